Background: an optimization exercise with open tools, aiming at small area. Do not read the settings as production practice.
Where RTL was checked, it was by simulation tests only, not by an equivalence proof against the original.
Order is by start time. A run may have started before the one above it ended, and the first run may already hold edits.
The series may have gaps, and a smaller design here may also do less where the tests do not look.
For run 15, only the layout was checked, not whether the RTL still works.

$ cat flow/config.mk
export PLATFORM = sky130hd
export DESIGN_NAME = cpuTop
export DESIGN_NICKNAME = cpuTop
export VERILOG_FILES = /design/flow/design.v
export SDC_FILE = /design/flow/constraint.sdc
export NUM_CORES = 4
export LEC_CHECK = 0
export CAP_MARGIN = 20
export CORE_MARGIN = 2
export CORE_UTILIZATION = 40
export SLEW_MARGIN = 20
$ cat flow/design.v
`timescale 1ns/1ps
`default_nettype none
package cpuPkg;
	typedef logic [15:0] word_t;
	typedef logic [3:0] regIndex_t;
	typedef logic [4:0] flags_t;
	localparam int flagCarry = 0;
	localparam int flagLow = 1;
	localparam int flagFlag = 2;  
	localparam int flagZero = 3;
	localparam int flagNeg = 4;
	typedef enum logic [1:0] {
		stateFetch = 2'b00,
		stateDecode = 2'b01,
		stateExecute = 2'b10,
		stateWriteBack = 2'b11
	} state_t;
	typedef enum logic [3:0] {
		opRType = 4'b0000,
		opAndi = 4'b0001,
		opOri = 4'b0010,
		opXori = 4'b0011,
		opSpecial = 4'b0100,  
		opAddi = 4'b0101,
		opLshi = 4'b1000,
		opSubi = 4'b1001,
		opCmpi = 4'b1011,
		opBcond = 4'b1100,
		opMovi = 4'b1101,
		opLui = 4'b1111
	} opcode_t;
	typedef logic [3:0] extCode_t;
	localparam extCode_t extAnd = 4'b0001;
	localparam extCode_t extOr = 4'b0010;
	localparam extCode_t extXor = 4'b0011;
	localparam extCode_t extLsh = 4'b0100;
	localparam extCode_t extAdd = 4'b0101;
	localparam extCode_t extSub = 4'b1001;
	localparam extCode_t extCmp = 4'b1011;
	localparam extCode_t extMov = 4'b1101;
	localparam extCode_t extLoad = 4'b0000;
	localparam extCode_t extStor = 4'b0100;
	localparam extCode_t extJal = 4'b1000;
	localparam extCode_t extJcond = 4'b1100;
	typedef enum logic [3:0] {
		condEq, condNe, condCs, condCc,
		condHi, condLs, condGt, condLe,
		condFs, condFc, condLo, condHs,
		condLt, condGe, condUc, condNv
	} cond_t;
	typedef enum logic [2:0] {
		aluAdd, aluSub, aluAnd, aluOr, aluXor, aluMov, aluLsh, aluLui
	} aluOp_t;
	typedef enum logic [1:0] {
		immShift4,  
		immSigned8,
		immZero8,
		immUpper  
	} immType_t;
	typedef enum logic [1:0] {
		wbAlu = 2'b00,
		wbMemory = 2'b01,
		wbReturn = 2'b10
	} wbSource_t;
endpackage
`default_nettype wire
`timescale 1ns/1ps
`default_nettype none
module alu (
	input cpuPkg::word_t a,
	input cpuPkg::word_t b,
	input cpuPkg::aluOp_t op,
	output cpuPkg::word_t result,
	output cpuPkg::flags_t flagsOut
);
	logic [16:0] sum;
	logic [16:0] diff;
	cpuPkg::word_t negAmount;
	cpuPkg::word_t shifted;
	assign sum = {1'b0, a} + {1'b0, b};
	assign diff = {1'b0, a} - {1'b0, b};
	assign negAmount = ~b + 16'd1;
	assign shifted = b[15] ? (a >> negAmount) : (a << b);
	always_comb begin
		unique case (op)
			cpuPkg::aluAdd: result = sum[15:0];
			cpuPkg::aluSub: result = diff[15:0];
			cpuPkg::aluAnd: result = a & b;
			cpuPkg::aluOr: result = a | b;
			cpuPkg::aluXor: result = a ^ b;
			cpuPkg::aluMov: result = b;
			cpuPkg::aluLsh: result = shifted;
			cpuPkg::aluLui: result = {b[15:8], a[7:0]};  
		endcase
	end
	always_comb begin
		flagsOut = '0;
		flagsOut[cpuPkg::flagLow] = b < a;  
		flagsOut[cpuPkg::flagNeg] = $signed(b) < $signed(a);
		flagsOut[cpuPkg::flagZero] = a == b;
		if (op == cpuPkg::aluAdd) begin
			flagsOut[cpuPkg::flagCarry] = sum[16];
			flagsOut[cpuPkg::flagFlag] = (a[15] == b[15]) && (sum[15] != a[15]);
		end
		else if (op == cpuPkg::aluSub) begin
			flagsOut[cpuPkg::flagCarry] = diff[16];  
			flagsOut[cpuPkg::flagFlag] = (a[15] != b[15]) && (diff[15] != a[15]);
		end
	end
endmodule
`default_nettype wire
`timescale 1ns/1ps
`default_nettype none
module registerFile (
	input logic clock,
	input logic we,
	input cpuPkg::regIndex_t writeIndex,
	input cpuPkg::regIndex_t readIndexA,
	input cpuPkg::regIndex_t readIndexB,
	input cpuPkg::word_t writeData,
	output cpuPkg::word_t readDataA,
	output cpuPkg::word_t readDataB
);
	cpuPkg::word_t regs [0:15];
	always_ff @(posedge clock) begin
		if (we)
			regs[writeIndex] <= writeData;
	end
	assign readDataA = regs[readIndexA];
	assign readDataB = regs[readIndexB];
endmodule
`default_nettype wire
`timescale 1ns/1ps
`default_nettype none
module controlFsm (
	input logic clock,
	input logic reset,
	input cpuPkg::word_t instruction,  
	input cpuPkg::flags_t flags,  
	output logic fetch,
	output logic irEn,
	output logic pcEn,
	output logic pcSet,  
	output logic rfWe,
	output logic psrEn,
	output logic memWe,
	output cpuPkg::wbSource_t wbSource,
	output logic operandImm,  
	output cpuPkg::immType_t immType,
	output cpuPkg::aluOp_t aluOp,
	output logic baseIsPc
);
	cpuPkg::state_t state;
	cpuPkg::state_t nextState;
	cpuPkg::opcode_t opcode;
	cpuPkg::extCode_t extCode;
	cpuPkg::cond_t cond;
	logic writesReg;
	logic setsFlags;
	logic isStore;
	logic isJump;  
	logic isJal;
	logic condTrue;
	assign opcode = cpuPkg::opcode_t'(instruction[15:12]);
	assign extCode = instruction[7:4];
	assign cond = cpuPkg::cond_t'(instruction[11:8]);
	always_ff @(posedge clock) begin
		if (!reset)
			state <= cpuPkg::stateFetch;
		else
			state <= nextState;
	end
	always_comb begin
		aluOp = cpuPkg::aluMov;
		operandImm = 1'b1;
		immType = cpuPkg::immZero8;
		wbSource = cpuPkg::wbAlu;
		baseIsPc = 1'b0;
		writesReg = 1'b1;
		setsFlags = 1'b0;
		isStore = 1'b0;
		isJump = 1'b0;
		isJal = 1'b0;
		case (opcode)
			cpuPkg::opRType: begin
				operandImm = 1'b0;
				case (extCode)
					cpuPkg::extAnd: aluOp = cpuPkg::aluAnd;
					cpuPkg::extOr: aluOp = cpuPkg::aluOr;
					cpuPkg::extXor: aluOp = cpuPkg::aluXor;
					cpuPkg::extLsh: aluOp = cpuPkg::aluLsh;
					cpuPkg::extMov: aluOp = cpuPkg::aluMov;
					cpuPkg::extAdd: begin
						aluOp = cpuPkg::aluAdd;
						setsFlags = 1'b1;
					end
					cpuPkg::extSub: begin
						aluOp = cpuPkg::aluSub;
						setsFlags = 1'b1;
					end
					cpuPkg::extCmp: begin
						aluOp = cpuPkg::aluSub;
						setsFlags = 1'b1;
						writesReg = 1'b0;  
					end
					default: writesReg = 1'b0;
				endcase
			end
			cpuPkg::opAndi: aluOp = cpuPkg::aluAnd;
			cpuPkg::opOri: aluOp = cpuPkg::aluOr;
			cpuPkg::opXori: aluOp = cpuPkg::aluXor;
			cpuPkg::opMovi: aluOp = cpuPkg::aluMov;
			cpuPkg::opAddi, cpuPkg::opSubi, cpuPkg::opCmpi: begin
				aluOp = (opcode == cpuPkg::opAddi) ? cpuPkg::aluAdd : cpuPkg::aluSub;
				immType = cpuPkg::immSigned8;
				setsFlags = 1'b1;
				writesReg = (opcode != cpuPkg::opCmpi);
			end
			cpuPkg::opLshi: begin
				aluOp = cpuPkg::aluLsh;
				immType = cpuPkg::immShift4;
			end
			cpuPkg::opLui: begin
				aluOp = cpuPkg::aluLui;
				immType = cpuPkg::immUpper;
			end
			cpuPkg::opBcond: begin
				immType = cpuPkg::immSigned8;  
				baseIsPc = 1'b1;
				isJump = 1'b1;
				writesReg = 1'b0;
			end
			cpuPkg::opSpecial: begin
				writesReg = 1'b0;
				case (extCode)
					cpuPkg::extLoad: begin
						wbSource = cpuPkg::wbMemory;
						writesReg = 1'b1;
					end
					cpuPkg::extStor: isStore = 1'b1;
					cpuPkg::extJal: begin
						wbSource = cpuPkg::wbReturn;  
						writesReg = 1'b1;
						isJal = 1'b1;
					end
					cpuPkg::extJcond: isJump = 1'b1;
					default: ;
				endcase
			end
			default: writesReg = 1'b0;  
		endcase
	end
	always_comb begin
		unique case (cond)
			cpuPkg::condEq: condTrue = flags[cpuPkg::flagZero];
			cpuPkg::condNe: condTrue = !flags[cpuPkg::flagZero];
			cpuPkg::condCs: condTrue = flags[cpuPkg::flagCarry];
			cpuPkg::condCc: condTrue = !flags[cpuPkg::flagCarry];
			cpuPkg::condHi: condTrue = flags[cpuPkg::flagLow];
			cpuPkg::condLs: condTrue = !flags[cpuPkg::flagLow];
			cpuPkg::condGt: condTrue = flags[cpuPkg::flagNeg];
			cpuPkg::condLe: condTrue = !flags[cpuPkg::flagNeg];
			cpuPkg::condFs: condTrue = flags[cpuPkg::flagFlag];
			cpuPkg::condFc: condTrue = !flags[cpuPkg::flagFlag];
			cpuPkg::condLo: condTrue = !flags[cpuPkg::flagLow] && !flags[cpuPkg::flagZero];
			cpuPkg::condHs: condTrue = flags[cpuPkg::flagLow] || flags[cpuPkg::flagZero];
			cpuPkg::condLt: condTrue = !flags[cpuPkg::flagNeg] && !flags[cpuPkg::flagZero];
			cpuPkg::condGe: condTrue = flags[cpuPkg::flagNeg] || flags[cpuPkg::flagZero];
			cpuPkg::condUc: condTrue = 1'b1;
			cpuPkg::condNv: condTrue = 1'b0;
		endcase
	end
	always_comb begin
		fetch = 1'b0;
		irEn = 1'b0;
		pcEn = 1'b0;
		pcSet = 1'b0;
		rfWe = 1'b0;
		psrEn = 1'b0;
		memWe = 1'b0;
		nextState = cpuPkg::stateFetch;
		unique case (state)
			cpuPkg::stateFetch: begin
				fetch = 1'b1;
				nextState = cpuPkg::stateDecode;
			end
			cpuPkg::stateDecode: begin
				irEn = 1'b1;  
				nextState = cpuPkg::stateExecute;
			end
			cpuPkg::stateExecute: begin
				psrEn = setsFlags;
				memWe = isStore;
				nextState = cpuPkg::stateWriteBack;
			end
			cpuPkg::stateWriteBack: begin
				rfWe = writesReg;
				pcEn = 1'b1;
				pcSet = isJal || (isJump && condTrue);
			end
		endcase
	end
endmodule
`default_nettype wire
`timescale 1ns/1ps
`default_nettype none
module datapath (
	input logic clock,
	input logic reset,
	output cpuPkg::word_t instruction,
	output cpuPkg::flags_t flags,
	input logic fetch,
	input logic irEn,
	input logic pcEn,
	input logic pcSet,
	input logic rfWe,
	input logic psrEn,
	input logic memWeIn,
	input cpuPkg::wbSource_t wbSource,
	input logic operandImm,
	input cpuPkg::immType_t immType,
	input cpuPkg::aluOp_t aluOp,
	input logic baseIsPc,
	input cpuPkg::word_t memReadData,
	output cpuPkg::word_t memAddr,
	output cpuPkg::word_t memWriteData,
	output logic memWe,
	output logic fetchStrobe
);
	cpuPkg::word_t pc;
	cpuPkg::word_t pcPlusOne;
	cpuPkg::word_t ir;
	cpuPkg::flags_t psr;
	cpuPkg::regIndex_t destIndex;
	cpuPkg::regIndex_t srcIndex;
	cpuPkg::word_t destData;
	cpuPkg::word_t srcData;
	cpuPkg::word_t immValue;
	cpuPkg::word_t operandB;
	cpuPkg::word_t aluResult;
	cpuPkg::flags_t aluFlags;
	cpuPkg::word_t writeData;
	cpuPkg::word_t branchTarget;
	assign destIndex = ir[11:8];
	assign srcIndex = ir[3:0];  
	assign pcPlusOne = pc + 16'd1;
	assign branchTarget = baseIsPc ? pc + immValue : srcData;
	always_ff @(posedge clock) begin
		if (!reset)
			pc <= '0;
		else if (pcEn)
			pc <= pcSet ? branchTarget : pcPlusOne;
	end
	always_ff @(posedge clock) begin
		if (irEn)
			ir <= memReadData;
	end
	always_ff @(posedge clock) begin
		if (!reset)
			psr <= '0;
		else if (psrEn)
			psr <= aluFlags;
	end
	always_comb begin
		unique case (immType)
			cpuPkg::immShift4: immValue = {{12{ir[3]}}, ir[3:0]};
			cpuPkg::immSigned8: immValue = {{8{ir[7]}}, ir[7:0]};
			cpuPkg::immZero8: immValue = {8'h00, ir[7:0]};
			cpuPkg::immUpper: immValue = {ir[7:0], 8'h00};
		endcase
	end
	assign operandB = operandImm ? immValue : srcData;
	always_comb begin
		case (wbSource)
			cpuPkg::wbMemory: writeData = memReadData;  
			cpuPkg::wbReturn: writeData = pcPlusOne;
			default: writeData = aluResult;
		endcase
	end
	alu alu_inst (
		.a(destData),
		.b(operandB),
		.op(aluOp),
		.result(aluResult),
		.flagsOut(aluFlags)
	);
	registerFile registerFile_inst (
		.clock(clock),
		.we(rfWe),
		.writeIndex(destIndex),
		.readIndexA(srcIndex),
		.readIndexB(destIndex),
		.writeData(writeData),
		.readDataA(srcData),
		.readDataB(destData)
	);
	assign instruction = ir;
	assign flags = psr;
	assign memAddr = fetch ? pc : srcData;
	assign memWriteData = destData;  
	assign memWe = memWeIn;
	assign fetchStrobe = fetch;
endmodule
`default_nettype wire
`timescale 1ns/1ps
`default_nettype none
module cpuTop (
	input logic clock,
	input logic reset,
	input cpuPkg::word_t memReadData,
	output cpuPkg::word_t memAddr,
	output cpuPkg::word_t memWriteData,
	output logic memWe,
	output logic fetchStrobe
);
	cpuPkg::word_t instruction;  
	cpuPkg::flags_t flags;  
	logic fetch;
	logic irEn;
	logic pcEn;
	logic pcSet;  
	logic rfWe;
	logic psrEn;
	logic ctlMemWe;
	cpuPkg::wbSource_t wbSource;
	logic operandImm;  
	cpuPkg::immType_t immType;
	cpuPkg::aluOp_t aluOp;
	logic baseIsPc;
	controlFsm controlFsm_inst (
		.clock(clock),
		.reset(reset),
		.instruction(instruction),
		.flags(flags),
		.fetch(fetch),
		.irEn(irEn),
		.pcEn(pcEn),
		.pcSet(pcSet),
		.rfWe(rfWe),
		.psrEn(psrEn),
		.memWe(ctlMemWe),
		.wbSource(wbSource),
		.operandImm(operandImm),
		.immType(immType),
		.aluOp(aluOp),
		.baseIsPc(baseIsPc)
	);
	datapath datapath_inst (
		.clock(clock),
		.reset(reset),
		.instruction(instruction),
		.flags(flags),
		.fetch(fetch),
		.irEn(irEn),
		.pcEn(pcEn),
		.pcSet(pcSet),
		.rfWe(rfWe),
		.psrEn(psrEn),
		.memWeIn(ctlMemWe),
		.wbSource(wbSource),
		.operandImm(operandImm),
		.immType(immType),
		.aluOp(aluOp),
		.baseIsPc(baseIsPc),
		.memReadData(memReadData),
		.memAddr(memAddr),
		.memWriteData(memWriteData),
		.memWe(memWe),
		.fetchStrobe(fetchStrobe)
	);
endmodule
`default_nettype wire
$ cat flow/constraint.sdc
create_clock -name core_clock -period 10.0 [get_ports {clock}]
set_input_delay 2.0000 -clock core_clock [delete_from_list [all_inputs] [get_ports {clock}]]
set_output_delay 2.0000 -clock core_clock [all_outputs]
set_load 0.01 [all_outputs]
$ cat flow/run.sh
#!/bin/bash
# synth_recipe.tcl (not shown) runs the flow's synth.tcl, then flattens the netlist and writes it again
# the make line also repeats each setting of config.mk as NAME=value (left out here)
make -C /OpenROAD-flow-scripts/flow DESIGN_CONFIG=/design/flow/config.mk WORK_HOME=/design/flow/orfs CLKGATE_MAP_FILE= SYNTH_SCRIPT=/design/flow/synth_recipe.tcl finish
==> results of run 1 <==
## path summary, 6_finish.rpt
kind | from | endpoint
max | datapath_inst.ir[13] | datapath_inst.registerFile_inst.regs[3][12]
min | datapath_inst.psr[4] | datapath_inst.psr[4]
max reg2reg | datapath_inst.ir[13] | datapath_inst.registerFile_inst.regs[3][12]
min reg2reg | datapath_inst.psr[4] | datapath_inst.psr[4]
## metrics by stage
| step | hold WS, ps | utilization | instance area (sq um) | setup WS (ps) |
|---|---|---|---|---|
| floorplan | 463.5 | - | 21360 | 4705 |
| global placement | 526.2 | 0.4314 | 22720 | 3327 |
| detailed placement | 550.7 | 0.4315 | 22720 | 3114 |
| CTS | 557.1 | 0.4527 | 23840 | 3070 |
| global route | 579.3 | 0.4533 | 23870 | 2500 |
| finish | 568.9 | 0.4533 | 23870 | 2915 |
## worst max-delay path, cell delays in order (launching register included)
cell      delay [ps]
edfxtp_1         840
nand4_1          650
nand3_1          350
o31ai_2          240
nor2_2           620
inv_2            360
ha_1             340
fa_1             450
nor2b_1          180
o21a_1           190
o21ai_0          200
a211oi_1         490
nand3b_1         190
nand2_1           70
xor2_1           150
o221ai_1         370
o21ai_0          150
nor2_1           850
## kinds of logic after synthesis
group / Yosys count / share of synthesized area
buffers and inverters: 185 / 0.03655
AO/OA/AOI/OAI: 476 / 0.1555
AND/OR/NAND/NOR: 485 / 0.1133
XOR/XNOR: 54 / 0.02214
flip-flops: 308 / 0.4161
adder cells (fa/ha/maj): 103 / 0.06138
multiplexers: 249 / 0.1950
## cells in the final DEF, fill, tap and decap left out, drive strengths merged, types with 13 or more instances in the layout
master         Yosys  layout
dfxtp             36      36
clkbuf            75      45
or3               18      18
a22oi             15      15
edfxtp           272     272
and2              14      14
o211ai            25      25
nand2b            20      20
buf               39      49
xnor2             41      41
clkdlybuf4s50      0      51
xor2              13      13
a31oi             15      15
inv               70      73
mux2i             73      73
a21oi             94      94
o21a              15      15
a21o              19      19
a221oi            28      28
ha               100     100
nor2b             31      31
a211oi            14      14
mux2              48      48
o21bai            13      13
nand2            127     127
o21ai            108     108
mux4             128     128
nor2             109     109
nand3             48      48
nor3              53      53
## sequential cells by signal, summed over array words and instances (netlist names), named ones only
| signal | cells |
|---|---|
| controlFsm_inst.state | 2 |
| datapath_inst.ir | 16 |
| datapath_inst.pc | 16 |
| datapath_inst.psr | 5 |
| datapath_inst.registerFile_inst.regs | 256 |
## area by class of cell
type / instances / area, sq um
fillers: 4773 / 28790
multi-input cells: 1367 / 11850
flip-flops and latches: 308 / 8901
clock buffers: 45 / 934.6
repair buffers: 100 / 878.3
well taps: 688 / 860.8
inverters: 71 / 266.5
clock inverters: 16 / 181.4
## routing by layer
metal,track usage,vias up,routed length [microns]
met2,0.4363,973,35470
met5,0,-,0
met3,0.04585,204,6873
li1,-,7348,-
met4,0.1172,0,3728
met1,0.3686,8504,30880
==> summary.txt, run 1 <==
Antenna Cells 0; gpl congestion roughly 1; routed len/inst between 20 and 30 microns; Core Area 52660 sq um; Clk Latency, worst-skew pair 560 ps; most frequent cell after synthesis edfxtp_1; total CTS buffers 36; Mean Syn Cell Area 11.49 sq um; clock root cell clkbuf_16; DIE HEIGHT around 240 microns; main area contributors after synthesis edfxtp_1 (38%), mux4_2 (13%), ha_1 (5.9%), dfxtp_1 (3.4%), mux2i_1 (3.4%); r2r worst-path depth 17; CTS tree built; Clock Tree Buf Depth 3; post-CTS sizing 0; post-CTS setup buffer count 0; status no timing/DRC/antenna violations; RSZ-0062 raised after global routing false; global route total overflow 0; placed insts 2534; Clock transition at path regs 60 ps; largest net degree at the start of global routing 65; Area Growth Syn to Fin 11.73%; vias in the first global route approximately 17000; most frequent cells after synthesis edfxtp_1 (272), mux4_2 (128), nand2_1 (126), nor2_1 (106), o21ai_0 (103); GRT Util Overall 0.2734; final WL between 70 and 80 mm; final slew viol count 0; synthesized flop and latch total about 310; worst slew pin tran around 1100 ps; Synth Flop Type edfxtp_1; post-synth top area share 0.3823; FMAX roughly 140 MHz; fin cells ~2600; endpoints failing hold 0; setup TNS 0 ps; DR DRC count 0; relative slew slack 0.2479; # nets final around 2000; # port buffers 51; Post-synth ARST share 0; share of cells above drive strength 1 0.1830; Hold-fix buffers, CTS 0; first-pass GRT wire length around 110 mm; Netlist cell types 94; final worst path period need 7085 ps; Mapped Area ~21000 sq um; DRT iter0 DRCs roughly 2400; Syn. warnings 4; num ports between 50 and 60; hold path depth 2; initial antenna violation count 0; die area 55270 sq um; # Max-Cap Violations 0; total clock sinks around 310; Synth Instances between 1500 and 2000; worst min-delay path category flop to flop; Worst Setup Start Kind flop; Critical Path RT 10190 ps; Die X between 200 and 250 microns; Worst Path Max Fanout 24; crit share post-route 0.7085; Initial Util 0.4057; Site Rows 84; sequential-to-total area share from yosys stat 0.4161; Vias per Instance ~6.6; post-route ant nets 0; via count roughly 17000; area leader, netlist edfxtp_1; Synthesized Nets between 1500 and 2000; final setup fails 0; CP Class flop to flop; r2r setup slk a little under 3000 ps; clock skew around 29 ps; Post-synth EDFFs 272; H-tree depth 2; worst endpoint data arrival time 7280 ps; post-DP HPWL about 55 mm; Initial DRT Pass Iterations 6; critical path endpoint category flop
Power of run 1 is not shown: the default activity estimate is doubtful for this run.
==> run 2: changes to the inputs <==
==> flow/design.v (replaced) <==
`timescale 1ns/1ps
`default_nettype none
module cpuTop (
	input logic clock,
	input logic reset,
	input logic [15:0] memReadData,
	output logic [15:0] memAddr,
	output logic [15:0] memWriteData,
	output logic memWe,
	output logic fetchStrobe
);
	localparam int flagCarry = 0;
	localparam int flagLow = 1;
	localparam int flagFlag = 2;
	localparam int flagZero = 3;
	localparam int flagNeg = 4;
	logic [3:0] phase;
	logic ex1;  
	logic ex2;  
	logic [255:0] rf;  
	logic [15:0] ir;
	logic [15:0] pcq;  
	logic [15:0] tq;  
	logic [4:0] psr;
	logic carry;  
	logic incCarry;  
	logic fEq;  
	logic fLt;  
	wire first = phase == 4'd0;
	wire last = phase == 4'd15;
	wire [15:0] inst = (ex1 && first) ? memReadData : ir;
	wire [3:0] op = inst[15:12];
	wire [3:0] ext = inst[7:4];
	wire [3:0] rdIndex = inst[11:8];
	wire [3:0] rsIndex = inst[3:0];
	wire [3:0] cond = inst[11:8];
	wire opR = op == 4'h0;
	wire opS = op == 4'h4;
	wire isAnd = (opR && ext == 4'h1) || op == 4'h1;
	wire isOr = (opR && ext == 4'h2) || op == 4'h2;
	wire isXor = (opR && ext == 4'h3) || op == 4'h3;
	wire isMov = (opR && ext == 4'hD) || op == 4'hD;
	wire isAdd = (opR && ext == 4'h5) || op == 4'h5;
	wire isCmp = (opR && ext == 4'hB) || op == 4'hB;
	wire isSub = (opR && ext == 4'h9) || op == 4'h9 || isCmp;
	wire isLui = op == 4'hF;
	wire isLsh = (opR && ext == 4'h4) || op == 4'h8;
	wire isBcc = op == 4'hC;
	wire isLoad = opS && ext == 4'h0;
	wire isStor = opS && ext == 4'h4;
	wire isJal = opS && ext == 4'h8;
	wire isJcc = opS && ext == 4'hC;
	wire isLong = isLoad || isStor || isLsh;
	wire setsFlags = isAdd || isSub;
	wire aluWrites = isAnd || isOr || isXor || isMov || isAdd || (isSub && !isCmp) || isLui;
	logic [15:0] lsb;
	always_comb
		for (int r = 0; r < 16; r++)
			lsb[r] = rf[16 * r];
	wire rsBit = lsb[rsIndex];
	wire rdBit = lsb[rdIndex];
	wire immLow = inst[phase[2:0]];
	wire immSigned8 = op == 4'h5 || op == 4'h9 || op == 4'hB || op == 4'hC;
	wire immShift = op == 4'h8;
	logic immBit;
	always_comb begin
		if (phase[3])
			immBit = immSigned8 ? inst[7] : (immShift && inst[3]);
		else if (immShift && phase[2])
			immBit = inst[3];
		else
			immBit = immLow;
	end
	wire bBit = opR ? rsBit : immBit;
	wire aBit = isBcc ? pcq[0] : rdBit;
	wire bEff = bBit ^ isSub;
	wire cin = first ? isSub : carry;
	wire sum = aBit ^ bEff ^ cin;
	wire cout = (aBit & bEff) | (aBit & cin) | (bEff & cin);
	logic aluBit;
	always_comb begin
		if (isAnd)
			aluBit = aBit & bBit;
		else if (isOr)
			aluBit = aBit | bBit;
		else if (isXor)
			aluBit = aBit ^ bBit;
		else if (isMov)
			aluBit = bBit;
		else if (isLui)
			aluBit = phase[3] ? immLow : aBit;
		else
			aluBit = sum;
	end
	wire incSrc = ex2 ? rdBit : pcq[0];
	wire incIn = first | incCarry;
	wire incBit = incSrc ^ incIn;
	wire eqIn = first | fEq;
	wire ltIn = !first & fLt;
	wire differ = aBit ^ bBit;
	logic [4:0] newFlags;
	always_comb begin
		newFlags[flagCarry] = cout ^ isSub;
		newFlags[flagLow] = differ ? aBit : ltIn;
		newFlags[flagFlag] = (aBit == bEff) && (sum != aBit);
		newFlags[flagZero] = eqIn && !differ;
		newFlags[flagNeg] = differ ? bBit : ltIn;
	end
	logic condBase;
	always_comb begin
		case (cond[3:1])
			3'd0: condBase = psr[flagZero];
			3'd1: condBase = psr[flagCarry];
			3'd2: condBase = psr[flagLow];
			3'd3: condBase = psr[flagNeg];
			3'd4: condBase = psr[flagFlag];
			3'd5: condBase = !(psr[flagLow] || psr[flagZero]);
			3'd6: condBase = !(psr[flagNeg] || psr[flagZero]);
			default: condBase = 1'b1;
		endcase
	end
	wire condTrue = condBase ^ cond[0];
	wire [3:0] shAmount = ir[3:0];
	logic [15:0] tapByAmount;
	always_comb
		for (int k = 0; k < 16; k++)
			tapByAmount[k] = tq[(16 - k) % 16];
	wire shLow = phase >= shAmount;
	wire shBit = tapByAmount[shAmount] && (fEq ? shLow : (fLt && !shLow));
	logic rfWe;
	logic rfBit;
	always_comb begin
		rfWe = 1'b0;
		rfBit = aluBit;
		if (ex1) begin
			rfWe = aluWrites || isJal || isLong;
			if (isLong)
				rfBit = pcq[0];
			else if (isJal)
				rfBit = incBit;
		end
		else if (ex2) begin
			rfWe = 1'b1;
			if (isLoad)
				rfBit = first ? memReadData[0] : tq[0];
			else if (isStor)
				rfBit = tq[0];
			else
				rfBit = shBit;
		end
	end
	logic pcBit;
	always_comb begin
		pcBit = incBit;
		if (!ex1 && !ex2)
			pcBit = 1'b0;
		else if (ex1) begin
			if (isLsh)
				pcBit = bBit;
			else if (isLoad || isStor || isJal)
				pcBit = rsBit;
			else if (isJcc && condTrue)
				pcBit = rsBit;
			else if (isBcc && condTrue)
				pcBit = sum;
		end
	end
	wire tBit = ex1 ? rdBit : tq[0];
	wire loadData = ex2 && first && isLoad;
	always_ff @(posedge clock) begin
		for (int r = 0; r < 16; r++)
			rf[16 * r +: 16] <= {(rfWe && rdIndex == 4'(r)) ? rfBit : rf[16 * r],
				rf[16 * r + 1 +: 15]};
		pcq <= {pcBit, pcq[15:1]};
		tq <= {tBit, loadData ? memReadData[15:1] : tq[15:1]};
		ir <= inst;
		if (ex1 && last && isLsh)
			ir[3:0] <= pcq[4:1];  
		carry <= cout;
		incCarry <= incSrc & incIn;
		if (ex1) begin
			if (isLsh) begin
				fEq <= (phase < 4'd4) || (fEq && !bBit);
				fLt <= (phase < 4'd4) || (fLt && bBit);
			end
			else begin
				fEq <= eqIn && !differ;
				fLt <= differ ? aBit : ltIn;
			end
		end
	end
	always_ff @(posedge clock) begin
		if (!reset) begin
			phase <= 4'd0;
			ex1 <= 1'b0;
			ex2 <= 1'b0;
			psr <= '0;
		end
		else begin
			phase <= phase + 4'd1;
			if (last) begin
				ex1 <= !ex1 || !isLong;
				ex2 <= ex1 && isLong;
			end
			if (ex1 && last && setsFlags)
				psr <= newFlags;
		end
	end
	assign memAddr = {pcBit, pcq[15:1]};
	assign memWriteData = {tBit, tq[15:1]};
	assign memWe = ex1 && last && isStor;
	assign fetchStrobe = !(ex1 && isLoad);
endmodule
`default_nettype wire
==> run 2 against run 1 <==
Against the previous run:
- first-iteration DRC count fell by 79%
- worst setup slack got worse by 1400 ps
- fmax fell by 16%
- wire length fell by 74%
- hold slack got worse by 250 ps
- register-to-register slack improved by 1600 ps
- final area fell by 52%
- clock skew fell by 15 ps
- global-route usage fell by 12 points
- final cell count fell by 54%
==> summary.txt, run 2 <==
DRT iter0 DRCs 508 (was 2442); Worst Setup Start Kind input port (was flop); most frequent cell after synthesis dfxtp_1 (was edfxtp_1); final slew viol count 0 (unchanged); main area contributors after synthesis dfxtp_1 (65%), mux2i_1 (3.3%), mux2_2 (2.9%), buf_4 (2.5%), a21oi_1 (2.5%) (was edfxtp_1 (38%), mux4_2 (13%), ha_1 (5.9%), dfxtp_1 (3.4%), mux2i_1 (3.4%)); Critical Path Max Stage Delay 560 ps (was 850 ps); compound-cell area share of the yosys netlist 0.09656 (was 0.1555); worst path cell trace clkdlybuf4s50_1 > a21oi_2 > inv_1 > a221oi_1 > a21oi_1 > mux2_2 > fa_1 > or4_1 > a221oi_1 > or3b_1 > clkdlybuf4s50_1 (was nand4_1 > nand3_1 > o31ai_2 > nor2_2 > inv_2 > ha_1 > fa_1 > nor2b_1 > o21a_1 > o21ai_0 > a211oi_1 > nand3b_1 > nand2_1 > xor2_1 > o221ai_1 > o21ai_0 > nor2_1); num ports 52 (unchanged); post-DP HPWL 14.25 mm (was 54.66 mm); initial antenna violation count 0 (unchanged); area leader, netlist dfxtp_1 (was edfxtp_1); register area 6406 sq um (was 8901 sq um); Initial Util 0.4051 (was 0.4057); most common cell after layout, fill and taps aside dfxtp_1 (was edfxtp_1); post-CTS sizing 0 (unchanged); Clk Latency, worst-skew pair 550 ps (was 560 ps); gpl congestion 0.9352 (was 0.9909); most frequent cells after synthesis dfxtp_1 (317), a21oi_1 (49), nor2_1 (46), nand2_1 (38), buf_4 (33) (was edfxtp_1 (272), mux4_2 (128), nand2_1 (126), nor2_1 (106), o21ai_0 (103)); first-pass GRT wire length 31.31 mm (was 112.8 mm); crit share post-route 0.8458 (was 0.7085); Synthesized Nets 847 (was 1981); Mapped Area 9822 sq um (was 21360 sq um); GRT Util Overall 0.1545 (was 0.2734); status no timing/DRC/antenna violations (unchanged); CP Class input port to output pin (was flop to flop); largest family of logic cells by synthesized area simple AND/OR/NAND/NOR gates (was multiplexers); adder-cell area share of the yosys netlist 0.01580 (was 0.06138); worst slew pin tran 872.8 ps (was 1127 ps); worst min-delay path category flop to flop (unchanged); max reg flops 256 (unchanged); slowest library cell on the worst path a21oi_2 (was nor2_1); via count 6002 (was 17030); die area 25820 sq um (was 55270 sq um); total clock sinks 319 (was 308); # Max-Cap Violations 0 (unchanged); Syn. warnings 1 (was 4); vias in the first global route 5616 (was 16550); setup TNS 0 ps (unchanged); FMAX 118.2 MHz (was 141.2 MHz); Die X 160.7 microns (was 235.1 microns); total CTS buffers 30 (was 36); Critical Path RT 8000 ps (was 10190 ps); Top delay family on crit path buffers and inverters (was simple AND/OR/NAND/NOR gates); Post-synth ARST share 0 (unchanged); global route total overflow 0 (unchanged); xor/xnor share of the synthesized area 0.003567 (was 0.02214); relative slew slack 0.4181 (was 0.2479); post-route cell area 11350 sq um (was 23870 sq um); final WL 20.38 mm (was 76.96 mm); DIE HEIGHT 160.7 microns (was 235.1 microns); clock root cell clkbuf_16 (unchanged); H-tree depth 1 (was 2); worst endpoint data arrival time 6460 ps (was 7280 ps); Core Area 24250 sq um (was 52660 sq um); RSZ-0062 raised after global routing false (unchanged); post-route ant nets 0 (unchanged); critical path endpoint category output pin (was flop); fillers 2238 (was 4773); Initial DRT Pass Iterations 5 (was 6); Worst Path Max Fanout 15 (was 24); Largest Register rf (was datapath_inst.registerFile_inst.regs); routed len/inst 17.16 microns (was 29.66 microns); Synth Flop Type dfxtp_1 (was edfxtp_1); Clock transition at path regs 60 ps (about the same); multiplexer share of the synthesized area 0.07847 (was 0.1950); share of cells above drive strength 1 0.1134 (was 0.1830); CTS tree built (unchanged); post-synth top area share 0.6461 (was 0.3823); final worst path period need 8458 ps (was 7085 ps); # port buffers 51 (unchanged); Area Growth Syn to Fin 15.60% (was 11.73%); synthesized flop and latch total 319 (was 308); largest net degree at the start of global routing 39 (was 65); # nets final 870 (was 2005); DR DRC count 0 (unchanged); CP bufs+invs 3 (was 1); post-CTS setup buffer count 0 (unchanged); Placed Area 10350 sq um (was 22720 sq um); Clock Tree Buf Depth 3 (unchanged); Post-synth EDFFs 2 (was 272); Site Rows 57 (was 84); sequential-to-total area share from yosys stat 0.6522 (was 0.4161); final setup fails 0 (unchanged); Netlist cell types 78 (was 94); Synth Instances 818 (was 1860); Vias per Instance 5.052 (was 6.562); endpoints failing hold 0 (unchanged); Mean Syn Cell Area 12.01 sq um (was 11.49 sq um); clock skew 14.34 ps (was 29.39 ps); Core Util, Final 0.4683 (was 0.4533); area occupied by multi-input gates 2913 sq um (was 11850 sq um); Antenna Cells 0 (unchanged); most frequent cells in the layout dfxtp_1 (317), clkdlybuf4s50_1 (51), a21oi_1 (49), nor2_1 (46), nand2_1 (38) (was edfxtp_1 (272), mux4_2 (128), nand2_1 (126), o21ai_0 (103), ha_1 (100)); Hold-fix buffers, CTS 0 (unchanged); simple-gate share of the synthesized area 0.1018 (was 0.1133)
[run 2: cell count changes in the layout (fill, tap and decap cells not counted), moves of 39 or more]
cell,change
edfxtp_1,-270
dfxtp_1,+287
nand2_1,-88
nor2_1,-43
mux2i_1,-40
ha_1,-90
xnor2_1,-39
a21oi_1,-42
buf_4,-46
mux4_2,-123
o21ai_0,-92
[run 2: final timing paths]
check,depth (start not counted),to,slack [ps],from
min,0,rf[157],320,rf[158]
max,11,memAddr[15],1540,memReadData[8]
max reg2reg,16,rf[159],4530,phase[0]
min reg2reg,0,rf[157],320,rf[158]
[run 2: stage by stage]
| step | hold slack, ps | std cells | worst slack [ps] |
|---|---|---|---|
| final | 321.5 | 1188 | 1542 |
| after global routing | 323.9 | 1188 | 1283 |
| after CTS | 319.4 | 1187 | 1379 |
| after detailed placement | 312.1 | 1132 | 1410 |
| after global placement | 309.6 | 1132 | 1448 |
| after floorplan | 309.6 | 818 | 2991 |
[run 2: cells by family after synthesis]
group	after synthesis
adders and majority gates	12
AOI/OAI and AO/OA	138
DFF	319
xor gates and xnor gates	4
and+or+nand+nor	189
muxes	65
buffers and inverters	91
[run 2: layer usage]
metal  part of all wire  vias up  routed length [microns]  global-route usage
met5                  0        -                        0                   0
li1                   -     2893                        -                   -
met3              0.069       38                     1408             0.03254
met2               0.44      200                     8992              0.2406
met4              0.020        0                      402             0.04343
met1               0.47     2871                     9580              0.2186
[run 2: cell type report]
type                       count  share of cell area
timing repair buffer          54             0.04694
inverter                      28            0.009256
clock buffer                  42             0.07449
clock inverter                13             0.01289
multi-input combinational    408              0.2565
tap                          324             0.03570
sequential                   319              0.5642
Power of run 2 is not shown: the default activity estimate is doubtful for this run.
==> run 3: changes to the inputs <==
--- a/flow/config.mk
+++ b/flow/config.mk
@@ -5,7 +5,9 @@
 export SDC_FILE = /design/flow/constraint.sdc
 export NUM_CORES = 4
 export LEC_CHECK = 0
+export ABC_AREA = 1
 export CAP_MARGIN = 20
 export CORE_MARGIN = 2
 export CORE_UTILIZATION = 40
+export CTS_BUF_LIST = sky130_fd_sc_hd__clkbuf_4
 export SLEW_MARGIN = 20
==> run 3 against run 2 <==
Against the previous run:
- worst setup slack better by 410 ps
- critical path type is now flop to output pin
- clock-buffer cell count up 72
- hold slack worse by 36 ps
- register-to-register slack better by 150 ps
- final cell count up 14%
- utilization up 0.48 points
- synthesized cell count up 10%
- final area down 1.9%
- still clean
==> summary.txt, run 3 <==
num ports 52 (unchanged); via count 6159 (was 6002); Die X 159.3 microns (was 160.7 microns); FF-to-FF Start phase[0] (unchanged); start point of the worst hold path rf[225] (was rf[158]); final slew viol count 0 (unchanged); Vias per Instance 4.542 (was 5.052); first-pass GRT wire length 30.59 mm (was 31.31 mm); register area 6406 sq um (unchanged); global route total overflow 0 (unchanged); most frequent cell after synthesis dfxtp_1 (unchanged); Critical Path RT 8000 ps (about the same); main area contributors after synthesis dfxtp_1 (66%), nand2_1 (5.6%), buf_4 (2.9%), inv_1 (2.9%), o21ai_0 (2.5%) (was dfxtp_1 (65%), mux2i_1 (3.3%), mux2_2 (2.9%), buf_4 (2.5%), a21oi_1 (2.5%)); RSZ-0062 raised after global routing false (unchanged); Synth Flop Type dfxtp_1 (unchanged); Synthesized Nets 932 (was 847); Core Area 23540 sq um (was 24250 sq um); Site Rows 56 (was 57); Post-synth ARST share 0 (unchanged); Initial Util 0.4098 (was 0.4051); Initial DRT Pass Iterations 5 (unchanged); most frequent cells in the layout dfxtp_1 (317), nand2_1 (143), clkbuf_4 (114), inv_1 (74), nor2_1 (54) (was dfxtp_1 (317), clkdlybuf4s50_1 (51), a21oi_1 (49), nor2_1 (46), nand2_1 (38)); H-tree depth 3 (was 1); M2 GR Usage 0.2437 (was 0.2406); final setup fails 0 (unchanged); Area Growth Syn to Fin 15.45% (was 15.60%); area leader, netlist dfxtp_1 (unchanged); initial antenna violation count 0 (unchanged); Mean Syn Cell Area 10.68 sq um (was 12.01 sq um); sequential-to-total area share from yosys stat 0.6640 (was 0.6522); clock root cell clkbuf_4 (was clkbuf_16); post-CTS setup buffer count 0 (unchanged); area occupied by multi-input gates 2527 sq um (was 2913 sq um); endpoints failing hold 0 (unchanged); DRT iter0 DRCs 265 (was 508); worst slew pin tran 992.0 ps (was 872.8 ps); status no timing/DRC/antenna violations (unchanged); most frequent cells after synthesis dfxtp_1 (317), nand2_1 (143), inv_1 (74), nor2_1 (54), o21ai_0 (48) (was dfxtp_1 (317), a21oi_1 (49), nor2_1 (46), nand2_1 (38), buf_4 (33)); hold path depth 0 (unchanged); fillers 2251 (was 2238); largest net degree at the start of global routing 28 (was 39); worst endpoint data arrival time 6050 ps (was 6460 ps); FMAX 124.3 MHz (was 118.2 MHz); M3 GR Usage 0.04845 (was 0.03254); DR DRC count 0 (unchanged); post-CTS sizing 0 (unchanged); final WL 18.35 mm (was 20.38 mm); r2r setup slk 4680 ps (was 4530 ps); share of cells above drive strength 1 0.1909 (was 0.1134); max reg flops 256 (unchanged); # Max-Cap Violations 0 (unchanged); Clk Latency, worst-skew pair 680 ps (was 550 ps); Hold-fix buffers, CTS 0 (unchanged); GRT Util Overall 0.1505 (was 0.1545); Clock transition at path regs 60 ps (about the same); Antenna Cells 0 (unchanged); vias in the first global route 6188 (was 5616); Netlist cell types 46 (was 78); DIE HEIGHT 159.3 microns (was 160.7 microns); Largest Register rf (unchanged); post-DP HPWL 12.66 mm (was 14.25 mm); # port buffers 51 (unchanged); total clock sinks 319 (unchanged); setup TNS 0 ps (unchanged); Synth Instances 903 (was 818); crit share post-route 0.8047 (was 0.8458); start point of the critical path phase[0] (was memReadData[8]); Worst Setup Start Kind flop (was input port); met1 GRT Util 0.1856 (was 0.2186); synthesized flop and latch total 319 (unchanged); most common cell after layout, fill and taps aside dfxtp_1 (unchanged); Mapped Area 9648 sq um (was 9822 sq um); routed len/inst 13.53 microns (was 17.16 microns); Syn. warnings 1 (unchanged); r2r worst-path depth 25 (was 16); final worst path period need 8047 ps (was 8458 ps); Clock Tree Buf Depth 3 (unchanged); total CTS buffers 76 (was 30); relative slew slack 0.3368 (was 0.4181); critical path endpoint category output pin (unchanged); Post-synth EDFFs 2 (unchanged); post-synth top area share 0.6578 (was 0.6461); Worst Path Max Fanout 20 (was 15); CP Class flop to output pin (was input port to output pin); gpl congestion 0.8889 (was 0.9352); clock skew 67.31 ps (was 14.34 ps); Most Crowded Layer GR met2 (unchanged); CTS tree built (unchanged); post-route ant nets 0 (unchanged); die area 25380 sq um (was 25820 sq um); # nets final 1013 (was 870); worst min-delay path category flop to flop (unchanged)
run 3: kinds of logic after synthesis:
family          Yosys count  share of synthesized area
xor+xnor                  4                   0.003631
mux                       7                   0.007781
fa+ha+maj                11                    0.01504
compound gates          104                    0.06316
buf+inv                 130                    0.07405
simple gates            328                     0.1723
flops                   319                     0.6640
run 3: cell type report:
type                            instances  area share
Timing Repair Buffer                   52     0.04651
Clock buffer                          114     0.07684
Sequential cell                       319      0.5752
Inverter                               81     0.02797
Multi-Input combinational cell        454      0.2269
Clock inverter                         17     0.01078
Tap cell                              319     0.03583
run 3: critical path, stage by stage, from the launching register on:
cell             delay (ps)
dfxtp_1                 400
inv_1                   230
ha_1                    740
nand3_2                 610
nand2_1                 450
nand2_2                 240
o21ai_0                 210
nand2_1                  70
nand2_1                  70
nand2_1                  50
nand4_2                 120
nand2_2                  80
nand2_1                 170
inv_1                   110
fa_1                    540
or3_1                   380
nand3_1                  80
a31oi_1                  70
nor2_1                  190
clkdlybuf4s50_1         570
run 3: worst paths after layout:
kind | to
min | rf[224]
max reg2reg | rf[223]
max | memAddr[15]
min reg2reg | rf[224]
run 3: per-stage QoR:
step / worst slack, ps / cell area [sq um] / instances / utilization / hold WS [ps]
global placement: 2224 / 10160 / 1225 / 0.4317 / 310.0
CTS: 1853 / 11140 / 1356 / 0.4731 / 276.7
detailed placement: 2185 / 10160 / 1225 / 0.4317 / 312.1
finish: 1953 / 11140 / 1356 / 0.4731 / 285.0
floorplan: 3616 / 9648 / 903 / - / 309.6
global route: 1347 / 11140 / 1356 / 0.4731 / 300.9
run 3: per-layer routing:
| metal | part of all wire | vias to the layer above |
|---|---|---|
| met2 | 0.47 | 162 |
| met4 | 0.022 | 0 |
| met1 | 0.45 | 2855 |
| li1 | - | 3106 |
| met5 | 0 | - |
| met3 | 0.055 | 36 |
Power of run 3 is not shown: the default activity estimate is doubtful for this run.
==> run 4: changes to the inputs <==
==> flow/config.mk (replaced) <==
export PLATFORM = sky130hd
export DESIGN_NAME = cpuTop
export DESIGN_NICKNAME = cpuTop
export VERILOG_FILES = /design/flow/design.v
export SDC_FILE = /design/flow/constraint.sdc
export NUM_CORES = 4
export LEC_CHECK = 0
export ABC_AREA = 1
export CAP_MARGIN = 0
export CORE_MARGIN = 2
export CORE_UTILIZATION = 60
export CTS_BUF_LIST = sky130_fd_sc_hd__clkbuf_2 sky130_fd_sc_hd__clkbuf_4
export SLEW_MARGIN = 0
==> run 4 against run 3 <==
Against the previous run:
- still clean
- worst setup slack worse by 5.3 ps
- synthesized cell count unchanged
- critical path depth unchanged
- global-route usage up 11 points
- sequential share of layout area up 1.1 points
- clock skew down 29 ps
- clock-buffer cell count down 9
==> summary.txt, run 4 <==
DR DRC count 0 (unchanged); Critical Path RT 8000 ps (about the same); Hold-fix buffers, CTS 0 (unchanged); post-route ant nets 0 (unchanged); global route total overflow 0 (unchanged); Mean Syn Cell Area 10.68 sq um (unchanged); sequential-to-total area share from yosys stat 0.6640 (unchanged); critical path endpoint category output pin (unchanged); Core Area 15830 sq um (was 23540 sq um); final slew viol count 0 (unchanged); Die X 130.8 microns (was 159.3 microns); die area 17110 sq um (was 25380 sq um); Area Growth Syn to Fin 13.24% (was 15.45%); total CTS buffers 76 (unchanged); CP Class flop to output pin (unchanged); most common cell after layout, fill and taps aside dfxtp_1 (unchanged); worst hold endpoint rf[116] (was rf[224]); status no timing/DRC/antenna violations (unchanged); Initial Util 0.6096 (was 0.4098); post-CTS setup buffer count 0 (unchanged); start point of the worst hold path rf[117] (was rf[225]); Netlist cell types 46 (unchanged); clock root cell clkbuf_4 (unchanged); FF-to-FF Start phase[0] (unchanged); vias in the first global route 6806 (was 6188); Clk Latency, worst-skew pair 670 ps (was 680 ps); worst min-delay path category flop to flop (unchanged); post-CTS sizing 0 (unchanged); clock skew 38.51 ps (was 67.31 ps); Initial DRT Pass Iterations 4 (was 5); post-synth top area share 0.6578 (unchanged); largest net degree at the start of global routing 27 (was 28); # port buffers 51 (unchanged); # Max-Cap Violations 0 (unchanged); FMAX 124.2 MHz (was 124.3 MHz); Largest Register rf (unchanged); gpl congestion 0.9511 (was 0.8889); share of cells above drive strength 1 0.1873 (was 0.1909); DIE HEIGHT 130.8 microns (was 159.3 microns); Vias per Instance 5.044 (was 4.542); worst slew pin tran 924.4 ps (was 992.0 ps); main area contributors after synthesis dfxtp_1 (66%), nand2_1 (5.6%), buf_4 (2.9%), inv_1 (2.9%), o21ai_0 (2.5%) (unchanged); routed len/inst 16.41 microns (was 13.53 microns); Clock transition at path regs 60 ps (about the same); via count 6265 (was 6159); Synth Instances 903 (unchanged); synthesized flop and latch total 319 (unchanged); Syn. warnings 1 (unchanged); r2r setup slk 4650 ps (was 4680 ps); DRT iter0 DRCs 260 (was 265); RSZ-0062 raised after global routing false (unchanged); final WL 20.39 mm (was 18.35 mm); area leader, netlist dfxtp_1 (unchanged); most frequent cells in the layout dfxtp_1 (317), nand2_1 (143), clkbuf_4 (105), inv_1 (74), nor2_1 (54) (was dfxtp_1 (317), nand2_1 (143), clkbuf_4 (114), inv_1 (74), nor2_1 (54)); Site Rows 46 (was 56); Worst Path Max Fanout 20 (unchanged); Mapped Area 9648 sq um (unchanged); first-pass GRT wire length 33.68 mm (was 30.59 mm); # nets final 1013 (unchanged); post-DP HPWL 13.90 mm (was 12.66 mm); Clock Tree Buf Depth 3 (unchanged); Synth Flop Type dfxtp_1 (unchanged); Post-synth EDFFs 2 (unchanged); final worst path period need 8052 ps (was 8047 ps); most frequent cell after synthesis dfxtp_1 (unchanged); r2r worst-path depth 25 (unchanged); setup TNS 0 ps (unchanged); Top Layer Used met4 (unchanged); final setup fails 0 (unchanged); met1 wire length 8.734 mm (was 8.311 mm); max reg flops 256 (unchanged); CTS tree built (unchanged); relative slew slack 0.3820 (was 0.3368); hold path depth 0 (unchanged); GRT Util Overall 0.2582 (was 0.1505); worst endpoint data arrival time 6050 ps (about the same); Worst Setup Start Kind flop (unchanged); num ports 52 (unchanged); initial antenna violation count 1 (was 0); endpoints failing hold 0 (unchanged); met3 WL 793 microns (was 1.004 mm); total clock sinks 319 (unchanged); H-tree depth 3 (unchanged); Post-synth ARST share 0 (unchanged); most frequent cells after synthesis dfxtp_1 (317), nand2_1 (143), inv_1 (74), nor2_1 (54), o21ai_0 (48) (unchanged); Synthesized Nets 932 (unchanged); R2R Path End rf[255] (was rf[223]); crit share post-route 0.8052 (was 0.8047); met2 wire len 10.17 mm (was 8.622 mm)
## run 4: cell counts after synthesis
Identical to the previous run, type by type.
## run 4: routing by layer
layer | global-route usage | up-vias
li1 | - | 3092
met1 | 0.2986 | 2956
met2 | 0.4449 | 157
met3 | 0.07288 | 60
met4 | 0.1214 | 0
met5 | 0 | -
## run 4: final cells by class
cell class,count,area [sq um]
flip-flops and latches,319,6406
multi-input cells,454,2527
clock buffers,105,788.3
fillers,1191,4902
diodes,1,2.502
clock inverters,14,101.3
repair buffers,52,518.0
well taps,216,270.3
inverters,81,311.5
## run 4: critical path, cell delays in order (launching register included)
cell and delay (ps):
dfxtp_1 410, inv_1 230, ha_1 750, nand3_2 620, nand2_1 450, nand2_2 240
o21ai_0 210, nand2_1 80, nand2_1 70, nand2_1 60, nand4_2 120, nand2_2 80
nand2_1 170, inv_1 120, fa_1 550, or3_1 390, nand3_1 80, a31oi_1 80
nor2_1 140, clkdlybuf4s50_1 550
## run 4: cells by family (layout without fill, tap and decap cells)
kind of cell / after synthesis / after routing / synth area share
multiplexers: 7 / 7 / 0.007781
adder cells (fa/ha/maj): 11 / 11 / 0.01504
AND/OR/NAND/NOR: 328 / 328 / 0.1723
XOR/XNOR: 4 / 4 / 0.003631
buffers and inverters: 130 / 252 / 0.07405
flip-flops: 319 / 319 / 0.6640
AO/OA/AOI/OAI: 104 / 104 / 0.06316
other: 0 / 1 / 0
## run 4: how the worst max path moves through the flow
stage | from | to | slack, ps | depth (start not counted)
after floorplan | memReadData[13] | memAddr[15] | 3620 | 19
after global placement | memReadData[0] | memAddr[15] | 2400 | 17
after detailed placement | memReadData[0] | memAddr[15] | 2240 | 17
after CTS | phase[0] | memAddr[15] | 1950 | 19
after global routing | phase[0] | memAddr[15] | 1450 | 19
final | phase[0] | memAddr[15] | 1950 | 19
## run 4: metrics by stage
| stage | cell area, sq um | hold WS (ps) | util | std cells | worst slack, ps |
|---|---|---|---|---|---|
| CTS | 10920 | 294.6 | 0.6901 | 1241 | 1950 |
| detailed placement | 10030 | 312.1 | 0.6339 | 1122 | 2244 |
| finish | 10930 | 296.0 | 0.6903 | 1242 | 1948 |
| global placement | 10030 | 310.9 | 0.6339 | 1122 | 2404 |
| global route | 10930 | 303.8 | 0.6903 | 1242 | 1455 |
| floorplan | 9648 | 309.6 | - | 903 | 3616 |
Power of run 4 is not shown: the default activity estimate is doubtful for this run.
==> run 5: changes to the inputs <==
==> flow/flow/run.sh (new file) <==
#!/bin/bash
# The standard layout (standard.sh) with two changes: the port buffers
# are buf_1, and clock tree synthesis inserts no dummy loads and clusters
# more sinks per buffer. Each tool's output goes to the ORFS logs under orfs/;
# make's own output goes to standard.log.
set -euo pipefail
export BUFFER_PORTS_ARGS="-buffer_cell sky130_fd_sc_hd__buf_1"
export CTS_ARGS="-sink_clustering_enable -repair_clock_nets -dont_use_dummy_load -buf_list sky130_fd_sc_hd__clkbuf_8 -sink_clustering_size 16 -sink_clustering_max_diameter 60"
bash standard.sh > standard.log 2>&1
==> flow/standard.sh (new file) <==
#!/bin/bash
# synth_recipe.tcl (not shown) runs the flow's synth.tcl, then flattens the netlist and writes it again
# the make line also repeats each setting of config.mk as NAME=value (left out here)
make -C /OpenROAD-flow-scripts/flow DESIGN_CONFIG=/design/flow/config.mk WORK_HOME=/design/flow/orfs CLKGATE_MAP_FILE= SYNTH_SCRIPT=/design/flow/synth_recipe.tcl "${@:-finish}"
--- a/flow/config.mk
+++ b/flow/config.mk
@@ -9,5 +9,4 @@
 export CAP_MARGIN = 0
 export CORE_MARGIN = 2
 export CORE_UTILIZATION = 60
-export CTS_BUF_LIST = sky130_fd_sc_hd__clkbuf_2 sky130_fd_sc_hd__clkbuf_4
 export SLEW_MARGIN = 0
removed: flow/run.sh
==> run 5 against run 4 <==
Against the previous run:
- hold slack got worse by 4.6 ps
- via count fell by 8.1%
- still clean on timing, DRC and antenna
- first-iteration DRC count up 6.9%
- worst setup slack improved by 620 ps
- critical endpoint unchanged
- area after synthesis unchanged
- clock-buffer cell count shrank 80
- utilization fell by 5.5 points
- die area unchanged
- non-clock buffer count unchanged
- wire length fell by 10%
- critical path depth is the same
- final cell count shrank 7.6%
- critical path type unchanged
==> summary.txt, run 5 <==
sequential-to-total area share from yosys stat 0.6640 (unchanged); Initial Util 0.6096 (unchanged); post-synth top area share 0.6578 (unchanged); largest net degree at the start of global routing 27 (unchanged); critical path endpoint category output pin (unchanged); most frequent cells in the layout dfxtp_1 (317), nand2_1 (143), inv_1 (74), nor2_1 (54), buf_1 (51) (was dfxtp_1 (317), nand2_1 (143), clkbuf_4 (105), inv_1 (74), nor2_1 (54)); H-tree depth 1 (was 3); Clock transition at path regs 90 ps (was 60 ps); relative slew slack 0.3783 (was 0.3820); die area 17110 sq um (unchanged); main area contributors after synthesis dfxtp_1 (66%), nand2_1 (5.6%), buf_4 (2.9%), inv_1 (2.9%), o21ai_0 (2.5%) (unchanged); CP bufs+invs 3 (unchanged); first-pass GRT wire length 29.28 mm (was 33.68 mm); Largest Register rf (unchanged); GRT Util Overall 0.2209 (was 0.2582); global route total overflow 0 (unchanged); CTS tree built (unchanged); Synth Flop Type dfxtp_1 (unchanged); Mapped Area 9648 sq um (unchanged); worst min-delay path category flop to flop (unchanged); start point of the worst hold path rf[226] (was rf[117]); worst slew pin tran 929.9 ps (was 924.4 ps); Site Rows 46 (unchanged); # port buffers 51 (unchanged); post-CTS sizing 0 (unchanged); total CTS buffers 25 (was 76); Worst Setup Start Kind flop (unchanged); Die X 130.8 microns (unchanged); Crit path depth 19 (unchanged); Area Growth Syn to Fin 4.254% (was 13.24%); # Max-Cap Violations 0 (unchanged); clock skew 95.75 ps (was 38.51 ps); Synthesized Nets 932 (unchanged); Hold-fix buffers, CTS 0 (unchanged); CP Class flop to output pin (unchanged); initial antenna violation count 0 (was 1); DIE HEIGHT 130.8 microns (unchanged); max reg flops 256 (unchanged); slowest library cell on the worst path ha_1 (unchanged); DR DRC count 0 (unchanged); # nets final 962 (was 1013); Post-synth ARST share 0 (unchanged); DRT iter0 DRCs 278 (was 260); status no timing/DRC/antenna violations (unchanged); final slew viol count 0 (unchanged); Post-synth EDFFs 2 (unchanged); vias in the first global route 5803 (was 6806); final setup fails 0 (unchanged); via count 5755 (was 6265); Critical Path RT 8000 ps (about the same); Mean Syn Cell Area 10.68 sq um (unchanged); post-route ant nets 0 (unchanged); most used cell, CP nand2_1 (unchanged); worst endpoint data arrival time 5430 ps (was 6050 ps); final WL 18.30 mm (was 20.39 mm); Synth Instances 903 (unchanged); Core Area 15830 sq um (unchanged); Critical Path Max Stage Delay 740 ps (was 750 ps); Worst Path Max Fanout 20 (unchanged); most frequent cells after synthesis dfxtp_1 (317), nand2_1 (143), inv_1 (74), nor2_1 (54), o21ai_0 (48) (unchanged); most frequent cell after synthesis dfxtp_1 (unchanged); worst path cell trace inv_1 > ha_1 > nand3_2 > nand2_1 > nand2_2 > o21ai_0 > nand2_1 > nand2_1 > nand2_1 > nand4_2 > nand2_2 > nand2_1 > inv_1 > fa_1 > or3_1 > nand3_1 > a31oi_1 > nor2_1 > buf_1 (was inv_1 > ha_1 > nand3_2 > nand2_1 > nand2_2 > o21ai_0 > nand2_1 > nand2_1 > nand2_1 > nand4_2 > nand2_2 > nand2_1 > inv_1 > fa_1 > or3_1 > nand3_1 > a31oi_1 > nor2_1 > clkdlybuf4s50_1); most common cell after layout, fill and taps aside dfxtp_1 (unchanged); Clk Latency, worst-skew pair 560 ps (was 670 ps); placed insts 1122 (unchanged); Clock Tree Buf Depth 3 (unchanged); r2r worst-path depth 25 (unchanged); Vias per Instance 5.017 (was 5.044); Netlist cell types 46 (unchanged); clock root cell clkbuf_8 (was clkbuf_4); area leader, netlist dfxtp_1 (unchanged); post-CTS setup buffer count 0 (unchanged); endpoints failing hold 0 (unchanged); fin cells 1147 (was 1242); FMAX 134.6 MHz (was 124.2 MHz); Syn. warnings 1 (unchanged); setup TNS 0 ps (unchanged); FF-to-FF Start phase[0] (unchanged); Top delay family on crit path simple AND/OR/NAND/NOR gates (unchanged); final worst path period need 7432 ps (was 8052 ps); synthesized flop and latch total 319 (unchanged); gpl congestion 0.9088 (was 0.9511); share of cells above drive strength 1 0.1128 (was 0.1873); Initial DRT Pass Iterations 7 (was 4); Antenna Cells 0 (was 1); post-DP HPWL 13.22 mm (was 13.90 mm); RSZ-0062 raised after global routing false (unchanged); num ports 52 (unchanged); crit share post-route 0.7432 (was 0.8052); total clock sinks 319 (unchanged); routed len/inst 15.95 microns (was 16.41 microns); final hold slack 291.4 ps (was 296.0 ps); start point of the critical path phase[0] (unchanged); hold path depth 0 (unchanged)
## run 5: cell count changes in the layout (fill, tap and decap cells not counted)
cell and change:
clkbuf_4 -105, buf_1 +51, clkdlybuf4s50_1 -51, clkbuf_8 +25, clkinv_1 -7, clkinvlp_4 -2, inv_6 -2, bufinv_16 -1
clkinv_4 -1, diode_2 -1, inv_2 -1
## run 5: area by class of cell
cell class	count	area, sq um
Clock buffer	25	344.1
Timing Repair Buffer	52	198.9
Multi-Input combinational cell	454	2527
Tap cell	216	270.3
Fill cell	1276	5769
Inverter	81	311.5
Sequential cell	319	6406
## run 5: logic make-up after synthesis
group,Yosys count,synth area share
AO/OA/AOI/OAI,104,0.06316
XOR/XNOR,4,0.003631
adder cells (fa/ha/maj),11,0.01504
buffers and inverters,130,0.07405
flip-flops,319,0.6640
multiplexers,7,0.007781
AND/OR/NAND/NOR,328,0.1723
## run 5: path summary, 6_finish.rpt
path / endpoint / slack (ps)
setup / recovery: memAddr[15] / 2570
hold / removal: rf[225] / 290
setup reg to reg: rf[223] / 4790
hold reg to reg: rf[225] / 290
## run 5: per-layer routing
metal	vias to the layer above	part of all wire	track usage	routed length (microns)
met5	-	0	0	0
met4	0	0.033	0.08010	599
met3	48	0.034	0.03542	622
met2	118	0.48	0.3771	8729
met1	2666	0.46	0.2858	8348
li1	2923	-	-	-
## run 5: stage by stage
step	worst slack (ps)	util	area, sq um
floorplan	3616	-	9648
global placement	3153	0.6138	9714
detailed placement	3028	0.6138	9714
CTS	2565	0.6355	10060
global route	2063	0.6355	10060
finish	2568	0.6355	10060
Power of run 5 is not shown: the default activity estimate is doubtful for this run.
==> run 6: changes to the inputs <==
==> flow/flow/run.sh (replaced) <==
#!/bin/bash
# The standard layout (standard.sh) with two changes: the port buffers
# are buf_1, and clock tree synthesis inserts no dummy loads and clusters
# more sinks per buffer. Each tool's output goes to the ORFS logs under orfs/;
# make's own output goes to standard.log.
set -euo pipefail
export BUFFER_PORTS_ARGS="-buffer_cell sky130_fd_sc_hd__buf_1"
export CTS_ARGS="-sink_clustering_enable -repair_clock_nets -dont_use_dummy_load -buf_list sky130_fd_sc_hd__clkbuf_4 -sink_clustering_size 10 -sink_clustering_max_diameter 60"
bash standard.sh > standard.log 2>&1
==> run 6 against run 5 <==
Against the previous run:
- still clean
- final area decreased by 0.56%
- utilization decreased by 0.36 points
- register-to-register slack got worse by 90 ps
- worst setup slack got worse by 140 ps
- synthesized cell count unchanged
==> summary.txt, run 6 <==
status no timing/DRC/antenna violations (unchanged); Critical Path RT 8000 ps (about the same); area leader, netlist dfxtp_1 (unchanged); post-CTS setup buffer count 0 (unchanged); start point of the worst hold path rf[244] (was rf[226]); r2r worst-path depth 25 (unchanged); H-tree depth 2 (was 1); main area contributors after synthesis dfxtp_1 (66%), nand2_1 (5.6%), buf_4 (2.9%), inv_1 (2.9%), o21ai_0 (2.5%) (unchanged); Initial Util 0.6096 (unchanged); initial antenna violation count 1 (was 0); Clk Latency, worst-skew pair 630 ps (was 560 ps); R2R Path End rf[223] (unchanged); fillers 1290 (was 1276); DR DRC count 0 (unchanged); Synthesized Nets 932 (unchanged); sequential-to-total area share from yosys stat 0.6640 (unchanged); Site Rows 46 (unchanged); Largest Register rf (unchanged); most frequent cells after synthesis dfxtp_1 (317), nand2_1 (143), inv_1 (74), nor2_1 (54), o21ai_0 (48) (unchanged); setup TNS 0 ps (unchanged); die area 17110 sq um (unchanged); Netlist cell types 46 (unchanged); DRT iter0 DRCs 364 (was 278); Mean Syn Cell Area 10.68 sq um (unchanged); worst hold endpoint rf[243] (was rf[225]); vias in the first global route 5954 (was 5803); worst min-delay path category flop to flop (unchanged); total clock sinks 319 (unchanged); Clock Tree Buf Depth 3 (unchanged); Initial DRT Pass Iterations 4 (was 7); Clock transition at path regs 120 ps (was 90 ps); largest net degree at the start of global routing 27 (unchanged); final worst path period need 7567 ps (was 7432 ps); final slew viol count 0 (unchanged); final setup fails 0 (unchanged); CTS tree built (unchanged); most common cell after layout, fill and taps aside dfxtp_1 (unchanged); global route total overflow 0 (unchanged); FF-to-FF Start phase[0] (unchanged); Hold-fix buffers, CTS 0 (unchanged); GRT Util Overall 0.2269 (was 0.2209); post-CTS sizing 0 (unchanged); RSZ-0062 raised after global routing false (unchanged); total CTS buffers 38 (was 25); # Max-Cap Violations 0 (unchanged); # port buffers 51 (unchanged); Post-synth EDFFs 2 (unchanged); share of cells above drive strength 1 0.1250 (was 0.1128); crit share post-route 0.7567 (was 0.7432); Mapped Area 9648 sq um (unchanged); post-DP HPWL 13.22 mm (unchanged); clock skew 53.08 ps (was 95.75 ps); # nets final 975 (was 962); via count 5894 (was 5755); clock root cell clkbuf_4 (was clkbuf_8); r2r setup slk 4700 ps (was 4790 ps); gpl congestion 0.9088 (unchanged); Vias per Instance 5.077 (was 5.017); DIE HEIGHT 130.8 microns (unchanged); final WL 18.52 mm (was 18.30 mm); num ports 52 (unchanged); post-synth top area share 0.6578 (unchanged); CP Class flop to output pin (unchanged); first-pass GRT wire length 29.65 mm (was 29.28 mm); Synth Instances 903 (unchanged); Worst Setup Start Kind flop (unchanged); max reg flops 256 (unchanged); critical path endpoint category output pin (unchanged); post-route ant nets 0 (unchanged); hold path depth 0 (unchanged); Die X 130.8 microns (unchanged); Core Area 15830 sq um (unchanged); relative slew slack 0.3892 (was 0.3783); endpoints failing hold 0 (unchanged); most frequent cell after synthesis dfxtp_1 (unchanged); synthesized flop and latch total 319 (unchanged); worst endpoint data arrival time 5570 ps (was 5430 ps); Synth Flop Type dfxtp_1 (unchanged); FMAX 132.2 MHz (was 134.6 MHz); worst slew pin tran 913.7 ps (was 929.9 ps); Post-synth ARST share 0 (unchanged); Worst Path Max Fanout 20 (unchanged); routed len/inst 15.95 microns (about the same); Area Growth Syn to Fin 3.670% (was 4.254%); Syn. warnings 1 (unchanged); most frequent cells in the layout dfxtp_1 (317), nand2_1 (143), inv_1 (74), nor2_1 (54), buf_1 (51) (unchanged)
## run 6: cell counts after synthesis
No cell type changed its count.
## run 6: routing by layer
layer	vias to the layer above	wire (microns)	GRT usage
met3	40	804	0.04682
met4	0	529	0.09700
met1	2734	8242	0.2833
met5	-	0	0
li1	2969	-	-
met2	151	8943	0.3845
## run 6: worst max-delay path: stages, from the launching register on
cell,delay (ps)
dfxtp_1,410
inv_1,230
ha_1,750
nand3_2,620
nand2_1,450
nand2_2,240
o21ai_0,200
nand2_1,70
nand2_1,60
nand2_1,60
nand4_2,130
nand2_2,80
nand2_1,170
inv_1,110
fa_1,530
or3_1,390
nand3_1,80
a31oi_1,90
nor2_1,150
buf_1,170
## run 6: area by class of cell
class | count | area, sq um | share of cell area
sequential | 319 | 6406 | 0.6405
multi-input combinational | 454 | 2527 | 0.2527
inverter | 81 | 311.5 | 0.03115
clock buffer | 38 | 285.3 | 0.02852
tap | 216 | 270.3 | 0.02702
timing repair buffer | 52 | 198.9 | 0.01989
antenna | 1 | 2.502 | 0.0002502
## run 6: how the worst max path moves through the flow
stage | startpoint | to | slack (ps)
3_3_place_gp | memReadData[8] | memAddr[15] | 3150
3_5_place_dp | memReadData[0] | memAddr[15] | 3030
6_report | phase[0] | memAddr[15] | 2430
5_1_grt | phase[0] | memAddr[15] | 1950
4_1_cts | phase[0] | memAddr[15] | 2440
2_1_floorplan | memReadData[13] | memAddr[15] | 3620
## run 6: logic make-up (layout without fill, tap and decap cells)
kind of cell | Yosys count | count (layout) | share of synthesized area
flip-flops | 319 | 319 | 0.6640
AND/OR/NAND/NOR | 328 | 328 | 0.1723
multiplexers | 7 | 7 | 0.007781
buffers and inverters | 130 | 171 | 0.07405
adder cells (fa/ha/maj) | 11 | 11 | 0.01504
XOR/XNOR | 4 | 4 | 0.003631
other | 0 | 1 | 0
AO/OA/AOI/OAI | 104 | 104 | 0.06316
## run 6: stage by stage
step	hold WS, ps	utilization	std cells	cell area, sq um	setup WS, ps
after floorplan	309.6	-	903	9648	3616
after global placement	310.1	0.6138	1122	9714	3153
after detailed placement	312.1	0.6138	1122	9714	3028
after CTS	311.0	0.6318	1160	10000	2440
after global routing	325.0	0.6319	1161	10000	1954
final	281.3	0.6319	1161	10000	2433
Power of run 6 is not shown: the default activity estimate is doubtful for this run.
==> run 7: changes to the inputs <==
==> flow/flow/run.sh (replaced) <==
#!/bin/bash
# The standard layout (standard.sh) with three changes:
# - synthesis maps with an area-only ABC script (flow/abc_area.script, in a
#   copy of the ORFS scripts folder); the rest of synthesis is unchanged,
#   so the registers and their names are the standard synthesis's;
# - the port buffers are buf_1;
# - clock tree synthesis inserts no dummy loads and uses clkbuf_4 clusters.
# Each tool's output goes to the ORFS logs under orfs/logs; make's own
# output goes to standard.log.
set -euo pipefail
here=$(pwd)
rm -rf "$here/scripts"
cp -r "$FLOW_HOME/scripts" "$here/scripts"
cp "$here/flow/abc_area.script" "$here/scripts/abc_area.script"
export BUFFER_PORTS_ARGS="-buffer_cell sky130_fd_sc_hd__buf_1"
export CTS_ARGS="-sink_clustering_enable -repair_clock_nets -dont_use_dummy_load -buf_list sky130_fd_sc_hd__clkbuf_4 -sink_clustering_size 8 -sink_clustering_max_diameter 60"
bash standard.sh SCRIPTS_DIR="$here/scripts" finish > standard.log 2>&1
==> flow/flow/abc_area.script (new file) <==
strash
dch -f
amap
==> run 7 against run 6 <==
Against the previous run:
- largest cell class unchanged
- via count decreased by 11%
- utilization increased by 2.3 points
- fmax decreased by 18%
- final cell count decreased by 17%
- synthesized cell count decreased by 21%
- still clean on timing, DRC and antenna
- critical path type unchanged
- first-iteration DRC count increased by 31%
- sequential cell count unchanged
==> summary.txt, run 7 <==
final WL 16.64 mm (was 18.52 mm); Worst Setup Start Kind flop (unchanged); Most Crowded Layer GR met2 (unchanged); CP Class flop to output pin (unchanged); Synth Flop Type dfxtp_1 (unchanged); FF-to-FF Start phase[0] (unchanged); clock skew 75.02 ps (was 53.08 ps); synthesized flop and latch total 319 (unchanged); CTS tree built (unchanged); global route total overflow 0 (unchanged); # Max-Cap Violations 0 (unchanged); Post-synth EDFFs 2 (unchanged); via count 5229 (was 5894); H-tree depth 2 (unchanged); Clock Tree Buf Depth 3 (unchanged); Mapped Area 8630 sq um (was 9648 sq um); share of cells above drive strength 1 0.06170 (was 0.1250); status no timing/DRC/antenna violations (unchanged); Vias per Instance 5.453 (was 5.077); setup TNS 0 ps (unchanged); Core Area 13990 sq um (was 15830 sq um); most frequent cell after synthesis dfxtp_1 (unchanged); clock root cell clkbuf_4 (unchanged); placed insts 913 (was 1122); r2r setup slk 1620 ps (was 4700 ps); Initial DRT Pass Iterations 8 (was 4); most common cell after layout, fill and taps aside dfxtp_1 (unchanged); total CTS buffers 45 (was 38); M3 GR Usage 0.04991 (was 0.04682); Post-synth ARST share 0 (unchanged); r2r worst-path depth 28 (was 25); R2R Path End rf[239] (was rf[223]); worst slew pin tran 1264 ps (was 913.7 ps); total clock sinks 319 (unchanged); post-CTS sizing 0 (unchanged); Synth Instances 713 (was 903); vias in the first global route 5025 (was 5954); # port buffers 51 (unchanged); post-synth top area share 0.7354 (was 0.6578); Clock transition at path regs 100 ps (was 120 ps); largest net degree at the start of global routing 20 (was 27); Netlist cell types 34 (was 46); routed len/inst 17.35 microns (was 15.95 microns); GRT Util Overall 0.2268 (was 0.2269); final worst path period need 9254 ps (was 7567 ps); dpl ws 971.0 ps (was 3028 ps); main area contributors after synthesis dfxtp_1 (74%), nor2_1 (3.4%), buf_4 (2.8%), o22ai_1 (2.6%), clkinv_1 (2.6%) (was dfxtp_1 (66%), nand2_1 (5.6%), buf_4 (2.9%), inv_1 (2.9%), o21ai_0 (2.5%)); Hold-fix buffers, CTS 0 (unchanged); M2 GR Usage 0.3551 (was 0.3845); gpl congestion 0.8579 (was 0.9088); start point of the worst hold path rf[65] (was rf[244]); met1 GRT Util 0.3052 (was 0.2833); Synthesized Nets 742 (was 932); Area Growth Syn to Fin 6.148% (was 3.670%); CP bufs+invs 6 (was 3); initial antenna violation count 1 (unchanged); Die X 123.9 microns (was 130.8 microns); post-CTS setup buffer count 0 (unchanged); critical path endpoint category output pin (unchanged); RSZ-0062 raised after global routing false (unchanged); area leader, netlist dfxtp_1 (unchanged); DRT iter0 DRCs 478 (was 364); endpoints failing hold 0 (unchanged); most frequent cells in the layout dfxtp_1 (317), nor2_1 (78), clkinv_1 (58), buf_1 (51), clkbuf_4 (45) (was dfxtp_1 (317), nand2_1 (143), inv_1 (74), nor2_1 (54), buf_1 (51)); DR DRC count 0 (unchanged); Top delay family on crit path compound AO/OA/AOI/OAI gates (was simple AND/OR/NAND/NOR gates); hold path depth 0 (unchanged); Site Rows 43 (was 46); Initial Util 0.6169 (was 0.6096); # nets final 809 (was 975); most frequent cells after synthesis dfxtp_1 (317), nor2_1 (79), clkinv_1 (59), a21oi_1 (41), o22ai_1 (36) (was dfxtp_1 (317), nand2_1 (143), inv_1 (74), nor2_1 (54), o21ai_0 (48)); first-pass GRT wire length 25.94 mm (was 29.65 mm); sequential-to-total area share from yosys stat 0.7424 (was 0.6640); crit share post-route 0.9254 (was 0.7567); worst path cell trace clkinv_1 > ha_1 > nand3_1 > nor2_2 > clkinvlp_4 > o22ai_1 > clkinv_1 > a22oi_1 > o22a_1 > o22ai_1 > nor2_1 > a211oi_1 > o32ai_1 > clkinv_1 > o22ai_1 > clkinv_1 > fa_1 > o32ai_1 > o221ai_1 > a21oi_1 > a21oi_1 > a21oi_1 > buf_1 (was inv_1 > ha_1 > nand3_2 > nand2_1 > nand2_2 > o21ai_0 > nand2_1 > nand2_1 > nand2_1 > nand4_2 > nand2_2 > nand2_1 > inv_1 > fa_1 > or3_1 > nand3_1 > a31oi_1 > nor2_1 > buf_1); Critical Path Max Stage Delay 690 ps (was 750 ps); die area 15360 sq um (was 17110 sq um); slowest library cell on the worst path nor2_2 (was ha_1); worst hold endpoint rf[64] (was rf[243]); max reg flops 256 (unchanged); Syn. warnings 1 (unchanged); post-DP HPWL 11.92 mm (was 13.22 mm); worst endpoint data arrival time 7250 ps (was 5570 ps); DIE HEIGHT 123.9 microns (was 130.8 microns); Clk Latency, worst-skew pair 630 ps (about the same); relative slew slack 0.1557 (was 0.3892); final setup fails 0 (unchanged); Worst Path Max Fanout 17 (was 20); Largest Register rf (unchanged); most used cell, CP clkinv_1 (was nand2_1); FMAX 108.1 MHz (was 132.2 MHz); fin cells 959 (was 1161); final worst setup slack 745.6 ps (was 2433 ps); post-route ant nets 0 (unchanged); Mean Syn Cell Area 12.10 sq um (was 10.68 sq um); final slew viol count 0 (unchanged); Critical Path RT 8000 ps (about the same); worst min-delay path category flop to flop (unchanged); num ports 52 (unchanged)
-- run 7: cell types whose count changed after synthesis, moves of 32 or more --
cell,change
inv_1,-74
o22ai_1,+32
nand3_1,-42
o21ai_0,-33
nand2_1,-113
clkinv_1,+59
-- run 7: worst max path at each step --
| stage | from | slack [ps] | endpoint | depth (start not counted) |
|---|---|---|---|---|
| 4_1_cts | phase[0] | 230 | memAddr[15] | 23 |
| 3_3_place_gp | phase[0] | 1390 | memAddr[15] | 23 |
| 3_5_place_dp | phase[0] | 970 | memAddr[15] | 23 |
| 5_1_grt | phase[0] | 10 | memAddr[15] | 23 |
| 6_report | phase[0] | 750 | memAddr[15] | 23 |
| 2_1_floorplan | memReadData[2] | 2550 | memAddr[15] | 18 |
-- run 7: routing by layer --
layer | share of wire | vias up | routed length, microns
met4 | 0.029 | 0 | 482
li1 | - | 2555 | -
met5 | 0 | - | 0
met2 | 0.45 | 202 | 7462
met3 | 0.073 | 40 | 1215
met1 | 0.45 | 2432 | 7478
-- run 7: kinds of logic after synthesis --
kind of cell	after synthesis	share of synthesized area
simple gates	136	0.06510
flops	319	0.7424
buf+inv	91	0.05350
fa+ha+maj	11	0.01682
compound gates	156	0.1222
-- run 7: area by class of cell --
type                    count  area [sq um]
inverters                  59         225.2
diodes                      1         2.502
clock buffers              45         337.8
repair buffers             52         198.9
fillers                  1059          4828
multi-input cells         303          1764
well taps                 180         225.2
flip-flops and latches    319          6406
-- run 7: worst register-to-register path: cells and delay by family, from the launching register on --
kind	cells	cell delay [ps]
flops	1	400
simple gates	7	2330
compound gates	14	3160
buf+inv	5	1470
fa+ha+maj	2	770
-- run 7: stage by stage --
stage / area, sq um / util / hold slack (ps)
final: 9160 / 0.6548 / 284.4
after global routing: 9160 / 0.6548 / 289.8
after CTS: 9151 / 0.6542 / 296.9
after detailed placement: 8813 / 0.6301 / 312.1
after global placement: 8813 / 0.6301 / 309.9
after floorplan: 8630 / - / 309.6
Power of run 7 is not shown: the default activity estimate is doubtful for this run.
==> run 8: changes to the inputs <==
--- a/flow/flow/run.sh
+++ b/flow/flow/run.sh
@@ -13,5 +13,5 @@
 cp -r "$FLOW_HOME/scripts" "$here/scripts"
 cp "$here/flow/abc_area.script" "$here/scripts/abc_area.script"
 export BUFFER_PORTS_ARGS="-buffer_cell sky130_fd_sc_hd__buf_1"
-export CTS_ARGS="-sink_clustering_enable -repair_clock_nets -dont_use_dummy_load -buf_list sky130_fd_sc_hd__clkbuf_4 -sink_clustering_size 8 -sink_clustering_max_diameter 60"
+export CTS_ARGS="-sink_clustering_enable -repair_clock_nets -dont_use_dummy_load -buf_list sky130_fd_sc_hd__clkbuf_4 -sink_clustering_size 10 -sink_clustering_max_diameter 40"
 bash standard.sh SCRIPTS_DIR="$here/scripts" finish > standard.log 2>&1
==> run 8 against run 7 <==
Against the previous run:
- still clean on timing, DRC and antenna
- critical path depth did not move
- worst setup slack gained 27 ps
- fmax increased by 0.30%
- critical path type unchanged
- largest cell class unchanged
==> summary.txt, run 8 <==
num ports 52 (unchanged); Netlist cell types 34 (unchanged); status no timing/DRC/antenna violations (unchanged); routed len/inst 17.61 microns (was 17.35 microns); worst path cell trace clkinv_1 > ha_1 > nand3_1 > nor2_2 > clkinvlp_4 > o22ai_1 > clkinv_1 > a22oi_1 > o22a_1 > o22ai_1 > nor2_1 > a211oi_1 > o32ai_1 > clkinv_1 > o22ai_1 > clkinv_1 > fa_1 > o32ai_1 > o221ai_1 > a21oi_1 > a21oi_1 > a21oi_1 > buf_1 (unchanged); Site Rows 43 (unchanged); worst min-delay path category flop to flop (unchanged); # Max-Cap Violations 0 (unchanged); synthesized flop and latch total 319 (unchanged); worst endpoint data arrival time 7230 ps (was 7250 ps); Area Growth Syn to Fin 5.713% (was 6.148%); global route total overflow 0 (unchanged); start point of the critical path phase[0] (unchanged); die area 15360 sq um (unchanged); vias in the first global route 5007 (was 5025); Post-synth ARST share 0 (unchanged); Mean Syn Cell Area 12.10 sq um (unchanged); post-CTS setup buffer count 0 (unchanged); post-DP HPWL 11.92 mm (unchanged); setup TNS 0 ps (unchanged); FF-to-FF Start phase[0] (unchanged); main area contributors after synthesis dfxtp_1 (74%), nor2_1 (3.4%), buf_4 (2.8%), o22ai_1 (2.6%), clkinv_1 (2.6%) (unchanged); Clk Latency, worst-skew pair 630 ps (about the same); Synth Instances 713 (unchanged); Worst Setup Start Kind flop (unchanged); total CTS buffers 40 (was 45); Clock Tree Buf Depth 3 (unchanged); Initial Util 0.6169 (unchanged); RSZ-0062 raised after global routing false (unchanged); Critical Path RT 8000 ps (about the same); Clock transition at path regs 100 ps (about the same); H-tree depth 2 (unchanged); Vias per Instance 5.438 (was 5.453); largest net degree at the start of global routing 20 (unchanged); area occupied by multi-input gates 1764 sq um (unchanged); Synthesized Nets 742 (unchanged); post-route cell area 9123 sq um (was 9160 sq um); FMAX 108.4 MHz (was 108.1 MHz); GRT Util Overall 0.2261 (was 0.2268); crit share post-route 0.9227 (was 0.9254); max reg flops 256 (unchanged); Synth Flop Type dfxtp_1 (unchanged); first-pass GRT wire length 25.91 mm (was 25.94 mm); Largest Register rf (unchanged); slowest library cell on the worst path nor2_2 (unchanged); DIE HEIGHT 123.9 microns (unchanged); post-synth top area share 0.7354 (unchanged); CTS tree built (unchanged); DR DRC count 0 (unchanged); register area 6406 sq um (unchanged); critical path endpoint category output pin (unchanged); post-CTS sizing 0 (unchanged); Mapped Area 8630 sq um (unchanged); final WL 16.80 mm (was 16.64 mm); share of cells above drive strength 1 0.05563 (was 0.06170); start point of the worst hold path rf[62] (was rf[65]); total clock sinks 319 (unchanged); relative slew slack 0.1485 (was 0.1557); most common cell after layout, fill and taps aside dfxtp_1 (unchanged); Syn. warnings 1 (unchanged); CP Class flop to output pin (unchanged); final setup fails 0 (unchanged); final slew viol count 0 (unchanged); Initial DRT Pass Iterations 6 (was 8); area leader, netlist dfxtp_1 (unchanged); clock root cell clkbuf_4 (unchanged); # nets final 804 (was 809); worst slew pin tran 1275 ps (was 1264 ps); most used cell, CP clkinv_1 (unchanged); Critical Path Max Stage Delay 690 ps (about the same); Placed Area 8813 sq um (unchanged); Hold-fix buffers, CTS 0 (unchanged); sequential-to-total area share from yosys stat 0.7424 (unchanged); most frequent cell after synthesis dfxtp_1 (unchanged); DRT iter0 DRCs 527 (was 478); gpl congestion 0.8579 (unchanged); # port buffers 51 (unchanged); Die X 123.9 microns (unchanged); Worst Path Max Fanout 17 (unchanged); post-route ant nets 0 (unchanged); via count 5188 (was 5229); fillers 1071 (was 1059); Core Area 13990 sq um (unchanged); Post-synth EDFFs 2 (unchanged); most frequent cells after synthesis dfxtp_1 (317), nor2_1 (79), clkinv_1 (59), a21oi_1 (41), o22ai_1 (36) (unchanged); most frequent cells in the layout dfxtp_1 (317), nor2_1 (78), clkinv_1 (58), buf_1 (51), a21oi_1 (41) (was dfxtp_1 (317), nor2_1 (78), clkinv_1 (58), buf_1 (51), clkbuf_4 (45)); clock skew 113.0 ps (was 75.02 ps); endpoints failing hold 0 (unchanged); final worst path period need 9227 ps (was 9254 ps); initial antenna violation count 1 (unchanged)
run 8: cell types whose count changed in the layout (fill, tap and decap cells not counted):
cell,change
clkbuf_4,-5
run 8: cell families after synthesis:
kind of cell	Yosys count	synth area share
DFF	319	0.7424
AOI/OAI and AO/OA	156	0.1222
and+or+nand+nor	136	0.06510
buffers and inverters	91	0.05350
adders and majority gates	11	0.01682
run 8: final timing paths:
| kind | to | slack (ps) | depth (start not counted) |
|---|---|---|---|
| hold / removal | rf[61] | 300 | 0 |
| setup / recovery | memAddr[15] | 770 | 23 |
| setup reg to reg | rf[239] | 1690 | 28 |
| hold reg to reg | rf[61] | 300 | 0 |
run 8: cell type report:
type	instances	area share
Antenna cell	1	0.0002743
Clock buffer	40	0.03292
Inverter	59	0.02469
Multi-Input combinational cell	303	0.1934
Sequential cell	319	0.7022
Tap cell	180	0.02469
Timing Repair Buffer	52	0.02181
run 8: critical path, delay by kind of cell (launching register included):
kind / cells / cell delay (ps)
AO/OA/AOI/OAI: 12 / 2840
adder cells (fa/ha/maj): 2 / 710
buffers and inverters: 6 / 1650
flip-flops: 1 / 370
AND/OR/NAND/NOR: 3 / 1060
run 8: routing by layer:
metal / track usage / part of all wire / up-vias
li1: - / - / 2542
met1: 0.3059 / 0.46 / 2397
met2: 0.3516 / 0.44 / 203
met3: 0.04853 / 0.063 / 46
met4: 0.1018 / 0.034 / 0
met5: 0 / 0 / -
run 8: per-stage QoR:
stage / hold WS (ps) / utilization / worst slack [ps] / instances
global route: 286.7 / 0.6521 / 118.2 / 954
floorplan: 309.6 / - / 2552 / 713
global placement: 309.9 / 0.6301 / 1395 / 913
CTS: 294.0 / 0.6515 / 332.3 / 953
detailed placement: 312.1 / 0.6301 / 971.0 / 913
finish: 301.6 / 0.6521 / 773.0 / 954
Power of run 8 is not shown: the default activity estimate is doubtful for this run.
==> run 9: changes to the inputs <==
--- a/flow/flow/run.sh
+++ b/flow/flow/run.sh
@@ -13,5 +13,5 @@
 cp -r "$FLOW_HOME/scripts" "$here/scripts"
 cp "$here/flow/abc_area.script" "$here/scripts/abc_area.script"
 export BUFFER_PORTS_ARGS="-buffer_cell sky130_fd_sc_hd__buf_1"
-export CTS_ARGS="-sink_clustering_enable -repair_clock_nets -dont_use_dummy_load -buf_list sky130_fd_sc_hd__clkbuf_4 -sink_clustering_size 10 -sink_clustering_max_diameter 40"
+export CTS_ARGS="-sink_clustering_enable -repair_clock_nets -dont_use_dummy_load -buf_list sky130_fd_sc_hd__clkbuf_8 -sink_clustering_size 22 -sink_clustering_max_diameter 50"
 bash standard.sh SCRIPTS_DIR="$here/scripts" finish > standard.log 2>&1
==> run 9 against run 8 <==
Against the previous run:
- global-route usage shrank 0.49 points
- register-to-register slack lost 70 ps
- highest routed layer unchanged
- first-iteration DRC count shrank 12%
- synthesized cell count is the same
- still clean
- hold slack gained 2.1 ps
- utilization shrank 0.13 points
==> summary.txt, run 9 <==
status no timing/DRC/antenna violations (unchanged); Post-synth ARST share 0 (unchanged); most frequent cell after synthesis dfxtp_1 (unchanged); Synthesized Nets 742 (unchanged); R2R Path End rf[239] (unchanged); first-pass GRT wire length 25.50 mm (was 25.91 mm); Antenna Cells 0 (was 1); critical path endpoint category output pin (unchanged); final WL 16.50 mm (was 16.80 mm); total CTS buffers 21 (was 40); area leader, netlist dfxtp_1 (unchanged); r2r setup slk 1620 ps (was 1690 ps); clock skew 55.33 ps (was 113.0 ps); largest net degree at the start of global routing 23 (was 20); Critical Path RT 8000 ps (about the same); multiplexer share of the synthesized area 0 (unchanged); Clock transition at path regs 120 ps (was 100 ps); Vias per Instance 5.485 (was 5.438); hold path depth 0 (unchanged); worst hold endpoint rf[99] (was rf[61]); CTS tree built (unchanged); endpoints failing hold 0 (unchanged); final setup fails 0 (unchanged); final hold slack 303.7 ps (was 301.6 ps); Die X 123.9 microns (unchanged); worst slew pin tran 1264 ps (was 1275 ps); Worst Setup Start Kind flop (unchanged); Placed Area 8813 sq um (unchanged); DIE HEIGHT 123.9 microns (unchanged); Synth Instances 713 (unchanged); Mean Syn Cell Area 12.10 sq um (unchanged); FF-to-FF Start phase[0] (unchanged); adder-cell area share of the yosys netlist 0.01682 (unchanged); largest family of logic cells by synthesized area compound AO/OA/AOI/OAI gates (unchanged); post-DP HPWL 11.92 mm (unchanged); compound-cell area share of the yosys netlist 0.1222 (unchanged); routed len/inst 17.66 microns (was 17.61 microns); start point of the critical path phase[0] (unchanged); Synth Flop Type dfxtp_1 (unchanged); Initial Util 0.6169 (unchanged); final worst setup slack 758.4 ps (was 773.0 ps); final worst path period need 9242 ps (was 9227 ps); # nets final 785 (was 804); final slew viol count 0 (unchanged); max reg flops 256 (unchanged); dpl ws 971.0 ps (unchanged); main area contributors after synthesis dfxtp_1 (74%), nor2_1 (3.4%), buf_4 (2.8%), o22ai_1 (2.6%), clkinv_1 (2.6%) (unchanged); initial antenna violation count 0 (was 1); Post-synth EDFFs 2 (unchanged); gpl congestion 0.8579 (unchanged); Site Rows 43 (unchanged); xor/xnor share of the synthesized area 0 (unchanged); r2r worst-path depth 28 (unchanged); num ports 52 (unchanged); global route total overflow 0 (unchanged); die area 15360 sq um (unchanged); H-tree depth 1 (was 2); GRT Util Overall 0.2212 (was 0.2261); Netlist cell types 34 (unchanged); Initial DRT Pass Iterations 6 (unchanged); worst min-delay path category flop to flop (unchanged); setup TNS 0 ps (unchanged); Largest Register rf (unchanged); worst endpoint data arrival time 7240 ps (was 7230 ps); vias in the first global route 4787 (was 5007); sequential-to-total area share from yosys stat 0.7424 (unchanged); Core Area 13990 sq um (unchanged); RSZ-0062 raised after global routing false (unchanged); Mapped Area 8630 sq um (unchanged); # port buffers 51 (unchanged); crit share post-route 0.9242 (was 0.9227); start point of the worst hold path rf[100] (was rf[62]); Clk Latency, worst-skew pair 550 ps (was 630 ps); DRT iter0 DRCs 465 (was 527); total clock sinks 319 (unchanged); FMAX 108.2 MHz (was 108.4 MHz); Worst Path Max Fanout 17 (unchanged); # Max-Cap Violations 0 (unchanged); share of cells above drive strength 1 0.03050 (was 0.05563); CP Class flop to output pin (unchanged); clock root cell clkbuf_8 (was clkbuf_4); post-synth top area share 0.7354 (unchanged); most common cell after layout, fill and taps aside dfxtp_1 (unchanged); synthesized flop and latch total 319 (unchanged); post-route ant nets 0 (unchanged); Clock Tree Buf Depth 3 (unchanged); post-route cell area 9105 sq um (was 9123 sq um); simple-gate share of the synthesized area 0.06510 (unchanged); DR DRC count 0 (unchanged); via count 5123 (was 5188); most frequent cells after synthesis dfxtp_1 (317), nor2_1 (79), clkinv_1 (59), a21oi_1 (41), o22ai_1 (36) (unchanged); Syn. warnings 1 (unchanged); Area Growth Syn to Fin 5.510% (was 5.713%); relative slew slack 0.1556 (was 0.1485); most frequent cells in the layout dfxtp_1 (317), nor2_1 (78), clkinv_1 (59), buf_1 (51), a21oi_1 (41) (was dfxtp_1 (317), nor2_1 (78), clkinv_1 (58), buf_1 (51), a21oi_1 (41))
run 9: logic make-up after synthesis:
| logic type | Yosys count |
|---|---|
| DFF | 319 |
| AOI/OAI and AO/OA | 156 |
| and+or+nand+nor | 136 |
| buffers and inverters | 91 |
| adders and majority gates | 11 |
run 9: worst max-delay path, stage by stage, from the launching register on:
cell,delay [ps]
dfxtp_1,380
clkinv_1,160
ha_1,170
nand3_1,260
nor2_2,660
clkinv_1,640
o22ai_1,610
clkinv_1,320
a22oi_1,250
o22a_1,150
o22ai_1,70
nor2_1,120
a211oi_1,50
o32ai_1,640
clkinv_1,300
o22ai_1,300
clkinv_1,130
fa_1,540
o32ai_1,260
o221ai_1,140
a21oi_1,180
a21oi_1,60
a21oi_1,160
buf_1,170
run 9: what timing repair did:
item                       4_1_cts  5_1_grt
setup buffers                    0        0
hold buffers                     0        0
gates resized for setup          0        1
setup endpoints to repair        0        1
run 9: final cells by class:
class / count / area, sq um
repair buffers: 52 / 198.9
well taps: 180 / 225.2
fillers: 1054 / 4883
clock buffers: 21 / 289.0
multi-input cells: 303 / 1764
flip-flops and latches: 319 / 6406
inverters: 59 / 221.5
run 9: worst max-delay path by stage:
stage	endpoint	slack, ps	cells past startpoint
after floorplan	memAddr[15]	2550	18
after global placement	memAddr[15]	1390	23
after detailed placement	memAddr[15]	970	23
after CTS	memAddr[15]	410	23
after global routing	memAddr[15]	90	23
final	memAddr[15]	760	23
run 9: metrics by stage:
stage	utilization	cells
2_1_floorplan	-	713
3_3_place_gp	0.6301	913
3_5_place_dp	0.6301	913
4_1_cts	0.6507	934
5_1_grt	0.6509	934
6_report	0.6509	934
run 9: layer usage:
metal  global-route usage  part of all wire  up-vias
li1                     -                 -     2485
met1               0.3099              0.47     2403
met2               0.3455              0.44      189
met3              0.03892             0.056       46
met4              0.08497             0.035        0
met5                    0                 0        -
Power of run 9 is not shown: the default activity estimate is doubtful for this run.
==> run 10: changes to the inputs <==
--- a/flow/flow/run.sh
+++ b/flow/flow/run.sh
@@ -13,5 +13,5 @@
 cp -r "$FLOW_HOME/scripts" "$here/scripts"
 cp "$here/flow/abc_area.script" "$here/scripts/abc_area.script"
 export BUFFER_PORTS_ARGS="-buffer_cell sky130_fd_sc_hd__buf_1"
-export CTS_ARGS="-sink_clustering_enable -repair_clock_nets -dont_use_dummy_load -buf_list sky130_fd_sc_hd__clkbuf_8 -sink_clustering_size 22 -sink_clustering_max_diameter 50"
+export CTS_ARGS="-sink_clustering_enable -repair_clock_nets -dont_use_dummy_load -buf_list sky130_fd_sc_hd__clkbuf_4 -sink_clustering_size 12 -sink_clustering_max_diameter 35"
 bash standard.sh SCRIPTS_DIR="$here/scripts" finish > standard.log 2>&1
==> run 10 against run 9 <==
Against the previous run:
- critical endpoint unchanged
- critical path depth did not move
- sequential share of layout area barely moved
- wire length is 0.77% higher
- clock-buffer cell count increased by 16
- register-to-register slack got worse by 40 ps
- first-iteration DRC count up 20%
- global-route usage rose by 0.34 points
- sequential cell count unchanged
- largest cell class unchanged
- area after synthesis unchanged
- worst setup slack got worse by 34 ps
==> summary.txt, run 10 <==
Mapped Area 8630 sq um (unchanged); Clk Latency, worst-skew pair 620 ps (was 550 ps); main area contributors after synthesis dfxtp_1 (74%), nor2_1 (3.4%), buf_4 (2.8%), o22ai_1 (2.6%), clkinv_1 (2.6%) (unchanged); Synth Instances 713 (unchanged); clock root cell clkbuf_4 (was clkbuf_8); Initial DRT Pass Iterations 5 (was 6); final slew viol count 0 (unchanged); Vias per Instance 5.470 (was 5.485); Clock transition at path regs 110 ps (was 120 ps); total CTS buffers 37 (was 21); largest net degree at the start of global routing 20 (was 23); Initial Util 0.6169 (unchanged); worst min-delay path category flop to flop (unchanged); Worst Path Max Fanout 17 (unchanged); Synthesized Nets 742 (unchanged); endpoints failing hold 0 (unchanged); first-pass GRT wire length 25.70 mm (was 25.50 mm); CTS tree built (unchanged); Netlist cell types 34 (unchanged); most common cell after layout, fill and taps aside dfxtp_1 (unchanged); FMAX 107.8 MHz (was 108.2 MHz); Die X 123.9 microns (unchanged); placed insts 913 (unchanged); synthesized flop and latch total 319 (unchanged); Core Area 13990 sq um (unchanged); most frequent cell after synthesis dfxtp_1 (unchanged); Worst Setup Start Kind flop (unchanged); worst endpoint data arrival time 7280 ps (was 7240 ps); via count 5202 (was 5123); RSZ-0062 raised after global routing false (unchanged); num ports 52 (unchanged); Mean Syn Cell Area 12.10 sq um (unchanged); Critical Path RT 8000 ps (about the same); Clock Tree Buf Depth 3 (unchanged); die area 15360 sq um (unchanged); final worst path period need 9275 ps (was 9242 ps); # nets final 801 (was 785); Syn. warnings 1 (unchanged); initial antenna violation count 1 (was 0); CP Class flop to output pin (unchanged); # port buffers 51 (unchanged); DR DRC count 0 (unchanged); Area Growth Syn to Fin 5.452% (was 5.510%); final WL 16.62 mm (was 16.50 mm); setup TNS 0 ps (unchanged); share of cells above drive strength 1 0.05195 (was 0.03050); sequential-to-total area share from yosys stat 0.7424 (unchanged); worst slew pin tran 1249 ps (was 1264 ps); gpl congestion 0.8579 (unchanged); Site Rows 43 (unchanged); hold path depth 0 (unchanged); most frequent cells after synthesis dfxtp_1 (317), nor2_1 (79), clkinv_1 (59), a21oi_1 (41), o22ai_1 (36) (unchanged); Largest Register rf (unchanged); most frequent cells in the layout dfxtp_1 (317), nor2_1 (78), clkinv_1 (58), buf_1 (51), a21oi_1 (41) (was dfxtp_1 (317), nor2_1 (78), clkinv_1 (59), buf_1 (51), a21oi_1 (41)); critical path endpoint category output pin (unchanged); r2r worst-path depth 28 (unchanged); relative slew slack 0.1659 (was 0.1556); total clock sinks 319 (unchanged); vias in the first global route 4934 (was 4787); post-route ant nets 0 (unchanged); crit share post-route 0.9275 (was 0.9242); H-tree depth 2 (was 1); post-CTS sizing 0 (unchanged); DRT iter0 DRCs 560 (was 465); DIE HEIGHT 123.9 microns (unchanged); routed len/inst 17.48 microns (was 17.66 microns); global route total overflow 0 (unchanged); Hold-fix buffers, CTS 0 (unchanged); post-DP HPWL 11.92 mm (unchanged); Post-synth ARST share 0 (unchanged); GRT Util Overall 0.2245 (was 0.2212); post-synth top area share 0.7354 (unchanged); final setup fails 0 (unchanged); area leader, netlist dfxtp_1 (unchanged); # Max-Cap Violations 0 (unchanged); fin cells 951 (was 934); clock skew 67.41 ps (was 55.33 ps); post-CTS setup buffer count 0 (unchanged); status no timing/DRC/antenna violations (unchanged); Post-synth EDFFs 2 (unchanged); max reg flops 256 (unchanged); Synth Flop Type dfxtp_1 (unchanged)
==> run 10: cell count changes in the layout (fill, tap and decap cells not counted), sizes merged <==
cell | before | now
clkbuf | 21 | 37
clkinvlp | 0 | 1
diode | 0 | 1
clkinv | 59 | 58
==> run 10: worst paths after layout <==
kind | slack, ps | from | end
min reg2reg | 270 | rf[239] | rf[238]
max | 720 | phase[0] | memAddr[15]
max reg2reg | 1580 | phase[0] | rf[239]
min | 270 | rf[239] | rf[238]
==> run 10: cells by family after synthesis <==
kind of cell | synth area share
AOI/OAI and AO/OA | 0.1222
adders and majority gates | 0.01682
and+or+nand+nor | 0.06510
DFF | 0.7424
buffers and inverters | 0.05350
==> run 10: area by class of cell <==
type,count,area [sq um]
sequential,319,6406
clock buffer,37,277.8
inverter,59,225.2
fill,1079,4888
antenna,1,2.502
timing repair buffer,52,198.9
tap,180,225.2
multi-input combinational,303,1764
==> run 10: worst max-delay path, cell delays in order (launching register included) <==
cell and delay [ps]:
dfxtp_1 400, clkinv_1 170, ha_1 170, nand3_1 260, nor2_2 700, clkinvlp_4 550, o22ai_1 550, clkinv_1 320
a22oi_1 250, o22a_1 150, o22ai_1 70, nor2_1 120, a211oi_1 50, o32ai_1 640, clkinv_1 310, o22ai_1 300
clkinv_1 130, fa_1 540, o32ai_1 260, o221ai_1 140, a21oi_1 180, a21oi_1 60, a21oi_1 170, buf_1 170
==> run 10: metal layers <==
metal  vias up  global-route usage  part of all wire
met1      2424              0.3081              0.47
met3        44             0.04625             0.056
met4         0             0.09691             0.030
met5         -                   0                 0
li1       2537                   -                 -
met2       197              0.3479              0.45
==> run 10: stage by stage <==
step / utilization / cell area, sq um / hold WS [ps] / worst slack [ps]
floorplan: - / 8630 / 309.6 / 2552
global placement: 0.6301 / 8813 / 309.9 / 1395
detailed placement: 0.6301 / 8813 / 312.1 / 971.0
CTS: 0.6499 / 9091 / 274.6 / 258.7
global route: 0.6505 / 9100 / 274.5 / 53.52
finish: 0.6505 / 9100 / 272.2 / 724.6
Power of run 10 is not shown: the default activity estimate is doubtful for this run.
==> run 11: changes to the inputs <==
--- a/flow/flow/run.sh
+++ b/flow/flow/run.sh
@@ -13,5 +13,5 @@
 cp -r "$FLOW_HOME/scripts" "$here/scripts"
 cp "$here/flow/abc_area.script" "$here/scripts/abc_area.script"
 export BUFFER_PORTS_ARGS="-buffer_cell sky130_fd_sc_hd__buf_1"
-export CTS_ARGS="-sink_clustering_enable -repair_clock_nets -dont_use_dummy_load -buf_list sky130_fd_sc_hd__clkbuf_4 -sink_clustering_size 12 -sink_clustering_max_diameter 35"
+export CTS_ARGS="-sink_clustering_enable -repair_clock_nets -dont_use_dummy_load -buf_list sky130_fd_sc_hd__clkbuf_4 -sink_clustering_size 10 -sink_clustering_max_diameter 40"
 bash standard.sh SCRIPTS_DIR="$here/scripts" finish > standard.log 2>&1
--- a/flow/config.mk
+++ b/flow/config.mk
@@ -8,5 +8,5 @@
 export ABC_AREA = 1
 export CAP_MARGIN = 0
 export CORE_MARGIN = 2
-export CORE_UTILIZATION = 60
+export CORE_UTILIZATION = 75
 export SLEW_MARGIN = 0
==> run 11 against run 10 <==
Against the previous run:
- register-to-register slack got worse by 460 ps
- first-iteration DRC count increased by 42%
- fmax is 4.6% lower
- final cell count is 3.7% lower
- critical path type unchanged
- critical endpoint unchanged
==> summary.txt, run 11 <==
# Max-Cap Violations 0 (unchanged); Initial DRT Pass Iterations 9 (was 5); Clk Latency, worst-skew pair 640 ps (was 620 ps); # nets final 803 (was 801); Core Area 11320 sq um (was 13990 sq um); dpl ws 894.8 ps (was 971.0 ps); Mean Syn Cell Area 12.10 sq um (unchanged); share of cells above drive strength 1 0.05570 (was 0.05195); GRT Util Overall 0.3487 (was 0.2245); clock root cell clkbuf_4 (unchanged); post-route cell area 9075 sq um (was 9100 sq um); num ports 52 (unchanged); most frequent cells after synthesis dfxtp_1 (317), nor2_1 (79), clkinv_1 (59), a21oi_1 (41), o22ai_1 (36) (unchanged); Syn. warnings 1 (unchanged); Worst Setup Start Kind flop (unchanged); Placed Area 8767 sq um (was 8813 sq um); most frequent cell after synthesis dfxtp_1 (unchanged); most frequent cells in the layout dfxtp_1 (317), nor2_1 (78), clkinv_1 (58), buf_1 (51), a21oi_1 (41) (unchanged); post-CTS setup buffer count 0 (unchanged); crit share post-route 0.9721 (was 0.9275); endpoints failing hold 0 (unchanged); Synth Instances 713 (unchanged); setup TNS 0 ps (unchanged); worst slew pin tran 1304 ps (was 1249 ps); Site Rows 39 (was 43); critical path endpoint category output pin (unchanged); relative slew slack 0.1289 (was 0.1659); Largest Register rf (unchanged); Clock transition at path regs 110 ps (about the same); Hold-fix buffers, CTS 0 (unchanged); Synthesized Nets 742 (unchanged); CP Class flop to output pin (unchanged); DRT iter0 DRCs 793 (was 560); clock skew 109.8 ps (was 67.41 ps); Initial Util 0.7623 (was 0.6169); most common cell after layout, fill and taps aside dfxtp_1 (unchanged); initial antenna violation count 1 (unchanged); Clock Tree Buf Depth 3 (unchanged); largest net degree at the start of global routing 20 (unchanged); Post-synth EDFFs 2 (unchanged); worst endpoint data arrival time 7720 ps (was 7280 ps); routed len/inst 23.39 microns (was 17.48 microns); worst min-delay path category flop to flop (unchanged); main area contributors after synthesis dfxtp_1 (74%), nor2_1 (3.4%), buf_4 (2.8%), o22ai_1 (2.6%), clkinv_1 (2.6%) (unchanged); final setup fails 0 (unchanged); status no timing/DRC/antenna violations (unchanged); Netlist cell types 34 (unchanged); total clock sinks 319 (unchanged); final slew viol count 0 (unchanged); Area Growth Syn to Fin 5.162% (was 5.452%); global route total overflow 0 (unchanged); Vias per Instance 6.274 (was 5.470); synthesized flop and latch total 319 (unchanged); DIE HEIGHT 111.3 microns (was 123.9 microns); post-DP HPWL 13.94 mm (was 11.92 mm); final hold slack 246.8 ps (was 272.2 ps); CTS tree built (unchanged); Mapped Area 8630 sq um (unchanged); die area 12380 sq um (was 15360 sq um); total CTS buffers 39 (was 37); area leader, netlist dfxtp_1 (unchanged); post-synth top area share 0.7354 (unchanged); # port buffers 51 (unchanged); r2r setup slk 1120 ps (was 1580 ps); vias in the first global route 5824 (was 4934); FMAX 102.9 MHz (was 107.8 MHz); Post-synth ARST share 0 (unchanged); Worst Path Max Fanout 17 (unchanged); DR DRC count 0 (unchanged); H-tree depth 2 (unchanged); Critical Path RT 8000 ps (about the same); max reg flops 256 (unchanged); post-route ant nets 0 (unchanged); gpl congestion 0.9033 (was 0.8579); final worst path period need 9721 ps (was 9275 ps); Synth Flop Type dfxtp_1 (unchanged); first-pass GRT wire length 33.01 mm (was 25.70 mm); sequential-to-total area share from yosys stat 0.7424 (unchanged); via count 5747 (was 5202); final worst setup slack 278.7 ps (was 724.6 ps); final WL 21.42 mm (was 16.62 mm); Die X 111.3 microns (was 123.9 microns)
[run 11: cell counts after synthesis]
Identical to the previous run, type by type.
[run 11: kinds of logic (layout without fill, tap and decap cells)]
kind of cell,after synthesis,in the layout,share of synthesized area
AO/OA/AOI/OAI,156,156,0.1222
AND/OR/NAND/NOR,136,136,0.06510
buffers and inverters,91,150,0.05350
adder cells (fa/ha/maj),11,11,0.01682
other,0,1,0
flip-flops,319,319,0.7424
[run 11: layout make-up]
type / count / area [sq um]
tap: 143 / 178.9
antenna: 1 / 2.502
clock buffer: 39 / 292.8
timing repair buffer: 52 / 198.9
sequential: 319 / 6406
inverter: 59 / 225.2
multi-input combinational: 303 / 1770
fill: 569 / 2246
[run 11: worst max-delay path, cell delays in order, from the launching register on]
cell and delay [ps]:
dfxtp_1 400, clkinv_1 160, ha_1 170, nand3_1 210, nor2_2 710, clkinvlp_4 580, o22ai_1 800, clkinv_1 580
nor2_1 500, a222oi_1 240, o22ai_1 240, nor2_1 150, o22ai_1 380, clkinv_1 320, fa_1 650, o32ai_1 260
o221ai_1 150, a21oi_1 170, a21oi_1 60, a21oi_1 190, buf_1 180
[run 11: path summary, 6_finish.rpt]
| kind | startpoint | to | cells after the start |
|---|---|---|---|
| worst min-delay path | rf[212] | rf[211] | 0 |
| worst min register to register | rf[212] | rf[211] | 0 |
| worst max register to register | phase[0] | rf[47] | 25 |
| worst max-delay path | phase[0] | memAddr[15] | 20 |
[run 11: metal layers]
metal | routed length [microns] | vias to the layer above | part of all wire | GRT usage
met5 | 0 | - | 0 | 0
met1 | 7787 | 2615 | 0.36 | 0.4318
li1 | - | 2545 | - | -
met3 | 2288 | 145 | 0.11 | 0.07983
met2 | 9850 | 442 | 0.46 | 0.5622
met4 | 1496 | 0 | 0.070 | 0.2066
[run 11: timing repair]
action	4_1_cts	5_1_grt
endpoints found under the hold margin	0	0
setup endpoints to repair	0	1
gates resized for setup	0	3
[run 11: stage by stage]
stage            util  std cells
2_1_floorplan       -        713
3_3_place_gp   0.7744        876
3_5_place_dp   0.7744        876
4_1_cts        0.8003        915
5_1_grt        0.8016        916
6_report       0.8016        916
Power of run 11 is not shown: the default activity estimate is doubtful for this run.
==> run 12: changes to the inputs <==
--- a/flow/flow/run.sh
+++ b/flow/flow/run.sh
@@ -13,5 +13,5 @@
 cp -r "$FLOW_HOME/scripts" "$here/scripts"
 cp "$here/flow/abc_area.script" "$here/scripts/abc_area.script"
 export BUFFER_PORTS_ARGS="-buffer_cell sky130_fd_sc_hd__buf_1"
-export CTS_ARGS="-sink_clustering_enable -repair_clock_nets -dont_use_dummy_load -buf_list sky130_fd_sc_hd__clkbuf_4 -sink_clustering_size 10 -sink_clustering_max_diameter 40"
+export CTS_ARGS="-sink_clustering_enable -repair_clock_nets -dont_use_dummy_load -buf_list sky130_fd_sc_hd__clkbuf_16 -sink_clustering_size 32 -sink_clustering_max_diameter 60"
 bash standard.sh SCRIPTS_DIR="$here/scripts" finish > standard.log 2>&1
--- a/flow/config.mk
+++ b/flow/config.mk
@@ -8,5 +8,5 @@
 export ABC_AREA = 1
 export CAP_MARGIN = 0
 export CORE_MARGIN = 2
-export CORE_UTILIZATION = 75
+export CORE_UTILIZATION = 60
 export SLEW_MARGIN = 0
==> run 12 against run 11 <==
Against the previous run:
- final area up 1.3%
- global-route usage down 12 points
- largest cell class unchanged
- highest routed layer unchanged
- area after synthesis did not move
- die area grew 24%
- final cell count increased by 1.3%
- still clean on timing, DRC and antenna
- clock-buffer cell count shrank 24
- fmax grew 4.8%
- via count is 11% lower
- critical path type unchanged
==> summary.txt, run 12 <==
status no timing/DRC/antenna violations (unchanged); clock skew 65.80 ps (was 109.8 ps); final setup fails 0 (unchanged); Clock transition at path regs 110 ps (about the same); Post-synth ARST share 0 (unchanged); critical path endpoint category output pin (unchanged); routed len/inst 18.33 microns (was 23.39 microns); # Max-Cap Violations 0 (unchanged); relative slew slack 0.1012 (was 0.1289); start point of the worst hold path rf[154] (was rf[212]); via count 5092 (was 5747); Core Area 13990 sq um (was 11320 sq um); Largest Register rf (unchanged); Top Layer Used met4 (unchanged); r2r worst-path depth 28 (was 25); endpoints failing hold 0 (unchanged); placed insts 913 (was 876); worst hold endpoint rf[153] (was rf[211]); most frequent cell after synthesis dfxtp_1 (unchanged); H-tree depth 1 (was 2); post-DP HPWL 11.92 mm (was 13.94 mm); Netlist cell types 34 (unchanged); most common cell after layout, fill and taps aside dfxtp_1 (unchanged); DRT iter0 DRCs 647 (was 793); initial antenna violation count 0 (was 1); met2 wire len 7.543 mm (was 9.850 mm); Initial Util 0.6169 (was 0.7623); Vias per Instance 5.487 (was 6.274); most frequent cells in the layout dfxtp_1 (317), nor2_1 (78), clkinv_1 (59), buf_1 (51), a21oi_1 (41) (was dfxtp_1 (317), nor2_1 (78), clkinv_1 (58), buf_1 (51), a21oi_1 (41)); # nets final 779 (was 803); hold path depth 0 (unchanged); fin cells 928 (was 916); gpl congestion 0.8579 (was 0.9033); Die X 123.9 microns (was 111.3 microns); area leader, netlist dfxtp_1 (unchanged); final worst path period need 9274 ps (was 9721 ps); clock root cell clkbuf_16 (was clkbuf_4); CTS tree built (unchanged); global route total overflow 0 (unchanged); RSZ-0062 raised after global routing false; die area 15360 sq um (was 12380 sq um); r2r setup slk 1460 ps (was 1120 ps); largest net degree at the start of global routing 33 (was 20); crit share post-route 0.9274 (was 0.9721); # port buffers 51 (unchanged); worst slew pin tran 1345 ps (was 1304 ps); Clock Tree Buf Depth 3 (unchanged); Post-synth EDFFs 2 (unchanged); num ports 52 (unchanged); FMAX 107.8 MHz (was 102.9 MHz); synthesized flop and latch total 319 (unchanged); DIE HEIGHT 123.9 microns (was 111.3 microns); met1 wire length 7.893 mm (was 7.787 mm); Synth Flop Type dfxtp_1 (unchanged); Placed Area 8813 sq um (was 8767 sq um); Clk Latency, worst-skew pair 500 ps (was 640 ps); sequential-to-total area share from yosys stat 0.7424 (unchanged); final WL 17.01 mm (was 21.42 mm); setup TNS 0 ps (unchanged); FF-to-FF Start phase[1] (was phase[0]); main area contributors after synthesis dfxtp_1 (74%), nor2_1 (3.4%), buf_4 (2.8%), o22ai_1 (2.6%), clkinv_1 (2.6%) (unchanged); most frequent cells after synthesis dfxtp_1 (317), nor2_1 (79), clkinv_1 (59), a21oi_1 (41), o22ai_1 (36) (unchanged); Critical Path RT 8000 ps (about the same); Worst Setup Start Kind flop (unchanged); Area Growth Syn to Fin 6.510% (was 5.162%); post-route ant nets 0 (unchanged); total clock sinks 319 (unchanged); R2R Path End rf[239] (was rf[47]); Mean Syn Cell Area 12.10 sq um (unchanged); Synthesized Nets 742 (unchanged); GRT Util Overall 0.2260 (was 0.3487); post-route cell area 9191 sq um (was 9075 sq um); Mapped Area 8630 sq um (unchanged); CP Class flop to output pin (unchanged); worst endpoint data arrival time 7270 ps (was 7720 ps); Initial DRT Pass Iterations 8 (was 9); post-CTS setup buffer count 0 (unchanged); DR DRC count 0 (unchanged); first-pass GRT wire length 26.08 mm (was 33.01 mm); vias in the first global route 4779 (was 5824); Synth Instances 713 (unchanged); Syn. warnings 1 (unchanged); max reg flops 256 (unchanged); final slew viol count 0 (unchanged); Antenna Cells 0 (was 1); met3 WL 1.023 mm (was 2.288 mm); Worst Path Max Fanout 17 (unchanged); share of cells above drive strength 1 0.02273 (was 0.05570); worst min-delay path category flop to flop (unchanged); fillers 1043 (was 569); Site Rows 43 (was 39); total CTS buffers 15 (was 39); post-synth top area share 0.7354 (unchanged)
-- run 12: metrics by stage --
step	worst slack (ps)	hold slack (ps)	utilization
6_report	726.4	330.0	0.6571
4_1_cts	475.0	334.4	0.6569
2_1_floorplan	2552	309.6	-
3_3_place_gp	1395	309.9	0.6301
3_5_place_dp	971.0	312.1	0.6301
5_1_grt	181.2	336.7	0.6571
-- run 12: layout make-up --
| type | instances | area, sq um | area share |
|---|---|---|---|
| inverters | 59 | 221.5 | 0.02409 |
| multi-input cells | 303 | 1764 | 0.1919 |
| clock buffers | 15 | 375.4 | 0.04084 |
| flip-flops and latches | 319 | 6406 | 0.6970 |
| well taps | 180 | 225.2 | 0.02450 |
| repair buffers | 52 | 198.9 | 0.02164 |
-- run 12: worst max-delay path by stage --
stage                   to  depth (start not counted)           start
2_1_floorplan  memAddr[15]                         18  memReadData[2]
3_3_place_gp   memAddr[15]                         23        phase[0]
3_5_place_dp   memAddr[15]                         23        phase[0]
4_1_cts        memAddr[15]                         23        phase[1]
5_1_grt        memAddr[15]                         23        phase[1]
6_report       memAddr[15]                         23        phase[1]
-- run 12: cells by family after synthesis --
kind of cell / Yosys count / synth area share
adders and majority gates: 11 / 0.01682
and+or+nand+nor: 136 / 0.06510
AOI/OAI and AO/OA: 156 / 0.1222
DFF: 319 / 0.7424
buffers and inverters: 91 / 0.05350
-- run 12: timing repair --
item	CTS	global route
hold buffers	0	0
setup endpoints to repair	0	1
resized for setup	0	1
-- run 12: critical path, stage by stage (launching register included) --
cell	delay, ps
dfxtp_1	380
clkinv_1	120
ha_1	160
nand3_1	260
nor2_2	660
clkinv_1	650
o22ai_1	620
clkinv_1	330
a22oi_1	260
o22a_1	170
o22ai_1	80
nor2_1	120
a211oi_1	50
o32ai_1	640
clkinv_1	310
o22ai_1	300
clkinv_1	130
fa_1	540
o32ai_1	260
o221ai_1	140
a21oi_1	190
a21oi_1	60
a21oi_1	170
buf_1	170
-- run 12: layer usage --
metal	track usage	vias up
met2	0.3585	221
met3	0.03342	42
met1	0.3209	2349
met4	0.07444	0
met5	0	-
li1	-	2480
Power of run 12 is not shown: the default activity estimate is doubtful for this run.
==> run 13: changes to the inputs <==
--- a/flow/flow/run.sh
+++ b/flow/flow/run.sh
@@ -13,5 +13,5 @@
 cp -r "$FLOW_HOME/scripts" "$here/scripts"
 cp "$here/flow/abc_area.script" "$here/scripts/abc_area.script"
 export BUFFER_PORTS_ARGS="-buffer_cell sky130_fd_sc_hd__buf_1"
-export CTS_ARGS="-sink_clustering_enable -repair_clock_nets -dont_use_dummy_load -buf_list sky130_fd_sc_hd__clkbuf_16 -sink_clustering_size 32 -sink_clustering_max_diameter 60"
+export CTS_ARGS="-sink_clustering_enable -repair_clock_nets -dont_use_dummy_load -buf_list sky130_fd_sc_hd__clkbuf_8 -sink_clustering_size 20 -sink_clustering_max_diameter 40"
 bash standard.sh SCRIPTS_DIR="$here/scripts" finish > standard.log 2>&1
==> run 13 against run 12 <==
Against the previous run:
- final cell count up 1.4%
- synthesized cell count unchanged
- highest routed layer unchanged
- utilization up 0.072 points
- still clean
==> summary.txt, run 13 <==
initial antenna violation count 0 (unchanged); total clock sinks 319 (unchanged); sequential-to-total area share from yosys stat 0.7424 (unchanged); most used cell, CP clkinv_1 (unchanged); Synth Flop Type dfxtp_1 (unchanged); RSZ-0062 raised after global routing false (unchanged); most frequent cells in the layout dfxtp_1 (317), nor2_1 (78), clkinv_1 (59), buf_1 (51), a21oi_1 (41) (unchanged); DR DRC count 0 (unchanged); status no timing/DRC/antenna violations (unchanged); H-tree depth 1 (unchanged); die area 15360 sq um (unchanged); final slew viol count 0 (unchanged); largest net degree at the start of global routing 21 (was 33); fillers 1040 (was 1043); relative slew slack 0.1585 (was 0.1012); Area Growth Syn to Fin 6.626% (was 6.510%); Critical Path RT 8000 ps (about the same); final WL 16.63 mm (was 17.01 mm); worst slew pin tran 1260 ps (was 1345 ps); most common cell after layout, fill and taps aside dfxtp_1 (unchanged); Synthesized Nets 742 (unchanged); DIE HEIGHT 123.9 microns (unchanged); Die X 123.9 microns (unchanged); Worst Setup Start Kind flop (unchanged); # Max-Cap Violations 0 (unchanged); final hold slack 267.0 ps (was 330.0 ps); final worst path period need 9348 ps (was 9274 ps); global route total overflow 0 (unchanged); M3 GR Usage 0.03984 (was 0.03342); most frequent cell after synthesis dfxtp_1 (unchanged); worst path cell trace clkinv_1 > ha_1 > nand3_1 > nor2_2 > clkinv_1 > o22ai_1 > clkinv_1 > a22oi_1 > o22a_1 > o22ai_1 > nor2_1 > a211oi_1 > o32ai_1 > clkinv_1 > o22ai_1 > clkinv_1 > fa_1 > o32ai_1 > o221ai_1 > a21oi_1 > a21oi_1 > a21oi_1 > buf_1 (unchanged); Critical Path Max Stage Delay 650 ps (was 660 ps); Clock transition at path regs 90 ps (was 110 ps); post-route ant nets 0 (unchanged); DRT iter0 DRCs 485 (was 647); GRT Util Overall 0.2207 (was 0.2260); Initial DRT Pass Iterations 5 (was 8); endpoints failing hold 0 (unchanged); # port buffers 51 (unchanged); Most Crowded Layer GR met2 (unchanged); vias in the first global route 4860 (was 4779); fin cells 941 (was 928); total CTS buffers 28 (was 15); first-pass GRT wire length 25.52 mm (was 26.08 mm); max reg flops 256 (unchanged); Antenna Cells 0 (unchanged); Site Rows 43 (unchanged); clock root cell clkbuf_8 (was clkbuf_16); critical path endpoint category output pin (unchanged); Post-synth ARST share 0 (unchanged); Clock Tree Buf Depth 3 (unchanged); # nets final 792 (was 779); Worst Path Max Fanout 17 (unchanged); routed len/inst 17.67 microns (was 18.33 microns); Netlist cell types 34 (unchanged); worst endpoint data arrival time 7350 ps (was 7270 ps); FMAX 107.0 MHz (was 107.8 MHz); crit share post-route 0.9348 (was 0.9274); M2 GR Usage 0.3448 (was 0.3585); share of cells above drive strength 1 0.03942 (was 0.02273); post-CTS setup buffer count 0 (unchanged); worst min-delay path category flop to flop (unchanged); synthesized flop and latch total 319 (unchanged); area leader, netlist dfxtp_1 (unchanged); Vias per Instance 5.503 (was 5.487); via count 5178 (was 5092); Mapped Area 8630 sq um (unchanged); CP Class flop to output pin (unchanged); final setup fails 0 (unchanged); Initial Util 0.6169 (unchanged); main area contributors after synthesis dfxtp_1 (74%), nor2_1 (3.4%), buf_4 (2.8%), o22ai_1 (2.6%), clkinv_1 (2.6%) (unchanged); clock skew 104.9 ps (was 65.80 ps); Clk Latency, worst-skew pair 580 ps (was 500 ps); post-synth top area share 0.7354 (unchanged); CTS tree built (unchanged); most frequent cells after synthesis dfxtp_1 (317), nor2_1 (79), clkinv_1 (59), a21oi_1 (41), o22ai_1 (36) (unchanged); gpl congestion 0.8579 (unchanged); Post-synth EDFFs 2 (unchanged); Syn. warnings 1 (unchanged); post-DP HPWL 11.92 mm (unchanged); Synth Instances 713 (unchanged); num ports 52 (unchanged); placed insts 913 (unchanged); setup TNS 0 ps (unchanged); Largest Register rf (unchanged); met1 GRT Util 0.3083 (was 0.3209); Core Area 13990 sq um (unchanged); slowest library cell on the worst path nor2_2 (unchanged); Mean Syn Cell Area 12.10 sq um (unchanged)
[run 13: cell counts after synthesis]
Identical to the previous run, type by type.
[run 13: cells by family after synthesis]
logic type / count (synthesis) / synth area share
AOI/OAI and AO/OA: 156 / 0.1222
adders and majority gates: 11 / 0.01682
buffers and inverters: 91 / 0.05350
DFF: 319 / 0.7424
and+or+nand+nor: 136 / 0.06510
[run 13: worst paths after layout]
kind	slack (ps)	endpoint	cells after the start	from
max	650	memAddr[15]	23	phase[0]
max reg2reg	1550	rf[239]	28	phase[0]
min	270	rf[170]	0	rf[171]
min reg2reg	270	rf[170]	0	rf[171]
[run 13: metrics by stage]
stage	worst slack (ps)	instance area [sq um]	util
final	652.2	9201	0.6578
after floorplan	2552	8630	-
after CTS	328.2	9199	0.6576
after global routing	3.206	9201	0.6578
after global placement	1395	8813	0.6301
after detailed placement	971.0	8813	0.6301
[run 13: repair_timing]
item	in CTS	in global routing
hold buffers	0	0
setup endpoints to repair	0	1
gates resized for setup	0	1
hold endpoints to repair	0	0
[run 13: layout make-up]
| cell class | instances | area [sq um] | share of cell area |
|---|---|---|---|
| Multi-Input combinational cell | 303 | 1764 | 0.1917 |
| Tap cell | 180 | 225.2 | 0.02448 |
| Clock buffer | 28 | 385.4 | 0.04188 |
| Timing Repair Buffer | 52 | 198.9 | 0.02162 |
| Sequential cell | 319 | 6406 | 0.6962 |
| Inverter | 59 | 221.5 | 0.02407 |
[run 13: worst max-delay path, delay by kind of cell, from the launching register on]
| family | cells | cell delay, ps |
|---|---|---|
| compound gates | 12 | 2910 |
| fa+ha+maj | 2 | 710 |
| buf+inv | 6 | 1730 |
| flops | 1 | 380 |
| simple gates | 3 | 1020 |
[run 13: layer usage]
layer	up-vias	wire, microns
met5	-	0
li1	2499	-
met2	217	7330
met4	0	582
met3	50	1099
met1	2412	7613
Power of run 13 is not shown: the default activity estimate is doubtful for this run.
==> run 14: changes to the inputs <==
--- a/flow/design.v
+++ b/flow/design.v
@@ -209,6 +209,6 @@
 	assign memAddr = {pcBit, pcq[15:1]};
 	assign memWriteData = {tBit, tq[15:1]};
 	assign memWe = ex1 && last && isStor;
-	assign fetchStrobe = !(ex1 && isLoad);
+	assign fetchStrobe = last && !(ex1 && isLong);  
 endmodule
 `default_nettype wire
--- a/flow/flow/run.sh
+++ b/flow/flow/run.sh
@@ -13,5 +13,5 @@
 cp -r "$FLOW_HOME/scripts" "$here/scripts"
 cp "$here/flow/abc_area.script" "$here/scripts/abc_area.script"
 export BUFFER_PORTS_ARGS="-buffer_cell sky130_fd_sc_hd__buf_1"
-export CTS_ARGS="-sink_clustering_enable -repair_clock_nets -dont_use_dummy_load -buf_list sky130_fd_sc_hd__clkbuf_8 -sink_clustering_size 20 -sink_clustering_max_diameter 40"
+export CTS_ARGS="-sink_clustering_enable -repair_clock_nets -dont_use_dummy_load -buf_list sky130_fd_sc_hd__clkbuf_4 -sink_clustering_size 10 -sink_clustering_max_diameter 40"
 bash standard.sh SCRIPTS_DIR="$here/scripts" finish > standard.log 2>&1
==> run 14 against run 13 <==
Against the previous run:
- clock-buffer cell count increased by 12
- register-to-register slack better by 1000 ps
- first-iteration DRC count increased by 0.21%
- global-route usage is 1.2 points higher
- highest routed layer unchanged
- via count is 0.70% higher
- critical endpoint unchanged
- fmax grew 2.6%
- still clean
==> summary.txt, run 14 <==
status no timing/DRC/antenna violations (unchanged); relative slew slack 0.5069 (was 0.1585); Die X 123.7 microns (was 123.9 microns); Critical Path Max Stage Delay 640 ps (was 650 ps); simple-gate share of the synthesized area 0.06213 (was 0.06510); CTS tree built (unchanged); RSZ-0062 raised after global routing false (unchanged); Initial DRT Pass Iterations 5 (unchanged); H-tree depth 2 (was 1); crit share post-route 0.9111 (was 0.9348); Largest Register rf (unchanged); Worst Path Max Fanout 17 (unchanged); start point of the worst hold path rf[111] (was rf[171]); total clock sinks 319 (unchanged); xor/xnor share of the synthesized area 0 (unchanged); Vias per Instance 5.494 (was 5.503); DR DRC count 0 (unchanged); Worst Setup Start Kind flop (unchanged); Core Area 13930 sq um (was 13990 sq um); Synthesized Nets 734 (was 742); gpl congestion 0.8692 (was 0.8579); Core Util, Final 0.6537 (was 0.6578); slowest library cell on the worst path o32ai_1 (was nor2_2); Post-synth ARST share 0 (unchanged); Syn. warnings 1 (unchanged); first-pass GRT wire length 26.74 mm (was 25.52 mm); worst min-delay path category flop to flop (unchanged); compound-cell area share of the yosys netlist 0.1250 (was 0.1222); max reg flops 256 (unchanged); post-route ant nets 0 (unchanged); Synth Instances 705 (was 713); FF-to-FF Start phase[0] (unchanged); endpoints failing hold 0 (unchanged); post-synth top area share 0.7380 (was 0.7354); Clock transition at path regs 110 ps (was 90 ps); most frequent cell after synthesis dfxtp_1 (unchanged); Netlist cell types 34 (unchanged); worst hold endpoint rf[110] (was rf[170]); most common cell after layout, fill and taps aside dfxtp_1 (unchanged); final WL 17.10 mm (was 16.63 mm); main area contributors after synthesis dfxtp_1 (74%), nor2_1 (3.2%), buf_4 (2.8%), a21oi_1 (2.7%), o22ai_1 (2.5%) (was dfxtp_1 (74%), nor2_1 (3.4%), buf_4 (2.8%), o22ai_1 (2.6%), clkinv_1 (2.6%)); largest net degree at the start of global routing 20 (was 21); Initial Util 0.6171 (was 0.6169); critical path endpoint category output pin (unchanged); Post-synth EDFFs 2 (unchanged); most frequent cells in the layout dfxtp_1 (317), nor2_1 (74), clkinv_1 (53), buf_1 (51), a21oi_1 (46) (was dfxtp_1 (317), nor2_1 (78), clkinv_1 (59), buf_1 (51), a21oi_1 (41)); CP Class flop to output pin (unchanged); worst endpoint data arrival time 7110 ps (was 7350 ps); Clk Latency, worst-skew pair 630 ps (was 580 ps); synthesized flop and latch total 319 (unchanged); final setup fails 0 (unchanged); post-CTS sizing 0 (unchanged); DRT iter0 DRCs 486 (was 485); global route total overflow 0 (unchanged); sequential-to-total area share from yosys stat 0.7449 (was 0.7424); num ports 52 (unchanged); GRT Util Overall 0.2328 (was 0.2207); area leader, netlist dfxtp_1 (unchanged); most used cell, CP clkinv_1 (unchanged); Mean Syn Cell Area 12.20 sq um (was 12.10 sq um); Synth Flop Type dfxtp_1 (unchanged); # Max-Cap Violations 0 (unchanged); Hold-fix buffers, CTS 0 (unchanged); die area 15310 sq um (was 15360 sq um); final slew viol count 0 (unchanged); share of cells above drive strength 1 0.05729 (was 0.03942); R2R Path End rf[15] (was rf[239]); clock skew 75.16 ps (was 104.9 ps); vias in the first global route 5113 (was 4860); Area Growth Syn to Fin 5.922% (was 6.626%); initial antenna violation count 2 (was 0); most frequent cells after synthesis dfxtp_1 (317), nor2_1 (74), clkinv_1 (53), a21oi_1 (46), o22ai_1 (34) (was dfxtp_1 (317), nor2_1 (79), clkinv_1 (59), a21oi_1 (41), o22ai_1 (36)); r2r worst-path depth 30 (was 28); hold path depth 0 (unchanged); start point of the critical path phase[0] (unchanged); FMAX 109.8 MHz (was 107.0 MHz); final worst path period need 9111 ps (was 9348 ps); Critical Path RT 8000 ps (about the same); # port buffers 51 (unchanged); Clock Tree Buf Depth 3 (unchanged); Site Rows 43 (unchanged); clock root cell clkbuf_4 (was clkbuf_8); worst slew pin tran 737.4 ps (was 1260 ps); final hold slack 282.5 ps (was 267.0 ps); post-DP HPWL 12.32 mm (was 11.92 mm); # nets final 799 (was 792); adder-cell area share of the yosys netlist 0.01688 (was 0.01682); DIE HEIGHT 123.7 microns (was 123.9 microns); total CTS buffers 40 (was 28); setup TNS 0 ps (unchanged); r2r setup slk 2580 ps (was 1550 ps); Mapped Area 8599 sq um (was 8630 sq um); routed len/inst 18.02 microns (was 17.67 microns); largest family of logic cells by synthesized area compound AO/OA/AOI/OAI gates (unchanged); post-CTS setup buffer count 0 (unchanged); multiplexer share of the synthesized area 0 (unchanged); via count 5214 (was 5178)
-- run 14: worst max-delay path by stage --
stage,cells after the start,to,slack [ps]
6_report,25,memAddr[15],890
5_1_grt,25,memAddr[15],220
4_1_cts,25,memAddr[15],970
3_5_place_dp,20,memAddr[15],1550
3_3_place_gp,20,memAddr[15],1740
2_1_floorplan,19,memAddr[15],2460
-- run 14: kinds of logic after synthesis --
kind of cell,Yosys count
AOI/OAI and AO/OA,160
buffers and inverters,85
and+or+nand+nor,130
adders and majority gates,11
DFF,319
-- run 14: metrics by stage --
step	cells	setup slack (ps)	area (sq um)
6_report	949	889.4	9109
5_1_grt	949	223.9	9109
2_1_floorplan	705	2464	8600
4_1_cts	948	969.6	9106
3_3_place_gp	908	1735	8806
3_5_place_dp	908	1549	8806
-- run 14: worst max-delay path: cells and delay by family (launching register included) --
kind,cells,cell delay [ps]
compound gates,12,2850
buf+inv,7,1840
fa+ha+maj,2,710
simple gates,4,620
flops,1,410
-- run 14: layout make-up --
| type | count | area, sq um |
|---|---|---|
| flip-flops and latches | 319 | 6406 |
| fillers | 1025 | 4826 |
| multi-input cells | 301 | 1754 |
| clock buffers | 40 | 300.3 |
| well taps | 180 | 225.2 |
| repair buffers | 55 | 221.5 |
| inverters | 53 | 198.9 |
| diodes | 1 | 2.502 |
-- run 14: layer usage --
layer  GRT usage  part of all wire  vias to the layer above
met3     0.05174             0.061                       40
met2      0.3740              0.46                      192
met4     0.09872             0.027                        0
met5           0                 0                        -
li1            -                 -                     2539
met1      0.3050              0.45                     2443
Power of run 14 is not shown: the default activity estimate is doubtful for this run.
==> run 15: changes to the inputs <==
--- a/flow/design.v
+++ b/flow/design.v
@@ -23,7 +23,6 @@
 	logic [15:0] tq;  
 	logic [4:0] psr;
 	logic carry;  
-	logic incCarry;  
 	logic fEq;  
 	logic fLt;  
 	wire first = phase == 4'd0;
@@ -72,11 +71,15 @@
 			immBit = immLow;
 	end
 	wire bBit = opR ? rsBit : immBit;
-	wire aBit = isBcc ? pcq[0] : rdBit;
+	wire aBit = rdBit;
 	wire bEff = bBit ^ isSub;
-	wire cin = first ? isSub : carry;
-	wire sum = aBit ^ bEff ^ cin;
-	wire cout = (aBit & bEff) | (aBit & cin) | (bEff & cin);
+	logic condTrue;
+	wire taken = isBcc && condTrue;
+	wire addA = (ex2 && !isLong) ? pcq[0] : rdBit;
+	wire addB = ex2 ? (taken && immBit) : bEff;
+	wire cin = first ? (ex2 ? !taken : isSub) : carry;
+	wire sum = addA ^ addB ^ cin;
+	wire cout = (addA & addB) | (addA & cin) | (addB & cin);
 	logic aluBit;
 	always_comb begin
 		if (isAnd)
@@ -92,9 +95,6 @@
 		else
 			aluBit = sum;
 	end
-	wire incSrc = ex2 ? rdBit : pcq[0];
-	wire incIn = first | incCarry;
-	wire incBit = incSrc ^ incIn;
 	wire eqIn = first | fEq;
 	wire ltIn = !first & fLt;
 	wire differ = aBit ^ bBit;
@@ -119,7 +119,7 @@
 			default: condBase = 1'b1;
 		endcase
 	end
-	wire condTrue = condBase ^ cond[0];
+	assign condTrue = condBase ^ cond[0];
 	wire [3:0] shAmount = ir[3:0];
 	logic [15:0] tapByAmount;
 	always_comb
@@ -133,37 +133,37 @@
 		rfWe = 1'b0;
 		rfBit = aluBit;
 		if (ex1) begin
-			rfWe = aluWrites || isJal || isLong;
+			rfWe = aluWrites || isLong;
 			if (isLong)
 				rfBit = pcq[0];
-			else if (isJal)
-				rfBit = incBit;
 		end
 		else if (ex2) begin
-			rfWe = 1'b1;
+			rfWe = isLong || isJal;
 			if (isLoad)
 				rfBit = first ? memReadData[0] : tq[0];
 			else if (isStor)
 				rfBit = tq[0];
+			else if (isLsh)
+				rfBit = shBit;
 			else
-				rfBit = shBit;
+				rfBit = sum;  
 		end
 	end
 	logic pcBit;
 	always_comb begin
-		pcBit = incBit;
+		pcBit = sum;
 		if (!ex1 && !ex2)
 			pcBit = 1'b0;
 		else if (ex1) begin
 			if (isLsh)
 				pcBit = bBit;
-			else if (isLoad || isStor || isJal)
+			else if (isLoad || isStor)
 				pcBit = rsBit;
-			else if (isJcc && condTrue)
-				pcBit = rsBit;
-			else if (isBcc && condTrue)
-				pcBit = sum;
-		end
+			else
+				pcBit = pcq[0];
+		end
+		else if (isJal || (isJcc && condTrue))
+			pcBit = rsBit;
 	end
 	wire tBit = ex1 ? rdBit : tq[0];
 	wire loadData = ex2 && first && isLoad;
@@ -177,7 +177,6 @@
 		if (ex1 && last && isLsh)
 			ir[3:0] <= pcq[4:1];  
 		carry <= cout;
-		incCarry <= incSrc & incIn;
 		if (ex1) begin
 			if (isLsh) begin
 				fEq <= (phase < 4'd4) || (fEq && !bBit);
@@ -199,8 +198,8 @@
 		else begin
 			phase <= phase + 4'd1;
 			if (last) begin
-				ex1 <= !ex1 || !isLong;
-				ex2 <= ex1 && isLong;
+				ex1 <= !ex1;
+				ex2 <= ex1;
 			end
 			if (ex1 && last && setsFlags)
 				psr <= newFlags;
@@ -209,6 +208,6 @@
 	assign memAddr = {pcBit, pcq[15:1]};
 	assign memWriteData = {tBit, tq[15:1]};
 	assign memWe = ex1 && last && isStor;
-	assign fetchStrobe = last && !(ex1 && isLong);  
+	assign fetchStrobe = last && !ex1;  
 endmodule
 `default_nettype wire
==> run 15 against run 14 <==
Against the previous run:
- still clean on timing, DRC and antenna
- register-to-register slack lost 1000 ps
- utilization fell by 0.42 points
- clock skew fell by 11 ps
- synthesized cell count is 0.71% higher
- final area is 0.65% lower
- final cell count up 0.11%
- non-clock buffer count is 2 lower
- fmax shrank 1.8%
- clock-buffer cell count down 1
- critical endpoint unchanged
- largest cell class unchanged
- highest routed layer unchanged
==> summary.txt, run 15 <==
status no timing/DRC/antenna violations (unchanged); crit share post-route 0.9274 (was 0.9111); share of cells above drive strength 1 0.05325 (was 0.05729); worst min-delay path category flop to flop (unchanged); num ports 52 (unchanged); worst endpoint data arrival time 7270 ps (was 7110 ps); Netlist cell types 32 (was 34); via count 5202 (was 5214); area leader, netlist dfxtp_1 (unchanged); Mapped Area 8566 sq um (was 8599 sq um); most frequent cells in the layout dfxtp_1 (316), nor2_1 (76), clkinv_1 (52), buf_1 (51), a21oi_1 (50) (was dfxtp_1 (317), nor2_1 (74), clkinv_1 (53), buf_1 (51), a21oi_1 (46)); DIE HEIGHT 123.5 microns (was 123.7 microns); FMAX 107.8 MHz (was 109.8 MHz); max reg flops 256 (unchanged); Mean Syn Cell Area 12.06 sq um (was 12.20 sq um); CTS tree built (unchanged); worst path cell trace clkinv_1 > ha_1 > nand3_1 > nor2_1 > clkinv_1 > o22ai_1 > clkinv_1 > a22oi_1 > o21ai_0 > nor2_1 > a31oi_1 > a22oi_1 > o22ai_1 > clkinv_1 > o22ai_1 > a21oi_1 > fa_1 > a221oi_1 > o32a_1 > buf_1; endpoints failing hold 0 (unchanged); clock skew 64.22 ps (was 75.16 ps); clock root cell clkbuf_4 (unchanged); Worst Setup Start Kind flop (unchanged); Clock Tree Buf Depth 3 (unchanged); Synth Instances 710 (was 705); Synthesized Nets 737 (was 734); GRT Util Overall 0.2303 (was 0.2328); Initial DRT Pass Iterations 5 (unchanged); CP Class flop to output pin (unchanged); Critical Path Max Stage Delay 890 ps (was 640 ps); Clock transition at path regs 90 ps (was 110 ps); H-tree depth 2 (unchanged); main area contributors after synthesis dfxtp_1 (74%), nor2_1 (3.3%), o22ai_1 (3.1%), a21oi_1 (2.9%), buf_4 (2.8%) (was dfxtp_1 (74%), nor2_1 (3.2%), buf_4 (2.8%), a21oi_1 (2.7%), o22ai_1 (2.5%)); final hold slack 273.4 ps (was 282.5 ps); Vias per Instance 5.476 (was 5.494); slowest library cell on the worst path nor2_1 (was o32ai_1); Critical Path RT 8000 ps (about the same); Largest Register rf (unchanged); post-DP HPWL 12.28 mm (was 12.32 mm); Core Util, Final 0.6495 (was 0.6537); Hold-fix buffers, CTS 0 (unchanged); DR DRC count 0 (unchanged); final slew viol count 0 (unchanged); post-CTS setup buffer count 0 (unchanged); final setup fails 0 (unchanged); # nets final 799 (unchanged); Die X 123.5 microns (was 123.7 microns); Clk Latency, worst-skew pair 610 ps (was 630 ps); gpl congestion 0.8984 (was 0.8692); initial antenna violation count 0 (was 2); post-route ant nets 0 (unchanged); worst slew pin tran 1280 ps (was 737.4 ps); post-CTS sizing 0 (unchanged); Area Growth Syn to Fin 5.653% (was 5.922%); vias in the first global route 5012 (was 5113); most used cell, CP clkinv_1 (unchanged); most frequent cell after synthesis dfxtp_1 (unchanged); sequential-to-total area share from yosys stat 0.7455 (was 0.7449); Core Area 13930 sq um (unchanged); Site Rows 43 (unchanged); Post-synth EDFFs 2 (unchanged); critical path endpoint category output pin (unchanged); # Max-Cap Violations 0 (unchanged); synthesized flop and latch total 318 (was 319); relative slew slack 0.1446 (was 0.5069); total clock sinks 318 (was 319); final worst path period need 9274 ps (was 9111 ps); global route total overflow 0 (unchanged); routed len/inst 17.78 microns (was 18.02 microns); DRT iter0 DRCs 460 (was 486); most frequent cells after synthesis dfxtp_1 (316), nor2_1 (76), clkinv_1 (52), a21oi_1 (50), o22ai_1 (42) (was dfxtp_1 (317), nor2_1 (74), clkinv_1 (53), a21oi_1 (46), o22ai_1 (34)); Syn. warnings 1 (unchanged); Initial Util 0.6147 (was 0.6171); first-pass GRT wire length 26.31 mm (was 26.74 mm); RSZ-0062 raised after global routing false (unchanged); Synth Flop Type dfxtp_1 (unchanged); Post-synth ARST share 0 (unchanged); # port buffers 51 (unchanged); final WL 16.89 mm (was 17.10 mm); total CTS buffers 39 (was 40); most common cell after layout, fill and taps aside dfxtp_1 (unchanged); post-synth top area share 0.7385 (was 0.7380); Worst Path Max Fanout 17 (unchanged); die area 15250 sq um (was 15310 sq um); setup TNS 0 ps (unchanged); Antenna Cells 0 (was 1); largest net degree at the start of global routing 24 (was 20)
run 15: layer usage:
| metal | track usage | vias to the layer above | part of all wire |
|---|---|---|---|
| li1 | - | 2551 | - |
| met5 | 0 | - | 0 |
| met2 | 0.3496 | 202 | 0.45 |
| met3 | 0.05166 | 37 | 0.074 |
| met1 | 0.3171 | 2412 | 0.45 |
| met4 | 0.1023 | 0 | 0.027 |
run 15: layout make-up:
class	count	area (sq um)
Clock buffer	39	292.8
Fill cell	1047	4885
Inverter	52	195.2
Multi-Input combinational cell	308	1744
Sequential cell	318	6386
Tap cell	180	225.2
Timing Repair Buffer	53	206.4
run 15: through the flow:
| stage | cell area, sq um | worst slack [ps] | cells |
|---|---|---|---|
| 2_1_floorplan | 8566 | 2895 | 710 |
| 3_3_place_gp | 8757 | 1845 | 911 |
| 3_5_place_dp | 8757 | 1428 | 911 |
| 4_1_cts | 9050 | 812.2 | 950 |
| 5_1_grt | 9050 | 194.3 | 950 |
| 6_report | 9050 | 726.1 | 950 |
run 15: logic make-up after synthesis:
family / synth area share
buf+inv: 0.05083
flops: 0.7455
compound gates: 0.1250
fa+ha+maj: 0.01402
simple gates: 0.06456
run 15: critical path, delay by kind of cell (launching register included):
family,cells,cell delay [ps]
buffers and inverters,5,1660
DFF,1,360
AOI/OAI and AO/OA,10,2810
and+or+nand+nor,3,1200
adders and majority gates,2,700
run 15: worst paths after layout:
path	slack, ps	start	depth (start not counted)	end
worst min-delay path	270	rf[182]	0	rf[181]
worst min register to register	270	rf[182]	0	rf[181]
worst max-delay path	730	phase[0]	20	memAddr[15]
worst max register to register	1550	phase[0]	27	rf[239]
Power of run 15 is not shown: the default activity estimate is doubtful for this run.
==> run 16: changes to the inputs <==
--- a/flow/design.v
+++ b/flow/design.v
@@ -58,7 +58,7 @@
 			lsb[r] = rf[16 * r];
 	wire rsBit = lsb[rsIndex];
 	wire rdBit = lsb[rdIndex];
-	wire immLow = inst[phase[2:0]];
+	wire immLow = first ? inst[0] : tq[0];
 	wire immSigned8 = op == 4'h5 || op == 4'h9 || op == 4'hB || op == 4'hC;
 	wire immShift = op == 4'h8;
 	logic immBit;
@@ -91,7 +91,7 @@
 		else if (isMov)
 			aluBit = bBit;
 		else if (isLui)
-			aluBit = phase[3] ? immLow : aBit;
+			aluBit = phase[3] ? tq[8] : aBit;
 		else
 			aluBit = sum;
 	end
@@ -165,14 +165,15 @@
 		else if (isJal || (isJcc && condTrue))
 			pcBit = rsBit;
 	end
-	wire tBit = ex1 ? rdBit : tq[0];
-	wire loadData = ex2 && first && isLoad;
+	wire tBit = (ex1 && (isStor || isLsh)) ? rdBit : tq[0];
+	wire tLoad = first && (ex1 || isLoad);  
+	wire tLoadTop = first && !(isStor || isLsh);
 	always_ff @(posedge clock) begin
 		for (int r = 0; r < 16; r++)
 			rf[16 * r +: 16] <= {(rfWe && rdIndex == 4'(r)) ? rfBit : rf[16 * r],
 				rf[16 * r + 1 +: 15]};
 		pcq <= {pcBit, pcq[15:1]};
-		tq <= {tBit, loadData ? memReadData[15:1] : tq[15:1]};
+		tq <= {tLoadTop ? memReadData[0] : tBit, tLoad ? memReadData[15:1] : tq[15:1]};
 		ir <= inst;
 		if (ex1 && last && isLsh)
 			ir[3:0] <= pcq[4:1];  
==> run 16 against run 15 <==
Against the previous run:
- wire length is 5.0% lower
- still clean
- area after synthesis is 0.28% lower
- first-iteration DRC count is 13% higher
- clock-buffer cell count up 1
- sequential share of layout area increased by 0.15 points
- critical path depth is 1 lower
- highest routed layer unchanged
==> summary.txt, run 16 <==
status no timing/DRC/antenna violations (unchanged); r2r setup slk 1480 ps (was 1550 ps); worst slew pin tran 1220 ps (was 1280 ps); Die X 123.3 microns (was 123.5 microns); most frequent cells in the layout dfxtp_1 (316), nor2_1 (77), clkinv_1 (56), a21oi_1 (51), buf_1 (51) (was dfxtp_1 (316), nor2_1 (76), clkinv_1 (52), buf_1 (51), a21oi_1 (50)); Critical Path RT 8000 ps (about the same); Synth Instances 709 (was 710); max reg flops 256 (unchanged); initial antenna violation count 1 (was 0); Clock Tree Buf Depth 3 (unchanged); Core Area 13880 sq um (was 13930 sq um); main area contributors after synthesis dfxtp_1 (74%), nor2_1 (3.4%), o22ai_1 (3.1%), a21oi_1 (3.0%), buf_4 (2.8%) (was dfxtp_1 (74%), nor2_1 (3.3%), o22ai_1 (3.1%), a21oi_1 (2.9%), buf_4 (2.8%)); gpl congestion 0.8752 (was 0.8984); total CTS buffers 40 (was 39); Post-synth EDFFs 2 (unchanged); RSZ-0062 raised after global routing false (unchanged); worst min-delay path category flop to flop (unchanged); post-CTS sizing 0 (unchanged); # nets final 798 (was 799); Vias per Instance 5.420 (was 5.476); # Max-Cap Violations 0 (unchanged); Site Rows 43 (unchanged); DRT iter0 DRCs 518 (was 460); Synthesized Nets 736 (was 737); Syn. warnings 1 (unchanged); Worst Path Max Fanout 17 (unchanged); M3 GR Usage 0.04382 (was 0.05166); Synth Flop Type dfxtp_1 (unchanged); Worst Setup Start Kind flop (unchanged); clock skew 68.14 ps (was 64.22 ps); Most Crowded Layer GR met2 (unchanged); endpoints failing hold 0 (unchanged); setup TNS 0 ps (unchanged); post-CTS setup buffer count 0 (unchanged); total clock sinks 318 (unchanged); CP Class flop to output pin (unchanged); most frequent cells after synthesis dfxtp_1 (316), nor2_1 (77), clkinv_1 (56), a21oi_1 (51), o22ai_1 (42) (was dfxtp_1 (316), nor2_1 (76), clkinv_1 (52), a21oi_1 (50), o22ai_1 (42)); first-pass GRT wire length 25.30 mm (was 26.31 mm); M2 GR Usage 0.3372 (was 0.3496); share of cells above drive strength 1 0.05332 (was 0.05325); relative slew slack 0.1836 (was 0.1446); via count 5154 (was 5202); DIE HEIGHT 123.3 microns (was 123.5 microns); worst endpoint data arrival time 7190 ps (was 7270 ps); DR DRC count 0 (unchanged); Clock transition at path regs 100 ps (was 90 ps); final WL 16.04 mm (was 16.89 mm); FMAX 108.8 MHz (was 107.8 MHz); GRT Util Overall 0.2198 (was 0.2303); sequential-to-total area share from yosys stat 0.7476 (was 0.7455); Area Growth Syn to Fin 5.727% (was 5.653%); # port buffers 51 (unchanged); global route total overflow 0 (unchanged); Largest Register rf (unchanged); post-DP HPWL 11.36 mm (was 12.28 mm); Clk Latency, worst-skew pair 630 ps (was 610 ps); most frequent cell after synthesis dfxtp_1 (unchanged); largest net degree at the start of global routing 24 (unchanged); Mapped Area 8542 sq um (was 8566 sq um); met1 GRT Util 0.3021 (was 0.3171); crit share post-route 0.9193 (was 0.9274); Hold-fix buffers, CTS 0 (unchanged); vias in the first global route 4934 (was 5012); clock root cell clkbuf_4 (unchanged); CTS tree built (unchanged); Initial DRT Pass Iterations 7 (was 5); final worst path period need 9193 ps (was 9274 ps); r2r worst-path depth 24 (was 27); CP Capture Point memAddr[15] (unchanged); num ports 52 (unchanged); Mean Syn Cell Area 12.05 sq um (was 12.06 sq um); Netlist cell types 35 (was 32); synthesized flop and latch total 318 (unchanged); post-synth top area share 0.7406 (was 0.7385); post-route ant nets 0 (unchanged); start point of the critical path phase[0] (unchanged); final slew viol count 0 (unchanged); Initial Util 0.6154 (was 0.6147); Post-synth ARST share 0 (unchanged); H-tree depth 2 (unchanged); FF-to-FF Start phase[0] (unchanged); routed len/inst 16.87 microns (was 17.78 microns); area leader, netlist dfxtp_1 (unchanged); final setup fails 0 (unchanged); most common cell after layout, fill and taps aside dfxtp_1 (unchanged); critical path endpoint category output pin (unchanged); R2R Path End rf[31] (was rf[239]); die area 15210 sq um (was 15250 sq um)
[run 16: cell count changes in the layout (fill, tap and decap cells not counted), sizes merged, moves of 2 or more]
cell	delta
nor4	-3
diode	+2
clkinv	+4
nand2	-2
o32a	-2
a22oi	+2
a211oi	-4
a31oi	-2
[run 16: cell families after synthesis]
logic type	after synthesis	synth area share
compound gates	162	0.1220
buf+inv	88	0.05273
fa+ha+maj	9	0.01406
simple gates	132	0.06357
flops	318	0.7476
[run 16: worst max-delay path: stages (launching register included)]
cell	delay, ps
dfxtp_1	340
clkinv_1	80
ha_1	150
nand3_1	230
nor2_1	990
clkinv_1	820
o22ai_1	820
clkinv_1	440
o221ai_1	300
a21oi_1	100
o32ai_1	460
o22ai_1	240
clkinv_1	160
o22ai_1	130
a21oi_1	240
fa_1	540
nand2_1	100
o2111ai_1	100
o21ai_0	150
buf_1	200
[run 16: routing by layer]
layer / vias up / part of all wire
met2: 213 / 0.44
li1: 2520 / -
met1: 2369 / 0.46
met3: 52 / 0.072
met5: - / 0
met4: 0 / 0.032
[run 16: area by class of cell]
| class | instances | area (sq um) |
|---|---|---|
| antenna | 2 | 5.005 |
| clock buffer | 40 | 300.3 |
| fill | 1047 | 4850 |
| inverter | 56 | 210.2 |
| multi-input combinational | 303 | 1705 |
| sequential | 318 | 6386 |
| tap | 180 | 225.2 |
| timing repair buffer | 52 | 198.9 |
[run 16: stage by stage]
| stage | cell area [sq um] | utilization | std cells | hold WS, ps | worst slack [ps] |
|---|---|---|---|---|---|
| finish | 9031 | 0.6506 | 951 | 308.3 | 807.3 |
| global route | 9031 | 0.6506 | 951 | 317.3 | 248.7 |
| CTS | 9026 | 0.6503 | 949 | 300.6 | 939.1 |
| detailed placement | 8726 | 0.6286 | 909 | 312.1 | 1621 |
| global placement | 8726 | 0.6286 | 909 | 309.7 | 2138 |
| floorplan | 8542 | - | 709 | 309.6 | 3094 |
[run 16: how the worst min path moves through the flow]
stage                   end  slack [ps]  cells past startpoint     from
floorplan             rf[0]         310                      0    rf[1]
global placement    rf[243]         310                      0  rf[244]
detailed placement  rf[109]         310                      0  rf[110]
CTS                  rf[97]         300                      0   rf[98]
global route        rf[161]         320                      0  rf[162]
finish              rf[108]         310                      0  rf[109]
Power of run 16 is not shown: the default activity estimate is doubtful for this run.
==> run 17: changes to the inputs <==
==> flow/design.v: back to that of run 1 <==
==> flow/flow/run.sh (replaced) <==
#!/bin/bash
# The standard layout (standard.sh, with its standard synthesis) with two
# changes:
# - the port buffers are buf_1;
# - clock tree synthesis inserts no dummy loads and uses clkbuf_4 clusters.
# Each tool's output goes to the ORFS logs under orfs/logs; make's own
# output goes to standard.log.
set -euo pipefail
export BUFFER_PORTS_ARGS="-buffer_cell sky130_fd_sc_hd__buf_1"
export CTS_ARGS="-sink_clustering_enable -repair_clock_nets -dont_use_dummy_load -buf_list sky130_fd_sc_hd__clkbuf_4 -sink_clustering_size 10 -sink_clustering_max_diameter 40"
bash standard.sh finish > standard.log 2>&1
removed: flow/flow/abc_area.script
==> run 17 against run 16 <==
Against the previous run:
- clock-buffer cell count increased by 4
- area after synthesis increased to 2.6 times the previous value
- via count increased to 4.2 times the previous value
- synthesized cell count increased to 4.0 times the previous value
- register-to-register slack improved by 1200 ps
- global-route usage increased by 19 points
- sequential cell count decreased by 10
- final cell count increased to 3.5 times the previous value
- non-clock buffer count increased by 32
- die area increased to 2.5 times the previous value
- highest routed layer unchanged
==> summary.txt, run 17 <==
worst hold endpoint datapath_inst.psr[3] (was rf[108]); via count 21400 (was 5154); Synth Instances 2834 (was 709); FMAX 135.7 MHz (was 108.8 MHz); global route total overflow 0 (unchanged); vias in the first global route 19880 (was 4934); CP bufs+invs 7 (was 5); RSZ-0062 raised after global routing false (unchanged); clock skew 140.3 ps (was 68.14 ps); Initial DRT Pass Iterations 6 (was 7); main area contributors after synthesis edfxtp_1 (37%), nand2_1 (12%), nand3_1 (8.3%), ha_1 (5.7%), o21ai_0 (4.8%) (was dfxtp_1 (74%), nor2_1 (3.4%), o22ai_1 (3.1%), a21oi_1 (3.0%), buf_4 (2.8%)); worst min-delay path category flop to flop (unchanged); Die X 195.0 microns (was 123.3 microns); Core Area 35740 sq um (was 13880 sq um); most frequent cells after synthesis nand2_1 (726), nand3_1 (365), edfxtp_1 (272), inv_1 (249), o21ai_0 (209) (was dfxtp_1 (316), nor2_1 (77), clkinv_1 (56), a21oi_1 (51), o22ai_1 (42)); Top delay family on crit path buffers and inverters (was compound AO/OA/AOI/OAI gates); share of cells above drive strength 1 0.07087 (was 0.05332); # port buffers 51 (unchanged); area leader, netlist edfxtp_1 (was dfxtp_1); Clock Tree Buf Depth 3 (unchanged); routed len/inst 23.86 microns (was 16.87 microns); crit share post-route 0.7369 (was 0.9193); # Max-Cap Violations 0 (unchanged); post-CTS sizing 0 (unchanged); DRT iter0 DRCs 2960 (was 518); Critical Path RT 10410 ps (was 8000 ps); CP Class flop to flop (was flop to output pin); Worst Setup Start Kind flop (unchanged); num ports 52 (unchanged); dpl ws 2996 ps (was 1621 ps); post-synth top area share 0.3731 (was 0.7406); biggest regs datapath_inst.registerFile_inst.regs: 256 flops, datapath_inst.ir: 16 flops, datapath_inst.pc: 16 flops; r2r worst-path depth 29 (was 24); largest net degree at the start of global routing 164 (was 24); Vias per Instance 6.510 (was 5.420); GRT Util Overall 0.4088 (was 0.2198); final hold slack 526.3 ps (was 308.3 ps); Initial Util 0.6125 (was 0.6154); Mapped Area 21890 sq um (was 8542 sq um); initial antenna violation count 4 (was 1); r2r setup slk 2630 ps (was 1480 ps); gpl congestion 1.049 (was 0.8752); met1 wire length 30.04 mm (was 7.349 mm); slowest library cell on the worst path inv_2 (was nor2_1); Syn. warnings 4 (was 1); start point of the worst hold path datapath_inst.psr[3] (was rf[109]); most frequent cell after synthesis nand2_1 (was dfxtp_1); DIE HEIGHT 195.0 microns (was 123.3 microns); endpoints failing hold 0 (unchanged); critical path endpoint category flop (was output pin); Post-synth EDFFs 272 (was 2); Critical Path Max Stage Delay 670 ps (was 990 ps); # nets final 2945 (was 798); max reg flops 256 (unchanged); Clk Latency, worst-skew pair 830 ps (was 630 ps); final worst path period need 7369 ps (was 9193 ps); final worst setup slack 2631 ps (was 807.3 ps); Clock transition at path regs 110 ps (was 100 ps); final WL 78.42 mm (was 16.04 mm); Worst Path Max Fanout 50 (was 17); post-DP HPWL 53.80 mm (was 11.36 mm); Post-synth ARST share 0 (unchanged); final slew viol count 0 (unchanged); total clock sinks 308 (was 318); Site Rows 69 (was 43); worst endpoint data arrival time 7780 ps (was 7190 ps); Netlist cell types 59 (was 35); post-route ant nets 0 (unchanged); met2 wire len 33.39 mm (was 7.017 mm); CTS tree built (unchanged); setup TNS 0 ps (unchanged); status no timing/DRC/antenna violations (unchanged); DR DRC count 0 (unchanged); most frequent cells in the layout nand2_1 (726), nand3_1 (365), edfxtp_1 (272), inv_1 (249), o21ai_0 (209) (was dfxtp_1 (316), nor2_1 (77), clkinv_1 (56), a21oi_1 (51), buf_1 (51)); hold path depth 2 (was 0); post-CTS setup buffer count 0 (unchanged); relative slew slack 0.2029 (was 0.1836); total CTS buffers 44 (was 40); H-tree depth 2 (unchanged); Top Layer Used met4 (unchanged); Area Growth Syn to Fin 3.280% (was 5.727%); most used cell, CP nand2_1 (was clkinv_1); die area 38030 sq um (was 15210 sq um); met3 WL 10.54 mm (was 1.158 mm); final setup fails 0 (unchanged); synthesized flop and latch total 308 (was 318); first-pass GRT wire length 117.7 mm (was 25.30 mm); Synthesized Nets 2955 (was 736); worst slew pin tran 1196 ps (was 1220 ps); Mean Syn Cell Area 7.725 sq um (was 12.05 sq um); Hold-fix buffers, CTS 0 (unchanged); most common cell after layout, fill and taps aside nand2_1 (was dfxtp_1); clock root cell clkbuf_4 (unchanged); Synth Flop Type edfxtp_1 (was dfxtp_1); Largest Register datapath_inst.registerFile_inst.regs (was rf); R2R Path End datapath_inst.registerFile_inst.regs[13][15] (was rf[31]); sequential-to-total area share from yosys stat 0.4060 (was 0.7476)
[run 17: cell types whose count changed in the layout (fill, tap and decap cells not counted), sizes merged, moves of 39 or more]
cell    previous run  this run
nand2             30       748
nand3              7       369
dfxtp            316        36
inv                0       275
edfxtp             2       272
o21ai             17       250
a21oi             51       204
ha                 8       100
nor2              77       157
clkinv            56         9
mux2i              0        42
o211ai             1        40
[run 17: logic make-up after synthesis]
logic type	after synthesis	synth area share
DFF	308	0.4060
buffers and inverters	424	0.08173
xor gates and xnor gates	38	0.01520
AOI/OAI and AO/OA	569	0.1441
adders and majority gates	103	0.05990
and+or+nand+nor	1336	0.2667
muxes	56	0.02640
[run 17: worst register-to-register path: cells and delay by family (launching register included)]
| kind | cells | cell delay [ps] |
|---|---|---|
| compound gates | 9 | 1760 |
| fa+ha+maj | 1 | 480 |
| buf+inv | 7 | 2340 |
| flops | 1 | 320 |
| simple gates | 12 | 2070 |
[run 17: how the worst max path moves through the flow]
stage,endpoint,slack (ps),depth (start not counted)
final,datapath_inst.registerFile_inst.regs[13][15],2630,29
after global routing,datapath_inst.registerFile_inst.regs[13][15],2090,29
after CTS,datapath_inst.registerFile_inst.regs[13][15],2980,29
after global placement,datapath_inst.registerFile_inst.regs[8][15],3270,28
after detailed placement,datapath_inst.registerFile_inst.regs[6][15],3000,29
after floorplan,datapath_inst.registerFile_inst.regs[0][14],5670,29
[run 17: stage by stage]
| stage | std cells | area (sq um) | utilization |
|---|---|---|---|
| 2_1_floorplan | 2834 | 21890 | - |
| 3_3_place_gp | 3239 | 22270 | 0.6231 |
| 3_5_place_dp | 3239 | 22270 | 0.6231 |
| 4_1_cts | 3283 | 22600 | 0.6323 |
| 5_1_grt | 3287 | 22610 | 0.6326 |
| 6_report | 3287 | 22610 | 0.6326 |
[run 17: cell type report]
class                   count  area [sq um]
fillers                  3168         13130
multi-input cells        2102         11270
diodes                      4         10.01
repair buffers             84         451.7
inverters                 284          1072
clock buffers              44         330.3
flip-flops and latches    308          8899
well taps                 461         576.8
[run 17: metal layers]
metal,up-vias,GRT usage
met5,-,0
met4,0,0.2019
met3,272,0.08566
met2,1491,0.6123
met1,9975,0.5656
li1,9660,-
Power of run 17 is not shown: the default activity estimate is doubtful for this run.
==> run 18: changes to the inputs <==
==> flow/design.v: back to that of run 16 <==
==> flow/flow/run.sh (replaced) <==
#!/bin/bash
# The standard layout (standard.sh) with three changes:
# - synthesis maps with an area-only ABC script (flow/abc_area.script, in a
#   copy of the ORFS scripts folder); the rest of synthesis is unchanged,
#   so the registers and their names are the standard synthesis's;
# - the port buffers are buf_1;
# - clock tree synthesis inserts no dummy loads and uses clkbuf_4 clusters.
# Each tool's output goes to the ORFS logs under orfs/logs; make's own
# output goes to standard.log.
set -euo pipefail
here=$(pwd)
rm -rf "$here/scripts"
cp -r "$FLOW_HOME/scripts" "$here/scripts"
cp "$here/flow/abc_area.script" "$here/scripts/abc_area.script"
export BUFFER_PORTS_ARGS="-buffer_cell sky130_fd_sc_hd__buf_1"
export CTS_ARGS="-sink_clustering_enable -repair_clock_nets -dont_use_dummy_load -buf_list sky130_fd_sc_hd__clkbuf_4 -sink_clustering_size 10 -sink_clustering_max_diameter 40 -root_buf sky130_fd_sc_hd__clkbuf_16 -sink_clustering_levels 1"
bash standard.sh SCRIPTS_DIR="$here/scripts" finish > standard.log 2>&1
==> flow/flow/abc_area.script (new file) <==
strash
dch -f
amap
==> run 18 against run 17 <==
Against the previous run:
- die area decreased by 60%
- area after synthesis fell by 61%
- critical path type is now flop to output pin
- synthesized cell count fell by 75%
- via count down 76%
- final cell count shrank 71%
- still clean
- wire length down 79%
==> summary.txt, run 18 <==
RSZ-0062 raised after global routing false (unchanged); Largest Register rf (was datapath_inst.registerFile_inst.regs); r2r setup slk 1500 ps (was 2630 ps); die area 15210 sq um (was 38030 sq um); clock skew 62.63 ps (was 140.3 ps); total clock sinks 318 (was 308); endpoints failing hold 0 (unchanged); r2r worst-path depth 24 (was 29); most common cell after layout, fill and taps aside dfxtp_1 (was nand2_1); share of cells above drive strength 1 0.05332 (was 0.07087); most frequent cell after synthesis dfxtp_1 (was nand2_1); final hold slack 316.9 ps (was 526.3 ps); vias in the first global route 4958 (was 19880); most frequent cells after synthesis dfxtp_1 (316), nor2_1 (77), clkinv_1 (56), a21oi_1 (51), o22ai_1 (42) (was nand2_1 (726), nand3_1 (365), edfxtp_1 (272), inv_1 (249), o21ai_0 (209)); crit share post-route 0.9085 (was 0.7369); relative slew slack 0.1564 (was 0.2029); post-CTS setup buffer count 0 (unchanged); Worst Path Max Fanout 17 (was 50); Clock transition at path regs 100 ps (was 110 ps); initial antenna violation count 0 (was 4); num ports 52 (unchanged); Mapped Area 8542 sq um (was 21890 sq um); post-CTS sizing 0 (unchanged); FF-to-FF Start phase[0]; Initial DRT Pass Iterations 5 (was 6); Area Growth Syn to Fin 6.694% (was 3.280%); R2R Path End rf[31] (was datapath_inst.registerFile_inst.regs[13][15]); final worst path period need 9085 ps (was 7369 ps); worst slew pin tran 1261 ps (was 1196 ps); Worst Setup Start Kind flop (unchanged); Synth Flop Type dfxtp_1 (was edfxtp_1); largest net degree at the start of global routing 24 (was 164); CTS tree built (unchanged); Mean Syn Cell Area 12.05 sq um (was 7.725 sq um); Initial Util 0.6154 (was 0.6125); post-route cell area 9114 sq um (was 22610 sq um); synthesized flop and latch total 318 (was 308); post-synth top area share 0.7406 (was 0.3731); Syn. warnings 1 (was 4); Die X 123.3 microns (was 195.0 microns); Core Area 13880 sq um (was 35740 sq um); Vias per Instance 5.454 (was 6.510); final slew viol count 0 (unchanged); via count 5176 (was 21400); global route total overflow 0 (unchanged); main area contributors after synthesis dfxtp_1 (74%), nor2_1 (3.4%), o22ai_1 (3.1%), a21oi_1 (3.0%), buf_4 (2.8%) (was edfxtp_1 (37%), nand2_1 (12%), nand3_1 (8.3%), ha_1 (5.7%), o21ai_0 (4.8%)); Clock Tree Buf Depth 3 (unchanged); Synthesized Nets 736 (was 2955); gpl congestion 0.8752 (was 1.049); CP Class flop to output pin (was flop to flop); DIE HEIGHT 123.3 microns (was 195.0 microns); Site Rows 43 (was 69); clock root cell clkbuf_16 (was clkbuf_4); fin cells 949 (was 3287); GRT Util Overall 0.2218 (was 0.4088); FMAX 110.1 MHz (was 135.7 MHz); setup TNS 0 ps (unchanged); worst hold endpoint rf[161] (was datapath_inst.psr[3]); DR DRC count 0 (unchanged); critical path endpoint category output pin (was flop); hold path depth 0 (was 2); Post-synth EDFFs 2 (was 272); final WL 16.16 mm (was 78.42 mm); H-tree depth 2 (unchanged); worst endpoint data arrival time 7080 ps (was 7780 ps); placed insts 909 (was 3239); worst min-delay path category flop to flop (unchanged); first-pass GRT wire length 25.51 mm (was 117.7 mm); total CTS buffers 40 (was 44); # Max-Cap Violations 0 (unchanged); area leader, netlist dfxtp_1 (was edfxtp_1); max reg flops 256 (unchanged); routed len/inst 17.02 microns (was 23.86 microns); start point of the worst hold path rf[162] (was datapath_inst.psr[3]); # port buffers 51 (unchanged); Synth Instances 709 (was 2834); Netlist cell types 35 (was 59); Clk Latency, worst-skew pair 490 ps (was 830 ps); Antenna Cells 0 (was 4); post-DP HPWL 11.36 mm (was 53.80 mm); most frequent cells in the layout dfxtp_1 (316), nor2_1 (77), clkinv_1 (56), a21oi_1 (51), buf_1 (51) (was nand2_1 (726), nand3_1 (365), edfxtp_1 (272), inv_1 (249), o21ai_0 (209)); final setup fails 0 (unchanged); # nets final 798 (was 2945); Hold-fix buffers, CTS 0 (unchanged); Post-synth ARST share 0 (unchanged); post-route ant nets 0 (unchanged); status no timing/DRC/antenna violations (unchanged); DRT iter0 DRCs 552 (was 2960); sequential-to-total area share from yosys stat 0.7476 (was 0.4060); Placed Area 8726 sq um (was 22270 sq um); Critical Path RT 8000 ps (was 10410 ps)
[run 18: cell types whose count changed in the layout (fill, tap and decap cells not counted), sizes merged, moves of 39 or more]
cell / previous run / this run
nand2: 748 / 30
nand3: 369 / 7
dfxtp: 36 / 316
inv: 275 / 0
edfxtp: 272 / 2
o21ai: 250 / 17
a21oi: 204 / 51
ha: 100 / 8
nor2: 157 / 77
clkinv: 9 / 56
mux2i: 42 / 0
o211ai: 40 / 1
[run 18: layout make-up]
type / count / area, sq um
clock buffer: 40 / 387.9
timing repair buffer: 52 / 198.9
tap: 180 / 225.2
fill: 1032 / 4767
inverter: 56 / 210.2
multi-input combinational: 303 / 1705
sequential: 318 / 6386
[run 18: critical path, cell delays in order, from the launching register on]
cell	delay, ps
dfxtp_1	340
clkinv_1	80
ha_1	150
nand3_1	220
nor2_1	1020
clkinv_1	810
o22ai_1	810
clkinv_1	440
o221ai_1	310
a21oi_1	110
o32ai_1	460
o22ai_1	240
clkinv_1	160
o22ai_1	130
a21oi_1	240
fa_1	540
nand2_1	100
o2111ai_1	100
o21ai_0	150
buf_1	200
[run 18: logic make-up after synthesis]
family / synth area share
adder cells (fa/ha/maj): 0.01406
AND/OR/NAND/NOR: 0.06357
flip-flops: 0.7476
AO/OA/AOI/OAI: 0.1220
buffers and inverters: 0.05273
[run 18: metrics by stage]
stage                     setup WS, ps    util
final                            915.4  0.6566
after global routing             408.8  0.6566
after CTS                         1101  0.6566
after detailed placement          1621  0.6286
after global placement            2138  0.6286
after floorplan                   3094       -
[run 18: worst max-delay path by stage]
stage	endpoint	slack, ps	start	depth (start not counted)
3_5_place_dp	memAddr[15]	1620	phase[0]	19
3_3_place_gp	memAddr[15]	2140	phase[0]	19
6_report	memAddr[15]	920	phase[0]	19
5_1_grt	memAddr[15]	410	phase[0]	19
4_1_cts	memAddr[15]	1100	phase[0]	19
2_1_floorplan	memAddr[15]	3090	memReadData[0]	13
[run 18: routing by layer]
layer / wire, microns / GRT usage / up-vias
li1: - / - / 2523
met1: 7383 / 0.3034 / 2397
met2: 7145 / 0.3431 / 205
met3: 1156 / 0.04474 / 51
met4: 471 / 0.09801 / 0
met5: 0 / 0 / -
Power of run 18 is not shown: the default activity estimate is doubtful for this run.

[separate check: timing with driven ports]
The results above use ideal ports. As a check the final layouts listed here were re-extracted and re-timed, cells and wires unchanged. Step 1 (the two cells are an assumption about what drives the block):
set clk [get_ports {clock}]
set_driving_cell -lib_cell sky130_fd_sc_hd__clkbuf_16 $clk
set_driving_cell -lib_cell sky130_fd_sc_hd__buf_2 [delete_from_list [all_inputs] $clk]
Step 2 also shifts input and output timing later by t, the mid clock arrival at the registers, as if the neighbouring blocks saw the same clock. Three values: ideal ports, drivers, drivers and shift; two values: the first two.
run | t (ns) | setup slack, ns | cell pins on the clock port's net
run 1 | 0.599 | 2.915 / 2.915 / 2.915 | 1
run 2 | 0.590 | 1.542 / 1.519 / 1.519 | 1
run 3 | 0.685 | 1.953 / 1.917 / 2.187 | 1
run 4 | 0.690 | 1.948 / 1.911 / 2.151 | 1
run 5 | 0.551 | 2.568 / 2.530 / 2.976 | 1
run 6 | 0.637 | 2.433 / 2.398 / 2.968 | 1
run 7 | 0.635 | 0.746 / 0.708 / 1.343 | 1
run 8 | 0.616 | 0.773 / 0.735 / 1.350 | 1
run 9 | 0.559 | 0.758 / 0.719 / 1.278 | 1
run 10 | 0.631 | 0.725 / 0.686 / 1.317 | 1
run 11 | 0.625 | 0.279 / 0.238 / 0.863 | 1
run 12 | 0.507 | 0.726 / 0.684 / 1.191 | 1
run 13 | 0.570 | 0.652 / 0.616 / 1.186 | 1
run 14 | 0.631 | 0.889 / 0.851 / 1.452 | 1
run 15 | 0.611 | 0.726 / 0.692 / 1.303 | 1
run 16 | 0.637 | 0.807 / 0.771 / 1.408 | 1
run 17 | 0.817 | 2.631 / 2.631 / 2.631 | 1
run 18 | 0.502 | 0.915 / 0.873 / 1.375 | 1
After both steps every run listed still meets setup and hold. For run 2, which loses most, drivers alone change the setup slack by -0.023 ns; drivers and shift together by -0.023 ns.
